From an optimization exercise on the open Yosys and OpenROAD flow, aimed at small area, a short achievable clock period and few clock cycles per item; shortcuts taken in it are not production practice. RTL that was checked went through simulation tests only; none was proved equivalent to the original. Order is by start time. A run may have started before the one above it ended, and the first run may already hold edits. The series may have gaps, and a smaller design here may also do less where the tests do not look. The RTL of runs 1 to 5, 8, 10, 15 and 16 was laid out without a check of its function. Power figures rest on the tool's default switching activity, not on a simulated workload.

File: flow/design.v
package bpr_pkg;
   localparam int unsigned PAT_BYTES = 16;
endpackage
module byte_pattern_replace_core (
   input  logic        clock,
   input  logic        reset,
   input  logic        req_valid,
   output logic        req_ready,
   input  logic [8:0]  req_data,
   output logic        rsp_valid,
   input  logic        rsp_ready,
   output logic [26:0] rsp_data,
   input  logic        csr_write_en,
   input  logic [2:0]  csr_index,
   input  logic [63:0] csr_write_data
);
   localparam int N = 17;    
   logic [15:0][7:0] pat_q, rpl_q;
   logic [4:0]       len_q;      
   logic [15:0]      lim_q;
   logic [63:0]      wd;
   logic [5:0]       cfg_en;
   assign wd = csr_write_data & {64{~reset}};
   always_comb begin
      for (int k = 0; k < 6; k++)
         cfg_en[k] = reset | (csr_write_en && csr_index == 3'(k));
   end
   always_ff @(posedge clock) begin
      if (cfg_en[0]) pat_q[7:0]  <= wd;
      if (cfg_en[1]) pat_q[15:8] <= wd;
      if (cfg_en[2]) rpl_q[7:0]  <= wd;
      if (cfg_en[3]) rpl_q[15:8] <= wd;
      if (cfg_en[4]) len_q <= (wd[4] && wd[3:0] != 4'd0) ? 5'd16 : wd[4:0];
      if (cfg_en[5]) lim_q <= wd[15:0];
   end
   logic [3:0]  lm1;
   logic        lz;
   logic [15:0] len_oh;     
   logic [N-1:0] len_lt;    
   always_comb begin
      lm1 = 4'(len_q - 5'd1);
      lz  = len_q == 5'd0;
      for (int j = 0; j < 16; j++) len_oh[j] = len_q == 5'(j + 1);
      for (int p = 0; p < N; p++) len_lt[p] = 5'(p) < len_q;
   end
   logic        ib_v, ib_rp, ib_e;
   logic [7:0]  ib_b;
   logic [N-1:0][7:0] qb;
   logic [N-1:0] qe, qr, qn;
   logic [4:0]  occ;         
   logic [3:0]  fill;        
   logic [4:0]  rix;         
   logic [15:0] dv;          
   logic [15:0] cnt_in;      
   logic        ready_q;
   logic        rp_go;
   logic [4:0]  rp_left;
   logic        x_inc;
   logic        ov, o_rep, o_rend, o_done;
   logic [7:0]  o_byte;
   logic [15:0] cnt_out;
   logic        run_start, prev_done;
   logic [3:0]  rep_idx;
   logic        accept, proc, push, load;
   logic [15:0] eq, dn;
   logic        hit, allowed, do_rep, full;
   logic [4:0]  f1;
   logic [3:0]  fill_new;
   logic        rend0, x_set;
   logic [N-1:0] rend_set;
   assign accept = req_valid && ready_q;
   assign proc   = ib_v && !ib_rp;
   always_comb begin
      for (int j = 0; j < 16; j++) eq[j] = ib_b == pat_q[j];
      dn[0] = eq[0];
      for (int j = 1; j < 16; j++) dn[j] = dv[j-1] && eq[j];
      hit     = |(dn & len_oh);
      allowed = (lim_q == 16'd0) || (cnt_in < lim_q);
      do_rep  = hit && allowed;
      f1      = {1'b0, fill} + 5'd1;
      full    = !lz && (f1 >= len_q);
      if (ib_e || do_rep || lz) fill_new = 4'd0;
      else if (full)            fill_new = lm1;
      else                      fill_new = f1[3:0];
      rend0 = ib_e || do_rep || lz || (full && len_q == 5'd1);
      for (int p = 0; p < N; p++)
         rend_set[p] = (p != 0) && (4'(p) == lm1) && (p < 16) && full && !do_rep && !ib_e;
      x_set = do_rep && (f1 > len_q);
   end
   logic        committed;
   logic [7:0]  ent_b;
   logic        ent_e, ent_r, ent_n;
   logic [15:0] base, cnt_run;
   logic        rp_read;
   always_comb begin
      committed = occ > {1'b0, fill};
      load      = committed && (!ov || rsp_ready);
      push      = proc && ((occ < 5'(N)) || load);
      ent_b = qb[rix];
      ent_e = qe[rix];
      ent_r = qr[rix];
      ent_n = qn[rix];
      base    = prev_done ? 16'd0 : cnt_out;
      cnt_run = ((ent_r || x_inc) && base != 16'hFFFF) ? base + 16'd1 : base;
      rp_read = (rp_left != 5'd0) && !csr_write_en;
   end
   logic [4:0] occ_n;
   logic [4:0] rp_left_n;
   logic       rp_go_n, ib_v_n;
   always_comb begin
      occ_n     = occ + 5'(push) - 5'(load);
      rp_go_n   = csr_write_en && (fill != 4'd0 || ib_v);
      rp_left_n = csr_write_en ? 5'd0 : rp_go ? {1'b0, fill} : rp_read ? rp_left - 5'd1 : rp_left;
      ib_v_n    = accept || rp_read || (ib_v && !ib_rp && !push);
   end
   always_ff @(posedge clock) begin
      if (reset) begin
         ib_v      <= 1'b0;
         ib_rp     <= 1'b0;
         occ       <= '0;
         fill      <= '0;
         rix       <= 5'h1F;
         cnt_in    <= '0;
         ready_q   <= 1'b0;
         rp_go     <= 1'b0;
         rp_left   <= '0;
         x_inc     <= 1'b0;
         ov        <= 1'b0;
         cnt_out   <= '0;
         run_start <= 1'b1;
         prev_done <= 1'b0;
         rep_idx   <= '0;
      end else begin
         ib_v    <= ib_v_n;
         if (accept) ib_rp <= 1'b0;
         else if (rp_read) ib_rp <= 1'b1;
         occ     <= occ_n;
         rix     <= rp_read ? rix - 5'd1 : occ_n - 5'd1;
         rp_go   <= rp_go_n;
         rp_left <= rp_left_n;
         ready_q <= !rp_go_n && rp_left_n == 5'd0 && (!ib_v_n || occ_n < 5'(N));
         if (push) begin
            fill   <= fill_new;
            cnt_in <= ib_e ? 16'd0 : (do_rep && cnt_in != 16'hFFFF) ? cnt_in + 16'd1 : cnt_in;
         end
         if (push && x_set) x_inc <= 1'b1;
         else if (load && run_start) x_inc <= 1'b0;
         ov <= load || (ov && !rsp_ready);
         if (load) begin
            run_start <= ent_n;
            prev_done <= ent_n && ent_e;
            if (run_start) cnt_out <= cnt_run;
            if (ent_r) rep_idx <= (rep_idx == lm1) ? 4'd0 : rep_idx + 4'd1;
         end
      end
   end
   always_ff @(posedge clock) begin
      if (accept) begin
         ib_b <= req_data[8:1];
         ib_e <= req_data[0];
      end else if (rp_read) begin
         ib_b <= ent_b;
         ib_e <= 1'b0;
      end
      if (csr_write_en) dv <= '0;
      else if (push) dv <= (ib_e || do_rep) ? 16'd0 : dn;
      else if (ib_v && ib_rp) dv <= dn;
      if (push) begin
         qb[0] <= ib_b;
         qe[0] <= ib_e;
         qr[0] <= do_rep;
         qn[0] <= rend0;
         for (int p = 1; p < N; p++) begin
            qb[p] <= qb[p-1];
            qe[p] <= qe[p-1];
            qr[p] <= qr[p-1] || (do_rep && len_lt[p]);
            qn[p] <= qn[p-1] || rend_set[p];
         end
      end
      if (load) begin
         o_byte <= ent_r ? rpl_q[rep_idx] : ent_b;
         o_rep  <= ent_r;
         o_rend <= ent_n;
         o_done <= ent_n && ent_e;
      end
   end
   assign req_ready = ready_q;
   assign rsp_valid = ov;
   assign rsp_data  = {o_byte, o_rep, o_rend, o_done, cnt_out};
endmodule
File: flow/run.sh
#!/bin/bash
# synth_recipe.tcl (not shown) runs the flow's synth.tcl, then flattens the netlist and writes it again
# the make line also repeats each setting of config.mk as NAME=value (left out here)
make -C /OpenROAD-flow-scripts/flow DESIGN_CONFIG=/design/flow/config.mk WORK_HOME=/design/flow/orfs CLKGATE_MAP_FILE= SYNTH_SCRIPT=/design/flow/synth_recipe.tcl finish
File: flow/config.mk
export PLATFORM = sky130hd
export DESIGN_NAME = byte_pattern_replace_core
export DESIGN_NICKNAME = byte_pattern_replace_core
export VERILOG_FILES = /design/flow/design.v
export SDC_FILE = /design/flow/constraint.sdc
export NUM_CORES = 4
export LEC_CHECK = 0
export CAP_MARGIN = 20
export CORE_MARGIN = 2
export CORE_UTILIZATION = 40
export SLEW_MARGIN = 20
File: flow/constraint.sdc
create_clock -name core_clock -period 6.5 [get_ports {clock}]
set_input_delay 1.3000 -clock core_clock [delete_from_list [all_inputs] [get_ports {clock}]]
set_output_delay 1.3000 -clock core_clock [all_outputs]
set_load 0.01 [all_outputs]
==> results_dict.tcl, run 1 <==
set metrics [dict create \
    antenna_cells 0 \
    cts_resized 0 \
    p_int_mw 7.402 \
    final-setup-viol-count 0 \
    run_status "timing/DRC/antenna clean" \
    grt_start_max_net_pins 113 \
    max_freq_ghz 0.2249 \
    rows 91 \
    placedCellCount 2574 \
    final_number_of_hold_violating_endpoints 0 \
    ys_seq_area_share_pct 64.73 \
    gp_routability_congestion 0.8955 \
    place.port_buffers 109 \
    post-cts-setup-buffers 0 \
    detailed_place_hpwl_um 40970 \
    mappedNetlistNets 1809 \
    drive_above_1_share_pct 13.88 \
    hold_path.class "reg -> reg" \
    cap_viol_max_count 0 \
    pwr-share-comb_pct 23.6 \
    die_x_um 253.3 \
    yosys.area.top_type_share_pct 58.45 \
    cts-root-to-sink-buffers 3 \
    setup-tns-final_ns 0 \
    drc 0 \
    critPathArrivalTime_ns 4.91 \
    synth-async-reset-ratio_pct 0 \
    timing.final.ws_setup_ns 2.054 \
    fin_skew_ns 0.01836 \
    drt_first_pass_iters 6 \
    synth-simple-area-share_pct 10.13 \
    clk_transition_reported_paths_ns 0.06 \
    die_area_mm2 0.06417 \
    synth_enable_flop_cells 484 \
    crit_path_end_kind "flop" \
    ant_nets 0 \
    final_min_period_over_clock_period_pct 68.40 \
    core_area_mm2 0.06160 \
    pwr-share-clk_pct 31.4 \
    pwr_density_cell_mw_per_mm2 359.9 \
    power_switching_mw 2.956 \
    path_class "reg -> reg" \
    cts_root_buf "sky130_fd_sc_hd__clkbuf_16" \
    number_of_antenna_violations_at_the_first_check_in_global_routing 3 \
    num_vias 14620 \
    worst_pin_slew_ns 1.173 \
    ys_top_cells_by_area "sky130_fd_sc_hd__edfxtp_1, sky130_fd_sc_hd__mux4_2, sky130_fd_sc_hd__dfxtp_1" \
    post_drt_via_cell_ratio 5.440 \
    wire_length_of_the_first_global_routing_pass_um 90580 \
    slew_headroom_pct 21.07 \
    clock_latency_ns 0.62 \
    critical_path_peak_fanout 10 \
    routed_wl_um 59620 \
    finalNetCount 1926 \
    synth-compound-area-share_pct 5.359 \
    synthAdderAreaFrac_pct 2.295 \
    timing_max_transition_violations_final 0 \
    synthMuxAreaShare_pct 9.581 \
    pin_count 110 \
    cts_tree "done" \
    overflow 0 \
    yosys.area.top_type "sky130_fd_sc_hd__edfxtp_1" \
    die_h_um 253.3 \
    share_seq_of_total_power_pct 45.0 \
    critical_path_required_ns 6.96 \
    timing.rr.start "fill[1]" \
    cts.htree.levels 2 \
    worst_ir_drop_vdd_uv 235.9 \
    fin_crit_ns 4.446 \
    first_iter_violations 1299 \
    switching_share_pct 28.54 \
    multiInputGateArea_mm2 0.008202 \
    mapped_cell_area_mm2 0.02486 \
    post-route-util_pct 46.72 \
    area_growth_pct 15.74 \
    synthFlopType "sky130_fd_sc_hd__edfxtp_1" \
    via_count_of_the_first_global_routing_pass 14680 \
    final-instance-count-excl-fill 2688 \
    global_route.usage.total_pct 18.81 \
    report.power.total_mw 10.36 \
    fillCellCount 5369 \
    worstHoldStart "qb[8]" \
    detail_route.wl_per_cell_um 22.18 \
    worstSetupStartpointType "flop" \
    yosys.area_share.xor_xnor_pct 5.495 \
    cts.hold.buffers_added 0 \
    yosysWarningCount 1 \
    place_ws_ns 1.694 \
    static-leakage-power_nw 9.542 \
    rsz0062_at_grt "no" \
    post_synthesis_instance_total 1683 \
    timing.critical_path.from "fill[1]" \
    ys_ff_latch 562 \
    start_util_pct 40.36 \
    cts_num_sinks 562 \
    postSynthAreaPerCell_um2 14.77 \
    netlist-cell-type-count 65 \
    main_combinational_cell_family_by_area_after_synthesis "simple AND/OR/NAND/NOR gates" \
    clock_buffers_created_by_tritoncts 60 \
    final-seq-area_mm2 0.01610 \
]
## routing by layer
layer  routed length [um]  GRT usage [%]  vias to the layer above
met5                    0              0                        -
met4                 1978          6.509                        0
met3                 2668          3.002                      104
met2                29690          31.86                      378
met1                25280          24.58                     7425
li1                     -              -                     6717
## worst max-delay path: stages (launching register included)
cell and delay [ns]:
sky130_fd_sc_hd__dfxtp_1 0.41, sky130_fd_sc_hd__inv_1 0.10, sky130_fd_sc_hd__ha_1 0.30, sky130_fd_sc_hd__nor2b_1 0.14
sky130_fd_sc_hd__o21ai_0 0.24, sky130_fd_sc_hd__a21oi_1 0.16, sky130_fd_sc_hd__o21ai_0 0.47, sky130_fd_sc_hd__inv_1 0.28
sky130_fd_sc_hd__buf_4 0.27, sky130_fd_sc_hd__nand2b_1 0.16, sky130_fd_sc_hd__o21ai_0 0.12, sky130_fd_sc_hd__ha_1 0.22
sky130_fd_sc_hd__fa_1 0.41, sky130_fd_sc_hd__a21o_1 0.18, sky130_fd_sc_hd__a21oi_1 0.16, sky130_fd_sc_hd__xor2_1 0.25
sky130_fd_sc_hd__nor2_1 0.07, sky130_fd_sc_hd__a21oi_1 0.18, sky130_fd_sc_hd__xnor2_1 0.13, sky130_fd_sc_hd__nand2_1 0.06
## cell usage in the layout, fill, tap and decap left out, drive strengths merged, types with 13 or more instances in the layout
master         instances
ha                    44
xnor2                144
nand3                 53
nand4                 43
nor2                  64
a32o                  13
nor2b                 82
a21oi                 48
mux2                  18
and3                  15
o21ai                 32
nand2                 99
buf                   35
mux4                  95
a41o                  15
inv                   49
a31oi                 18
clkinv                25
clkdlybuf4s50        108
nor3                  44
clkbuf                83
nor4                  28
dfxtp                 78
edfxtp               484
## state kept, by name, summed over array words and instances (netlist names), 4 cells and up
signal and count:
cnt_in 16, cnt_out 16, dv 15, fill 4, ib_b 8, len_q 5, lim_q 16, o_byte 8
occ 5, pat_q 128, qb 136, qe 17, qn 17, qr 17, rep_idx 4, rix 5
rp_left 5, rpl_q 128
## cells in the mapped netlist (28+ instances only)
library cell               count
sky130_fd_sc_hd__edfxtp_1    484
sky130_fd_sc_hd__xnor2_1     144
sky130_fd_sc_hd__nand2_1      99
sky130_fd_sc_hd__mux4_2       95
sky130_fd_sc_hd__nor2b_1      81
sky130_fd_sc_hd__dfxtp_1      78
sky130_fd_sc_hd__nor2_1       64
sky130_fd_sc_hd__nand3_1      53
sky130_fd_sc_hd__a21oi_1      48
sky130_fd_sc_hd__inv_1        48
sky130_fd_sc_hd__clkbuf_1     44
sky130_fd_sc_hd__ha_1         44
sky130_fd_sc_hd__nor3_1       44
sky130_fd_sc_hd__nand4_1      43
sky130_fd_sc_hd__o21ai_0      32
sky130_fd_sc_hd__nor4_1       28
## cell type report
class | instances | area share, %
Clock inverter | 30 | 0.7305
Timing Repair Buffer | 143 | 4.722
Sequential cell | 562 | 55.95
Tap cell | 837 | 3.639
Multi-Input combinational cell | 985 | 28.50
Inverter | 48 | 0.6435
Clock buffer | 83 | 5.809
## path summary, 6_finish.rpt
check                           endpoint  slack (ns)  cells after the start
worst min-delay path              qb[16]        0.44                      0
worst max register to register    rix[4]        2.05                     19
worst max-delay path              rix[4]        2.05                     19
worst min register to register    qb[16]        0.44                      0
## power by group through the flow
stage | clock [mW] | combinational (mW) | sequential, mW
finish | 3.26 | 2.44 | 4.66
CTS | 3.33 | 2.48 | 4.67
floorplan | 0 | 1.74 | 4.67
global placement | 0 | 2.42 | 4.74
global route | 3.47 | 2.66 | 4.71
detailed placement | 0 | 2.47 | 4.74
## logic make-up after synthesis
| group | after synthesis |
|---|---|
| AND/OR/NAND/NOR | 476 |
| XOR/XNOR | 156 |
| adder cells (fa/ha/maj) | 45 |
| multiplexers | 117 |
| flip-flops | 562 |
| buffers and inverters | 136 |
| AO/OA/AOI/OAI | 191 |
## per-stage QoR
step / hold WS [ns] / cell area [um2]
floorplan: 0.4206 / 24870
CTS: 0.4440 / 28760
finish: 0.4403 / 28780
global route: 0.4506 / 28780
detailed placement: 0.4303 / 26880
global placement: 0.4258 / 26860
==> run 2: changes to the inputs <==
--- a/flow/design.v
+++ b/flow/design.v
@@ -46,11 +46,15 @@
    logic        ib_v, ib_rp, ib_e;
    logic [7:0]  ib_b;
+   logic [15:0] eq_q;        
    logic [N-1:0][7:0] qb;
    logic [N-1:0] qe, qr, qn;
    logic [4:0]  occ;         
+   logic        room;        
+   logic        has_com;     
    logic [3:0]  fill;        
    logic [4:0]  rix;         
    logic [15:0] dv;          
    logic [15:0] cnt_in;      
+   logic        allow_q;     
    logic        ready_q;
    logic        rp_go;
@@ -62,39 +66,40 @@
    logic        run_start, prev_done;
    logic [3:0]  rep_idx;
-   logic        accept, proc, push, load;
-   logic [15:0] eq, dn;
-   logic        hit, allowed, do_rep, full;
-   logic [4:0]  f1;
+   logic        accept, push, load, rp_read;
+   logic [15:0] dn;
+   logic        hit, do_rep, full, clr;
    logic [3:0]  fill_new;
    logic        rend0, x_set;
    logic [N-1:0] rend_set;
+   logic [7:0]  ib_in;
+   logic [15:0] eq_in;
+   logic [15:0] cnt_p1;
+   logic        lim0, lt_p1;
    assign accept = req_valid && ready_q;
-   assign proc   = ib_v && !ib_rp;
-   always_comb begin
-      for (int j = 0; j < 16; j++) eq[j] = ib_b == pat_q[j];
-      dn[0] = eq[0];
-      for (int j = 1; j < 16; j++) dn[j] = dv[j-1] && eq[j];
+   assign push   = ib_v && !ib_rp && room;
+   always_comb begin
+      dn[0] = eq_q[0];
+      for (int j = 1; j < 16; j++) dn[j] = dv[j-1] && eq_q[j];
       hit     = |(dn & len_oh);
-      allowed = (lim_q == 16'd0) || (cnt_in < lim_q);
-      do_rep  = hit && allowed;
-      f1      = {1'b0, fill} + 5'd1;
-      full    = !lz && (f1 >= len_q);
+      do_rep  = hit && allow_q;
+      full    = !lz && ({1'b0, fill} >= {1'b0, lm1});
       if (ib_e || do_rep || lz) fill_new = 4'd0;
       else if (full)            fill_new = lm1;
-      else                      fill_new = f1[3:0];
+      else                      fill_new = fill + 4'd1;
       rend0 = ib_e || do_rep || lz || (full && len_q == 5'd1);
-      for (int p = 0; p < N; p++)
-         rend_set[p] = (p != 0) && (4'(p) == lm1) && (p < 16) && full && !do_rep && !ib_e;
-      x_set = do_rep && (f1 > len_q);
-   end
-   logic        committed;
+      rend_set = '0;
+      for (int p = 1; p < 16; p++)
+         rend_set[p] = len_oh[p] && full && !do_rep && !ib_e;
+      x_set = do_rep && ({1'b0, fill} >= len_q);
+      clr   = ib_e || do_rep;
+      lim0   = lim_q == 16'd0;
+      cnt_p1 = cnt_in + 16'd1;
+      lt_p1  = cnt_p1 < lim_q;
+   end
    logic [7:0]  ent_b;
    logic        ent_e, ent_r, ent_n;
    logic [15:0] base, cnt_run;
-   logic        rp_read;
-   always_comb begin
-      committed = occ > {1'b0, fill};
-      load      = committed && (!ov || rsp_ready);
-      push      = proc && ((occ < 5'(N)) || load);
+   always_comb begin
+      load  = has_com && (!ov || rsp_ready);
       ent_b = qb[rix];
       ent_e = qe[rix];
@@ -104,10 +109,24 @@
       cnt_run = ((ent_r || x_inc) && base != 16'hFFFF) ? base + 16'd1 : base;
       rp_read = (rp_left != 5'd0) && !csr_write_en;
-   end
-   logic [4:0] occ_n;
+      ib_in   = accept ? req_data[8:1] : ent_b;
+      for (int j = 0; j < 16; j++) eq_in[j] = ib_in == pat_q[j];
+   end
+   logic [4:0] occ_n, rix_n;
+   logic [3:0] fill_n;
    logic [4:0] rp_left_n;
    logic       rp_go_n, ib_v_n;
    always_comb begin
-      occ_n     = occ + 5'(push) - 5'(load);
+      case ({push, load})
+         2'b10:   occ_n = occ + 5'd1;
+         2'b01:   occ_n = occ - 5'd1;
+         default: occ_n = occ;
+      endcase
+      if (rp_read) rix_n = rix - 5'd1;
+      else case ({push, load})
+         2'b10:   rix_n = occ;
+         2'b01:   rix_n = occ - 5'd2;
+         default: rix_n = occ - 5'd1;
+      endcase
+      fill_n    = push ? fill_new : fill;
       rp_go_n   = csr_write_en && (fill != 4'd0 || ib_v);
       rp_left_n = csr_write_en ? 5'd0 : rp_go ? {1'b0, fill} : rp_read ? rp_left - 5'd1 : rp_left;
@@ -119,7 +138,10 @@
          ib_rp     <= 1'b0;
          occ       <= '0;
+         room      <= 1'b1;
+         has_com   <= 1'b0;
          fill      <= '0;
          rix       <= 5'h1F;
          cnt_in    <= '0;
+         allow_q   <= 1'b1;
          ready_q   <= 1'b0;
          rp_go     <= 1'b0;
@@ -136,11 +158,19 @@
          else if (rp_read) ib_rp <= 1'b1;
          occ     <= occ_n;
-         rix     <= rp_read ? rix - 5'd1 : occ_n - 5'd1;
+         room    <= occ_n < 5'(N);
+         has_com <= occ_n > {1'b0, fill_n};
+         fill    <= fill_n;
+         rix     <= rix_n;
          rp_go   <= rp_go_n;
          rp_left <= rp_left_n;
          ready_q <= !rp_go_n && rp_left_n == 5'd0 && (!ib_v_n || occ_n < 5'(N));
+         if (csr_write_en && csr_index == 3'd5)
+            allow_q <= (wd[15:0] == 16'd0) || (cnt_in < wd[15:0]);
+         else if (push && ib_e)
+            allow_q <= 1'b1;
+         else if (push && do_rep && cnt_in != 16'hFFFF)
+            allow_q <= lim0 || lt_p1;
          if (push) begin
-            fill   <= fill_new;
-            cnt_in <= ib_e ? 16'd0 : (do_rep && cnt_in != 16'hFFFF) ? cnt_in + 16'd1 : cnt_in;
+            cnt_in <= ib_e ? 16'd0 : (do_rep && cnt_in != 16'hFFFF) ? cnt_p1 : cnt_in;
          end
          if (push && x_set) x_inc <= 1'b1;
@@ -156,13 +186,11 @@
    end
    always_ff @(posedge clock) begin
-      if (accept) begin
-         ib_b <= req_data[8:1];
-         ib_e <= req_data[0];
-      end else if (rp_read) begin
-         ib_b <= ent_b;
-         ib_e <= 1'b0;
+      if (accept || rp_read) begin
+         ib_b <= ib_in;
+         ib_e <= accept && req_data[0];
+         eq_q <= eq_in;
       end
       if (csr_write_en) dv <= '0;
-      else if (push) dv <= (ib_e || do_rep) ? 16'd0 : dn;
+      else if (push) dv <= clr ? 16'd0 : dn;
       else if (ib_v && ib_rp) dv <= dn;
       if (push) begin
--- a/flow/config.mk
+++ b/flow/config.mk
@@ -6,6 +6,8 @@
 export NUM_CORES = 4
 export LEC_CHECK = 0
+export ABC_CLOCK_PERIOD_IN_PS = 2500
 export CAP_MARGIN = 20
 export CORE_MARGIN = 2
-export CORE_UTILIZATION = 40
+export CORE_UTILIZATION = 55
+export SETUP_SLACK_MARGIN = 3.9
 export SLEW_MARGIN = 20
==> run 2 against run 1 <==
Against the previous run:
- still clean on timing, DRC and antenna
- area after synthesis grew 14%
- flip-flop and latch count rose by 19
- combinational power up 38%
- clock-buffer cell count shrank 14
- utilization grew 24 points
- largest power group unchanged
==> results_dict.tcl, run 2 <==
set metrics [dict create \
    run_status "timing/DRC/antenna clean" \
    cts-root-to-sink-buffers 3 \
    overflow 0 \
    number_of_antenna_violations_at_the_first_check_in_global_routing 1 \
    drc 0 \
    max_freq_ghz 0.2907 \
    core_area_mm2 0.05120 \
    synth_enable_flop_cells 500 \
    gp_routability_congestion 0.8989 \
    rows 83 \
    placedCellCount 2895 \
    die_x_um 231.4 \
    timing.final.ws_setup_ns 3.060 \
    clock_latency_ns 0.64 \
    cap_viol_max_count 0 \
    cts.htree.levels 2 \
    via_count_of_the_first_global_routing_pass 21310 \
    final_min_period_over_clock_period_pct 52.93 \
    rsz0062_at_grt "yes" \
    final-instance-count-excl-fill 3228 \
    mapped_cell_area_mm2 0.02844 \
    start_util_pct 55.55 \
    place.port_buffers 109 \
    ant_nets 0 \
    pin_count 110 \
    antenna_cells 0 \
    ys_ff_latch 581 \
    post_drt_via_cell_ratio 6.945 \
    ys_top_cells_by_area "sky130_fd_sc_hd__edfxtp_1, sky130_fd_sc_hd__dfxtp_1, sky130_fd_sc_hd__mux4_2" \
    crit_path_end_kind "flop" \
    worstSetupStartpointType "flop" \
    fin_skew_ns 0.02480 \
    final-setup-viol-count 0 \
    cts_tree "done" \
    placed_cell_area_mm2 0.03025 \
    yosys.area.top_type_share_pct 52.79 \
    netlist-cell-type-count 84 \
    synth.most_common_cell "sky130_fd_sc_hd__edfxtp_1" \
    ys_seq_area_share_pct 58.50 \
    synthFlopType "sky130_fd_sc_hd__edfxtp_1" \
    post_synthesis_instance_total 2214 \
    clk_transition_reported_paths_ns 0.06 \
    final-seq-area_mm2 0.01670 \
    mappedNetlistNets 2355 \
    path_class "reg -> reg" \
    synth-async-reset-ratio_pct 0 \
    largest_register_ffs 136 \
    wire_length_of_the_first_global_routing_pass_um 139200 \
    cts_root_buf "sky130_fd_sc_hd__clkbuf_16" \
    grt_start_max_net_pins 190 \
    fillCellCount 3482 \
    timing_max_transition_violations_final 0 \
    synthTopCellsByCount "sky130_fd_sc_hd__edfxtp_1, sky130_fd_sc_hd__nand2_1, sky130_fd_sc_hd__nor2_1" \
    detail_route.wl_per_cell_um 30.07 \
    layout_top_registers "qb: 136 flops, pat_q: 128 flops, rpl_q: 128 flops" \
    layout_commonest_cell "sky130_fd_sc_hd__edfxtp_1" \
    final_number_of_hold_violating_endpoints 0 \
    pwr_density_cell_mw_per_mm2 323.1 \
    critPathArrivalTime_ns 3.94 \
    hold_path.class "reg -> reg" \
    hold-worst-slack_ns 0.4182 \
    worst_ir_drop_vdd_uv 257.7 \
    drive_above_1_share_pct 29.71 \
    die_area_mm2 0.05354 \
    clock_buffers_created_by_tritoncts 60 \
    finalNetCount 2641 \
    critical_path_required_ns 7.00 \
    die_h_um 231.4 \
    cts_num_sinks 581 \
    num_vias 22420 \
    routed_wl_um 97080 \
    slew_headroom_pct 24.33 \
    postSynthAreaPerCell_um2 12.85 \
    place_ws_ns 1.785 \
    setup-tns-final_ns 0 \
    global_route.usage.total_pct 35.61 \
    detailed_place_hpwl_um 56440 \
    mostFrequentLayoutCells "sky130_fd_sc_hd__edfxtp_1, sky130_fd_sc_hd__buf_4, sky130_fd_sc_hd__nand2_1" \
    static-leakage-power_nw 13.19 \
    yosysWarningCount 1 \
    registers.top_by_ff_count "qb" \
    multiInputGateArea_mm2 0.01265 \
    worst_pin_slew_ns 1.135 \
    final_area_mm2 0.03628 \
    critical_path_peak_fanout 4 \
    first_iter_violations 3267 \
    fin_crit_ns 3.441 \
    area_growth_pct 27.56 \
    drt_first_pass_iters 17 \
    yosys.area.top_type "sky130_fd_sc_hd__edfxtp_1" \
]
[run 2: timing repair]
item / CTS / global route
gates resized for setup: 394 / 155
endpoints found under the setup margin: 332 / 251
cloned: 19 / 8
pin swaps: 83 / 83
setup buffers: 135 / 61
hold buffers: 0 / 0
[run 2: cell type report]
class                   instances  area share (%)
clock buffers                  69           4.259
clock inverters                41           1.493
inverters                      83           1.076
flip-flops and latches        581           46.03
multi-input cells            1426           34.86
well taps                     680           2.345
repair buffers                348           9.933
[run 2: final timing paths]
kind         startpoint      end  slack, ns  cells past startpoint
max            len_q[0]  has_com       3.06                     17
min             ib_b[7]    qb[7]       0.42                      0
max reg2reg    len_q[0]  has_com       3.06                     17
min reg2reg     ib_b[7]    qb[7]       0.42                      0
[run 2: logic make-up (layout without fill, tap and decap cells)]
kind of cell	Yosys count	after routing	synth area share (%)
xor+xnor	123	123	3.788
flops	581	581	58.50
mux	131	131	7.479
fa+ha+maj	60	60	2.640
simple gates	598	612	11.34
buf+inv	223	541	3.348
compound gates	498	500	12.91
[run 2: metrics by stage]
step	power, mW	util (%)
6_report	11.72	70.86
5_1_grt	12.03	70.86
4_1_cts	11.34	68.51
3_5_place_dp	7.027	59.09
3_3_place_gp	7.001	59.09
2_1_floorplan	6.246	-
[run 2: metal layers]
| layer | global-route usage [%] | part of all wire [%] | vias up |
|---|---|---|---|
| met4 | 15.93 | 5.2 | 0 |
| li1 | - | - | 9336 |
| met3 | 10.38 | 12 | 367 |
| met2 | 52.45 | 44 | 1625 |
| met1 | 49.13 | 39 | 11090 |
| met5 | 0 | 0 | - |
[run 2: worst max-delay path: stages (launching register included)]
cell	delay [ns]
sky130_fd_sc_hd__edfxtp_1	0.55
sky130_fd_sc_hd__inv_8	0.07
sky130_fd_sc_hd__ha_4	0.19
sky130_fd_sc_hd__and3_4	0.16
sky130_fd_sc_hd__a311o_1	0.31
sky130_fd_sc_hd__a221o_1	0.36
sky130_fd_sc_hd__o21ai_4	0.21
sky130_fd_sc_hd__clkinvlp_4	0.20
sky130_fd_sc_hd__nor3_4	0.15
sky130_fd_sc_hd__nand4_1	0.17
sky130_fd_sc_hd__a31oi_2	0.24
sky130_fd_sc_hd__ha_2	0.19
sky130_fd_sc_hd__nor2b_1	0.04
sky130_fd_sc_hd__o21ai_1	0.11
sky130_fd_sc_hd__nand2b_1	0.08
sky130_fd_sc_hd__a21oi_2	0.14
sky130_fd_sc_hd__a41o_1	0.10
sky130_fd_sc_hd__a21oi_1	0.06
[run 2: report_power, final]
group | internal, mW | switching, mW | total (mW)
combinational | 1.48 | 1.89 | 3.37
sequential | 4.40 | 0.294 | 4.69
clock | 2.18 | 1.48 | 3.66
==> run 3: changes to the inputs <==
--- a/flow/config.mk
+++ b/flow/config.mk
@@ -6,8 +6,6 @@
 export NUM_CORES = 4
 export LEC_CHECK = 0
-export ABC_CLOCK_PERIOD_IN_PS = 2500
 export CAP_MARGIN = 20
 export CORE_MARGIN = 2
-export CORE_UTILIZATION = 55
-export SETUP_SLACK_MARGIN = 3.9
+export CORE_UTILIZATION = 40
 export SLEW_MARGIN = 20
==> run 3 against run 2 <==
Against the previous run:
- critical endpoint unchanged
- utilization shrank 25 points
- still clean on timing, DRC and antenna
- final area shrank 10%
- sequential share of layout area grew 5.1 points
- synthesized cell count is the same
- sequential power grew 0.9%
- first-iteration DRC count shrank 21%
- largest cell class unchanged
- combinational power shrank 32%
- power shrank 8.6%
==> results_dict.tcl, run 3 <==
set metrics [dict create \
    first_iter_violations 2565 \
    place_ws_ns 2.141 \
    fin_crit_ns 4.470 \
    clock_buffers_created_by_tritoncts 61 \
    critPathArrivalTime_ns 4.96 \
    buffers_and_inverters_on_the_worst_path 2 \
    ys_seq_area_share_pct 58.50 \
    core_area_mm2 0.07027 \
    timing_max_transition_violations_final 0 \
    final_area_mm2 0.03257 \
    timing.critical_path.slowest_stage_cell "sky130_fd_sc_hd__edfxtp_1" \
    max_freq_ghz 0.2237 \
    synthTopCellsByCount "sky130_fd_sc_hd__edfxtp_1, sky130_fd_sc_hd__nand2_1, sky130_fd_sc_hd__nor2_1" \
    cts-root-to-sink-buffers 3 \
    die_x_um 270.6 \
    rsz0062_at_grt "no" \
    placed_cell_area_mm2 0.03042 \
    slew_headroom_pct 16.31 \
    finalNetCount 2430 \
    synth.most_common_cell "sky130_fd_sc_hd__edfxtp_1" \
    postSynthAreaPerCell_um2 12.85 \
    rows 97 \
    worst_ir_drop_vdd_uv 251.6 \
    timing.final.ws_setup_ns 2.030 \
    cts_tree "done" \
    synth-async-reset-ratio_pct 0 \
    layout_commonest_cell "sky130_fd_sc_hd__edfxtp_1" \
    area_growth_pct 14.52 \
    ys_top_cells_by_area "sky130_fd_sc_hd__edfxtp_1, sky130_fd_sc_hd__dfxtp_1, sky130_fd_sc_hd__mux4_2" \
    grt_start_max_net_pins 83 \
    die_h_um 270.6 \
    crit_path_end_kind "flop" \
    antenna_cells 0 \
    clk_transition_reported_paths_ns 0.06 \
    detailed_place_hpwl_um 58380 \
    ant_nets 0 \
    yosys.area.top_type "sky130_fd_sc_hd__edfxtp_1" \
    cap_viol_max_count 0 \
    mapped_cell_area_mm2 0.02844 \
    die_area_mm2 0.07325 \
    final-instance-count-excl-fill 3280 \
    global_route.usage.total_pct 23.57 \
    clock_latency_ns 0.65 \
    fin_skew_ns 0.02538 \
    report.power.total_mw 10.72 \
    number_of_antenna_violations_at_the_first_check_in_global_routing 2 \
    fillCellCount 6187 \
    routed_wl_um 88280 \
    final_number_of_hold_violating_endpoints 0 \
    worst_pin_slew_ns 1.254 \
    post_synthesis_instance_total 2214 \
    mostFrequentLayoutCells "sky130_fd_sc_hd__edfxtp_1, sky130_fd_sc_hd__nand2_1, sky130_fd_sc_hd__clkdlybuf4s50_1" \
    worstSetupStartpointType "flop" \
    yosys.area.top_type_share_pct 52.79 \
    pin_count 110 \
    worstHoldStart "ib_b[0]" \
    wire_length_of_the_first_global_routing_pass_um 130300 \
    cts.hold.buffers_added 0 \
    path_class "reg -> reg" \
    critical_path_peak_fanout 11 \
    critical_path_required_ns 6.99 \
    post-cts-setup-buffers 0 \
    place.port_buffers 109 \
    mappedNetlistNets 2355 \
    cts_root_buf "sky130_fd_sc_hd__clkbuf_16" \
    cts_resized 0 \
    start_util_pct 40.47 \
    drc 0 \
    yosysWarningCount 1 \
    final_min_period_over_clock_period_pct 68.76 \
    via_count_of_the_first_global_routing_pass 19860 \
    synthFlopType "sky130_fd_sc_hd__edfxtp_1" \
    hold_path.class "reg -> reg" \
    overflow 0 \
    critPathMaxStageDelay_ns 0.58 \
    timing.rr.start "len_q[0]" \
    cts_num_sinks 581 \
    registers.top_by_ff_count "qb" \
    cts.htree.levels 2 \
    drt_first_pass_iters 13 \
    detail_route.wl_per_cell_um 26.92 \
    netlist-cell-type-count 84 \
    largest_register_ffs 136 \
    static-leakage-power_nw 11.51 \
    timing.critical_path.from "len_q[0]" \
    num_vias 20560 \
    pwr_density_cell_mw_per_mm2 329.1 \
    crit_chain "inv_1, ha_1, and3_1, a311o_1, a221o_1, o21ai_2, inv_1, nor3_1, nand4_1, a31oi_1, ha_1, nor2b_1, o21ai_0, nand2b_1, a21oi_1, a41o_1, a21oi_1" \
    setup-tns-final_ns 0 \
    drive_above_1_share_pct 11.71 \
    run_status "timing/DRC/antenna clean" \
    ys_ff_latch 581 \
    gp_routability_congestion 0.8914 \
    layout_top_registers "qb: 136 flops, pat_q: 128 flops, rpl_q: 128 flops" \
    placedCellCount 3165 \
    final-setup-viol-count 0 \
    synth_enable_flop_cells 500 \
    cp_top_family "compound AO/OA/AOI/OAI gates" \
    post_drt_via_cell_ratio 6.268 \
]
[run 3: cell types whose count changed in the layout (fill, tap and decap cells not counted), sizes merged, moves of 2 or more]
cell           delta
buf             -204
bufbuf            -2
bufinv            -2
clkbuf           -10
clkdlybuf4s15    -14
clkdlybuf4s50    +39
clkinv            +5
clkinvlp          -9
dlygate4sd2       -5
inv              +10
nand2            -11
[run 3: through the flow]
step	util, %	hold WS [ns]
floorplan	-	0.4003
global placement	43.28	0.4040
detailed placement	43.29	0.4052
CTS	46.32	0.4198
global route	46.35	0.4338
finish	46.35	0.4153
[run 3: cells by family after synthesis]
logic type | synth area share, %
compound gates | 12.91
xor+xnor | 3.788
fa+ha+maj | 2.640
buf+inv | 3.348
flops | 58.50
mux | 7.479
simple gates | 11.34
[run 3: layout make-up]
type	count	area, um2	area share [%]
sequential	581	16640	51.09
clock inverter	45	513.0	1.575
clock buffer	69	1618	4.967
inverter	83	315.3	0.9681
timing repair buffer	152	1419	4.356
multi-input combinational	1410	10890	33.43
tap	940	1176	3.611
[run 3: power by group]
| part | switching (mW) | total [mW] | leakage [nW] | internal (mW) |
|---|---|---|---|---|
| combinational | 1.41 | 2.28 | 5.07 | 0.871 |
| clock | 1.51 | 3.70 | 1.03 | 2.18 |
| sequential | 0.343 | 4.73 | 5.41 | 4.39 |
[run 3: worst paths after layout]
check / end / depth (start not counted) / slack, ns
max: has_com / 17 / 2.03
min: qb[0] / 0 / 0.42
max reg2reg: has_com / 17 / 2.03
min reg2reg: qb[0] / 0 / 0.42
[run 3: metal layers]
layer	routed length (um)	up-vias	global-route usage [%]	share of wire (%)
met2	38760	1188	35.45	44
met3	7485	229	3.808	8.5
met5	23	-	0	0.026
li1	-	8885	-	-
met1	38120	10250	33.64	43
met4	3894	4	10.48	4.4
==> run 4: changes to the inputs <==
--- a/flow/design.v
+++ b/flow/design.v
@@ -45,4 +45,5 @@
    end
    logic        ib_v, ib_rp, ib_e;
+   logic        rs1;         
    logic [7:0]  ib_b;
    logic [15:0] eq_q;        
@@ -56,5 +57,6 @@
    logic [15:0] dv;          
    logic [15:0] cnt_in;      
-   logic        allow_q;     
+   logic        full_q;      
+   logic        gt1;
    logic        ready_q;
    logic        rp_go;
@@ -75,5 +77,5 @@
    logic [15:0] eq_in;
    logic [15:0] cnt_p1;
-   logic        lim0, lt_p1;
+   logic        lim0;
    assign accept = req_valid && ready_q;
    assign push   = ib_v && !ib_rp && room;
@@ -82,6 +84,6 @@
       for (int j = 1; j < 16; j++) dn[j] = dv[j-1] && eq_q[j];
       hit     = |(dn & len_oh);
-      do_rep  = hit && allow_q;
-      full    = !lz && ({1'b0, fill} >= {1'b0, lm1});
+      do_rep  = hit && (lim0 || cnt_in < lim_q);
+      full    = full_q;
       if (ib_e || do_rep || lz) fill_new = 4'd0;
       else if (full)            fill_new = lm1;
@@ -95,5 +97,4 @@
       lim0   = lim_q == 16'd0;
       cnt_p1 = cnt_in + 16'd1;
-      lt_p1  = cnt_p1 < lim_q;
    end
    logic [7:0]  ent_b;
@@ -107,7 +108,8 @@
       ent_n = qn[rix];
       base    = prev_done ? 16'd0 : cnt_out;
+      gt1     = occ > {1'b0, fill} + 5'd1;
       cnt_run = ((ent_r || x_inc) && base != 16'hFFFF) ? base + 16'd1 : base;
       rp_read = (rp_left != 5'd0) && !csr_write_en;
-      ib_in   = accept ? req_data[8:1] : ent_b;
+      ib_in   = rs1 ? ib_b : req_data[8:1];
       for (int j = 0; j < 16; j++) eq_in[j] = ib_in == pat_q[j];
    end
@@ -131,5 +133,5 @@
       rp_go_n   = csr_write_en && (fill != 4'd0 || ib_v);
       rp_left_n = csr_write_en ? 5'd0 : rp_go ? {1'b0, fill} : rp_read ? rp_left - 5'd1 : rp_left;
-      ib_v_n    = accept || rp_read || (ib_v && !ib_rp && !push);
+      ib_v_n    = accept || rs1 || (ib_v && !ib_rp && !push);
    end
    always_ff @(posedge clock) begin
@@ -137,4 +139,5 @@
          ib_v      <= 1'b0;
          ib_rp     <= 1'b0;
+         rs1       <= 1'b0;
          occ       <= '0;
          room      <= 1'b1;
@@ -143,5 +146,5 @@
          rix       <= 5'h1F;
          cnt_in    <= '0;
-         allow_q   <= 1'b1;
+         full_q    <= 1'b0;
          ready_q   <= 1'b0;
          rp_go     <= 1'b0;
@@ -156,19 +159,15 @@
          ib_v    <= ib_v_n;
          if (accept) ib_rp <= 1'b0;
-         else if (rp_read) ib_rp <= 1'b1;
+         else if (rs1) ib_rp <= 1'b1;
+         rs1     <= rp_read;
          occ     <= occ_n;
          room    <= occ_n < 5'(N);
-         has_com <= occ_n > {1'b0, fill_n};
+         has_com <= (push && (clr || lz || full)) || (load ? gt1 : has_com);
+         full_q  <= !lz && (fill_n >= lm1);
          fill    <= fill_n;
          rix     <= rix_n;
          rp_go   <= rp_go_n;
          rp_left <= rp_left_n;
-         ready_q <= !rp_go_n && rp_left_n == 5'd0 && (!ib_v_n || occ_n < 5'(N));
-         if (csr_write_en && csr_index == 3'd5)
-            allow_q <= (wd[15:0] == 16'd0) || (cnt_in < wd[15:0]);
-         else if (push && ib_e)
-            allow_q <= 1'b1;
-         else if (push && do_rep && cnt_in != 16'hFFFF)
-            allow_q <= lim0 || lt_p1;
+         ready_q <= !rp_go_n && rp_left_n == 5'd0 && !rp_read && (!ib_v_n || occ_n < 5'(N));
          if (push) begin
             cnt_in <= ib_e ? 16'd0 : (do_rep && cnt_in != 16'hFFFF) ? cnt_p1 : cnt_in;
@@ -186,9 +185,12 @@
    end
    always_ff @(posedge clock) begin
-      if (accept || rp_read) begin
-         ib_b <= ib_in;
-         ib_e <= accept && req_data[0];
-         eq_q <= eq_in;
-      end
+      if (accept) begin
+         ib_b <= req_data[8:1];
+         ib_e <= req_data[0];
+      end else if (rp_read) begin
+         ib_b <= ent_b;
+         ib_e <= 1'b0;
+      end
+      if (accept || rs1) eq_q <= eq_in;
       if (csr_write_en) dv <= '0;
       else if (push) dv <= clr ? 16'd0 : dn;
==> run 4 against run 3 <==
Against the previous run:
- still clean on timing, DRC and antenna
- combinational power is 74% lower
- cell count is 17% lower
- critical path type unchanged
- clock-buffer cell count is 8 higher
- sequential power is 7.4% lower
==> results_dict.tcl, run 4 <==
set metrics [dict create \
    run_status "timing/DRC/antenna clean" \
    largest_register_ffs 136 \
    die_h_um 256.4 \
    worst_ir_drop_vdd_uv 199.7 \
    synth_enable_flop_cells 500 \
    cts_resized 0 \
    pwr-share-comb_pct 7.2 \
    main_combinational_cell_family_by_area_after_synthesis "multiplexers" \
    final_min_period_over_clock_period_pct 66.97 \
    share_seq_of_total_power_pct 53.0 \
    critical_path_required_ns 6.97 \
    routed_wl_um 60110 \
    mostFrequentLayoutCells "sky130_fd_sc_hd__edfxtp_1, sky130_fd_sc_hd__xor2_1, sky130_fd_sc_hd__clkdlybuf4s50_1" \
    worstHoldStart "qb[93]" \
    ant_nets 0 \
    report.power.total_mw 8.276 \
    final_number_of_hold_violating_endpoints 0 \
    place_ws_ns 1.839 \
    num_vias 14840 \
    synth-compound-area-share_pct 6.682 \
    clock_buffers_created_by_tritoncts 61 \
    synthMuxAreaShare_pct 9.460 \
    grt_start_max_net_pins 78 \
    layout_commonest_cell "sky130_fd_sc_hd__edfxtp_1" \
    worstSetupStartpointType "flop" \
    drive_above_1_share_pct 12.83 \
    final_area_mm2 0.02932 \
    cts.htree.levels 2 \
    detail_route.wl_per_cell_um 22.12 \
    power_switching_mw 1.872 \
    postSynthAreaPerCell_um2 14.84 \
    yosys.area.top_type "sky130_fd_sc_hd__edfxtp_1" \
    fin_skew_ns 0.01146 \
    die_area_mm2 0.06575 \
    static-leakage-power_nw 10.07 \
    critical_path_peak_fanout 26 \
    clk_transition_reported_paths_ns 0.06 \
    yosys.area_share.xor_xnor_pct 5.121 \
    timing.critical_path.slowest_stage_cell "sky130_fd_sc_hd__edfxtp_1" \
    area_growth_pct 15.05 \
    cts_root_buf "sky130_fd_sc_hd__clkbuf_16" \
    timing.final.ws_setup_ns 2.147 \
    drt_first_pass_iters 5 \
    final-setup-viol-count 0 \
    grt_most_used_layer "met2" \
    first_iter_violations 1301 \
    rows 92 \
    cap_viol_max_count 0 \
    hold_path.class "reg -> reg" \
    cts_num_sinks 582 \
    ys_ff_latch 582 \
    synth.most_common_cell "sky130_fd_sc_hd__edfxtp_1" \
    worst_pin_slew_ns 1.055 \
    ys_top_cells_by_area "sky130_fd_sc_hd__edfxtp_1, sky130_fd_sc_hd__mux4_2, sky130_fd_sc_hd__dfxtp_1" \
    cp_top_family "compound AO/OA/AOI/OAI gates" \
    placed_cell_area_mm2 0.02746 \
    core_area_mm2 0.06308 \
    timing.hold.worst_endpoint "qb[101]" \
    buffers_and_inverters_on_the_worst_path 3 \
    path_class "reg -> reg" \
    cts.hold.buffers_added 0 \
    cts_tree "done" \
    mappedNetlistNets 1844 \
    overflow 0 \
    critPathArrivalTime_ns 4.82 \
    registers.top_by_ff_count "qb" \
    global_route.usage.total_pct 18.20 \
    post_synthesis_instance_total 1717 \
    synth-async-reset-ratio_pct 0 \
    synthAdderAreaFrac_pct 2.258 \
    layout_top_registers "qb: 136 flops, pat_q: 128 flops, rpl_q: 128 flops" \
    rsz0062_at_grt "no" \
    via_count_of_the_first_global_routing_pass 15000 \
    max_freq_ghz 0.2297 \
    critPathMaxStageDelay_ns 0.65 \
    clock_latency_ns 0.62 \
    place.port_buffers 109 \
    mapped_cell_area_mm2 0.02549 \
    die_x_um 256.4 \
    met1_usage_pct 24.34 \
    yosys.area.top_type_share_pct 58.91 \
    ys_seq_area_share_pct 65.35 \
    wire_length_of_the_first_global_routing_pass_um 92140 \
    pwr-share-clk_pct 39.9 \
    antenna_cells 0 \
    regToRegEndpoint "full_q" \
    synth-simple-area-share_pct 8.724 \
    synthTopCellsByCount "sky130_fd_sc_hd__edfxtp_1, sky130_fd_sc_hd__xor2_1, sky130_fd_sc_hd__nand2_1" \
    cts-root-to-sink-buffers 3 \
    met3_usage_pct 2.956 \
    switching_share_pct 22.62 \
    fin_crit_ns 4.353 \
    crit_path_end_kind "flop" \
    slew_headroom_pct 29.70 \
    minimum_setup_slack_among_reg_to_reg_paths_ns 2.15 \
    post-cts-setup-buffers 0 \
    post_drt_via_cell_ratio 5.462 \
    synthFlopType "sky130_fd_sc_hd__edfxtp_1" \
    crit_chain "inv_1, ha_1, and3_1, a311o_1, a22oi_1, nand4_2, nand2_2, inv_2, o31a_1, inv_1, ha_1, a21o_1, a21o_1, a21oi_1, a211oi_1" \
    finalNetCount 1950 \
    groute.layer.met2.usage_pct 30.38 \
    pin_count 110 \
    gp_routability_congestion 0.8718 \
    timing.rr.start "len_q[1]" \
    netlist-cell-type-count 81 \
    start_util_pct 40.40 \
    drc 0 \
    number_of_antenna_violations_at_the_first_check_in_global_routing 1 \
    pwr_density_cell_mw_per_mm2 282.2 \
    yosysWarningCount 1 \
    post-route-util_pct 46.48 \
    worstHoldPathCells 0 \
    timing_max_transition_violations_final 0 \
    ff2ff_path_depth 15 \
    p_int_mw 6.403 \
    detailed_place_hpwl_um 40380 \
]
## run 4: cell types whose count changed in the layout (fill, tap and decap cells not counted), sizes merged, moves of 22 or more
cell     before  now
o2111ai      26    4
nor3         45   13
a22oi        29    5
o22ai        62   10
a21oi        76   54
inv          82   47
xor2         68  133
nor4         56    6
nand2       135  107
xnor2        55   16
nor2        106   70
## run 4: cell families (layout without fill, tap and decap cells)
kind of cell | count (synthesis) | count (layout)
DFF | 582 | 582
AOI/OAI and AO/OA | 246 | 246
and+or+nand+nor | 420 | 420
muxes | 136 | 136
buffers and inverters | 138 | 292
adders and majority gates | 46 | 46
xor gates and xnor gates | 149 | 149
## run 4: final cells by class
type / instances / area [um2]
clock buffers: 77 / 1587
flip-flops and latches: 582 / 16660
clock inverters: 34 / 271.5
multi-input cells: 997 / 8284
fillers: 5510 / 33760
well taps: 846 / 1059
inverters: 46 / 177.7
repair buffers: 135 / 1284
## run 4: how the worst max path moves through the flow
stage	from	end	slack [ns]	cells past startpoint
3_3_place_gp	rsp_ready	ready_q	1.91	13
5_1_grt	len_q[1]	full_q	1.95	15
3_5_place_dp	rsp_ready	ready_q	1.84	13
2_1_floorplan	csr_write_en	rpl_q[100]	-0.54	5
4_1_cts	len_q[1]	full_q	2.19	15
6_report	len_q[1]	full_q	2.15	15
## run 4: power by group through the flow
stage	combinational (mW)	sequential [mW]	clock, mW
2_1_floorplan	0.400	4.42	0
3_3_place_gp	0.590	4.45	0
3_5_place_dp	0.601	4.46	0
4_1_cts	0.604	4.38	3.37
5_1_grt	0.648	4.40	3.52
6_report	0.593	4.38	3.30
## run 4: through the flow
step	std cells	TNS [ns]	hold WS, ns
3_3_place_gp	2605	0	0.4259
5_1_grt	2717	0	0.4496
3_5_place_dp	2606	0	0.4312
2_1_floorplan	1717	-68.51	0.4207
6_report	2717	0	0.4422
4_1_cts	2717	0	0.4465
## run 4: layer usage
layer	part of all wire [%]	vias up	wire, um
li1	-	6807	-
met1	44	7522	26160
met2	49	428	29190
met3	5.2	84	3096
met4	2.8	0	1670
met5	0	-	0
==> run 5: changes to the inputs <==
--- a/flow/design.v
+++ b/flow/design.v
@@ -35,10 +35,12 @@
    end
    logic [3:0]  lm1;
-   logic        lz;
+   logic        lz, l1, lim0;
    logic [15:0] len_oh;     
    logic [N-1:0] len_lt;    
    always_comb begin
-      lm1 = 4'(len_q - 5'd1);
-      lz  = len_q == 5'd0;
+      lm1  = 4'(len_q - 5'd1);
+      lz   = len_q == 5'd0;
+      l1   = len_q == 5'd1;
+      lim0 = lim_q == 16'd0;
       for (int j = 0; j < 16; j++) len_oh[j] = len_q == 5'(j + 1);
       for (int p = 0; p < N; p++) len_lt[p] = 5'(p) < len_q;
@@ -48,4 +50,6 @@
    logic [7:0]  ib_b;
    logic [15:0] eq_q;        
+   logic        eql_q;       
+   logic        dlast;       
    logic [N-1:0][7:0] qb;
    logic [N-1:0] qe, qr, qn;
@@ -57,6 +61,6 @@
    logic [15:0] dv;          
    logic [15:0] cnt_in;      
+   logic        allow_q;     
    logic        full_q;      
-   logic        gt1;
    logic        ready_q;
    logic        rp_go;
@@ -69,6 +73,6 @@
    logic [3:0]  rep_idx;
    logic        accept, push, load, rp_read;
-   logic [15:0] dn;
-   logic        hit, do_rep, full, clr;
+   logic [15:0] dn, dv_n;
+   logic        hit, do_rep, full, clr, emit;
    logic [3:0]  fill_new;
    logic        rend0, x_set;
@@ -77,5 +81,5 @@
    logic [15:0] eq_in;
    logic [15:0] cnt_p1;
-   logic        lim0;
+   logic        allow_cmp, f0_ge, f1_ge;
    assign accept = req_valid && ready_q;
    assign push   = ib_v && !ib_rp && room;
@@ -83,22 +87,30 @@
       dn[0] = eq_q[0];
       for (int j = 1; j < 16; j++) dn[j] = dv[j-1] && eq_q[j];
-      hit     = |(dn & len_oh);
-      do_rep  = hit && (lim0 || cnt_in < lim_q);
+      hit     = eql_q && (dlast || l1);
+      do_rep  = hit && allow_q;
       full    = full_q;
-      if (ib_e || do_rep || lz) fill_new = 4'd0;
-      else if (full)            fill_new = lm1;
-      else                      fill_new = fill + 4'd1;
-      rend0 = ib_e || do_rep || lz || (full && len_q == 5'd1);
+      clr     = ib_e || do_rep;
+      emit    = clr || lz || full;     
+      if (clr || lz)  fill_new = 4'd0;
+      else if (full)  fill_new = lm1;
+      else            fill_new = fill + 4'd1;
+      rend0 = clr || lz || (full && l1);
       rend_set = '0;
       for (int p = 1; p < 16; p++)
-         rend_set[p] = len_oh[p] && full && !do_rep && !ib_e;
+         rend_set[p] = len_oh[p] && full && !clr;
       x_set = do_rep && ({1'b0, fill} >= len_q);
-      clr   = ib_e || do_rep;
-      lim0   = lim_q == 16'd0;
-      cnt_p1 = cnt_in + 16'd1;
+      cnt_p1    = cnt_in + 16'd1;
+      allow_cmp = lim0 || (cnt_in < lim_q);
+      f0_ge     = !lz && (fill >= lm1);
+      f1_ge     = !lz && ({1'b0, fill} + 5'd1 >= {1'b0, lm1});
+      if (csr_write_en)       dv_n = '0;
+      else if (push)          dv_n = clr ? 16'd0 : dn;
+      else if (ib_v && ib_rp) dv_n = dn;
+      else                    dv_n = dv;
    end
    logic [7:0]  ent_b;
    logic        ent_e, ent_r, ent_n;
    logic [15:0] base, cnt_run;
+   logic        gt1;
    always_comb begin
       load  = has_com && (!ov || rsp_ready);
@@ -115,5 +127,4 @@
    end
    logic [4:0] occ_n, rix_n;
-   logic [3:0] fill_n;
    logic [4:0] rp_left_n;
    logic       rp_go_n, ib_v_n;
@@ -130,5 +141,4 @@
          default: rix_n = occ - 5'd1;
       endcase
-      fill_n    = push ? fill_new : fill;
       rp_go_n   = csr_write_en && (fill != 4'd0 || ib_v);
       rp_left_n = csr_write_en ? 5'd0 : rp_go ? {1'b0, fill} : rp_read ? rp_left - 5'd1 : rp_left;
@@ -146,4 +156,5 @@
          rix       <= 5'h1F;
          cnt_in    <= '0;
+         allow_q   <= 1'b1;
          full_q    <= 1'b0;
          ready_q   <= 1'b0;
@@ -163,7 +174,5 @@
          occ     <= occ_n;
          room    <= occ_n < 5'(N);
-         has_com <= (push && (clr || lz || full)) || (load ? gt1 : has_com);
-         full_q  <= !lz && (fill_n >= lm1);
-         fill    <= fill_n;
+         has_com <= (push && emit) || (load ? gt1 : has_com);
          rix     <= rix_n;
          rp_go   <= rp_go_n;
@@ -171,5 +180,11 @@
          ready_q <= !rp_go_n && rp_left_n == 5'd0 && !rp_read && (!ib_v_n || occ_n < 5'(N));
          if (push) begin
+            fill   <= fill_new;
             cnt_in <= ib_e ? 16'd0 : (do_rep && cnt_in != 16'hFFFF) ? cnt_p1 : cnt_in;
+            allow_q <= ib_e || (do_rep ? (lim0 || cnt_p1 != lim_q) : allow_cmp);
+            full_q  <= (clr || lz) ? l1 : (full ? !lz : f1_ge);
+         end else begin
+            allow_q <= allow_cmp;
+            full_q  <= f0_ge;
          end
          if (push && x_set) x_inc <= 1'b1;
@@ -192,8 +207,10 @@
          ib_e <= 1'b0;
       end
-      if (accept || rs1) eq_q <= eq_in;
-      if (csr_write_en) dv <= '0;
-      else if (push) dv <= clr ? 16'd0 : dn;
-      else if (ib_v && ib_rp) dv <= dn;
+      if (accept || rs1) begin
+         eq_q  <= eq_in;
+         eql_q <= |(eq_in & len_oh);
+      end
+      dv    <= dv_n;
+      dlast <= |(dv_n[14:0] & len_oh[15:1]);
       if (push) begin
          qb[0] <= ib_b;
--- a/flow/config.mk
+++ b/flow/config.mk
@@ -8,4 +8,5 @@
 export CAP_MARGIN = 20
 export CORE_MARGIN = 2
-export CORE_UTILIZATION = 40
+export CORE_UTILIZATION = 55
+export SETUP_SLACK_MARGIN = 4.0
 export SLEW_MARGIN = 20
==> run 5 against run 4 <==
Against the previous run:
- still clean
- sequential share of layout area down 4.3 points
- wire length up 8.9%
- sequential power up 2%
- first-iteration DRC count up 23%
- flip-flop and latch count up 2
- clock-buffer cell count down 6
- worst hold slack better by 0.0013 ns
- cell count down 0.11%
- clock power up 2%
- clock skew up 0.0079 ns
- critical path depth down 6
- combinational power up 61%
- largest cell class unchanged
==> results_dict.tcl, run 5 <==
set metrics [dict create \
    timing_max_transition_violations_final 0 \
    synthTopCellsByCount "sky130_fd_sc_hd__edfxtp_1, sky130_fd_sc_hd__xor2_1, sky130_fd_sc_hd__nor2_1" \
    cts.htree.levels 2 \
    post_drt_via_cell_ratio 5.928 \
    rows 79 \
    critPathArrivalTime_ns 3.10 \
    slew_headroom_pct 23.04 \
    cts_tree "done" \
    critical_path.endpoint "eql_q" \
    registers.top_by_ff_count "qb" \
    core_area_mm2 0.04665 \
    mostFrequentLayoutCells "sky130_fd_sc_hd__edfxtp_1, sky130_fd_sc_hd__xor2_1, sky130_fd_sc_hd__buf_4" \
    rsz0062_at_grt "yes" \
    worstSetupStartpointType "primary input" \
    die_x_um 221.6 \
    mappedNetlistNets 1941 \
    antenna_cells 0 \
    yosysWarningCount 1 \
    detail_route.wl_per_cell_um 24.12 \
    grt_start_max_net_pins 92 \
    fin_crit_ns 2.745 \
    timing.critical_path.from "req_data[2]" \
    hold_path.class "reg -> reg" \
    power_switching_mw 2.072 \
    cts.hold.buffers_added 0 \
    cap_viol_max_count 0 \
    start_util_pct 55.83 \
    final_min_period_over_clock_period_pct 42.23 \
    ant_nets 0 \
    yosys.area.top_type "sky130_fd_sc_hd__edfxtp_1" \
    place.port_buffers 109 \
    final-instance-count-excl-fill 2714 \
    finalNetCount 2190 \
    ff2ff_path_depth 9 \
    post-route-util_pct 68.34 \
    path_class "in -> reg" \
    postSynthAreaPerCell_um2 14.40 \
    clk_transition_reported_paths_ns 0.06 \
    die_h_um 221.6 \
    number_of_antenna_violations_at_the_first_check_in_global_routing 0 \
    critical_path_peak_fanout 7 \
    pin_count 110 \
    final_number_of_hold_violating_endpoints 0 \
    placedCellCount 2450 \
    num_vias 16090 \
    clock_latency_ns 0.63 \
    post_synthesis_instance_total 1809 \
    setup-tns-final_ns 0 \
    regToRegEndpoint "eql_q" \
    final-setup-viol-count 0 \
    synth.most_common_cell "sky130_fd_sc_hd__edfxtp_1" \
    synthFlopType "sky130_fd_sc_hd__edfxtp_1" \
    wire_length_of_the_first_global_routing_pass_um 96880 \
    clock_buffers_created_by_tritoncts 60 \
    crit_path_end_kind "flop" \
    ys_top_cells_by_area "sky130_fd_sc_hd__edfxtp_1, sky130_fd_sc_hd__mux4_2, sky130_fd_sc_hd__dfxtp_1" \
    cts_root_buf "sky130_fd_sc_hd__clkbuf_16" \
    synth_enable_flop_cells 500 \
    routed_wl_um 65480 \
    static-leakage-power_nw 11.43 \
    drc 0 \
    layout_top_registers "qb: 136 flops, pat_q: 128 flops, rpl_q: 128 flops" \
    timing.rr.start "rs1" \
    worst_pin_slew_ns 1.152 \
    die_area_mm2 0.04911 \
    hold-worst-slack_ns 0.4435 \
    report.power.total_mw 8.782 \
    via_count_of_the_first_global_routing_pass 15680 \
    yosys.area.top_type_share_pct 57.65 \
    layout_commonest_cell "sky130_fd_sc_hd__edfxtp_1" \
    worst_ir_drop_vdd_uv 250.5 \
    ys_ff_latch 584 \
    share_seq_of_total_power_pct 50.9 \
    global_route.usage.total_pct 26.05 \
    ys_seq_area_share_pct 64.10 \
    mapped_cell_area_mm2 0.02605 \
    netlist-cell-type-count 71 \
    synth-async-reset-ratio_pct 0 \
    first_iter_violations 1598 \
    area_growth_pct 22.41 \
    drive_above_1_share_pct 24.82 \
    drt_first_pass_iters 16 \
    run_status "timing/DRC/antenna clean" \
    largest_register_ffs 136 \
    minimum_setup_slack_among_reg_to_reg_paths_ns 3.81 \
    gp_routability_congestion 0.8941 \
    fin_skew_ns 0.01936 \
    overflow 0 \
    max_freq_ghz 0.3643 \
    critical_path_required_ns 6.85 \
    cts_num_sinks 584 \
    pwr_density_cell_mw_per_mm2 275.4 \
    cts-root-to-sink-buffers 3 \
    pwr-share-clk_pct 38.2 \
    switching_share_pct 23.59 \
    p_int_mw 6.710 \
    pwr-share-comb_pct 10.9 \
    detailed_place_hpwl_um 39140 \
]
-- run 5: per-layer routing --
metal | vias to the layer above | track usage (%) | part of all wire [%]
met3 | 94 | 3.777 | 5.4
li1 | 7387 | - | -
met4 | 0 | 8.413 | 2.9
met1 | 8078 | 36.87 | 43
met5 | - | 0 | 0
met2 | 530 | 42.05 | 49
-- run 5: cell type report --
class	instances	area, um2
timing repair inverter	1	5.005
sequential	584	16740
inverter	59	245.2
tap	607	759.5
clock inverter	40	344.1
clock buffer	71	1564
multi-input combinational	1084	9428
fill	3307	14770
timing repair buffer	268	2803
-- run 5: logic make-up (layout without fill, tap and decap cells) --
| family | Yosys count | count (layout) | share of synthesized area (%) |
|---|---|---|---|
| DFF | 584 | 584 | 64.10 |
| and+or+nand+nor | 466 | 473 | 9.516 |
| AOI/OAI and AO/OA | 262 | 263 | 6.379 |
| xor gates and xnor gates | 170 | 170 | 5.716 |
| buffers and inverters | 149 | 439 | 2.339 |
| muxes | 127 | 127 | 9.497 |
| adders and majority gates | 51 | 51 | 2.450 |
-- run 5: worst min path at each step --
stage                     slack, ns  startpoint      end  cells after the start
after floorplan                0.42     qb[112]  qb[120]                      0
after global placement         0.42     qb[125]  qb[133]                      0
after detailed placement       0.43       qe[6]    qe[7]                      0
after CTS                      0.44      qb[56]   qb[64]                      0
after global routing           0.45      qb[31]   qb[39]                      0
final                          0.44      qb[56]   qb[64]                      0
-- run 5: worst max-delay path: stages --
cell,delay (ns)
sky130_fd_sc_hd__buf_6,0.10
sky130_fd_sc_hd__mux2i_4,0.24
sky130_fd_sc_hd__buf_12,0.18
sky130_fd_sc_hd__xnor2_2,0.11
sky130_fd_sc_hd__nor2_1,0.06
sky130_fd_sc_hd__and4_1,0.20
sky130_fd_sc_hd__a32o_1,0.23
sky130_fd_sc_hd__a21o_1,0.15
sky130_fd_sc_hd__or4_1,0.51
-- run 5: power groups by stage --
stage | registers (mW) | logic [mW] | clock network, mW
after global placement | 4.56 | 0.722 | 0
final | 4.47 | 0.953 | 3.36
after global routing | 4.49 | 1.02 | 3.57
after detailed placement | 4.57 | 0.731 | 0
after floorplan | 4.50 | 0.534 | 0
after CTS | 4.47 | 0.891 | 3.42
-- run 5: through the flow --
step / setup WS (ns) / cell area [um2]
after floorplan: 1.583 / 26320
after global placement: 1.793 / 27790
after detailed placement: 1.630 / 27790
after CTS: 3.847 / 31180
after global routing: 3.771 / 31880
final: 3.755 / 31880
-- run 5: repair_timing --
item                                   in CTS  in global routing
pin swaps                                  34                 33
endpoints found under the hold margin       0                  0
resized for setup                         249                 81
setup buffers                             103                 32
cloned                                      9                  9
setup endpoints to repair                 728                228
==> run 6: changes to the inputs <==
--- a/flow/design.v
+++ b/flow/design.v
@@ -50,5 +50,4 @@
    logic [7:0]  ib_b;
    logic [15:0] eq_q;        
-   logic        eql_q;       
    logic        dlast;       
    logic [N-1:0][7:0] qb;
@@ -74,5 +73,6 @@
    logic        accept, push, load, rp_read;
    logic [15:0] dn, dv_n;
-   logic        hit, do_rep, full, clr, emit;
+   logic        eql, hit, do_rep, full, clr, emit;
+   logic        dnl, dvl, dlast_n;
    logic [3:0]  fill_new;
    logic        rend0, x_set;
@@ -87,5 +87,6 @@
       dn[0] = eq_q[0];
       for (int j = 1; j < 16; j++) dn[j] = dv[j-1] && eq_q[j];
-      hit     = eql_q && (dlast || l1);
+      eql     = |(eq_q & len_oh);
+      hit     = eql && (dlast || l1);
       do_rep  = hit && allow_q;
       full    = full_q;
@@ -108,4 +109,10 @@
       else if (ib_v && ib_rp) dv_n = dn;
       else                    dv_n = dv;
+      dnl = |(dn[14:0] & len_oh[15:1]);
+      dvl = |(dv[14:0] & len_oh[15:1]);
+      if (csr_write_en)       dlast_n = 1'b0;
+      else if (push)          dlast_n = !clr && dnl;
+      else if (ib_v && ib_rp) dlast_n = dnl;
+      else                    dlast_n = dvl;
    end
    logic [7:0]  ent_b;
@@ -207,10 +214,7 @@
          ib_e <= 1'b0;
       end
-      if (accept || rs1) begin
-         eq_q  <= eq_in;
-         eql_q <= |(eq_in & len_oh);
-      end
+      if (accept || rs1) eq_q <= eq_in;
       dv    <= dv_n;
-      dlast <= |(dv_n[14:0] & len_oh[15:1]);
+      dlast <= dlast_n;
       if (push) begin
          qb[0] <= ib_b;
--- a/flow/config.mk
+++ b/flow/config.mk
@@ -9,4 +9,4 @@
 export CORE_MARGIN = 2
 export CORE_UTILIZATION = 55
-export SETUP_SLACK_MARGIN = 4.0
+export SETUP_SLACK_MARGIN = 3.6
 export SLEW_MARGIN = 20
==> run 6 against run 5 <==
Against the previous run:
- still clean
- clock-buffer cell count grew 12
- worst hold slack lost 0.0061 ns
- worst setup slack lost 0.13 ns
- clock skew shrank 0.0025 ns
- critical path depth grew 2
- cell count shrank 3.4%
- sequential power is essentially flat
- register-to-register slack lost 0.10 ns
- largest power group unchanged
==> results_dict.tcl, run 6 <==
set metrics [dict create \
    final-instance-count-excl-fill 2623 \
    via_count_of_the_first_global_routing_pass 15600 \
    detailed_place_hpwl_um 42380 \
    ys_top_cells_by_area "sky130_fd_sc_hd__edfxtp_1, sky130_fd_sc_hd__mux4_2, sky130_fd_sc_hd__dfxtp_1" \
    cts_root_buf "sky130_fd_sc_hd__clkbuf_16" \
    layout_commonest_cell "sky130_fd_sc_hd__edfxtp_1" \
    grt_start_max_net_pins 188 \
    minimum_setup_slack_among_reg_to_reg_paths_ns 3.71 \
    mappedNetlistNets 1962 \
    rsz0062_at_grt "yes" \
    start_util_pct 55.42 \
    mapped_cell_area_mm2 0.02635 \
    max_freq_ghz 0.3483 \
    wire_length_of_the_first_global_routing_pass_um 97430 \
    gp_routability_congestion 0.8811 \
    worstHoldPathCells 0 \
    die_area_mm2 0.04967 \
    setup-tns-final_ns 0 \
    placedCellCount 2479 \
    run_status "timing/DRC/antenna clean" \
    clock_latency_ns 0.62 \
    fin_skew_ns 0.01686 \
    hold_path.class "reg -> reg" \
    clk_transition_reported_paths_ns 0.06 \
    drt_first_pass_iters 5 \
    critical_path_required_ns 6.99 \
    static-leakage-power_nw 10.67 \
    pwr-share-comb_pct 9.8 \
    synth_enable_flop_cells 500 \
    worstHoldStart "qb[113]" \
    final_number_of_hold_violating_endpoints 0 \
    report.power.total_mw 8.798 \
    cts_tree "done" \
    worstSetupStartpointType "primary input" \
    ant_nets 0 \
    ff2ff_path_depth 8 \
    final-seq-area_mm2 0.01671 \
    timing_max_transition_violations_final 0 \
    hold-worst-slack_ns 0.4374 \
    crit_path_end_kind "flop" \
    main_combinational_cell_family_by_area_after_synthesis "simple AND/OR/NAND/NOR gates" \
    share_seq_of_total_power_pct 51.1 \
    final_area_mm2 0.03050 \
    core_area_mm2 0.04755 \
    cts-root-to-sink-buffers 3 \
    routed_wl_um 65070 \
    path_class "in -> reg" \
    ys_ff_latch 584 \
    rows 80 \
    yosys.area.top_type "sky130_fd_sc_hd__edfxtp_1" \
    pwr_density_cell_mw_per_mm2 288.5 \
    largest_register_ffs 136 \
    num_vias 15850 \
    first_iter_violations 1408 \
    synthMuxAreaShare_pct 9.507 \
    area_growth_pct 15.74 \
    ys_seq_area_share_pct 63.36 \
    detail_route.wl_per_cell_um 24.81 \
    number_of_antenna_violations_at_the_first_check_in_global_routing 1 \
    worst_pin_slew_ns 1.056 \
    yosys.area_share.xor_xnor_pct 5.950 \
    final-setup-viol-count 0 \
    cts.htree.levels 2 \
    drc 0 \
    synthTopCellsByCount "sky130_fd_sc_hd__edfxtp_1, sky130_fd_sc_hd__xor2_1, sky130_fd_sc_hd__nand2_1" \
    synth-compound-area-share_pct 6.544 \
    registers.top_by_ff_count "qb" \
    placed_cell_area_mm2 0.02804 \
    timing.hold.worst_endpoint "qb[121]" \
    pwr-share-clk_pct 39.2 \
    mostFrequentLayoutCells "sky130_fd_sc_hd__edfxtp_1, sky130_fd_sc_hd__xor2_1, sky130_fd_sc_hd__nand2_1" \
    die_h_um 222.9 \
    multiInputGateArea_mm2 0.009213 \
    slew_headroom_pct 29.60 \
    postSynthAreaPerCell_um2 14.40 \
    clock_buffers_created_by_tritoncts 60 \
    yosys.area.top_type_share_pct 56.98 \
    fin_crit_ns 2.871 \
    die_x_um 222.9 \
    timing.rr.start "cnt_in[1]" \
    global_route.usage.total_pct 26.29 \
    finalNetCount 2089 \
    post_synthesis_instance_total 1830 \
    overflow 0 \
    timing.critical_path.from "rsp_ready" \
    cts_num_sinks 584 \
    critPathArrivalTime_ns 3.36 \
    synth-simple-area-share_pct 9.540 \
    pin_count 110 \
    place.port_buffers 109 \
    cap_viol_max_count 0 \
    synthFlopType "sky130_fd_sc_hd__edfxtp_1" \
    regToRegEndpoint "allow_q" \
    layout_top_registers "qb: 136 flops, pat_q: 128 flops, rpl_q: 128 flops" \
    switching_share_pct 23.37 \
    p_int_mw 6.742 \
    netlist-cell-type-count 81 \
    antenna_cells 0 \
    post_drt_via_cell_ratio 6.043 \
    drive_above_1_share_pct 17.88 \
    power_switching_mw 2.056 \
    yosysWarningCount 1 \
    critical_path_peak_fanout 8 \
    synthAdderAreaFrac_pct 2.422 \
    worst_ir_drop_vdd_uv 233.2 \
    final_min_period_over_clock_period_pct 44.17 \
    synth.most_common_cell "sky130_fd_sc_hd__edfxtp_1" \
    fillCellCount 3529 \
    synth-async-reset-ratio_pct 0 \
]
-- run 6: cell count changes in the layout (fill, tap and decap cells not counted), moves of 22 or more --
cell and change:
sky130_fd_sc_hd__a21oi_1 -38, sky130_fd_sc_hd__clkdlybuf4s50_1 +25, sky130_fd_sc_hd__buf_12 -22, sky130_fd_sc_hd__nand2_1 +43
sky130_fd_sc_hd__buf_4 -62, sky130_fd_sc_hd__buf_6 -22, sky130_fd_sc_hd__buf_2 -22, sky130_fd_sc_hd__xor2_1 +39
-- run 6: power by group through the flow --
| stage | Sequential (mW) | Combinational (mW) | Clock, mW |
|---|---|---|---|
| 3_3_place_gp | 4.59 | 0.782 | 0 |
| 6_report | 4.49 | 0.858 | 3.45 |
| 5_1_grt | 4.52 | 0.931 | 3.65 |
| 3_5_place_dp | 4.59 | 0.793 | 0 |
| 4_1_cts | 4.50 | 0.839 | 3.52 |
| 2_1_floorplan | 4.51 | 0.567 | 0 |
-- run 6: repair_timing --
| action | CTS | global route |
|---|---|---|
| hold buffers | 0 | 0 |
| pin swaps | 3 | 6 |
| endpoints found under the hold margin | 0 | 0 |
| setup buffers | 16 | 14 |
| setup endpoints to repair | 240 | 160 |
| gates resized for setup | 30 | 39 |
| cloned | 1 | 0 |
-- run 6: routing by layer --
metal / share of wire (%) / up-vias / GRT usage [%]
met1: 44 / 8104 / 36.75
li1: - / 7201 / -
met5: 0.028 / - / 0
met3: 5.3 / 85 / 4.017
met4: 1.8 / 2 / 6.582
met2: 49 / 459 / 43.70
-- run 6: stage by stage --
step | worst slack (ns) | util (%)
3_3_place_gp | 1.956 | 58.97
6_report | 3.629 | 64.14
3_5_place_dp | 1.881 | 58.97
5_1_grt | 3.498 | 64.14
2_1_floorplan | 1.627 | -
4_1_cts | 3.320 | 63.61
-- run 6: area by class of cell --
cell class | count | share of cell area, %
inverters | 62 | 0.8205
well taps | 615 | 2.523
flip-flops and latches | 584 | 54.81
multi-input cells | 1089 | 30.21
clock buffers | 83 | 5.436
clock inverters | 30 | 1.042
repair buffers | 160 | 5.161
-- run 6: critical path, cell delays in order --
cell and delay [ns]:
sky130_fd_sc_hd__dlygate4sd2_1 0.27, sky130_fd_sc_hd__nand2b_4 0.17, sky130_fd_sc_hd__nand2_4 0.09, sky130_fd_sc_hd__clkinvlp_4 0.15
sky130_fd_sc_hd__ha_4 0.31, sky130_fd_sc_hd__buf_4 0.16, sky130_fd_sc_hd__nor3_1 0.06, sky130_fd_sc_hd__a21o_1 0.17
sky130_fd_sc_hd__a221oi_2 0.30, sky130_fd_sc_hd__nor3_2 0.09, sky130_fd_sc_hd__a2111oi_0 0.28
-- run 6: cells by family after synthesis --
family	after synthesis
muxes	131
DFF	584
buffers and inverters	158
and+or+nand+nor	477
adders and majority gates	51
xor gates and xnor gates	179
AOI/OAI and AO/OA	250
-- run 6: worst max path at each step --
| stage | end | slack, ns | depth (start not counted) |
|---|---|---|---|
| 2_1_floorplan | ready_q | 1.63 | 13 |
| 3_3_place_gp | ready_q | 1.96 | 12 |
| 3_5_place_dp | ready_q | 1.88 | 12 |
| 4_1_cts | ready_q | 3.32 | 6 |
| 5_1_grt | ready_q | 3.50 | 6 |
| 6_report | ready_q | 3.63 | 11 |
Testbench counts for the RTL of run 6, summed over its fixed seeds: cycles 23,020, bytes 22,436.
==> run 7: changes to the inputs <==
--- a/flow/config.mk
+++ b/flow/config.mk
@@ -9,4 +9,4 @@
 export CORE_MARGIN = 2
 export CORE_UTILIZATION = 55
-export SETUP_SLACK_MARGIN = 3.6
+export SETUP_SLACK_MARGIN = 4.0
 export SLEW_MARGIN = 20
==> run 7 against run 6 <==
Against the previous run:
- still clean
- combinational power grew 12%
- first-iteration DRC count grew 0.78%
- power is 4.2% higher
- utilization up 3.2 points
- worst hold slack improved by 0.0028 ns
- sequential power hardly changed
- die area stayed put
- area after synthesis unchanged
- clock skew up 0.0081 ns
- register-to-register slack improved by 0.32 ns
- final area is 5.0% higher
- critical path type unchanged
- largest power group unchanged
==> results_dict.tcl, run 7 <==
set metrics [dict create \
    yosysWarningCount 1 \
    die_h_um 222.9 \
    cts.htree.levels 3 \
    fin_crit_ns 2.504 \
    global_route.usage.total_pct 27.40 \
    synth-async-reset-ratio_pct 0 \
    final_area_mm2 0.03202 \
    pwr_density_cell_mw_per_mm2 286.3 \
    synthFlopType "sky130_fd_sc_hd__edfxtp_1" \
    via_count_of_the_first_global_routing_pass 16090 \
    drive_above_1_share_pct 25.98 \
    critical_path_required_ns 6.98 \
    first_iter_violations 1419 \
    mapped_cell_area_mm2 0.02635 \
    p_int_mw 7.005 \
    critPathArrivalTime_ns 2.99 \
    switching_share_pct 23.57 \
    critical_path_peak_fanout 11 \
    share_seq_of_total_power_pct 49.0 \
    clock_latency_ns 0.60 \
    pwr-share-clk_pct 40.5 \
    cts-root-to-sink-buffers 3 \
    yosys.area.top_type "sky130_fd_sc_hd__edfxtp_1" \
    pin_count 110 \
    yosys.area.top_type_share_pct 56.98 \
    synth.most_common_cell "sky130_fd_sc_hd__edfxtp_1" \
    cts_tree "done" \
    final-setup-viol-count 0 \
    rows 80 \
    worst_pin_slew_ns 1.043 \
    placedCellCount 2482 \
    synthTopCellsByCount "sky130_fd_sc_hd__edfxtp_1, sky130_fd_sc_hd__xor2_1, sky130_fd_sc_hd__nand2_1" \
    netlist-cell-type-count 81 \
    clk_transition_reported_paths_ns 0.06 \
    start_util_pct 55.42 \
    crit_chain "clkdlybuf4s15_2, a21oi_2, nand2_1, xor2_1, o21ai_0, a2111oi_2" \
    area_growth_pct 21.51 \
    slew_headroom_pct 30.34 \
    cts_num_sinks 584 \
    die_x_um 222.9 \
    finalNetCount 2170 \
    hold-worst-slack_ns 0.4402 \
    synth_enable_flop_cells 500 \
    final-instance-count-excl-fill 2705 \
    post-route-util_pct 67.34 \
    placed_cell_area_mm2 0.02809 \
    drc 0 \
    rsz0062_at_grt "yes" \
    ys_seq_area_share_pct 63.36 \
    clock_buffers_created_by_tritoncts 66 \
    number_of_antenna_violations_at_the_first_check_in_global_routing 0 \
    place.port_buffers 109 \
    routed_wl_um 67450 \
    static-leakage-power_nw 11.32 \
    critPathMaxStageDelay_ns 0.49 \
    cap_viol_max_count 0 \
    cts_root_buf "sky130_fd_sc_hd__clkbuf_16" \
    ys_top_cells_by_area "sky130_fd_sc_hd__edfxtp_1, sky130_fd_sc_hd__mux4_2, sky130_fd_sc_hd__dfxtp_1" \
    max_freq_ghz 0.3993 \
    detail_route.wl_per_cell_um 24.93 \
    final_min_period_over_clock_period_pct 38.53 \
    fin_skew_ns 0.02500 \
    setup-tns-final_ns 0 \
    post_drt_via_cell_ratio 6.026 \
    crit_path_end_kind "flop" \
    num_vias 16300 \
    postSynthAreaPerCell_um2 14.40 \
    detailed_place_hpwl_um 43160 \
    run_status "timing/DRC/antenna clean" \
    core_area_mm2 0.04755 \
    power_switching_mw 2.160 \
    ant_nets 0 \
    largest_register_ffs 136 \
    cts.hold.buffers_added 0 \
    overflow 0 \
    registers.top_by_ff_count "qb" \
    timing_max_transition_violations_final 0 \
    pwr-share-comb_pct 10.5 \
    gp_routability_congestion 0.8929 \
    antenna_cells 0 \
    die_area_mm2 0.04967 \
    layout_commonest_cell "sky130_fd_sc_hd__edfxtp_1" \
    final_number_of_hold_violating_endpoints 0 \
    timing.critical_path.slowest_stage_cell "sky130_fd_sc_hd__a21oi_2" \
    layout_top_registers "qb: 136 flops, pat_q: 128 flops, rpl_q: 128 flops" \
    wire_length_of_the_first_global_routing_pass_um 100800 \
    grt_start_max_net_pins 69 \
    drt_first_pass_iters 5 \
    mostFrequentLayoutCells "sky130_fd_sc_hd__edfxtp_1, sky130_fd_sc_hd__xor2_1, sky130_fd_sc_hd__nand2_1" \
    hold_path.class "reg -> reg" \
    worstSetupStartpointType "primary input" \
    ys_ff_latch 584 \
    worst_ir_drop_vdd_uv 255.7 \
    mappedNetlistNets 1962 \
    path_class "in -> reg" \
    post_synthesis_instance_total 1830 \
]
[run 7: kinds of logic (layout without fill, tap and decap cells)]
kind of cell / count (synthesis) / after routing / synth area share [%]
flops: 584 / 584 / 63.36
compound gates: 250 / 251 / 6.544
fa+ha+maj: 51 / 51 / 2.422
buf+inv: 158 / 410 / 2.673
simple gates: 477 / 484 / 9.540
mux: 131 / 131 / 9.507
xor+xnor: 179 / 179 / 5.950
[run 7: routing by layer]
| metal | vias up | GRT usage (%) | part of all wire, % | wire length, um |
|---|---|---|---|---|
| li1 | 7385 | - | - | - |
| met1 | 8199 | 38.04 | 42 | 28580 |
| met2 | 581 | 43.96 | 48 | 32400 |
| met3 | 134 | 5.268 | 6.2 | 4213 |
| met4 | 0 | 9.115 | 3.3 | 2257 |
| met5 | - | 0 | 0 | 0 |
[run 7: worst paths after layout]
check | start | endpoint | slack (ns) | depth (start not counted)
worst min-delay path | qe[10] | qe[11] | 0.44 | 0
worst max-delay path | csr_write_en | ready_q | 4.00 | 6
worst min register to register | qe[10] | qe[11] | 0.44 | 0
worst max register to register | rix[0] | cnt_out[2] | 4.03 | 10
[run 7: timing repair]
action                     4_1_cts  5_1_grt
pin swaps                       18       24
gates cloned                     7        3
resized for setup              228       99
setup endpoints to repair      536      329
setup buffers                   53       40
[run 7: power groups by stage]
stage	combinational, mW	clock [mW]	sequential, mW
floorplan	0.571	0	4.51
global placement	0.779	0	4.58
detailed placement	0.793	0	4.59
CTS	0.899	3.78	4.49
global route	1.03	3.92	4.51
finish	0.962	3.72	4.49
[run 7: final cells by class]
cell class | count | area, um2
multi-input combinational | 1096 | 9708
timing repair buffer | 227 | 2300
sequential | 584 | 16770
clock buffer | 86 | 1892
timing repair inverter | 1 | 8.758
tap | 615 | 769.5
inverter | 62 | 271.5
fill | 3350 | 15530
clock inverter | 34 | 299.0
[run 7: critical path: cells and delay by family]
kind                   cells  cell delay, ns
AO/OA/AOI/OAI              3            1.05
buffers and inverters      1            0.34
XOR/XNOR                   1            0.16
AND/OR/NAND/NOR            1            0.13
[run 7: through the flow]
step	setup slack [ns]	power, mW
2_1_floorplan	1.627	5.085
4_1_cts	3.798	9.170
3_5_place_dp	2.097	5.384
5_1_grt	3.925	9.464
3_3_place_gp	2.149	5.362
6_report	3.996	9.165
==> run 8: changes to the inputs <==
--- a/flow/design.v
+++ b/flow/design.v
@@ -47,5 +47,4 @@
    end
    logic        ib_v, ib_rp, ib_e;
-   logic        rs1;         
    logic [7:0]  ib_b;
    logic [15:0] eq_q;        
@@ -78,6 +77,4 @@
    logic        rend0, x_set;
    logic [N-1:0] rend_set;
-   logic [7:0]  ib_in;
-   logic [15:0] eq_in;
    logic [15:0] cnt_p1;
    logic        allow_cmp, f0_ge, f1_ge;
@@ -130,6 +127,5 @@
       cnt_run = ((ent_r || x_inc) && base != 16'hFFFF) ? base + 16'd1 : base;
       rp_read = (rp_left != 5'd0) && !csr_write_en;
-      ib_in   = rs1 ? ib_b : req_data[8:1];
-      for (int j = 0; j < 16; j++) eq_in[j] = ib_in == pat_q[j];
+      for (int j = 0; j < 16; j++) eq_q[j] = ib_b == pat_q[j];
    end
    logic [4:0] occ_n, rix_n;
@@ -150,5 +146,5 @@
       rp_go_n   = csr_write_en && (fill != 4'd0 || ib_v);
       rp_left_n = csr_write_en ? 5'd0 : rp_go ? {1'b0, fill} : rp_read ? rp_left - 5'd1 : rp_left;
-      ib_v_n    = accept || rs1 || (ib_v && !ib_rp && !push);
+      ib_v_n    = accept || rp_read || (ib_v && !ib_rp && !push);
    end
    always_ff @(posedge clock) begin
@@ -156,5 +152,4 @@
          ib_v      <= 1'b0;
          ib_rp     <= 1'b0;
-         rs1       <= 1'b0;
          occ       <= '0;
          room      <= 1'b1;
@@ -177,6 +172,5 @@
          ib_v    <= ib_v_n;
          if (accept) ib_rp <= 1'b0;
-         else if (rs1) ib_rp <= 1'b1;
-         rs1     <= rp_read;
+         else if (rp_read) ib_rp <= 1'b1;
          occ     <= occ_n;
          room    <= occ_n < 5'(N);
@@ -185,5 +179,5 @@
          rp_go   <= rp_go_n;
          rp_left <= rp_left_n;
-         ready_q <= !rp_go_n && rp_left_n == 5'd0 && !rp_read && (!ib_v_n || occ_n < 5'(N));
+         ready_q <= !rp_go_n && rp_left_n == 5'd0 && (!ib_v_n || occ_n < 5'(N));
          if (push) begin
             fill   <= fill_new;
@@ -214,5 +208,4 @@
          ib_e <= 1'b0;
       end
-      if (accept || rs1) eq_q <= eq_in;
       dv    <= dv_n;
       dlast <= dlast_n;
==> run 8 against run 7 <==
Against the previous run:
- sequential share of layout area shrank 0.58 points
- wire length fell by 4.3%
- worst hold slack better by 0.0020 ns
- clock power fell by 12%
- via count is 1.0% lower
- register-to-register slack got worse by 0.39 ns
==> results_dict.tcl, run 8 <==
set metrics [dict create \
    drc 0 \
    placedCellCount 2475 \
    area_growth_pct 21.40 \
    mostFrequentLayoutCells "sky130_fd_sc_hd__edfxtp_1, sky130_fd_sc_hd__xnor2_1, sky130_fd_sc_hd__nand2_1" \
    core_area_mm2 0.04646 \
    final_min_period_over_clock_period_pct 43.92 \
    synthTopCellsByCount "sky130_fd_sc_hd__edfxtp_1, sky130_fd_sc_hd__xnor2_1, sky130_fd_sc_hd__nand2_1" \
    via_count_of_the_first_global_routing_pass 15620 \
    num_vias 16130 \
    max_freq_ghz 0.3502 \
    multiInputGateArea_mm2 0.009554 \
    registers.top_by_ff_count "qb" \
    yosys.area.top_type "sky130_fd_sc_hd__edfxtp_1" \
    final-setup-viol-count 0 \
    die_area_mm2 0.04869 \
    critical_path.endpoint "qr[5]" \
    ys_ff_latch 567 \
    first_iter_violations 1371 \
    layout_top_registers "qb: 136 flops, pat_q: 128 flops, rpl_q: 128 flops" \
    final_number_of_hold_violating_endpoints 0 \
    ys_top_cells_by_area "sky130_fd_sc_hd__edfxtp_1, sky130_fd_sc_hd__mux4_2, sky130_fd_sc_hd__dfxtp_1" \
    start_util_pct 55.58 \
    cts_num_sinks 567 \
    fillCellCount 3337 \
    timing_max_transition_violations_final 0 \
    timing.critical_path.from "ib_b[5]" \
    detail_route.wl_per_cell_um 23.69 \
    ff2ff_path_depth 14 \
    drive_above_1_share_pct 25.46 \
    ys_seq_area_share_pct 62.73 \
    rows 79 \
    setup-tns-final_ns 0 \
    worstSetupStartpointType "flop" \
    critical_path_required_ns 6.86 \
    slew_headroom_pct 27.98 \
    path_class "reg -> reg" \
    pin_count 110 \
    worst_ir_drop_vdd_uv 278.8 \
    worst_pin_slew_ns 1.080 \
    ant_nets 0 \
    global_route.usage.total_pct 26.61 \
    drt_first_pass_iters 5 \
    post_synthesis_instance_total 1831 \
    final-seq-area_mm2 0.01623 \
    cts_tree "done" \
    postSynthAreaPerCell_um2 14.10 \
    yosys.area.top_type_share_pct 56.29 \
    critPathArrivalTime_ns 3.21 \
    largest_register_ffs 136 \
    wire_length_of_the_first_global_routing_pass_um 96570 \
    netlist-cell-type-count 93 \
    detailed_place_hpwl_um 40160 \
    critical_path_peak_fanout 7 \
    report.power.total_mw 8.546 \
    static-leakage-power_nw 10.92 \
    number_of_antenna_violations_at_the_first_check_in_global_routing 0 \
    grt_start_max_net_pins 191 \
    final-instance-count-excl-fill 2725 \
    hold_path.class "reg -> reg" \
    clock_latency_ns 0.62 \
    die_x_um 220.7 \
    fin_crit_ns 2.855 \
    fin_skew_ns 0.02609 \
    cts.htree.levels 2 \
    overflow 0 \
    synthFlopType "sky130_fd_sc_hd__edfxtp_1" \
    synth_enable_flop_cells 484 \
    cts_root_buf "sky130_fd_sc_hd__clkbuf_16" \
    mapped_cell_area_mm2 0.02582 \
    crit_path_end_kind "flop" \
    cts.hold.buffers_added 0 \
    synth.most_common_cell "sky130_fd_sc_hd__edfxtp_1" \
    rsz0062_at_grt "yes" \
    mappedNetlistNets 1964 \
    pwr_density_cell_mw_per_mm2 272.7 \
    hold-worst-slack_ns 0.4422 \
    cts-root-to-sink-buffers 3 \
    die_h_um 220.7 \
    finalNetCount 2202 \
    yosysWarningCount 1 \
    clk_transition_reported_paths_ns 0.06 \
    gp_routability_congestion 0.8808 \
    synth-async-reset-ratio_pct 0 \
    regToRegEndpoint "qr[5]" \
    clock_buffers_created_by_tritoncts 59 \
    minimum_setup_slack_among_reg_to_reg_paths_ns 3.64 \
    post_drt_via_cell_ratio 5.919 \
    layout_commonest_cell "sky130_fd_sc_hd__edfxtp_1" \
    post-route-util_pct 67.47 \
    place.port_buffers 109 \
    routed_wl_um 64560 \
    timing.rr.start "ib_b[5]" \
    run_status "timing/DRC/antenna clean" \
    cap_viol_max_count 0 \
]
run 8: cell types whose count changed after synthesis, moves of 11 or more:
cell	previous run	this run
sky130_fd_sc_hd__xor2_1	152	38
sky130_fd_sc_hd__nand2_1	117	132
sky130_fd_sc_hd__nor2_1	97	80
sky130_fd_sc_hd__nor3_1	22	36
sky130_fd_sc_hd__o21ai_0	56	92
sky130_fd_sc_hd__o211ai_1	25	6
sky130_fd_sc_hd__mux2i_1	17	30
sky130_fd_sc_hd__clkbuf_1	53	42
sky130_fd_sc_hd__o21bai_1	4	15
sky130_fd_sc_hd__xnor2_1	27	144
sky130_fd_sc_hd__nor4_1	10	25
sky130_fd_sc_hd__mux2_2	20	0
sky130_fd_sc_hd__edfxtp_1	500	484
run 8: cells by family (layout without fill, tap and decap cells):
kind of cell | count (synthesis) | in the layout | synth area share [%]
compound gates | 269 | 273 | 7.008
xor+xnor | 182 | 182 | 6.174
fa+ha+maj | 52 | 52 | 2.520
buf+inv | 157 | 437 | 3.344
flops | 567 | 567 | 62.73
mux | 114 | 114 | 8.490
other cells | 0 | 1 | 0
simple gates | 490 | 492 | 9.736
run 8: timing repair:
| action | 4_1_cts | 5_1_grt |
|---|---|---|
| gates resized for setup | 298 | 77 |
| pin swaps | 63 | 31 |
| setup endpoints to repair | 458 | 299 |
| setup buffers | 106 | 25 |
| gates cloned | 7 | 2 |
run 8: per-stage QoR:
stage	instance area (um2)	worst slack, ns
final	31340	3.645
after global routing	31340	3.517
after CTS	30900	3.610
after detailed placement	27280	1.895
after global placement	27280	2.036
after floorplan	25850	1.748
run 8: per-layer routing:
layer  share of wire, %  track usage (%)  vias to the layer above  routed length [um]
li1                   -                -                     7380                   -
met2                 48            43.32                      546               31290
met1                 43            37.53                     8106               27630
met4                2.4            7.000                        0                1553
met3                6.3            4.357                       97                4087
met5                  0                0                        -                   0
run 8: power breakdown:
part | internal (mW) | switching [mW] | leakage (nW)
Sequential | 4.19 | 0.105 | 5.29
Combinational | 0.437 | 0.523 | 4.75
Clock | 1.87 | 1.42 | 0.882
Total | 6.50 | 2.05 | 10.9
run 8: worst min-delay path by stage:
| stage | endpoint | slack (ns) | cells after the start | start |
|---|---|---|---|---|
| global route | qb[28] | 0.45 | 0 | qb[20] |
| global placement | qb[63] | 0.42 | 0 | qb[55] |
| detailed placement | qb[24] | 0.43 | 0 | qb[16] |
| CTS | qb[43] | 0.44 | 0 | qb[35] |
| finish | qb[105] | 0.44 | 0 | qb[97] |
| floorplan | qb[120] | 0.42 | 0 | qb[112] |
run 8: layout make-up:
type | count | share of cell area [%]
Antenna cell | 1 | 0.007984
Clock buffer | 70 | 4.842
Clock inverter | 39 | 1.110
Inverter | 57 | 0.7425
Multi-Input combinational cell | 1113 | 30.48
Sequential cell | 567 | 51.80
Tap cell | 607 | 2.423
Timing Repair Buffer | 271 | 8.595
run 8: worst max-delay path: stages, from the launching register on:
cell	delay, ns
sky130_fd_sc_hd__edfxtp_1	0.47
sky130_fd_sc_hd__buf_6	0.18
sky130_fd_sc_hd__clkbuf_16	0.17
sky130_fd_sc_hd__buf_4	0.14
sky130_fd_sc_hd__xnor2_1	0.12
sky130_fd_sc_hd__nand4_1	0.13
sky130_fd_sc_hd__nor2_2	0.08
sky130_fd_sc_hd__a211oi_2	0.34
sky130_fd_sc_hd__nand4_4	0.19
sky130_fd_sc_hd__o21bai_4	0.18
sky130_fd_sc_hd__buf_12	0.14
sky130_fd_sc_hd__buf_4	0.10
sky130_fd_sc_hd__buf_6	0.08
sky130_fd_sc_hd__a21oi_1	0.04
sky130_fd_sc_hd__or2_4	0.23
==> run 9: changes to the inputs <==
--- a/flow/design.v
+++ b/flow/design.v
@@ -47,4 +47,5 @@
    end
    logic        ib_v, ib_rp, ib_e;
+   logic        rs1;         
    logic [7:0]  ib_b;
    logic [15:0] eq_q;        
@@ -77,4 +78,6 @@
    logic        rend0, x_set;
    logic [N-1:0] rend_set;
+   logic [7:0]  ib_in;
+   logic [15:0] eq_in;
    logic [15:0] cnt_p1;
    logic        allow_cmp, f0_ge, f1_ge;
@@ -127,5 +130,6 @@
       cnt_run = ((ent_r || x_inc) && base != 16'hFFFF) ? base + 16'd1 : base;
       rp_read = (rp_left != 5'd0) && !csr_write_en;
-      for (int j = 0; j < 16; j++) eq_q[j] = ib_b == pat_q[j];
+      ib_in   = rs1 ? ib_b : req_data[8:1];
+      for (int j = 0; j < 16; j++) eq_in[j] = ib_in == pat_q[j];
    end
    logic [4:0] occ_n, rix_n;
@@ -146,5 +150,5 @@
       rp_go_n   = csr_write_en && (fill != 4'd0 || ib_v);
       rp_left_n = csr_write_en ? 5'd0 : rp_go ? {1'b0, fill} : rp_read ? rp_left - 5'd1 : rp_left;
-      ib_v_n    = accept || rp_read || (ib_v && !ib_rp && !push);
+      ib_v_n    = accept || rs1 || (ib_v && !ib_rp && !push);
    end
    always_ff @(posedge clock) begin
@@ -152,4 +156,5 @@
          ib_v      <= 1'b0;
          ib_rp     <= 1'b0;
+         rs1       <= 1'b0;
          occ       <= '0;
          room      <= 1'b1;
@@ -172,5 +177,6 @@
          ib_v    <= ib_v_n;
          if (accept) ib_rp <= 1'b0;
-         else if (rp_read) ib_rp <= 1'b1;
+         else if (rs1) ib_rp <= 1'b1;
+         rs1     <= rp_read;
          occ     <= occ_n;
          room    <= occ_n < 5'(N);
@@ -179,5 +185,5 @@
          rp_go   <= rp_go_n;
          rp_left <= rp_left_n;
-         ready_q <= !rp_go_n && rp_left_n == 5'd0 && (!ib_v_n || occ_n < 5'(N));
+         ready_q <= !rp_go_n && rp_left_n == 5'd0 && !rp_read && (!ib_v_n || occ_n < 5'(N));
          if (push) begin
             fill   <= fill_new;
@@ -208,4 +214,5 @@
          ib_e <= 1'b0;
       end
+      if (accept || rs1) eq_q <= eq_in;
       dv    <= dv_n;
       dlast <= dlast_n;
--- a/flow/config.mk
+++ b/flow/config.mk
@@ -9,4 +9,6 @@
 export CORE_MARGIN = 2
 export CORE_UTILIZATION = 55
+export CTS_BUF_LIST = sky130_fd_sc_hd__clkbuf_8
 export SETUP_SLACK_MARGIN = 4.0
 export SLEW_MARGIN = 20
+export TNS_END_PERCENT = 20
==> run 9 against run 8 <==
Against the previous run:
- clock skew barely moved
- non-clock buffer count shrank 75
- via count rose by 0.24%
- clock-buffer cell count is 30 higher
- wire length up 1.4%
- sequential share of layout area up 2.7 points
==> results_dict.tcl, run 9 <==
set metrics [dict create \
    cp_top_family "flip-flops" \
    cts_root_buf "sky130_fd_sc_hd__clkbuf_8" \
    area_growth_pct 16.54 \
    crit_path_end_kind "primary output" \
    die_h_um 222.9 \
    hold_path.class "reg -> reg" \
    global_route.usage.total_pct 26.74 \
    mappedNetlistNets 1962 \
    netlist-cell-type-count 81 \
    die_area_mm2 0.04967 \
    drt_first_pass_iters 5 \
    yosys.area_share.xor_xnor_pct 5.950 \
    yosys.area.top_type_share_pct 56.98 \
    drive_above_1_share_pct 22.04 \
    synth-async-reset-ratio_pct 0 \
    rsz0062_at_grt "yes" \
    layout_top_registers "qb: 136 flops, pat_q: 128 flops, rpl_q: 128 flops" \
    largest_register_ffs 136 \
    main_combinational_cell_family_by_area_after_synthesis "simple AND/OR/NAND/NOR gates" \
    fin_crit_ns 2.626 \
    synth.most_common_cell "sky130_fd_sc_hd__edfxtp_1" \
    ys_top_cells_by_area "sky130_fd_sc_hd__edfxtp_1, sky130_fd_sc_hd__mux4_2, sky130_fd_sc_hd__dfxtp_1" \
    minimum_setup_slack_among_reg_to_reg_paths_ns 3.92 \
    final-seq-area_mm2 0.01675 \
    timing.critical_path.slowest_stage_cell "sky130_fd_sc_hd__edfxtp_1" \
    yosysWarningCount 1 \
    worstSetupStartpointType "flop" \
    ant_nets 0 \
    ys_ff_latch 584 \
    fillCellCount 3562 \
    max_freq_ghz 0.3808 \
    buffers_and_inverters_on_the_worst_path 1 \
    cts.hold.buffers_added 0 \
    postSynthAreaPerCell_um2 14.40 \
    synthAdderAreaFrac_pct 2.422 \
    mostFrequentLayoutCells "sky130_fd_sc_hd__edfxtp_1, sky130_fd_sc_hd__xor2_1, sky130_fd_sc_hd__nand2_1" \
    detail_route.wl_per_cell_um 24.09 \
    registers.top_by_ff_count "qb" \
    critical_path_peak_fanout 1 \
    cts_num_sinks 584 \
    synth-compound-area-share_pct 6.544 \
    critPathArrivalTime_ns 1.33 \
    cts.htree.levels 3 \
    detailed_place_hpwl_um 42410 \
    slew_headroom_pct 31.26 \
    clock_buffers_created_by_tritoncts 95 \
    run_status "timing/DRC/antenna clean" \
    mapped_cell_area_mm2 0.02635 \
    grt_start_max_net_pins 85 \
    crit_chain "clkdlybuf4s15_2" \
    pwr_density_cell_mw_per_mm2 269.6 \
    via_count_of_the_first_global_routing_pass 16430 \
    timing.critical_path.depth 1 \
    drc 0 \
    clk_transition_reported_paths_ns 0.06 \
    num_vias 16170 \
    routed_wl_um 65450 \
    critical_path_required_ns 5.20 \
    worst_ir_drop_vdd_uv 160.7 \
    final_number_of_hold_violating_endpoints 0 \
    cts_tree "done" \
    final_min_period_over_clock_period_pct 40.40 \
    start_util_pct 55.42 \
    setup-tns-final_ns 0 \
    post_synthesis_instance_total 1830 \
    ys_seq_area_share_pct 63.36 \
    synthFlopType "sky130_fd_sc_hd__edfxtp_1" \
    first_iter_violations 1281 \
    synthMuxAreaShare_pct 9.507 \
    die_x_um 222.9 \
    wire_length_of_the_first_global_routing_pass_um 99710 \
    fin_skew_ns 0.02590 \
    worst_pin_slew_ns 1.031 \
    timing.rr.start "cnt_in[0]" \
    path_class "reg -> out" \
    multiInputGateArea_mm2 0.009310 \
    clock_latency_ns 0.69 \
    ff2ff_path_depth 8 \
    pin_count 110 \
    timing_max_transition_violations_final 0 \
    static-leakage-power_nw 10.93 \
    cts-root-to-sink-buffers 3 \
    regToRegEndpoint "allow_q" \
    place.port_buffers 109 \
    layout_commonest_cell "sky130_fd_sc_hd__edfxtp_1" \
    cap_viol_max_count 0 \
    post_drt_via_cell_ratio 5.951 \
    gp_routability_congestion 0.8756 \
    finalNetCount 2162 \
    core_area_mm2 0.04755 \
    critical_path.endpoint "rsp_data[26]" \
    yosys.area.top_type "sky130_fd_sc_hd__edfxtp_1" \
    synth-simple-area-share_pct 9.540 \
    rows 80 \
    synth_enable_flop_cells 500 \
    timing.critical_path.from "o_byte[7]" \
    overflow 0 \
    final-setup-viol-count 0 \
    post-route-util_pct 64.59 \
    number_of_antenna_violations_at_the_first_check_in_global_routing 3 \
    critPathMaxStageDelay_ns 0.41 \
    synthTopCellsByCount "sky130_fd_sc_hd__edfxtp_1, sky130_fd_sc_hd__xor2_1, sky130_fd_sc_hd__nand2_1" \
]
## run 9: cell count changes after synthesis, moves of 17 or more
cell | previous run | this run
sky130_fd_sc_hd__xor2_1 | 38 | 152
sky130_fd_sc_hd__mux2_2 | 0 | 20
sky130_fd_sc_hd__xnor2_1 | 144 | 27
sky130_fd_sc_hd__nor2_1 | 80 | 97
sky130_fd_sc_hd__o21ai_0 | 92 | 56
sky130_fd_sc_hd__o211ai_1 | 6 | 25
## run 9: worst min-delay path by stage
stage,cells past startpoint,start,slack (ns),to
after floorplan,0,qb[112],0.42,qb[120]
after global placement,0,qb[12],0.43,qb[20]
after detailed placement,0,qe[4],0.43,qe[5]
after CTS,0,qb[121],0.43,qb[129]
after global routing,0,qb[3],0.43,qb[11]
final,0,qb[29],0.43,qb[37]
## run 9: routing by layer
| layer | GRT usage [%] | share of wire, % | vias to the layer above |
|---|---|---|---|
| met5 | 0 | 0 | - |
| met4 | 7.079 | 2.2 | 0 |
| met3 | 4.280 | 4.5 | 97 |
| met2 | 43.85 | 49 | 497 |
| met1 | 37.60 | 45 | 8216 |
| li1 | - | - | 7358 |
## run 9: logic make-up after synthesis
kind of cell,after synthesis
fa+ha+maj,51
simple gates,477
xor+xnor,179
buf+inv,158
compound gates,250
flops,584
mux,131
## run 9: area by class of cell
| class | instances | share of cell area, % |
|---|---|---|
| inverters | 62 | 0.8312 |
| flip-flops and latches | 584 | 54.54 |
| diodes | 1 | 0.008149 |
| well taps | 615 | 2.506 |
| repair buffers | 196 | 6.254 |
| multi-input cells | 1090 | 30.32 |
| clock buffers | 100 | 4.482 |
| repair inverters | 1 | 0.01630 |
| clock inverters | 68 | 1.047 |
## run 9: report_power, final
part / internal [mW] / switching (mW)
sequential: 4.36 / 0.126
combinational: 0.395 / 0.501
clock: 1.46 / 1.44
## run 9: metrics by stage
step / hold slack (ns) / std cells / total power, mW / worst slack (ns) / cell area (um2)
after floorplan: 0.4207 / 1830 / 5.080 / 1.610 / 26440
after global placement: 0.4259 / 2485 / 5.356 / 1.973 / 28030
after detailed placement: 0.4285 / 2486 / 5.377 / 1.906 / 28050
after CTS: 0.4334 / 2711 / 8.349 / 3.822 / 30600
after global routing: 0.4296 / 2717 / 8.597 / 3.811 / 30710
final: 0.4302 / 2717 / 8.280 / 3.874 / 30710
## run 9: timing repair
| item | 4_1_cts | 5_1_grt |
|---|---|---|
| pin swaps | 15 | 8 |
| endpoints found under the setup margin | 573 | 518 |
| cloned | 5 | 0 |
| hold endpoints to repair | 0 | 0 |
| gates resized for setup | 193 | 43 |
| setup buffers | 52 | 5 |
Testbench counts for the RTL of run 9, summed over its fixed seeds: cycles 23,020, bytes 22,436.
==> run 10: changes to the inputs <==
--- a/flow/design.v
+++ b/flow/design.v
@@ -185,5 +185,6 @@
          rp_go   <= rp_go_n;
          rp_left <= rp_left_n;
-         ready_q <= !rp_go_n && rp_left_n == 5'd0 && !rp_read && (!ib_v_n || occ_n < 5'(N));
+         ready_q <= (csr_write_en ? (fill == 4'd0 && !ib_v) : rp_go ? (fill == 4'd0) : (rp_left == 5'd0))
+                    && (!ib_v_n || occ_n < 5'(N));
          if (push) begin
             fill   <= fill_new;
--- a/flow/config.mk
+++ b/flow/config.mk
@@ -9,5 +9,5 @@
 export CORE_MARGIN = 2
 export CORE_UTILIZATION = 55
-export CTS_BUF_LIST = sky130_fd_sc_hd__clkbuf_8
+export CTS_BUF_LIST = sky130_fd_sc_hd__clkbuf_4 sky130_fd_sc_hd__clkbuf_8
 export SETUP_SLACK_MARGIN = 4.0
 export SLEW_MARGIN = 20
==> run 10 against run 9 <==
Against the previous run:
- still clean
- power grew 0.93%
- worst setup slack hardly changed
- die area hardly changed
- utilization grew 0.92 points
- final area grew 1.4%
- sequential share of layout area decreased by 0.74 points
- combinational power is 8.9% lower
- first-iteration DRC count increased by 4.0%
- critical endpoint is now pat_q[89]
==> results_dict.tcl, run 10 <==
set metrics [dict create \
    final-instance-count-excl-fill 2757 \
    minimum_setup_slack_among_reg_to_reg_paths_ns 3.92 \
    synth.most_common_cell "sky130_fd_sc_hd__edfxtp_1" \
    slew_headroom_pct 25.56 \
    ys_seq_area_share_pct 63.40 \
    place.port_buffers 109 \
    cts.hold.buffers_added 0 \
    post_drt_via_cell_ratio 5.966 \
    clock_latency_ns 0.68 \
    fillCellCount 3488 \
    yosys.area_share.xor_xnor_pct 6.053 \
    ys_top_cells_by_area "sky130_fd_sc_hd__edfxtp_1, sky130_fd_sc_hd__mux4_2, sky130_fd_sc_hd__dfxtp_1" \
    synthTopCellsByCount "sky130_fd_sc_hd__edfxtp_1, sky130_fd_sc_hd__xor2_1, sky130_fd_sc_hd__nand2_1, sky130_fd_sc_hd__nor2_1, sky130_fd_sc_hd__nor2b_1" \
    finalNetCount 2199 \
    critPathArrivalTime_ns 2.94 \
    static-leakage-power_nw 11.21 \
    clk_transition_reported_paths_ns 0.06 \
    ys_ff_latch 584 \
    pin_count 110 \
    cts_num_sinks 584 \
    num_vias 16450 \
    crit_path_end_kind "flop" \
    gp_routability_congestion 0.8682 \
    post_synthesis_instance_total 1849 \
    synth_enable_flop_cells 500 \
    detail_route.wl_per_cell_um 23.91 \
    clock_buffers_created_by_tritoncts 97 \
    regToRegEndpoint "dv[4]" \
    final_min_period_over_clock_period_pct 40.40 \
    wire_length_of_the_first_global_routing_pass_um 99340 \
    post-route-util_pct 65.51 \
    start_util_pct 55.39 \
    die_h_um 222.8 \
    yosys.area.top_type_share_pct 57.02 \
    grt_start_max_net_pins 76 \
    first_iter_violations 1332 \
    max_freq_ghz 0.3808 \
    placed_cell_area_mm2 0.02812 \
    setup-tns-final_ns 0 \
    placedCellCount 2500 \
    worst_pin_slew_ns 1.112 \
    drt_first_pass_iters 7 \
    report.power.total_mw 8.357 \
    mappedNetlistNets 1981 \
    worst_ir_drop_vdd_uv 223.4 \
    fin_skew_ns 0.02225 \
    routed_wl_um 65930 \
    cts_tree "done" \
    overflow 0 \
    timing_max_transition_violations_final 0 \
    main_combinational_cell_family_by_area_after_synthesis "simple AND/OR/NAND/NOR gates" \
    timing.critical_path.from "csr_index[0]" \
    timing.final.ws_setup_ns 3.874 \
    timing.rr.start "len_q[0]" \
    place_ws_ns 2.204 \
    layout_commonest_cell "sky130_fd_sc_hd__edfxtp_1" \
    cap_viol_max_count 0 \
    synthMuxAreaShare_pct 8.757 \
    area_growth_pct 18.27 \
    mapped_cell_area_mm2 0.02633 \
    global_route.usage.total_pct 26.69 \
    detailed_place_hpwl_um 41120 \
    worstSetupStartpointType "primary input" \
    fin_crit_ns 2.626 \
    pwr_density_cell_mw_per_mm2 268.3 \
    registers.top_by_ff_count "qb" \
    cts.htree.levels 3 \
    synth-async-reset-ratio_pct 0 \
    yosysWarningCount 1 \
    ff2ff_path_depth 10 \
    final_number_of_hold_violating_endpoints 0 \
    critical_path_required_ns 6.81 \
    synth-compound-area-share_pct 6.671 \
    critical_path_peak_fanout 64 \
    die_area_mm2 0.04965 \
    largest_register_ffs 136 \
    netlist-cell-type-count 85 \
    yosys.area.top_type "sky130_fd_sc_hd__edfxtp_1" \
    layout_top_registers "qb: 136 flops, pat_q: 128 flops, rpl_q: 128 flops" \
    drive_above_1_share_pct 23.17 \
    rsz0062_at_grt "yes" \
    number_of_antenna_violations_at_the_first_check_in_global_routing 3 \
    core_area_mm2 0.04755 \
    via_count_of_the_first_global_routing_pass 16200 \
    hold-worst-slack_ns 0.4419 \
    drc 0 \
    cts-root-to-sink-buffers 3 \
    synthAdderAreaFrac_pct 2.423 \
    run_status "timing/DRC/antenna clean" \
    synthFlopType "sky130_fd_sc_hd__edfxtp_1" \
    final-setup-viol-count 0 \
    path_class "in -> reg" \
    postSynthAreaPerCell_um2 14.24 \
    synth-simple-area-share_pct 10.31 \
    cts_root_buf "sky130_fd_sc_hd__clkbuf_8" \
    final_area_mm2 0.03114 \
    critical_path.endpoint "pat_q[89]" \
    rows 80 \
    ant_nets 0 \
    mostFrequentLayoutCells "sky130_fd_sc_hd__edfxtp_1, sky130_fd_sc_hd__xor2_1, sky130_fd_sc_hd__clkbuf_8" \
    die_x_um 222.8 \
    hold_path.class "reg -> reg" \
]
==> run 10: changes by cell type after synthesis, sizes merged, moves of 9 or more <==
cell    previous run  this run
mux2i             17        47
a21oi             44        66
nand2            117        95
o211ai            25         5
mux2              21         3
inv               60        43
a32o               2        15
mux4              93        80
xnor2             27        36
==> run 10: worst min path at each step <==
stage	start	endpoint	cells after the start
2_1_floorplan	qb[112]	qb[120]	0
3_3_place_gp	qe[4]	qe[5]	0
3_5_place_dp	qb[85]	qb[93]	0
4_1_cts	qb[88]	qb[96]	0
5_1_grt	qb[26]	qb[34]	0
6_report	qb[88]	qb[96]	0
==> run 10: cells by family after synthesis <==
| kind of cell | Yosys count |
|---|---|
| buffers and inverters | 144 |
| adder cells (fa/ha/maj) | 51 |
| AND/OR/NAND/NOR | 498 |
| flip-flops | 584 |
| multiplexers | 130 |
| AO/OA/AOI/OAI | 260 |
| XOR/XNOR | 182 |
==> run 10: critical path, stage by stage <==
cell and delay, ns:
sky130_fd_sc_hd__clkdlybuf4s50_1 0.57, sky130_fd_sc_hd__inv_1 0.21, sky130_fd_sc_hd__nor2_1 0.21, sky130_fd_sc_hd__nand2_1 0.15, sky130_fd_sc_hd__nand2_8 0.40
==> run 10: per-layer routing <==
| metal | track usage [%] | routed length, um |
|---|---|---|
| met2 | 44.01 | 31800 |
| met4 | 7.469 | 1907 |
| met5 | 0 | 0 |
| met3 | 4.681 | 3732 |
| met1 | 36.79 | 28490 |
==> run 10: what timing repair did <==
action,CTS,global route
cloned,8,0
endpoints found under the setup margin,458,362
gates resized for setup,183,94
setup buffers,43,32
pin swaps,31,17
==> run 10: where the power goes <==
group	switching, mW	total (mW)	internal (mW)
sequential	0.108	4.42	4.31
combinational	0.465	0.816	0.350
clock	1.48	3.12	1.64
==> run 10: cell type report <==
cell class | count | area (um2) | share of cell area (%)
clock inverter | 58 | 354.1 | 1.137
inverter | 43 | 217.7 | 0.6990
multi-input combinational | 1124 | 9519 | 30.56
clock buffer | 115 | 1489 | 4.781
antenna | 1 | 2.502 | 0.008035
timing repair buffer | 215 | 2022 | 6.492
tap | 615 | 769.5 | 2.471
timing repair inverter | 2 | 17.52 | 0.05624
sequential | 584 | 16750 | 53.79
==> run 11: changes to the inputs <==
--- a/flow/design.v
+++ b/flow/design.v
@@ -185,6 +185,5 @@
          rp_go   <= rp_go_n;
          rp_left <= rp_left_n;
-         ready_q <= (csr_write_en ? (fill == 4'd0 && !ib_v) : rp_go ? (fill == 4'd0) : (rp_left == 5'd0))
-                    && (!ib_v_n || occ_n < 5'(N));
+         ready_q <= !rp_go_n && rp_left_n == 5'd0 && !rp_read && (!ib_v_n || occ_n < 5'(N));
          if (push) begin
             fill   <= fill_new;
--- a/flow/config.mk
+++ b/flow/config.mk
@@ -8,6 +8,6 @@
 export CAP_MARGIN = 20
 export CORE_MARGIN = 2
-export CORE_UTILIZATION = 55
-export CTS_BUF_LIST = sky130_fd_sc_hd__clkbuf_4 sky130_fd_sc_hd__clkbuf_8
+export CORE_UTILIZATION = 65
+export CTS_BUF_LIST = sky130_fd_sc_hd__clkbuf_8
 export SETUP_SLACK_MARGIN = 4.0
 export SLEW_MARGIN = 20
==> run 11 against run 10 <==
Against the previous run:
- area after synthesis about the same
- die area down 15%
- critical path depth fell by 4
- flip-flop and latch count unchanged
- worst hold slack got worse by 0.0056 ns
- final area fell by 0.62%
- utilization up 12 points
- sequential power increased by 2%
- critical path type is now reg -> out
- critical endpoint is now rsp_data[16]
- highest routed layer is now met5
==> results_dict.tcl, run 11 <==
set metrics [dict create \
    critPathMaxStageDelay_ns 0.40 \
    main_combinational_cell_family_by_area_after_synthesis "simple AND/OR/NAND/NOR gates" \
    timing_max_transition_violations_final 0 \
    cp_top_family "flip-flops" \
    pwr_density_cell_mw_per_mm2 275.7 \
    ff2ff_path_depth 6 \
    crit_path_end_kind "primary output" \
    worstSetupStartpointType "flop" \
    ys_top_cells_by_area "sky130_fd_sc_hd__edfxtp_1, sky130_fd_sc_hd__mux4_2, sky130_fd_sc_hd__dfxtp_1" \
    final-setup-viol-count 0 \
    slew_headroom_pct 35.72 \
    post_synthesis_instance_total 1830 \
    synth_enable_flop_cells 500 \
    regToRegEndpoint "o_byte[7]" \
    worst_pin_slew_ns 0.9629 \
    detailed_place_hpwl_um 41700 \
    timing.critical_path.slowest_stage_cell "sky130_fd_sc_hd__edfxtp_1" \
    ant_nets 0 \
    setup-tns-final_ns 0 \
    post_drt_via_cell_ratio 6.330 \
    worstHoldPathCells 0 \
    report.power.total_mw 8.534 \
    area_growth_pct 17.47 \
    critical_path_peak_fanout 1 \
    drive_above_1_share_pct 22.56 \
    yosys.area_share.xor_xnor_pct 5.950 \
    max_freq_ghz 0.3757 \
    synthFlopType "sky130_fd_sc_hd__edfxtp_1" \
    clock_buffers_created_by_tritoncts 93 \
    final_min_period_over_clock_period_pct 40.94 \
    synth-compound-area-share_pct 6.544 \
    timing.rr.start "rix[0]" \
    registers.top_by_ff_count "qb" \
    drt_first_pass_iters 6 \
    ys_ff_latch 584 \
    synthTopCellsByCount "sky130_fd_sc_hd__edfxtp_1, sky130_fd_sc_hd__xor2_1, sky130_fd_sc_hd__nand2_1" \
    cts.hold.buffers_added 0 \
    worstHoldStart "qb[80]" \
    detail_route.wl_per_cell_um 25.05 \
    clk_transition_reported_paths_ns 0.07 \
    timing.critical_path.from "o_done" \
    yosysWarningCount 1 \
    via_count_of_the_first_global_routing_pass 16700 \
    postSynthAreaPerCell_um2 14.40 \
    fin_crit_ns 2.661 \
    synth.most_common_cell "sky130_fd_sc_hd__edfxtp_1" \
    first_iter_violations 1729 \
    global_route.usage.total_pct 32.14 \
    mapped_cell_area_mm2 0.02635 \
    rows 73 \
    multiInputGateArea_mm2 0.009412 \
    final-seq-area_mm2 0.01673 \
    place_ws_ns 1.910 \
    netlist-cell-type-count 81 \
    routed_wl_um 66360 \
    timing.final.ws_setup_ns 3.839 \
    num_vias 16770 \
    number_of_antenna_violations_at_the_first_check_in_global_routing 3 \
    mostFrequentLayoutCells "sky130_fd_sc_hd__edfxtp_1, sky130_fd_sc_hd__xor2_1, sky130_fd_sc_hd__nand2_1" \
    wire_length_of_the_first_global_routing_pass_um 99680 \
    ys_seq_area_share_pct 63.36 \
    synthAdderAreaFrac_pct 2.422 \
    largest_register_ffs 136 \
    gp_routability_congestion 0.9074 \
    cts_root_buf "sky130_fd_sc_hd__clkbuf_8" \
    run_status "timing/DRC/antenna clean" \
    die_x_um 205.3 \
    cts_tree "done" \
    yosys.area.top_type "sky130_fd_sc_hd__edfxtp_1" \
    fillCellCount 2355 \
    cts-root-to-sink-buffers 3 \
    overflow 0 \
    layout_top_registers "qb: 136 flops, pat_q: 128 flops, rpl_q: 128 flops" \
    cap_viol_max_count 0 \
    synth-async-reset-ratio_pct 0 \
    cts.htree.levels 3 \
    synthMuxAreaShare_pct 9.507 \
    place.port_buffers 109 \
    clock_latency_ns 0.70 \
    start_util_pct 66.01 \
    core_area_mm2 0.03991 \
    grt_start_max_net_pins 95 \
    layout_commonest_cell "sky130_fd_sc_hd__edfxtp_1" \
    die_area_mm2 0.04216 \
    minimum_setup_slack_among_reg_to_reg_paths_ns 3.86 \
    cts_num_sinks 584 \
    critPathArrivalTime_ns 1.36 \
    pin_count 110 \
    synth-simple-area-share_pct 9.540 \
    buffers_and_inverters_on_the_worst_path 1 \
    timing.critical_path.depth 1 \
    final_number_of_hold_violating_endpoints 0 \
    drc 0 \
    path_class "reg -> out" \
    worst_ir_drop_vdd_uv 275.6 \
    critical_path.endpoint "rsp_data[16]" \
    yosys.area.top_type_share_pct 56.98 \
    hold_path.class "reg -> reg" \
    finalNetCount 2175 \
    rsz0062_at_grt "yes" \
    die_h_um 205.3 \
    fin_skew_ns 0.03438 \
    crit_chain "clkdlybuf4s15_1" \
    critical_path_required_ns 5.20 \
    mappedNetlistNets 1962 \
    static-leakage-power_nw 11.10 \
]
## run 11: area by class of cell
class | count | area share [%]
multi-input combinational | 1092 | 30.41
clock inverter | 73 | 1.395
inverter | 62 | 0.8206
sequential | 584 | 54.04
tap | 525 | 2.122
timing repair buffer | 209 | 6.654
clock buffer | 102 | 4.536
antenna | 1 | 0.008085
timing repair inverter | 1 | 0.01617
## run 11: worst min-delay path by stage
| stage | end | slack (ns) |
|---|---|---|
| floorplan | qb[120] | 0.42 |
| global placement | qb[67] | 0.43 |
| detailed placement | qb[27] | 0.43 |
| CTS | qb[88] | 0.44 |
| global route | qb[88] | 0.44 |
| finish | qb[88] | 0.44 |
## run 11: cell families after synthesis
group	Yosys count
AO/OA/AOI/OAI	250
XOR/XNOR	179
adder cells (fa/ha/maj)	51
buffers and inverters	158
flip-flops	584
multiplexers	131
AND/OR/NAND/NOR	477
## run 11: routing by layer
metal  up-vias  share of wire, %  global-route usage, %
met5         -             0.020                      0
met4         2               3.3                  11.61
met3       146               8.3                  6.826
met2       891                48                  51.47
met1      8336                40                  44.06
li1       7394                 -                      -
## run 11: power breakdown
group          internal [mW]  total, mW  leakage, nW  switching, mW
combinational          0.415      0.934         4.60          0.519
sequential              4.36       4.49         5.44          0.135
clock                   1.62       3.10         1.06           1.49
## run 11: repair_timing
action	4_1_cts	5_1_grt
gates resized for setup	144	55
endpoints found under the hold margin	0	0
setup buffers	57	13
pin swaps	15	22
setup endpoints to repair	604	334
cloned	7	0
## run 11: stage by stage
step	instances	util, %	cell area [um2]	hold slack (ns)
floorplan	1830	-	26440	0.4207
global placement	2396	69.94	27920	0.4262
detailed placement	2396	69.94	27920	0.4277
CTS	2635	76.92	30700	0.4365
global route	2648	77.54	30950	0.4407
finish	2649	77.54	30950	0.4362
Testbench counts for the RTL of run 11, summed over its fixed seeds: cycles 23,020, bytes 22,436.
==> run 12: changes to the inputs <==
--- a/flow/config.mk
+++ b/flow/config.mk
@@ -8,7 +8,7 @@
 export CAP_MARGIN = 20
 export CORE_MARGIN = 2
-export CORE_UTILIZATION = 65
+export CORE_UTILIZATION = 55
 export CTS_BUF_LIST = sky130_fd_sc_hd__clkbuf_8
 export SETUP_SLACK_MARGIN = 4.0
 export SLEW_MARGIN = 20
-export TNS_END_PERCENT = 20
+export TNS_END_PERCENT = 5
==> run 12 against run 11 <==
Against the previous run:
- still clean on timing, DRC and antenna
- first-iteration DRC count down 19%
- flip-flop and latch count unchanged
- power down 1.8%
- clock-buffer cell count up 2
- sequential share of layout area up 0.30 points
- die area up 18%
- wire length down 1.5%
- sequential power about the same
- utilization down 13 points
- clock power down 4%
- non-clock buffer count down 10
- clock skew down 0.0064 ns
- largest power group unchanged
==> results_dict.tcl, run 12 <==
set metrics [dict create \
    ant_nets 0 \
    pwr-share-clk_pct 35.7 \
    ys_seq_area_share_pct 63.36 \
    die_area_mm2 0.04967 \
    ys_top_cells_by_area "sky130_fd_sc_hd__edfxtp_1, sky130_fd_sc_hd__mux4_2, sky130_fd_sc_hd__dfxtp_1" \
    cap_viol_max_count 0 \
    synthFlopType "sky130_fd_sc_hd__edfxtp_1" \
    static-leakage-power_nw 10.92 \
    yosys.area_share.xor_xnor_pct 5.950 \
    yosys.area.top_type_share_pct 56.98 \
    clk_transition_reported_paths_ns 0.06 \
    cts_root_buf "sky130_fd_sc_hd__clkbuf_8" \
    mapped_cell_area_mm2 0.02635 \
    wire_length_of_the_first_global_routing_pass_um 97610 \
    cts.htree.levels 3 \
    grt_start_max_net_pins 98 \
    p_int_mw 6.278 \
    critPathArrivalTime_ns 3.20 \
    crit_path_end_kind "flop" \
    synth-compound-area-share_pct 6.544 \
    place.port_buffers 109 \
    timing_max_transition_violations_final 0 \
    drive_above_1_share_pct 21.43 \
    pwr-share-comb_pct 10.8 \
    finalNetCount 2167 \
    max_freq_ghz 0.3750 \
    via_count_of_the_first_global_routing_pass 16000 \
    main_combinational_cell_family_by_area_after_synthesis "simple AND/OR/NAND/NOR gates" \
    cts-root-to-sink-buffers 3 \
    mostFrequentLayoutCells "sky130_fd_sc_hd__edfxtp_1, sky130_fd_sc_hd__xor2_1, sky130_fd_sc_hd__nand2_1" \
    start_util_pct 55.42 \
    clock_buffers_created_by_tritoncts 97 \
    cts.hold.buffers_added 0 \
    registers.top_by_ff_count "qb" \
    detail_route.wl_per_cell_um 23.95 \
    largest_register_ffs 136 \
    switching_share_pct 25.11 \
    synth-async-reset-ratio_pct 0 \
    post_synthesis_instance_total 1830 \
    netlist-cell-type-count 81 \
    pwr_density_cell_mw_per_mm2 272.3 \
    synth_enable_flop_cells 500 \
    overflow 0 \
    postSynthAreaPerCell_um2 14.40 \
    core_area_mm2 0.04755 \
    gp_routability_congestion 0.8824 \
    report.power.total_mw 8.383 \
    detailed_place_hpwl_um 41280 \
    critical_path_required_ns 7.03 \
    pin_count 110 \
    rows 80 \
    synthMuxAreaShare_pct 9.507 \
    synthTopCellsByCount "sky130_fd_sc_hd__edfxtp_1, sky130_fd_sc_hd__xor2_1, sky130_fd_sc_hd__nand2_1" \
    post-route-util_pct 64.74 \
    post_drt_via_cell_ratio 5.972 \
    die_h_um 222.9 \
    run_status "timing/DRC/antenna clean" \
    layout_commonest_cell "sky130_fd_sc_hd__edfxtp_1" \
    synth-simple-area-share_pct 9.540 \
    final_min_period_over_clock_period_pct 41.03 \
    power_switching_mw 2.105 \
    drc 0 \
    yosysWarningCount 1 \
    yosys.area.top_type "sky130_fd_sc_hd__edfxtp_1" \
    path_class "reg -> reg" \
    global_route.usage.total_pct 26.20 \
    hold_path.class "reg -> reg" \
    area_growth_pct 16.82 \
    critical_path_peak_fanout 6 \
    num_vias 16300 \
    setup-tns-final_ns 0 \
    cts_tree "done" \
    number_of_antenna_violations_at_the_first_check_in_global_routing 3 \
    first_iter_violations 1399 \
    final_number_of_hold_violating_endpoints 0 \
    die_x_um 222.9 \
    synth.most_common_cell "sky130_fd_sc_hd__edfxtp_1" \
    ys_ff_latch 584 \
    worst_ir_drop_vdd_uv 209.4 \
    drt_first_pass_iters 6 \
    mappedNetlistNets 1962 \
    layout_top_registers "qb: 136 flops, pat_q: 128 flops, rpl_q: 128 flops" \
    rsz0062_at_grt "yes" \
    final-setup-viol-count 0 \
    cts_num_sinks 584 \
    synthAdderAreaFrac_pct 2.422 \
    worstSetupStartpointType "flop" \
    clock_latency_ns 0.69 \
    fin_crit_ns 2.667 \
    share_seq_of_total_power_pct 53.5 \
    slew_headroom_pct 36.25 \
    routed_wl_um 65380 \
    fin_skew_ns 0.02799 \
    worst_pin_slew_ns 0.9543 \
]
[run 12: cell counts after synthesis]
Identical to the previous run, type by type.
[run 12: metrics by stage]
stage	cells	instance area [um2]	setup slack [ns]	hold slack (ns)
finish	2730	30780	3.833	0.4353
detailed placement	2483	28040	1.918	0.4300
global placement	2482	28010	2.053	0.4241
floorplan	1830	26420	1.610	0.4207
global route	2730	30780	3.779	0.4451
CTS	2703	30480	3.834	0.4421
[run 12: kinds of logic after synthesis]
kind of cell / count (synthesis)
buf+inv: 158
flops: 584
fa+ha+maj: 51
compound gates: 250
simple gates: 477
mux: 131
xor+xnor: 179
[run 12: final timing paths]
check                                from       to  slack (ns)  cells past startpoint
worst max-delay path            cnt_in[1]  allow_q        3.83                      8
worst min-delay path              qb[100]  qb[108]        0.44                      0
worst min register to register    qb[100]  qb[108]        0.44                      0
worst max register to register  cnt_in[1]  allow_q        3.83                      8
[run 12: power groups by stage]
| stage | combinational, mW | sequential, mW | clock (mW) |
|---|---|---|---|
| after CTS | 0.884 | 4.49 | 3.06 |
| final | 0.904 | 4.49 | 2.99 |
| after floorplan | 0.563 | 4.52 | 0 |
| after detailed placement | 0.789 | 4.58 | 0 |
| after global placement | 0.777 | 4.58 | 0 |
| after global routing | 0.976 | 4.51 | 3.21 |
[run 12: layer usage]
| metal | vias up | share of wire, % | global-route usage [%] |
|---|---|---|---|
| met3 | 125 | 5.2 | 4.188 |
| met2 | 540 | 47 | 41.82 |
| li1 | 7365 | - | - |
| met1 | 8274 | 45 | 37.67 |
| met4 | 0 | 2.7 | 7.404 |
| met5 | - | 0 | 0 |
[run 12: area by class of cell]
type	instances	area, um2
clock buffers	104	1431
inverters	62	259.0
multi-input cells	1091	9266
flip-flops and latches	584	16730
clock inverters	74	345.3
repair buffers	199	1981
diodes	1	2.502
fillers	3581	16760
well taps	615	769.5
[run 12: repair_timing]
item	in CTS	in global routing
gates cloned	5	4
pin swaps	13	9
setup buffers	37	22
resized for setup	164	25
setup endpoints to repair	444	413
[run 12: worst max-delay path: stages, from the launching register on]
cell and delay, ns:
sky130_fd_sc_hd__dfxtp_1 0.49, sky130_fd_sc_hd__ha_4 0.23, sky130_fd_sc_hd__inv_1 0.09, sky130_fd_sc_hd__or3_1 0.48
sky130_fd_sc_hd__a21oi_1 0.19, sky130_fd_sc_hd__mux2i_1 0.09, sky130_fd_sc_hd__or4_1 0.45, sky130_fd_sc_hd__nor4_2 0.36
sky130_fd_sc_hd__a31oi_1 0.15
==> run 13: changes to the inputs <==
==> flow/flow/run.sh (new file) <==
#!/bin/bash
# The standard layout, with the port buffers made from buf_4 cells instead of the
# resizer's default choice.  standard.sh's output goes to standard.log.
set -e
export BUFFER_PORTS_ARGS="-buffer_cell sky130_fd_sc_hd__buf_4"
bash standard.sh > standard.log 2>&1
==> flow/standard.sh (new file) <==
#!/bin/bash
# synth_recipe.tcl (not shown) runs the flow's synth.tcl, then flattens the netlist and writes it again
# the make line also repeats each setting of config.mk as NAME=value (left out here)
make -C /OpenROAD-flow-scripts/flow DESIGN_CONFIG=/design/flow/config.mk WORK_HOME=/design/flow/orfs CLKGATE_MAP_FILE= SYNTH_SCRIPT=/design/flow/synth_recipe.tcl "${@:-finish}"
--- a/flow/config.mk
+++ b/flow/config.mk
@@ -12,3 +12,3 @@
 export SETUP_SLACK_MARGIN = 4.0
 export SLEW_MARGIN = 20
-export TNS_END_PERCENT = 5
+export TNS_END_PERCENT = 20
removed: flow/run.sh
==> run 13 against run 12 <==
Against the previous run:
- clock skew rose by 0.0041 ns
- flip-flop and latch count did not move
- die area did not move
- wire length rose by 1.6%
- global-route usage rose by 0.74 points
- cell count fell by 0.48%
- critical path depth rose by 4
- clock-buffer cell count rose by 4
- critical endpoint is now qn[1]
- sequential share of layout area rose by 0.26 points
- register-to-register slack improved by 0.09 ns
- final area fell by 0.46%
==> results_dict.tcl, run 13 <==
set metrics [dict create \
    run_status "timing/DRC/antenna clean" \
    final_min_period_over_clock_period_pct 39.72 \
    final_area_mm2 0.03064 \
    placed_cell_area_mm2 0.02775 \
    switching_share_pct 25.11 \
    power_switching_mw 2.106 \
    cts_root_buf "sky130_fd_sc_hd__clkbuf_8" \
    routed_wl_um 66440 \
    clock_buffers_created_by_tritoncts 96 \
    worstSetupStartpointType "flop" \
    gp_routability_congestion 0.9180 \
    mappedNetlistNets 1962 \
    critPathMaxStageDelay_ns 0.42 \
    mapped_cell_area_mm2 0.02635 \
    pwr-share-clk_pct 35.6 \
    slew_headroom_pct 39.73 \
    ys_ff_latch 584 \
    number_of_antenna_violations_at_the_first_check_in_global_routing 4 \
    synth-async-reset-ratio_pct 0 \
    share_seq_of_total_power_pct 53.5 \
    die_h_um 222.9 \
    die_x_um 222.9 \
    drc 0 \
    synthTopCellsByCount "sky130_fd_sc_hd__edfxtp_1, sky130_fd_sc_hd__xor2_1, sky130_fd_sc_hd__nand2_1" \
    fin_crit_ns 2.582 \
    drt_first_pass_iters 5 \
    start_util_pct 55.42 \
    post-route-util_pct 64.44 \
    clk_transition_reported_paths_ns 0.06 \
    hold-worst-slack_ns 0.4362 \
    crit_path_end_kind "flop" \
    static-leakage-power_nw 11.04 \
    first_iter_violations 1329 \
    buffers_and_inverters_on_the_worst_path 6 \
    ys_top_cells_by_area "sky130_fd_sc_hd__edfxtp_1, sky130_fd_sc_hd__mux4_2, sky130_fd_sc_hd__dfxtp_1" \
    worstHoldPathCells 0 \
    final-instance-count-excl-fill 2717 \
    registers.top_by_ff_count "qb" \
    cp_top_family "buffers and inverters" \
    synth_enable_flop_cells 500 \
    area_growth_pct 16.29 \
    path_class "reg -> reg" \
    grt_start_max_net_pins 98 \
    detail_route.wl_per_cell_um 24.45 \
    core_area_mm2 0.04755 \
    pwr_density_cell_mw_per_mm2 273.7 \
    cts_num_sinks 584 \
    layout_top_registers "qb: 136 flops, pat_q: 128 flops, rpl_q: 128 flops" \
    critical_path_peak_fanout 15 \
    via_count_of_the_first_global_routing_pass 16130 \
    post_synthesis_instance_total 1830 \
    overflow 0 \
    die_area_mm2 0.04967 \
    cpMostUsedCell "sky130_fd_sc_hd__buf_6" \
    pin_count 110 \
    timing_max_transition_violations_final 0 \
    netlist-cell-type-count 81 \
    timing.rr.start "len_q[1]" \
    rsz0062_at_grt "yes" \
    place.port_buffers 109 \
    yosys.area.top_type_share_pct 56.98 \
    critPathArrivalTime_ns 3.00 \
    worst_ir_drop_vdd_uv 219.6 \
    post_drt_via_cell_ratio 5.974 \
    finalNetCount 2160 \
    wire_length_of_the_first_global_routing_pass_um 99650 \
    layout_commonest_cell "sky130_fd_sc_hd__edfxtp_1" \
    final-setup-viol-count 0 \
    timing.critical_path.from "len_q[1]" \
    ant_nets 0 \
    cts.htree.levels 3 \
    timing.critical_path.depth 12 \
    cts_tree "done" \
    yosys.area.top_type "sky130_fd_sc_hd__edfxtp_1" \
    final_number_of_hold_violating_endpoints 0 \
    largest_register_ffs 136 \
    synth.most_common_cell "sky130_fd_sc_hd__edfxtp_1" \
    cap_viol_max_count 0 \
    detailed_place_hpwl_um 41850 \
    critical_path_required_ns 6.92 \
    ff2ff_path_depth 12 \
    rows 80 \
    synthFlopType "sky130_fd_sc_hd__edfxtp_1" \
    cts.hold.buffers_added 0 \
    drive_above_1_share_pct 26.42 \
    postSynthAreaPerCell_um2 14.40 \
    setup-tns-final_ns 0 \
    hold_path.class "reg -> reg" \
    fin_skew_ns 0.03205 \
    ys_seq_area_share_pct 63.36 \
    num_vias 16230 \
    max_freq_ghz 0.3873 \
    p_int_mw 6.281 \
    global_route.usage.total_pct 26.94 \
    clock_latency_ns 0.68 \
    worstHoldStart "qe[4]" \
    pwr-share-comb_pct 10.9 \
    timing.critical_path.slowest_stage_cell "sky130_fd_sc_hd__edfxtp_1" \
    worst_pin_slew_ns 0.9021 \
    placedCellCount 2482 \
    cts-root-to-sink-buffers 3 \
    yosysWarningCount 1 \
    crit_chain "buf_6, buf_6, buf_4, nor2b_4, buf_6, a32oi_1, and4_4, a41oi_4, buf_6, nor2_4, buf_12, a31o_2" \
    mostFrequentLayoutCells "sky130_fd_sc_hd__edfxtp_1, sky130_fd_sc_hd__buf_4, sky130_fd_sc_hd__xor2_1" \
]
==> run 13: cell counts after synthesis <==
Identical to the previous run, type by type.
==> run 13: area by class of cell <==
class / count / area [um2]
Inverter: 62 / 259.0
Antenna cell: 1 / 2.502
Clock inverter: 63 / 280.3
Sequential cell: 584 / 16730
Timing Repair Buffer: 194 / 1755
Clock buffer: 108 / 1486
Tap cell: 615 / 769.5
Multi-Input combinational cell: 1090 / 9359
Fill cell: 3567 / 16910
==> run 13: worst reg2reg max path, stage by stage, from the launching register on <==
cell                       delay [ns]
sky130_fd_sc_hd__edfxtp_1        0.42
sky130_fd_sc_hd__buf_6           0.15
sky130_fd_sc_hd__buf_6           0.13
sky130_fd_sc_hd__buf_4           0.14
sky130_fd_sc_hd__nor2b_4         0.20
sky130_fd_sc_hd__buf_6           0.13
sky130_fd_sc_hd__a32oi_1         0.05
sky130_fd_sc_hd__and4_4          0.23
sky130_fd_sc_hd__a41oi_4         0.30
sky130_fd_sc_hd__buf_6           0.15
sky130_fd_sc_hd__nor2_4          0.04
sky130_fd_sc_hd__buf_12          0.15
sky130_fd_sc_hd__a31o_2          0.24
==> run 13: final timing paths <==
path / to / slack, ns
max: qn[1] / 3.92
min: qe[5] / 0.44
max reg2reg: qn[1] / 3.92
min reg2reg: qe[5] / 0.44
==> run 13: cell families after synthesis <==
family,synth area share [%]
AND/OR/NAND/NOR,9.540
AO/OA/AOI/OAI,6.544
flip-flops,63.36
XOR/XNOR,5.950
buffers and inverters,2.673
multiplexers,9.507
adder cells (fa/ha/maj),2.422
==> run 13: layer usage <==
layer	vias to the layer above	track usage, %	part of all wire, %
met2	584	43.67	48
met4	2	7.101	1.9
met1	8191	37.86	44
li1	7353	-	-
met3	102	5.097	6.2
met5	-	0	0.020
==> run 13: repair_timing <==
action | CTS | global route
gates resized for setup | 84 | 45
cloned | 7 | 0
pin swaps | 26 | 5
setup endpoints to repair | 338 | 306
setup buffers | 45 | 11
==> run 13: metrics by stage <==
stage                     total power, mW  setup slack, ns
after floorplan                     5.080            1.610
final                               8.388            3.918
after global routing                8.687            3.879
after detailed placement            5.364            2.160
after CTS                           8.444            3.851
after global placement              5.345            2.331
==> run 13: power groups by stage <==
stage                     sequential, mW  combinational [mW]  clock, mW
after floorplan                     4.52               0.564          0
after global placement              4.58               0.762          0
after detailed placement            4.59               0.772          0
after CTS                           4.49               0.903       3.05
after global routing                4.51               0.988       3.19
final                               4.49               0.916       2.98
==> run 14: changes to the inputs <==
--- a/flow/config.mk
+++ b/flow/config.mk
@@ -6,4 +6,5 @@
 export NUM_CORES = 4
 export LEC_CHECK = 0
+export ABC_AREA = 1
 export CAP_MARGIN = 20
 export CORE_MARGIN = 2
==> run 14 against run 13 <==
Against the previous run:
- still clean
- worst setup slack worse by 0.033 ns
- via count up 21%
- register-to-register slack better by 0.13 ns
- critical endpoint is now rsp_data[26]
- largest cell class unchanged
- highest routed layer is now met4
==> results_dict.tcl, run 14 <==
set metrics [dict create \
    run_status "timing/DRC/antenna clean" \
    main_combinational_cell_family_by_area_after_synthesis "simple AND/OR/NAND/NOR gates" \
    yosysWarningCount 1 \
    synth_enable_flop_cells 500 \
    start_util_pct 55.49 \
    yosys.area_share.xor_xnor_pct 4.436 \
    area_growth_pct 15.20 \
    yosys.area.top_type "sky130_fd_sc_hd__edfxtp_1" \
    clock_buffers_created_by_tritoncts 97 \
    critical_path_peak_fanout 1 \
    cp_top_family "flip-flops" \
    fin_skew_ns 0.02815 \
    mappedNetlistNets 2744 \
    cap_viol_max_count 0 \
    timing.critical_path.depth 1 \
    synth-async-reset-ratio_pct 0 \
    detail_route.wl_per_cell_um 19.99 \
    synthTopCellsByCount "sky130_fd_sc_hd__edfxtp_1, sky130_fd_sc_hd__nand2_1, sky130_fd_sc_hd__nor2_1" \
    wire_length_of_the_first_global_routing_pass_um 105300 \
    critical_path.endpoint "rsp_data[26]" \
    timing.rr.start "ib_v" \
    post_synthesis_instance_total 2612 \
    timing.critical_path.slowest_stage_cell "sky130_fd_sc_hd__edfxtp_1" \
    mostFrequentLayoutCells "sky130_fd_sc_hd__edfxtp_1, sky130_fd_sc_hd__nand2_1, sky130_fd_sc_hd__nor2_1" \
    clock_latency_ns 0.69 \
    hold-worst-slack_ns 0.4419 \
    ys_top_cells_by_area "sky130_fd_sc_hd__edfxtp_1, sky130_fd_sc_hd__dfxtp_1, sky130_fd_sc_hd__nand2_1" \
    routed_wl_um 70200 \
    ys_seq_area_share_pct 61.72 \
    layout_commonest_cell "sky130_fd_sc_hd__edfxtp_1" \
    worstSetupStartpointType "flop" \
    rows 81 \
    cts.htree.levels 3 \
    static-leakage-power_nw 11.96 \
    fin_crit_ns 2.615 \
    synth.most_common_cell "sky130_fd_sc_hd__edfxtp_1" \
    die_area_mm2 0.05098 \
    global_route.usage.total_pct 27.20 \
    report.power.total_mw 9.779 \
    synthFlopType "sky130_fd_sc_hd__edfxtp_1" \
    postSynthAreaPerCell_um2 10.36 \
    regToRegEndpoint "dv[3]" \
    ys_ff_latch 584 \
    pin_count 110 \
    pwr_density_cell_mw_per_mm2 313.8 \
    timing_max_transition_violations_final 0 \
    critPathMaxStageDelay_ns 0.47 \
    die_x_um 225.8 \
    first_iter_violations 1707 \
    detailed_place_hpwl_um 45720 \
    placedCellCount 3294 \
    gp_routability_congestion 0.9676 \
    core_area_mm2 0.04875 \
    buffers_and_inverters_on_the_worst_path 1 \
    grt_start_max_net_pins 191 \
    final_number_of_hold_violating_endpoints 0 \
    overflow 0 \
    largest_register_ffs 136 \
    max_freq_ghz 0.3824 \
    finalNetCount 2902 \
    synthAdderAreaFrac_pct 2.359 \
    fillCellCount 4012 \
    die_h_um 225.8 \
    synthMuxAreaShare_pct 0.5180 \
    slew_headroom_pct 39.08 \
    worst_ir_drop_vdd_uv 184.7 \
    cts-root-to-sink-buffers 3 \
    final-setup-viol-count 0 \
    crit_path_end_kind "primary output" \
    clk_transition_reported_paths_ns 0.06 \
    setup-tns-final_ns 0 \
    ant_nets 0 \
    synth-simple-area-share_pct 16.36 \
    number_of_antenna_violations_at_the_first_check_in_global_routing 1 \
    drive_above_1_share_pct 14.58 \
    minimum_setup_slack_among_reg_to_reg_paths_ns 4.05 \
    post-route-util_pct 63.93 \
    final_min_period_over_clock_period_pct 40.23 \
    registers.top_by_ff_count "qb" \
    mapped_cell_area_mm2 0.02705 \
    path_class "reg -> out" \
    layout_top_registers "qb: 136 flops, pat_q: 128 flops, rpl_q: 128 flops" \
    yosys.area.top_type_share_pct 55.50 \
    netlist-cell-type-count 52 \
    final-instance-count-excl-fill 3511 \
    cts_root_buf "sky130_fd_sc_hd__clkbuf_8" \
    via_count_of_the_first_global_routing_pass 18460 \
    num_vias 19600 \
    synth-compound-area-share_pct 9.264 \
    drc 0 \
    cts_tree "done" \
    cts_num_sinks 584 \
    hold_path.class "reg -> reg" \
    timing.critical_path.from "o_byte[7]" \
    place.port_buffers 109 \
    rsz0062_at_grt "yes" \
    worst_pin_slew_ns 0.9055 \
    critPathArrivalTime_ns 1.31 \
    drt_first_pass_iters 7 \
    crit_chain "buf_6" \
    critical_path_required_ns 5.20 \
    ff2ff_path_depth 9 \
    post_drt_via_cell_ratio 5.582 \
]
run 14: final cells by class:
| type | count | area, um2 | area share (%) |
|---|---|---|---|
| sequential | 584 | 16710 | 53.61 |
| clock inverter | 70 | 387.9 | 1.245 |
| multi-input combinational | 1664 | 9245 | 29.67 |
| clock buffer | 105 | 1445 | 4.637 |
| timing repair buffer | 174 | 1556 | 4.994 |
| inverter | 249 | 991.0 | 3.180 |
| antenna | 1 | 2.502 | 0.008030 |
| tap | 664 | 830.8 | 2.666 |
run 14: stage by stage:
| stage | area (um2) | setup WS [ns] |
|---|---|---|
| after floorplan | 27200 | 2.746 |
| after global placement | 28520 | 2.723 |
| after detailed placement | 28520 | 2.699 |
| after CTS | 30720 | 3.850 |
| after global routing | 31160 | 3.824 |
| final | 31160 | 3.885 |
run 14: logic make-up (layout without fill, tap and decap cells):
| group | count (synthesis) | in the layout |
|---|---|---|
| AND/OR/NAND/NOR | 1042 | 1044 |
| flip-flops | 584 | 584 |
| AO/OA/AOI/OAI | 418 | 418 |
| buffers and inverters | 366 | 598 |
| XOR/XNOR | 137 | 137 |
| adder cells (fa/ha/maj) | 51 | 51 |
| multiplexers | 14 | 14 |
| other | 0 | 1 |
run 14: worst min-delay path by stage:
stage / startpoint / cells past startpoint / to / slack, ns
detailed placement: qb[14] / 0 / qb[22] / 0.43
global placement: qe[1] / 0 / qe[2] / 0.42
finish: qb[85] / 0 / qb[93] / 0.44
CTS: qb[114] / 0 / qb[122] / 0.44
floorplan: qb[96] / 0 / qb[104] / 0.42
global route: qb[15] / 0 / qb[23] / 0.45
run 14: layer usage:
layer  share of wire [%]  wire length (um)  track usage [%]
met5                   0                 0                0
met2                  48             33340            44.09
met1                  44             30850            38.05
met4                 2.6              1840            8.203
met3                 5.9              4162            4.176
run 14: repair_timing:
action	4_1_cts	5_1_grt
hold buffers	0	0
pin swaps	2	9
setup buffers	23	12
setup endpoints to repair	442	268
cloned	1	5
resized for setup	47	58
run 14: where the power goes:
part	switching (mW)	leakage, nW	internal (mW)
Clock	1.48	1.05	1.61
Sequential	0.228	5.43	4.56
Combinational	1.26	5.48	0.647
==> run 15: changes to the inputs <==
--- a/flow/design.v
+++ b/flow/design.v
@@ -135,5 +135,5 @@
    logic [4:0] occ_n, rix_n;
    logic [4:0] rp_left_n;
-   logic       rp_go_n, ib_v_n;
+   logic       rp_go_n, ib_v_n, room_n;
    always_comb begin
       case ({push, load})
@@ -151,4 +151,7 @@
       rp_left_n = csr_write_en ? 5'd0 : rp_go ? {1'b0, fill} : rp_read ? rp_left - 5'd1 : rp_left;
       ib_v_n    = accept || rs1 || (ib_v && !ib_rp && !push);
+      if (occ < 5'(N - 1))       room_n = 1'b1;
+      else if (occ == 5'(N - 1)) room_n = load || !push;
+      else                       room_n = load && !push;
    end
    always_ff @(posedge clock) begin
@@ -180,10 +183,11 @@
          rs1     <= rp_read;
          occ     <= occ_n;
-         room    <= occ_n < 5'(N);
+         room    <= room_n;
          has_com <= (push && emit) || (load ? gt1 : has_com);
          rix     <= rix_n;
          rp_go   <= rp_go_n;
          rp_left <= rp_left_n;
-         ready_q <= !rp_go_n && rp_left_n == 5'd0 && !rp_read && (!ib_v_n || occ_n < 5'(N));
+         ready_q <= (csr_write_en ? (fill == 4'd0 && !ib_v) : rp_go ? (fill == 4'd0) : (rp_left == 5'd0))
+                    && (!ib_v_n || room_n);
          if (push) begin
             fill   <= fill_new;
--- a/flow/config.mk
+++ b/flow/config.mk
@@ -6,5 +6,4 @@
 export NUM_CORES = 4
 export LEC_CHECK = 0
-export ABC_AREA = 1
 export CAP_MARGIN = 20
 export CORE_MARGIN = 2
==> run 15 against run 14 <==
Against the previous run:
- largest cell class unchanged
- flip-flop and latch count stayed put
- area after synthesis is 2.9% lower
- die area shrank 2.8%
==> results_dict.tcl, run 15 <==
set metrics [dict create \
    run_status "timing/DRC/antenna clean" \
    pwr_density_cell_mw_per_mm2 281.3 \
    power_switching_mw 2.170 \
    critical_path_peak_fanout 6 \
    setup-tns-final_ns 0 \
    path_class "reg -> reg" \
    timing.critical_path.depth 10 \
    fin_skew_ns 0.03620 \
    place.port_buffers 109 \
    critical_path.endpoint "qn[0]" \
    synthTopCellsByCount "sky130_fd_sc_hd__edfxtp_1, sky130_fd_sc_hd__nand2_1, sky130_fd_sc_hd__xor2_1" \
    slew_headroom_pct 30.17 \
    mostFrequentLayoutCells "sky130_fd_sc_hd__edfxtp_1, sky130_fd_sc_hd__buf_4, sky130_fd_sc_hd__xor2_1" \
    first_iter_violations 1274 \
    cts_tree "done" \
    registers.top_by_ff_count "qb" \
    route.layer.met1.wl_um 28630 \
    die_area_mm2 0.04955 \
    yosys.area.top_type "sky130_fd_sc_hd__edfxtp_1" \
    core_area_mm2 0.04745 \
    grt_start_max_net_pins 145 \
    timing.critical_path.slowest_stage_cell "sky130_fd_sc_hd__edfxtp_1" \
    buffers_and_inverters_on_the_worst_path 4 \
    ys_top_cells_by_area "sky130_fd_sc_hd__edfxtp_1, sky130_fd_sc_hd__mux4_2, sky130_fd_sc_hd__dfxtp_1" \
    ys_ff_latch 584 \
    postSynthAreaPerCell_um2 13.90 \
    rsz0062_at_grt "yes" \
    die_h_um 222.6 \
    synth-async-reset-ratio_pct 0 \
    mapped_cell_area_mm2 0.02628 \
    routed_wl_um 66850 \
    final_min_period_over_clock_period_pct 40.95 \
    ys_seq_area_share_pct 63.53 \
    worstHoldPathCells 0 \
    hold_path.class "reg -> reg" \
    clock_latency_ns 0.70 \
    gp_routability_congestion 0.8887 \
    num_vias 16560 \
    post-route-util_pct 64.33 \
    cts_num_sinks 584 \
    synth_enable_flop_cells 500 \
    cap_viol_max_count 0 \
    cts-root-to-sink-buffers 3 \
    wire_length_of_the_first_global_routing_pass_um 100600 \
    drc 0 \
    start_util_pct 55.39 \
    detailed_place_hpwl_um 44130 \
    crit_chain "buf_6, and2_4, and3_1, a2111o_1, o21ai_2, buf_6, inv_8, or3_4, buf_6, a21o_1" \
    yosysWarningCount 1 \
    yosys.area.top_type_share_pct 57.13 \
    critPathArrivalTime_ns 3.10 \
    overflow 0 \
    mappedNetlistNets 2024 \
    finalNetCount 2213 \
    detail_route.wl_per_cell_um 24.06 \
    fin_crit_ns 2.662 \
    worst_ir_drop_vdd_uv 223.8 \
    clock_buffers_created_by_tritoncts 98 \
    regToRegEndpoint "qn[0]" \
    share_seq_of_total_power_pct 52.0 \
    static-leakage-power_nw 11.04 \
    worst_pin_slew_ns 1.045 \
    pwr-share-comb_pct 11.1 \
    detailed_routed_wire_length_on_met2_um 32020 \
    number_of_antenna_violations_at_the_first_check_in_global_routing 3 \
    worstSetupStartpointType "flop" \
    largest_register_ffs 136 \
    final_number_of_hold_violating_endpoints 0 \
    met3_length_um 4014 \
    global_route.usage.total_pct 27.18 \
    layout_commonest_cell "sky130_fd_sc_hd__edfxtp_1" \
    cp_top_family "compound AO/OA/AOI/OAI gates" \
    switching_share_pct 25.27 \
    clk_transition_reported_paths_ns 0.06 \
    top_signal_layer_used "met4" \
    layout_top_registers "qb: 136 flops, pat_q: 128 flops, rpl_q: 128 flops" \
    critPathMaxStageDelay_ns 0.45 \
    p_int_mw 6.416 \
    crit_path_end_kind "flop" \
    ff2ff_path_depth 10 \
    drt_first_pass_iters 5 \
    synthFlopType "sky130_fd_sc_hd__edfxtp_1" \
    cts.htree.levels 3 \
    cpMostUsedCell "sky130_fd_sc_hd__buf_6" \
    synth.most_common_cell "sky130_fd_sc_hd__edfxtp_1" \
    post_synthesis_instance_total 1891 \
    timing_max_transition_violations_final 0 \
    pwr-share-clk_pct 36.8 \
    minimum_setup_slack_among_reg_to_reg_paths_ns 3.84 \
    timing.critical_path.from "len_q[1]" \
    via_count_of_the_first_global_routing_pass 16570 \
    timing.rr.start "len_q[1]" \
    max_freq_ghz 0.3757 \
    area_growth_pct 16.14 \
    netlist-cell-type-count 74 \
    final-setup-viol-count 0 \
    post_drt_via_cell_ratio 5.960 \
    rows 80 \
    die_x_um 222.6 \
    cts_root_buf "sky130_fd_sc_hd__clkbuf_8" \
    pin_count 110 \
    critical_path_required_ns 6.94 \
    ant_nets 0 \
    drive_above_1_share_pct 23.50 \
]
run 15: cell count changes after synthesis, sizes merged, moves of 36 or more:
cell / delta
o221ai: -36
nor2: -283
inv: -194
nor2b: +85
nand2: -288
mux4: +75
nand3: -85
o21ai: -150
xor2: +62
run 15: power by group through the flow:
stage               Sequential [mW]  Clock [mW]  Combinational (mW)
floorplan                      4.49           0               0.609
global placement               4.56           0               0.840
detailed placement             4.56           0               0.852
CTS                            4.47        3.23               0.956
global route                   4.49        3.38                1.04
finish                         4.46        3.16               0.957
run 15: worst min-delay path by stage:
stage / to / startpoint / slack, ns
after floorplan: rp_left[4] / rp_left[4] / 0.41
after global placement: qb[18] / qb[10] / 0.42
after detailed placement: qb[91] / qb[83] / 0.43
after CTS: qb[36] / qb[28] / 0.42
after global routing: qb[18] / qb[10] / 0.44
final: qb[36] / qb[28] / 0.43
run 15: kinds of logic (layout without fill, tap and decap cells):
group	after synthesis	count (layout)	synth area share [%]
compound gates	263	263	6.594
xor+xnor	179	179	5.966
fa+ha+maj	52	52	2.476
buf+inv	150	420	2.328
flops	584	584	63.53
mux	134	134	8.803
other cells	0	2	0
simple gates	529	530	10.30
run 15: routing by layer:
| metal | up-vias | track usage, % |
|---|---|---|
| li1 | 7534 | - |
| met1 | 8314 | 37.27 |
| met2 | 587 | 43.97 |
| met3 | 129 | 4.814 |
| met4 | 0 | 9.829 |
| met5 | - | 0 |
run 15: timing repair:
item / in CTS / in global routing
pin swaps: 15 / 3
setup buffers: 46 / 0
resized for setup: 87 / 11
gates cloned: 4 / 1
hold buffers: 0 / 0
setup endpoints to repair: 690 / 358
run 15: area by class of cell:
cell class,instances,area [um2]
Fill cell,3650,16920
Sequential cell,584,16710
Multi-Input combinational cell,1158,9295
Timing Repair Buffer,188,1598
Clock buffer,109,1500
Tap cell,615,769.5
Clock inverter,73,417.9
Inverter,50,225.2
Antenna cell,2,5.005
run 15: through the flow:
step           total power [mW]  area, um2  worst slack [ns]  instances  hold slack, ns
3_5_place_dp              5.415      27770             2.433       2544          0.4285
2_1_floorplan             5.101      26340             1.945       1891          0.4144
3_3_place_gp              5.396      27770             2.477       2544          0.4240
5_1_grt                   8.903      30520             3.740       2779          0.4426
6_report                  8.586      30520             3.838       2779          0.4283
4_1_cts                   8.649      30450             3.804       2776          0.4189
==> run 16: changes to the inputs <==
==> flow/flow/run.sh (replaced) <==
#!/bin/bash
# The standard layout, with the port buffers made from buf_2 cells instead of the
# resizer's default choice.  standard.sh's output goes to standard.log.
set -e
export BUFFER_PORTS_ARGS="-buffer_cell sky130_fd_sc_hd__buf_2"
bash standard.sh > standard.log 2>&1
==> run 16 against run 15 <==
Against the previous run:
- still clean
- non-clock buffer count increased by 20
- combinational power is 2.3% higher
- via count up 1.0%
- sequential power about the same
- clock skew up 0.0034 ns
- cell count grew 0.76%
- critical path depth rose by 2
- fmax down 0.16%
- worst setup slack worse by 0.0043 ns
- first-iteration DRC count increased by 24%
- worst hold slack improved by 0.010 ns
- critical path type unchanged
==> results_dict.tcl, run 16 <==
set metrics [dict create \
    core_area_mm2 0.04745 \
    postSynthAreaPerCell_um2 13.90 \
    synthFlopType "sky130_fd_sc_hd__edfxtp_1" \
    via_count_of_the_first_global_routing_pass 16700 \
    pin_count 110 \
    gp_routability_congestion 0.9040 \
    synth.most_common_cell "sky130_fd_sc_hd__edfxtp_1" \
    mostFrequentLayoutCells "sky130_fd_sc_hd__edfxtp_1, sky130_fd_sc_hd__xor2_1, sky130_fd_sc_hd__nand2_1" \
    run_status "timing/DRC/antenna clean" \
    detail_route.wl_per_cell_um 24.34 \
    critical_path_peak_fanout 5 \
    hold_path.class "reg -> reg" \
    post_synthesis_instance_total 1891 \
    cts_num_sinks 584 \
    final_number_of_hold_violating_endpoints 0 \
    fin_crit_ns 2.666 \
    die_h_um 222.6 \
    rows 80 \
    critical_path_required_ns 7.09 \
    yosys.area.top_type "sky130_fd_sc_hd__edfxtp_1" \
    setup-tns-final_ns 0 \
    ys_top_cells_by_area "sky130_fd_sc_hd__edfxtp_1, sky130_fd_sc_hd__mux4_2, sky130_fd_sc_hd__dfxtp_1" \
    worstSetupStartpointType "flop" \
    cap_viol_max_count 0 \
    clock_buffers_created_by_tritoncts 99 \
    mappedNetlistNets 2024 \
    timing_max_transition_violations_final 0 \
    detailed_place_hpwl_um 44370 \
    final-setup-viol-count 0 \
    path_class "reg -> reg" \
    die_area_mm2 0.04955 \
    final_min_period_over_clock_period_pct 41.02 \
    largest_register_ffs 136 \
    cts-root-to-sink-buffers 3 \
    max_freq_ghz 0.3751 \
    grt_start_max_net_pins 75 \
    drc 0 \
    global_route.usage.total_pct 27.90 \
    netlist-cell-type-count 74 \
    clk_transition_reported_paths_ns 0.06 \
    registers.top_by_ff_count "qb" \
    synth-async-reset-ratio_pct 0 \
    routed_wl_um 68150 \
    area_growth_pct 16.37 \
    die_x_um 222.6 \
    wire_length_of_the_first_global_routing_pass_um 102600 \
    worst_pin_slew_ns 1.105 \
    yosysWarningCount 1 \
    overflow 0 \
    layout_top_registers "qb: 136 flops, pat_q: 128 flops, rpl_q: 128 flops" \
    start_util_pct 55.39 \
    cts.hold.buffers_added 0 \
    yosys.area.top_type_share_pct 57.13 \
    final-instance-count-excl-fill 2800 \
    finalNetCount 2235 \
    worst_ir_drop_vdd_uv 172.6 \
    pwr_density_cell_mw_per_mm2 280.4 \
    fin_skew_ns 0.03960 \
    place.port_buffers 109 \
    ant_nets 0 \
    cts.htree.levels 3 \
    ys_seq_area_share_pct 63.53 \
    rsz0062_at_grt "yes" \
    ys_ff_latch 584 \
    synthTopCellsByCount "sky130_fd_sc_hd__edfxtp_1, sky130_fd_sc_hd__nand2_1, sky130_fd_sc_hd__xor2_1" \
    synth_enable_flop_cells 500 \
    crit_path_end_kind "flop" \
    layout_commonest_cell "sky130_fd_sc_hd__edfxtp_1" \
    critPathArrivalTime_ns 3.25 \
    mapped_cell_area_mm2 0.02628 \
    drive_above_1_share_pct 24.60 \
    minimum_setup_slack_among_reg_to_reg_paths_ns 3.83 \
    slew_headroom_pct 26.25 \
    first_iter_violations 1578 \
    cts_tree "done" \
    num_vias 16730 \
    static-leakage-power_nw 11.08 \
    clock_latency_ns 0.71 \
    cts_root_buf "sky130_fd_sc_hd__clkbuf_8" \
    post_drt_via_cell_ratio 5.976 \
    drt_first_pass_iters 5 \
    placedCellCount 2544 \
    number_of_antenna_violations_at_the_first_check_in_global_routing 2 \
]
## run 16: worst paths after layout
path,startpoint,endpoint,cells past startpoint
worst max-delay path,len_q[1],full_q,12
worst min-delay path,qe[13],qe[14],0
worst max register to register,len_q[1],full_q,12
worst min register to register,qe[13],qe[14],0
## run 16: layout make-up
class | count | area [um2]
flip-flops and latches | 584 | 16710
clock inverters | 79 | 455.4
repair buffers | 208 | 1555
well taps | 615 | 769.5
fillers | 3651 | 16860
multi-input cells | 1159 | 9442
diodes | 2 | 5.005
inverters | 50 | 225.2
clock buffers | 103 | 1418
## run 16: per-layer routing
| metal | track usage, % | routed length [um] |
|---|---|---|
| met5 | 0 | 0 |
| met4 | 10.74 | 2317 |
| met2 | 44.41 | 32500 |
| met3 | 5.290 | 4003 |
| met1 | 38.38 | 29330 |
## run 16: logic make-up after synthesis
| group | synth area share [%] |
|---|---|
| fa+ha+maj | 2.476 |
| buf+inv | 2.328 |
| xor+xnor | 5.966 |
| compound gates | 6.594 |
| flops | 63.53 |
| simple gates | 10.30 |
| mux | 8.803 |
## run 16: timing repair
action,4_1_cts,5_1_grt
pin swaps,29,5
endpoints found under the setup margin,524,439
cloned,5,0
setup buffers,59,8
gates resized for setup,114,19
## run 16: power by group
part           switching (mW)  leakage (nW)  internal [mW]  total, mW
clock network            1.50          1.05           1.63       3.14
logic                   0.566          4.58          0.413      0.979
registers               0.123          5.44           4.34       4.46
## run 16: stage by stage
stage	utilization, %	area (um2)	setup slack [ns]	power, mW	hold WS, ns
2_1_floorplan	-	26340	1.945	5.101	0.4144
3_3_place_gp	57.95	27490	2.456	5.384	0.4219
3_5_place_dp	57.95	27490	2.413	5.404	0.4301
4_1_cts	64.13	30430	3.879	8.627	0.4457
5_1_grt	64.46	30580	3.751	8.897	0.4549
6_report	64.46	30580	3.834	8.574	0.4383
## run 16: worst max-delay path, stage by stage (launching register included)
cell	delay, ns
sky130_fd_sc_hd__edfxtp_1	0.40
sky130_fd_sc_hd__buf_6	0.15
sky130_fd_sc_hd__buf_6	0.11
sky130_fd_sc_hd__ha_4	0.17
sky130_fd_sc_hd__nand3b_1	0.08
sky130_fd_sc_hd__a21oi_1	0.06
sky130_fd_sc_hd__a2111o_1	0.45
sky130_fd_sc_hd__o21ai_4	0.24
sky130_fd_sc_hd__inv_4	0.08
sky130_fd_sc_hd__or3_4	0.37
sky130_fd_sc_hd__buf_6	0.13
sky130_fd_sc_hd__mux2i_1	0.10
sky130_fd_sc_hd__o31ai_1	0.21
==> run 17: changes to the inputs <==
--- a/flow/design.v
+++ b/flow/design.v
@@ -135,5 +135,5 @@
    logic [4:0] occ_n, rix_n;
    logic [4:0] rp_left_n;
-   logic       rp_go_n, ib_v_n, room_n;
+   logic       rp_go_n, ib_v_n;
    always_comb begin
       case ({push, load})
@@ -151,7 +151,4 @@
       rp_left_n = csr_write_en ? 5'd0 : rp_go ? {1'b0, fill} : rp_read ? rp_left - 5'd1 : rp_left;
       ib_v_n    = accept || rs1 || (ib_v && !ib_rp && !push);
-      if (occ < 5'(N - 1))       room_n = 1'b1;
-      else if (occ == 5'(N - 1)) room_n = load || !push;
-      else                       room_n = load && !push;
    end
    always_ff @(posedge clock) begin
@@ -183,11 +180,10 @@
          rs1     <= rp_read;
          occ     <= occ_n;
-         room    <= room_n;
+         room    <= occ_n < 5'(N);
          has_com <= (push && emit) || (load ? gt1 : has_com);
          rix     <= rix_n;
          rp_go   <= rp_go_n;
          rp_left <= rp_left_n;
-         ready_q <= (csr_write_en ? (fill == 4'd0 && !ib_v) : rp_go ? (fill == 4'd0) : (rp_left == 5'd0))
-                    && (!ib_v_n || room_n);
+         ready_q <= !rp_go_n && rp_left_n == 5'd0 && !rp_read && (!ib_v_n || occ_n < 5'(N));
          if (push) begin
             fill   <= fill_new;
==> flow/flow/run.sh (replaced) <==
#!/bin/bash
# The standard layout, with the port buffers made from buf_4 cells instead of the
# resizer's default choice.  standard.sh's output goes to standard.log.
set -e
export BUFFER_PORTS_ARGS="-buffer_cell sky130_fd_sc_hd__buf_4"
bash standard.sh > standard.log 2>&1
--- a/flow/config.mk
+++ b/flow/config.mk
@@ -10,4 +10,6 @@
 export CORE_UTILIZATION = 55
 export CTS_BUF_LIST = sky130_fd_sc_hd__clkbuf_8
+export CTS_CLUSTER_DIAMETER = 60
+export CTS_CLUSTER_SIZE = 20
 export SETUP_SLACK_MARGIN = 4.0
 export SLEW_MARGIN = 20
==> run 17 against run 16 <==
Against the previous run:
- still clean on timing, DRC and antenna
- worst hold slack better by 0.014 ns
- sequential share of layout area up 1.4 points
- area after synthesis up 0.26%
==> results_dict.tcl, run 17 <==
set metrics [dict create \
    run_status "timing/DRC/antenna clean" \
    crit_chain "buf_6" \
    cap_viol_max_count 0 \
    gp_routability_congestion 0.9180 \
    postSynthAreaPerCell_um2 14.40 \
    worst_pin_slew_ns 0.9294 \
    drc 0 \
    yosysWarningCount 1 \
    fin_skew_ns 0.02684 \
    synth-compound-area-share_pct 6.544 \
    die_h_um 222.9 \
    synthAdderAreaFrac_pct 2.422 \
    timing.critical_path.slowest_stage_cell "sky130_fd_sc_hd__edfxtp_1" \
    num_vias 15880 \
    timing_max_transition_violations_final 0 \
    synth-async-reset-ratio_pct 0 \
    ant_nets 0 \
    synth-simple-area-share_pct 9.540 \
    worst_ir_drop_vdd_uv 317.8 \
    cp_top_family "flip-flops" \
    final-seq-area_mm2 0.01673 \
    switching_share_pct 25.85 \
    report.power.total_mw 7.646 \
    routed_wl_um 65260 \
    clock_latency_ns 0.66 \
    synth.most_common_cell "sky130_fd_sc_hd__edfxtp_1" \
    finalNetCount 2101 \
    fillCellCount 3622 \
    main_combinational_cell_family_by_area_after_synthesis "simple AND/OR/NAND/NOR gates" \
    cts_tree "done" \
    core_area_mm2 0.04755 \
    critPathArrivalTime_ns 1.30 \
    final_min_period_over_clock_period_pct 40.08 \
    power_switching_mw 1.977 \
    pin_count 110 \
    yosys.area.top_type "sky130_fd_sc_hd__edfxtp_1" \
    cts.htree.levels 2 \
    detailed_place_hpwl_um 41850 \
    p_int_mw 5.669 \
    mappedNetlistNets 1962 \
    yosys.area_share.xor_xnor_pct 5.950 \
    rsz0062_at_grt "yes" \
    critPathMaxStageDelay_ns 0.48 \
    post_synthesis_instance_total 1830 \
    detail_route.wl_per_cell_um 24.91 \
    post_drt_via_cell_ratio 6.061 \
    layout_top_registers "qb: 136 flops, pat_q: 128 flops, rpl_q: 128 flops" \
    multiInputGateArea_mm2 0.009368 \
    max_freq_ghz 0.3839 \
    overflow 0 \
    final_number_of_hold_violating_endpoints 0 \
    die_x_um 222.9 \
    cts_root_buf "sky130_fd_sc_hd__clkbuf_8" \
    rows 80 \
    cts_num_sinks 584 \
    path_class "reg -> out" \
    setup-tns-final_ns 0 \
    first_iter_violations 1283 \
    synthMuxAreaShare_pct 9.507 \
    synth_enable_flop_cells 500 \
    die_area_mm2 0.04967 \
    pwr-share-clk_pct 29.6 \
    ys_seq_area_share_pct 63.36 \
    synthFlopType "sky130_fd_sc_hd__edfxtp_1" \
    worstSetupStartpointType "flop" \
    pwr_density_cell_mw_per_mm2 256.1 \
    area_growth_pct 13.31 \
    fin_crit_ns 2.605 \
    largest_register_ffs 136 \
    crit_path_end_kind "primary output" \
    wire_length_of_the_first_global_routing_pass_um 97810 \
    registers.top_by_ff_count "qb" \
    ys_ff_latch 584 \
    final-setup-viol-count 0 \
    share_seq_of_total_power_pct 58.6 \
    layout_commonest_cell "sky130_fd_sc_hd__edfxtp_1" \
    pwr-share-comb_pct 11.8 \
    critical_path_peak_fanout 1 \
    number_of_antenna_violations_at_the_first_check_in_global_routing 5 \
    clock_buffers_created_by_tritoncts 46 \
    mapped_cell_area_mm2 0.02635 \
    grt_start_max_net_pins 98 \
    clk_transition_reported_paths_ns 0.11 \
    critical_path_required_ns 5.20 \
    via_count_of_the_first_global_routing_pass 15720 \
    synthTopCellsByCount "sky130_fd_sc_hd__edfxtp_1, sky130_fd_sc_hd__xor2_1, sky130_fd_sc_hd__nand2_1" \
    yosys.area.top_type_share_pct 56.98 \
    global_route.usage.total_pct 26.30 \
    drive_above_1_share_pct 25.05 \
    ys_top_cells_by_area "sky130_fd_sc_hd__edfxtp_1, sky130_fd_sc_hd__mux4_2, sky130_fd_sc_hd__dfxtp_1" \
    buffers_and_inverters_on_the_worst_path 1 \
    cts-root-to-sink-buffers 3 \
    static-leakage-power_nw 10.51 \
    slew_headroom_pct 37.95 \
    netlist-cell-type-count 81 \
    mostFrequentLayoutCells "sky130_fd_sc_hd__edfxtp_1, sky130_fd_sc_hd__buf_4, sky130_fd_sc_hd__xor2_1" \
    place.port_buffers 109 \
    drt_first_pass_iters 7 \
    hold_path.class "reg -> reg" \
    start_util_pct 55.42 \
]
## run 17: cell types whose count changed after synthesis, sizes merged, moves of 11 or more
cell,delta
mux2i,-15
xnor2,-12
mux4,+18
o211ai,+16
clkbuf,-16
xor2,+12
buf,+12
inv,+11
nand2,-24
nand2b,-11
o21ai,+12
a21oi,-25
## run 17: timing repair
item                       4_1_cts  5_1_grt
hold buffers                     0        0
hold endpoints to repair         0        0
pin swaps                       24       15
gates cloned                     7        0
setup endpoints to repair      340      362
gates resized for setup         85       46
setup buffers                   36       11
## run 17: worst reg2reg max path, stage by stage, from the launching register on
cell and delay, ns:
sky130_fd_sc_hd__edfxtp_1 0.49, sky130_fd_sc_hd__inv_4 0.16, sky130_fd_sc_hd__ha_4 0.19, sky130_fd_sc_hd__and4bb_2 0.29, sky130_fd_sc_hd__a22oi_1 0.11, sky130_fd_sc_hd__and4_4 0.20, sky130_fd_sc_hd__a41oi_4 0.26, sky130_fd_sc_hd__buf_4 0.17
sky130_fd_sc_hd__nor2_4 0.04, sky130_fd_sc_hd__buf_12 0.15, sky130_fd_sc_hd__a41o_1 0.24
## run 17: final cells by class
cell class,instances,area share [%]
antenna,1,0.008382
clock buffer,49,2.259
clock inverter,34,1.282
inverter,62,0.8675
multi-input combinational,1090,31.38
sequential,584,56.03
tap,615,2.577
timing repair buffer,185,5.595
## run 17: final timing paths
| path | start | end | slack, ns | depth (start not counted) |
|---|---|---|---|---|
| worst max-delay path | o_byte[5] | rsp_data[24] | 3.90 | 1 |
| worst min-delay path | qb[35] | qb[43] | 0.45 | 0 |
| worst max register to register | len_q[0] | qn[11] | 3.95 | 10 |
| worst min register to register | qb[35] | qb[43] | 0.45 | 0 |
## run 17: kinds of logic after synthesis
family | after synthesis
fa+ha+maj | 51
flops | 584
mux | 131
compound gates | 250
buf+inv | 158
xor+xnor | 179
simple gates | 477
## run 17: layer usage
| layer | GRT usage [%] | part of all wire [%] | up-vias |
|---|---|---|---|
| li1 | - | - | 7197 |
| met1 | 37.99 | 45 | 8081 |
| met2 | 42.67 | 48 | 509 |
| met3 | 3.042 | 5.1 | 92 |
| met4 | 7.512 | 2.2 | 2 |
| met5 | 0 | 0.021 | - |
## run 17: through the flow
step	setup slack, ns	cell area [um2]	utilization [%]	hold WS [ns]	std cells
2_1_floorplan	1.610	26440	-	0.4207	1830
3_3_place_gp	2.331	27750	58.36	0.4252	2482
3_5_place_dp	2.160	27750	58.36	0.4297	2482
4_1_cts	3.836	29580	62.22	0.4461	2608
5_1_grt	3.868	29850	62.79	0.4648	2620
6_report	3.895	29850	62.79	0.4526	2620
## run 17: power by group through the flow
stage / Combinational [mW] / Sequential (mW) / Clock (mW)
5_1_grt: 0.975 / 4.50 / 2.43
3_5_place_dp: 0.772 / 4.59 / 0
3_3_place_gp: 0.762 / 4.58 / 0
4_1_cts: 0.890 / 4.48 / 2.33
2_1_floorplan: 0.564 / 4.52 / 0
6_report: 0.903 / 4.48 / 2.26
Testbench counts for the RTL of run 17, summed over its fixed seeds: cycles 23,020, bytes 22,436.
==> run 18: changes to the inputs <==
--- a/flow/design.v
+++ b/flow/design.v
@@ -40,9 +40,11 @@
    always_comb begin
       lm1  = 4'(len_q - 5'd1);
-      lz   = len_q == 5'd0;
-      l1   = len_q == 5'd1;
       lim0 = lim_q == 16'd0;
-      for (int j = 0; j < 16; j++) len_oh[j] = len_q == 5'(j + 1);
       for (int p = 0; p < N; p++) len_lt[p] = 5'(p) < len_q;
+   end
+   always_ff @(posedge clock) begin
+      lz <= len_q == 5'd0;
+      l1 <= len_q == 5'd1;
+      for (int j = 0; j < 16; j++) len_oh[j] <= len_q == 5'(j + 1);
    end
    logic        ib_v, ib_rp, ib_e;
@@ -103,6 +105,6 @@
       cnt_p1    = cnt_in + 16'd1;
       allow_cmp = lim0 || (cnt_in < lim_q);
-      f0_ge     = !lz && (fill >= lm1);
-      f1_ge     = !lz && ({1'b0, fill} + 5'd1 >= {1'b0, lm1});
+      f0_ge     = len_q != 5'd0 && (fill >= lm1);
+      f1_ge     = len_q != 5'd0 && ({1'b0, fill} + 5'd1 >= {1'b0, lm1});
       if (csr_write_en)       dv_n = '0;
       else if (push)          dv_n = clr ? 16'd0 : dn;
@@ -135,5 +137,5 @@
    logic [4:0] occ_n, rix_n;
    logic [4:0] rp_left_n;
-   logic       rp_go_n, ib_v_n;
+   logic       rp_go_n, ib_v_n, room_n;
    always_comb begin
       case ({push, load})
@@ -151,4 +153,7 @@
       rp_left_n = csr_write_en ? 5'd0 : rp_go ? {1'b0, fill} : rp_read ? rp_left - 5'd1 : rp_left;
       ib_v_n    = accept || rs1 || (ib_v && !ib_rp && !push);
+      if (occ < 5'(N - 1))       room_n = 1'b1;
+      else if (occ == 5'(N - 1)) room_n = load || !push;
+      else                       room_n = load && !push;
    end
    always_ff @(posedge clock) begin
@@ -180,10 +185,11 @@
          rs1     <= rp_read;
          occ     <= occ_n;
-         room    <= occ_n < 5'(N);
+         room    <= room_n;
          has_com <= (push && emit) || (load ? gt1 : has_com);
          rix     <= rix_n;
          rp_go   <= rp_go_n;
          rp_left <= rp_left_n;
-         ready_q <= !rp_go_n && rp_left_n == 5'd0 && !rp_read && (!ib_v_n || occ_n < 5'(N));
+         ready_q <= (csr_write_en ? (fill == 4'd0 && !ib_v) : rp_go ? (fill == 4'd0) : (rp_left == 5'd0))
+                    && (!ib_v_n || room_n);
          if (push) begin
             fill   <= fill_new;
--- a/flow/config.mk
+++ b/flow/config.mk
@@ -10,6 +10,6 @@
 export CORE_UTILIZATION = 55
 export CTS_BUF_LIST = sky130_fd_sc_hd__clkbuf_8
-export CTS_CLUSTER_DIAMETER = 60
-export CTS_CLUSTER_SIZE = 20
+export CTS_CLUSTER_DIAMETER = 50
+export CTS_CLUSTER_SIZE = 16
 export SETUP_SLACK_MARGIN = 4.0
 export SLEW_MARGIN = 20
==> run 18 against run 17 <==
Against the previous run:
- still clean
- fmax shrank 0.81%
- power grew 5.1%
- sequential share of layout area grew 1.3 points
- worst hold slack got worse by 0.010 ns
- flip-flop and latch count grew 17
- cell count up 1.3%
- die area up 0.33%
- final area decreased by 0.36%
- register-to-register slack gained 0.03 ns
- largest cell class unchanged
==> results_dict.tcl, run 18 <==
set metrics [dict create \
    max_freq_ghz 0.3808 \
    layout_commonest_cell "sky130_fd_sc_hd__edfxtp_1" \
    place.port_buffers 109 \
    pwr_density_cell_mw_per_mm2 270.1 \
    critical_path.endpoint "rsp_data[23]" \
    ys_top_cells_by_area "sky130_fd_sc_hd__edfxtp_1, sky130_fd_sc_hd__dfxtp_1, sky130_fd_sc_hd__mux4_2" \
    final-setup-viol-count 0 \
    critPathMaxStageDelay_ns 0.45 \
    cts.hold.buffers_added 0 \
    mappedNetlistNets 1996 \
    place_ws_ns 2.615 \
    cts_tree "done" \
    crit_path_end_kind "primary output" \
    path_class "reg -> out" \
    via_count_of_the_first_global_routing_pass 15320 \
    post_drt_via_cell_ratio 5.956 \
    timing.final.ws_setup_ns 3.874 \
    detail_route.wl_per_cell_um 24.02 \
    report.power.total_mw 8.036 \
    cts_num_sinks 601 \
    overflow 0 \
    fin_crit_ns 2.626 \
    gp_routability_congestion 0.8752 \
    mapped_cell_area_mm2 0.02644 \
    area_growth_pct 12.53 \
    global_route.usage.total_pct 25.71 \
    synth-async-reset-ratio_pct 0 \
    core_area_mm2 0.04755 \
    ys_ff_latch 601 \
    setup-tns-final_ns 0 \
    critical_path_required_ns 5.20 \
    clock_latency_ns 0.71 \
    fin_skew_ns 0.03059 \
    slew_headroom_pct 36.10 \
    clock_buffers_created_by_tritoncts 58 \
    timing.rr.start "rix[1]" \
    rows 80 \
    final_number_of_hold_violating_endpoints 0 \
    hold_path.class "reg -> reg" \
    yosys.area.top_type "sky130_fd_sc_hd__edfxtp_1" \
    netlist-cell-type-count 72 \
    die_h_um 223.2 \
    postSynthAreaPerCell_um2 14.19 \
    ff2ff_path_depth 8 \
    final_min_period_over_clock_period_pct 40.40 \
    wire_length_of_the_first_global_routing_pass_um 95800 \
    drive_above_1_share_pct 19.89 \
    routed_wl_um 63730 \
    worstHoldStart "qb[93]" \
    ant_nets 0 \
    synth_enable_flop_cells 500 \
    synthFlopType "sky130_fd_sc_hd__edfxtp_1" \
    grt_start_max_net_pins 74 \
    cts_root_buf "sky130_fd_sc_hd__clkbuf_8" \
    yosysWarningCount 1 \
    critical_path_peak_fanout 1 \
    start_util_pct 55.60 \
    number_of_antenna_violations_at_the_first_check_in_global_routing 1 \
    static-leakage-power_nw 10.45 \
    synthTopCellsByCount "sky130_fd_sc_hd__edfxtp_1, sky130_fd_sc_hd__xor2_1, sky130_fd_sc_hd__nor2_1" \
    mostFrequentLayoutCells "sky130_fd_sc_hd__edfxtp_1, sky130_fd_sc_hd__xor2_1, sky130_fd_sc_hd__buf_4" \
    regToRegEndpoint "cnt_out[12]" \
    timing_max_transition_violations_final 0 \
    detailed_place_hpwl_um 41570 \
    num_vias 15800 \
    worst_pin_slew_ns 0.9571 \
    pin_count 110 \
    worstSetupStartpointType "flop" \
    ys_seq_area_share_pct 64.44 \
    drc 0 \
    post_synthesis_instance_total 1863 \
    cp_top_family "flip-flops" \
    largest_register_ffs 136 \
    run_status "timing/DRC/antenna clean" \
    synth.most_common_cell "sky130_fd_sc_hd__edfxtp_1" \
    finalNetCount 2120 \
    yosys.area.top_type_share_pct 56.79 \
    cap_viol_max_count 0 \
    placed_cell_area_mm2 0.02788 \
    timing.critical_path.from "o_byte[4]" \
    timing.critical_path.depth 1 \
    minimum_setup_slack_among_reg_to_reg_paths_ns 3.98 \
    die_area_mm2 0.04984 \
    registers.top_by_ff_count "qb" \
    crit_chain "buf_4" \
    cts.htree.levels 2 \
    rsz0062_at_grt "yes" \
    critPathArrivalTime_ns 1.33 \
    layout_top_registers "qb: 136 flops, pat_q: 128 flops, rpl_q: 128 flops" \
    first_iter_violations 1435 \
    timing.critical_path.slowest_stage_cell "sky130_fd_sc_hd__edfxtp_1" \
    drt_first_pass_iters 5 \
    cts-root-to-sink-buffers 3 \
    final_area_mm2 0.02975 \
    clk_transition_reported_paths_ns 0.11 \
    die_x_um 223.2 \
    worst_ir_drop_vdd_uv 200.7 \
    buffers_and_inverters_on_the_worst_path 1 \
]
run 18: changes by cell type in the layout (fill, tap and decap cells not counted), moves of 19 or more:
cell,previous run,this run
sky130_fd_sc_hd__a21oi_1,43,83
sky130_fd_sc_hd__o211ai_1,25,5
sky130_fd_sc_hd__buf_4,162,141
sky130_fd_sc_hd__nor2_1,92,116
sky130_fd_sc_hd__dfxtp_1,68,92
sky130_fd_sc_hd__mux2_2,20,1
run 18: final cells by class:
cell class                 count  area, um2
fill                        3615      17800
sequential                   601      17060
multi-input combinational   1126       9074
timing repair buffer         157       1292
clock buffer                  63      867.1
tap                          615      769.5
clock inverter                46      495.5
inverter                      43      190.2
antenna                        2      5.005
run 18: metal layers:
metal  wire length, um  track usage (%)  vias to the layer above
met4              1519            6.430                        0
met5                 0                0                        -
met3              3287            3.582                       97
met1             28400            37.31                     7974
met2             30530            41.48                      458
li1                  -                -                     7272
run 18: cell families after synthesis:
kind of cell | Yosys count | synth area share (%)
xor gates and xnor gates | 174 | 5.765
muxes | 116 | 8.372
buffers and inverters | 137 | 2.324
AOI/OAI and AO/OA | 259 | 6.233
and+or+nand+nor | 524 | 10.40
DFF | 601 | 64.44
adders and majority gates | 52 | 2.461
run 18: worst min path at each step:
| stage | endpoint | cells after the start |
|---|---|---|
| after detailed placement | qb[60] | 0 |
| after CTS | qb[101] | 0 |
| after floorplan | rp_left[4] | 2 |
| after global placement | qb[124] | 0 |
| final | qb[101] | 0 |
| after global routing | qb[101] | 0 |
run 18: metrics by stage:
| step | hold WS, ns | instances | util (%) |
|---|---|---|---|
| 2_1_floorplan | 0.4144 | 1863 | - |
| 4_1_cts | 0.4362 | 2642 | 62.17 |
| 5_1_grt | 0.4430 | 2652 | 62.56 |
| 3_3_place_gp | 0.4252 | 2514 | 58.63 |
| 6_report | 0.4425 | 2653 | 62.57 |
| 3_5_place_dp | 0.4279 | 2514 | 58.63 |
run 18: timing repair:
action | CTS | global route
resized for setup | 28 | 27
pin swaps | 4 | 4
setup buffers | 18 | 9
cloned | 1 | 0
setup endpoints to repair | 504 | 96
run 18: where the power goes:
part           total (mW)  internal (mW)  switching [mW]
combinational       0.813          0.344           0.469
clock                2.66           1.21            1.46
sequential           4.56           4.42           0.138
Testbench counts for the RTL of run 18, summed over its fixed seeds: cycles 23,020, bytes 22,436.
==> run 19: changes to the inputs <==
--- a/flow/config.mk
+++ b/flow/config.mk
@@ -9,7 +9,7 @@
 export CORE_MARGIN = 2
 export CORE_UTILIZATION = 55
-export CTS_BUF_LIST = sky130_fd_sc_hd__clkbuf_8
-export CTS_CLUSTER_DIAMETER = 50
-export CTS_CLUSTER_SIZE = 16
+export CTS_BUF_LIST = sky130_fd_sc_hd__clkbuf_8 sky130_fd_sc_hd__clkbuf_16
+export CTS_CLUSTER_DIAMETER = 60
+export CTS_CLUSTER_SIZE = 20
 export SETUP_SLACK_MARGIN = 4.0
 export SLEW_MARGIN = 20
==> run 19 against run 18 <==
Against the previous run:
- wire length about the same
- area after synthesis is the same
- sequential share of layout area decreased by 0.51 points
- die area is the same
- worst hold slack is essentially flat
- clock-buffer cell count fell by 12
- utilization rose by 0.58 points
- worst setup slack improved by 0.097 ns
- power is 3.8% higher
- register-to-register slack better by 0.02 ns
- critical path depth rose by 4
- highest routed layer unchanged
==> results_dict.tcl, run 19 <==
set metrics [dict create \
    synth-async-reset-ratio_pct 0 \
    detail_route.wl_per_cell_um 24.23 \
    first_iter_violations 1406 \
    ant_nets 0 \
    mapped_cell_area_mm2 0.02644 \
    final_number_of_hold_violating_endpoints 0 \
    pin_count 110 \
    final_area_mm2 0.03002 \
    path_class "in -> reg" \
    crit_path_end_kind "flop" \
    overflow 0 \
    fin_skew_ns 0.02329 \
    ff2ff_path_depth 9 \
    final-setup-viol-count 0 \
    post_drt_via_cell_ratio 6.001 \
    mappedNetlistNets 1996 \
    netlist-cell-type-count 72 \
    antenna_cells 0 \
    cts_tree "done" \
    drive_above_1_share_pct 19.36 \
    critical_path_peak_fanout 64 \
    cap_viol_max_count 0 \
    detailed_place_hpwl_um 41570 \
    core_area_mm2 0.04755 \
    registers.top_by_ff_count "qb" \
    clock_buffers_created_by_tritoncts 45 \
    ys_ff_latch 601 \
    synthFlopType "sky130_fd_sc_hd__edfxtp_1" \
    worstHoldPathCells 0 \
    cts_root_buf "sky130_fd_sc_hd__clkbuf_16" \
    place.port_buffers 109 \
    yosys.area.top_type "sky130_fd_sc_hd__edfxtp_1" \
    synthTopCellsByCount "sky130_fd_sc_hd__edfxtp_1, sky130_fd_sc_hd__xor2_1, sky130_fd_sc_hd__nor2_1" \
    num_vias 15780 \
    drt_first_pass_iters 5 \
    cts.hold.buffers_added 0 \
    worst_ir_drop_vdd_uv 242.1 \
    drc 0 \
    fin_crit_ns 2.530 \
    worstSetupStartpointType "primary input" \
    largest_register_ffs 136 \
    layout_top_registers "qb: 136 flops, pat_q: 128 flops, rpl_q: 128 flops" \
    synth.most_common_cell "sky130_fd_sc_hd__edfxtp_1" \
    area_growth_pct 13.56 \
    place_ws_ns 2.615 \
    mostFrequentLayoutCells "sky130_fd_sc_hd__edfxtp_1, sky130_fd_sc_hd__buf_4, sky130_fd_sc_hd__xor2_1" \
    pwr_density_cell_mw_per_mm2 278.0 \
    number_of_antenna_violations_at_the_first_check_in_global_routing 0 \
    die_x_um 223.2 \
    die_area_mm2 0.04984 \
    timing_max_transition_violations_final 0 \
    max_freq_ghz 0.3953 \
    static-leakage-power_nw 10.56 \
    cts.htree.levels 2 \
    post_synthesis_instance_total 1863 \
    synth_enable_flop_cells 500 \
    setup-tns-final_ns 0 \
    die_h_um 223.2 \
    start_util_pct 55.60 \
    worst_pin_slew_ns 0.9439 \
    yosysWarningCount 1 \
    hold_path.class "reg -> reg" \
    run_status "timing/DRC/antenna clean" \
    slew_headroom_pct 36.98 \
    placed_cell_area_mm2 0.02788 \
    cts-root-to-sink-buffers 3 \
    rsz0062_at_grt "yes" \
    clk_transition_reported_paths_ns 0.08 \
    rows 80 \
    ys_top_cells_by_area "sky130_fd_sc_hd__edfxtp_1, sky130_fd_sc_hd__dfxtp_1, sky130_fd_sc_hd__mux4_2" \
    wire_length_of_the_first_global_routing_pass_um 95640 \
    finalNetCount 2110 \
    gp_routability_congestion 0.8752 \
    via_count_of_the_first_global_routing_pass 15280 \
    yosys.area.top_type_share_pct 56.79 \
    fillCellCount 3560 \
    layout_commonest_cell "sky130_fd_sc_hd__edfxtp_1" \
    postSynthAreaPerCell_um2 14.19 \
    post-route-util_pct 63.14 \
    cts_num_sinks 601 \
    ys_seq_area_share_pct 64.44 \
    critical_path_required_ns 6.72 \
    final_min_period_over_clock_period_pct 38.92 \
    critPathArrivalTime_ns 2.75 \
    routed_wl_um 63700 \
    grt_start_max_net_pins 74 \
    clock_latency_ns 0.61 \
    timing.final.ws_setup_ns 3.970 \
    global_route.usage.total_pct 25.65 \
]
==> run 19: cell counts after synthesis <==
No cell type changed its count.
==> run 19: routing by layer <==
layer | share of wire, % | vias to the layer above | track usage [%]
li1 | - | 7254 | -
met1 | 45 | 7984 | 37.37
met2 | 48 | 458 | 41.28
met3 | 4.7 | 80 | 3.016
met4 | 2.4 | 0 | 7.209
met5 | 0 | - | 0
==> run 19: worst max-delay path: stages <==
cell and delay, ns:
sky130_fd_sc_hd__buf_6 0.36, sky130_fd_sc_hd__clkinvlp_4 0.19, sky130_fd_sc_hd__buf_4 0.21, sky130_fd_sc_hd__buf_4 0.18
sky130_fd_sc_hd__nand2_8 0.39
==> run 19: repair_timing <==
action                                  CTS  global route
cloned                                    1             0
resized for setup                        28            37
setup buffers                            18            12
pin swaps                                 4             7
endpoints found under the setup margin  702           360
==> run 19: worst paths after layout <==
check          start           to  slack [ns]
max reg2reg   rix[1]  cnt_out[13]        4.00
min          qb[113]      qb[121]        0.44
min reg2reg  qb[113]      qb[121]        0.44
max            reset   pat_q[101]        3.97
==> run 19: cell type report <==
| cell class | instances | area [um2] | area share, % |
|---|---|---|---|
| multi-input cells | 1126 | 9087 | 30.27 |
| flip-flops and latches | 601 | 17060 | 56.82 |
| well taps | 615 | 769.5 | 2.563 |
| clock buffers | 51 | 1231 | 4.101 |
| repair buffers | 160 | 1341 | 4.468 |
| clock inverters | 33 | 341.6 | 1.138 |
| inverters | 43 | 193.9 | 0.6460 |
==> run 19: logic make-up after synthesis <==
kind of cell             synth area share (%)
multiplexers                            8.372
AND/OR/NAND/NOR                         10.40
buffers and inverters                   2.324
flip-flops                              64.44
adder cells (fa/ha/maj)                 2.461
AO/OA/AOI/OAI                           6.233
XOR/XNOR                                5.765
==> run 19: per-stage QoR <==
stage | hold slack [ns] | total power, mW | std cells
after CTS | 0.4452 | 8.401 | 2617
after floorplan | 0.4144 | 5.120 | 1863
final | 0.4425 | 8.345 | 2629
after global routing | 0.4516 | 8.630 | 2629
after global placement | 0.4252 | 5.397 | 2514
after detailed placement | 0.4279 | 5.408 | 2514
==> run 19: power by group <==
group	internal [mW]	switching, mW
clock	1.50	1.47
sequential	4.42	0.139
combinational	0.348	0.471
==> run 20: changes to the inputs <==
--- a/flow/config.mk
+++ b/flow/config.mk
@@ -10,6 +10,6 @@
 export CORE_UTILIZATION = 55
 export CTS_BUF_LIST = sky130_fd_sc_hd__clkbuf_8 sky130_fd_sc_hd__clkbuf_16
-export CTS_CLUSTER_DIAMETER = 60
-export CTS_CLUSTER_SIZE = 20
+export CTS_CLUSTER_DIAMETER = 70
+export CTS_CLUSTER_SIZE = 28
 export SETUP_SLACK_MARGIN = 4.0
 export SLEW_MARGIN = 20
==> run 20 against run 19 <==
Against the previous run:
- synthesized cell count unchanged
- combinational power is 2% higher
- still clean on timing, DRC and antenna
- largest power group unchanged
- final area down 0.75%
==> results_dict.tcl, run 20 <==
set metrics [dict create \
    placed_cell_area_mm2 0.02788 \
    setup-tns-final_ns 0 \
    yosysWarningCount 1 \
    worst_ir_drop_vdd_uv 247.1 \
    grt_start_max_net_pins 74 \
    drc 0 \
    buffers_and_inverters_on_the_worst_path 4 \
    largest_register_ffs 136 \
    via_count_of_the_first_global_routing_pass 15210 \
    global_route.usage.total_pct 25.60 \
    layout_commonest_cell "sky130_fd_sc_hd__edfxtp_1" \
    clock_buffers_created_by_tritoncts 37 \
    worstHoldStart "qb[17]" \
    synthTopCellsByCount "sky130_fd_sc_hd__edfxtp_1, sky130_fd_sc_hd__xor2_1, sky130_fd_sc_hd__nor2_1" \
    number_of_antenna_violations_at_the_first_check_in_global_routing 0 \
    static-leakage-power_nw 10.43 \
    crit_chain "buf_6, clkinvlp_4, buf_4, buf_4, nand2_8" \
    mostFrequentLayoutCells "sky130_fd_sc_hd__edfxtp_1, sky130_fd_sc_hd__buf_4, sky130_fd_sc_hd__xor2_1" \
    overflow 0 \
    final_min_period_over_clock_period_pct 39.09 \
    mapped_cell_area_mm2 0.02644 \
    cts_num_sinks 601 \
    final_number_of_hold_violating_endpoints 0 \
    multiInputGateArea_mm2 0.009102 \
    postSynthAreaPerCell_um2 14.19 \
    pin_count 110 \
    gp_routability_congestion 0.8752 \
    timing_max_transition_violations_final 0 \
    clock_latency_ns 0.59 \
    finalNetCount 2108 \
    rows 80 \
    minimum_setup_slack_among_reg_to_reg_paths_ns 4.05 \
    critical_path_peak_fanout 64 \
    synth-async-reset-ratio_pct 0 \
    timing.hold.worst_endpoint "qb[25]" \
    hold-worst-slack_ns 0.4398 \
    synth.most_common_cell "sky130_fd_sc_hd__edfxtp_1" \
    ys_ff_latch 601 \
    fillCellCount 3594 \
    final_area_mm2 0.02980 \
    cp_top_family "buffers and inverters" \
    final-seq-area_mm2 0.01706 \
    layout_top_registers "qb: 136 flops, pat_q: 128 flops, rpl_q: 128 flops" \
    post_drt_via_cell_ratio 6.031 \
    core_area_mm2 0.04755 \
    pwr_density_cell_mw_per_mm2 269.3 \
    post_synthesis_instance_total 1863 \
    detail_route.wl_per_cell_um 24.34 \
    routed_wl_um 63630 \
    regToRegEndpoint "prev_done" \
    ys_top_cells_by_area "sky130_fd_sc_hd__edfxtp_1, sky130_fd_sc_hd__dfxtp_1, sky130_fd_sc_hd__mux4_2" \
    place.port_buffers 109 \
    critical_path_required_ns 6.71 \
    critPathMaxStageDelay_ns 0.41 \
    drive_above_1_share_pct 19.26 \
    start_util_pct 55.60 \
    cts.hold.buffers_added 0 \
    first_iter_violations 1557 \
    worstHoldPathCells 0 \
    run_status "timing/DRC/antenna clean" \
    crit_path_end_kind "flop" \
    registers.top_by_ff_count "qb" \
    synthFlopType "sky130_fd_sc_hd__edfxtp_1" \
    mappedNetlistNets 1996 \
    report.power.total_mw 8.024 \
    num_vias 15760 \
    die_h_um 223.2 \
    antenna_cells 0 \
    die_x_um 223.2 \
    worstSetupStartpointType "primary input" \
    yosys.area.top_type "sky130_fd_sc_hd__edfxtp_1" \
    max_freq_ghz 0.3935 \
    detailed_place_hpwl_um 41570 \
    fin_crit_ns 2.541 \
    slew_headroom_pct 36.66 \
    drt_first_pass_iters 5 \
    synth_enable_flop_cells 500 \
    yosys.area.top_type_share_pct 56.79 \
    ant_nets 0 \
    timing.critical_path.slowest_stage_cell "sky130_fd_sc_hd__nand2_8" \
    cts-root-to-sink-buffers 3 \
    path_class "in -> reg" \
    cts_root_buf "sky130_fd_sc_hd__clkbuf_16" \
    final-setup-viol-count 0 \
    timing.rr.start "rix[3]" \
    ff2ff_path_depth 5 \
    cts_tree "done" \
    wire_length_of_the_first_global_routing_pass_um 95290 \
    ys_seq_area_share_pct 64.44 \
    worst_pin_slew_ns 0.9489 \
    cpMostUsedCell "sky130_fd_sc_hd__buf_4" \
    rsz0062_at_grt "yes" \
    area_growth_pct 12.71 \
    netlist-cell-type-count 72 \
    clk_transition_reported_paths_ns 0.11 \
    critPathArrivalTime_ns 2.76 \
    die_area_mm2 0.04984 \
    cap_viol_max_count 0 \
    fin_skew_ns 0.02256 \
    hold_path.class "reg -> reg" \
    cts.htree.levels 2 \
]
==> run 20: layer usage <==
metal | global-route usage, % | share of wire, % | vias to the layer above
met5 | 0 | 0 | -
met4 | 6.885 | 2.3 | 0
met3 | 2.674 | 4.5 | 66
met2 | 41.51 | 48 | 458
met1 | 37.38 | 45 | 8003
li1 | - | - | 7237
==> run 20: layout make-up <==
class / instances / area share, %
Multi-Input combinational cell: 1126 / 30.55
Tap cell: 615 / 2.583
Sequential cell: 601 / 57.24
Timing Repair Buffer: 166 / 4.665
Clock inverter: 26 / 1.205
Inverter: 43 / 0.6509
Clock buffer: 37 / 3.107
==> run 20: report_power, final <==
group / internal, mW / total, mW / switching [mW]
registers: 4.42 / 4.56 / 0.137
clock network: 1.21 / 2.63 / 1.42
logic: 0.360 / 0.835 / 0.476
total: 5.99 / 8.02 / 2.04
==> run 20: cell families (layout without fill, tap and decap cells) <==
logic type	count (synthesis)	in the layout	share of synthesized area, %
muxes	116	116	8.372
adders and majority gates	52	52	2.461
xor gates and xnor gates	174	174	5.765
DFF	601	601	64.44
buffers and inverters	137	272	2.324
and+or+nand+nor	524	524	10.40
AOI/OAI and AO/OA	259	260	6.233
==> run 20: worst max path at each step <==
stage / cells past startpoint / start / endpoint
after floorplan: 4 / csr_write_en / rpl_q[100]
after global placement: 4 / reset / rpl_q[80]
after detailed placement: 4 / reset / rpl_q[90]
after CTS: 8 / eq_q[11] / cnt_in[12]
after global routing: 5 / reset / rpl_q[83]
final: 5 / reset / pat_q[35]
==> run 20: what timing repair did <==
| action | in CTS | in global routing |
|---|---|---|
| gates cloned | 1 | 0 |
| endpoints found under the hold margin | 0 | 0 |
| gates resized for setup | 24 | 44 |
| pin swaps | 3 | 9 |
| setup buffers | 18 | 18 |
| endpoints found under the setup margin | 701 | 372 |
==> run 20: per-stage QoR <==
stage	instances	utilization [%]	setup WS (ns)
after floorplan	1863	-	3.338
after global placement	2514	58.63	2.648
after detailed placement	2514	58.63	2.615
after CTS	2596	61.98	3.742
after global routing	2614	62.67	3.900
final	2614	62.67	3.959
==> run 21: changes to the inputs <==
--- a/flow/config.mk
+++ b/flow/config.mk
@@ -10,7 +10,7 @@
 export CORE_UTILIZATION = 55
 export CTS_BUF_LIST = sky130_fd_sc_hd__clkbuf_8 sky130_fd_sc_hd__clkbuf_16
-export CTS_CLUSTER_DIAMETER = 70
-export CTS_CLUSTER_SIZE = 28
-export SETUP_SLACK_MARGIN = 4.0
+export CTS_CLUSTER_DIAMETER = 60
+export CTS_CLUSTER_SIZE = 20
+export SETUP_SLACK_MARGIN = 4.2
 export SLEW_MARGIN = 20
 export TNS_END_PERCENT = 20
==> run 21 against run 20 <==
Against the previous run:
- still clean
- via count increased by 2.9%
- die area is the same
- utilization is 2.3 points higher
- power is 2.0% higher
- sequential share of layout area is 1.9 points lower
- global-route usage up 0.29 points
- wire length up 2.9%
- synthesized cell count stayed put
- first-iteration DRC count fell by 0.26%
- register-to-register slack improved by 0.12 ns
- critical path depth is 4 lower
- largest cell class unchanged
==> results_dict.tcl, run 21 <==
set metrics [dict create \
    rsz0062_at_grt "yes" \
    static-leakage-power_nw 11.00 \
    die_area_mm2 0.04984 \
    pin_count 110 \
    mappedNetlistNets 1996 \
    cts_tree "done" \
    setup-tns-final_ns 0 \
    timing.critical_path.depth 1 \
    post_synthesis_instance_total 1863 \
    synthTopCellsByCount "sky130_fd_sc_hd__edfxtp_1, sky130_fd_sc_hd__xor2_1, sky130_fd_sc_hd__nor2_1" \
    final_min_period_over_clock_period_pct 38.85 \
    first_iter_violations 1553 \
    die_h_um 223.2 \
    ys_seq_area_share_pct 64.44 \
    regToRegEndpoint "cnt_out[14]" \
    area_growth_pct 16.90 \
    run_status "timing/DRC/antenna clean" \
    minimum_setup_slack_among_reg_to_reg_paths_ns 4.17 \
    registers.top_by_ff_count "qb" \
    drt_first_pass_iters 6 \
    ys_ff_latch 601 \
    timing_max_transition_violations_final 0 \
    final-seq-area_mm2 0.01712 \
    drive_above_1_share_pct 24.19 \
    global_route.usage.total_pct 25.89 \
    yosysWarningCount 1 \
    core_area_mm2 0.04755 \
    num_vias 16230 \
    post-route-util_pct 65.00 \
    synth_enable_flop_cells 500 \
    worstHoldStart "qb[55]" \
    gp_routability_congestion 0.8732 \
    pwr-share-clk_pct 33.5 \
    synthFlopType "sky130_fd_sc_hd__edfxtp_1" \
    finalNetCount 2181 \
    via_count_of_the_first_global_routing_pass 15340 \
    p_int_mw 6.175 \
    synth-async-reset-ratio_pct 0 \
    hold_path.class "reg -> reg" \
    postSynthAreaPerCell_um2 14.19 \
    grt_start_max_net_pins 76 \
    fillCellCount 3443 \
    worst_pin_slew_ns 0.9796 \
    cts.htree.levels 2 \
    clk_transition_reported_paths_ns 0.08 \
    fin_crit_ns 2.525 \
    layout_top_registers "qb: 136 flops, pat_q: 128 flops, rpl_q: 128 flops" \
    timing.critical_path.slowest_stage_cell "sky130_fd_sc_hd__edfxtp_1" \
    power_switching_mw 2.008 \
    buffers_and_inverters_on_the_worst_path 1 \
    timing.critical_path.from "o_rep" \
    largest_register_ffs 136 \
    yosys.area.top_type "sky130_fd_sc_hd__edfxtp_1" \
    pwr-share-comb_pct 10.9 \
    worst_ir_drop_vdd_uv 233.7 \
    timing.rr.start "rix[1]" \
    max_freq_ghz 0.3960 \
    worstHoldPathCells 0 \
    hold-worst-slack_ns 0.4489 \
    rows 80 \
    ff2ff_path_depth 8 \
    switching_share_pct 24.54 \
    crit_path_end_kind "primary output" \
    overflow 0 \
    cts-root-to-sink-buffers 3 \
    number_of_antenna_violations_at_the_first_check_in_global_routing 0 \
    place.port_buffers 109 \
    crit_chain "buf_6" \
    path_class "reg -> out" \
    share_seq_of_total_power_pct 55.6 \
    detailed_place_hpwl_um 41440 \
    cts_root_buf "sky130_fd_sc_hd__clkbuf_16" \
    multiInputGateArea_mm2 0.009326 \
    mapped_cell_area_mm2 0.02644 \
    drc 0 \
    start_util_pct 55.60 \
    routed_wl_um 65450 \
    die_x_um 223.2 \
    cts_num_sinks 601 \
    clock_latency_ns 0.60 \
    ys_top_cells_by_area "sky130_fd_sc_hd__edfxtp_1, sky130_fd_sc_hd__dfxtp_1, sky130_fd_sc_hd__mux4_2" \
    post_drt_via_cell_ratio 6.023 \
    pwr_density_cell_mw_per_mm2 264.8 \
    critPathMaxStageDelay_ns 0.46 \
    mostFrequentLayoutCells "sky130_fd_sc_hd__edfxtp_1, sky130_fd_sc_hd__buf_4, sky130_fd_sc_hd__xor2_1" \
    worstSetupStartpointType "flop" \
    final_number_of_hold_violating_endpoints 0 \
    antenna_cells 0 \
    wire_length_of_the_first_global_routing_pass_um 96250 \
    critical_path_peak_fanout 1 \
    clock_buffers_created_by_tritoncts 43 \
    layout_commonest_cell "sky130_fd_sc_hd__edfxtp_1" \
    netlist-cell-type-count 72 \
    yosys.area.top_type_share_pct 56.79 \
    detail_route.wl_per_cell_um 24.30 \
    cap_viol_max_count 0 \
    critical_path_required_ns 5.20 \
    critPathArrivalTime_ns 1.23 \
    fin_skew_ns 0.02573 \
    final-setup-viol-count 0 \
    timing.hold.worst_endpoint "qb[63]" \
    slew_headroom_pct 34.61 \
    synth.most_common_cell "sky130_fd_sc_hd__edfxtp_1" \
    cp_top_family "flip-flops" \
    ant_nets 0 \
]
run 21: cell count changes in the layout (fill, tap and decap cells not counted), moves of 7 or more:
| cell | previous run | this run |
|---|---|---|
| sky130_fd_sc_hd__buf_12 | 7 | 14 |
| sky130_fd_sc_hd__buf_6 | 4 | 33 |
| sky130_fd_sc_hd__clkbuf_16 | 37 | 47 |
| sky130_fd_sc_hd__dfxtp_4 | 2 | 15 |
| sky130_fd_sc_hd__inv_1 | 38 | 50 |
| sky130_fd_sc_hd__buf_4 | 150 | 179 |
| sky130_fd_sc_hd__dfxtp_1 | 90 | 67 |
| sky130_fd_sc_hd__dfxtp_2 | 9 | 19 |
run 21: layer usage:
metal  vias up  wire, um  GRT usage (%)
met5         -         0              0
met4         0      1857          7.902
met3        99      3196          3.424
met2       514     31870          42.38
met1      8229     28530          36.53
li1       7383         -              -
run 21: power by group through the flow:
stage	logic (mW)	clock network (mW)	registers (mW)
floorplan	0.548	0	4.57
global placement	0.725	0	4.67
detailed placement	0.736	0	4.67
CTS	0.843	2.79	4.55
global route	0.961	2.93	4.57
finish	0.891	2.74	4.55
run 21: cells by family after synthesis:
kind of cell | after synthesis | share of synthesized area [%]
xor gates and xnor gates | 174 | 5.765
muxes | 116 | 8.372
DFF | 601 | 64.44
AOI/OAI and AO/OA | 259 | 6.233
buffers and inverters | 137 | 2.324
adders and majority gates | 52 | 2.461
and+or+nand+nor | 524 | 10.40
run 21: area by class of cell:
class,count,area share [%]
flip-flops and latches,601,55.39
multi-input cells,1127,30.18
repair buffers,231,6.757
clock buffers,47,3.769
well taps,615,2.490
clock inverters,29,0.7369
inverters,43,0.6276
repair inverters,1,0.05263
run 21: stage by stage:
| step | total power [mW] | cells | cell area [um2] | setup slack, ns |
|---|---|---|---|---|
| floorplan | 5.120 | 1863 | 26600 | 3.338 |
| global placement | 5.391 | 2514 | 27880 | 2.899 |
| detailed placement | 5.406 | 2514 | 27880 | 2.878 |
| CTS | 8.192 | 2623 | 29850 | 3.933 |
| global route | 8.469 | 2694 | 30900 | 3.952 |
| finish | 8.183 | 2694 | 30900 | 3.975 |
run 21: repair_timing:
| action | 4_1_cts | 5_1_grt |
|---|---|---|
| cloned | 2 | 3 |
| setup endpoints to repair | 676 | 405 |
| pin swaps | 10 | 28 |
| gates resized for setup | 58 | 121 |
| hold buffers | 0 | 0 |
| setup buffers | 31 | 68 |
run 21: how the worst max path moves through the flow:
stage | to | slack [ns]
after CTS | rsp_data[18] | 3.93
after detailed placement | cnt_out[12] | 2.88
after floorplan | rpl_q[100] | 3.34
after global placement | cnt_out[12] | 2.90
after global routing | rsp_data[18] | 3.95
final | rsp_data[18] | 3.97
==> run 22: changes to the inputs <==
--- a/flow/config.mk
+++ b/flow/config.mk
@@ -12,5 +12,5 @@
 export CTS_CLUSTER_DIAMETER = 60
 export CTS_CLUSTER_SIZE = 20
-export SETUP_SLACK_MARGIN = 4.2
+export SETUP_SLACK_MARGIN = 3.8
 export SLEW_MARGIN = 20
 export TNS_END_PERCENT = 20
==> run 22 against run 21 <==
Against the previous run:
- clock power grew 4%
- via count is 4.0% lower
- fmax decreased by 6.4%
- register-to-register slack worse by 0.37 ns
- clock-buffer cell count unchanged
- highest routed layer unchanged
- cell count shrank 3.2%
- combinational power is 12% lower
- largest cell class unchanged
- critical endpoint is now eq_q[9]
- area after synthesis did not move
==> results_dict.tcl, run 22 <==
set metrics [dict create \
    run_status "timing/DRC/antenna clean" \
    largest_register_ffs 136 \
    layout_commonest_cell "sky130_fd_sc_hd__edfxtp_1" \
    synth_enable_flop_cells 500 \
    clk_transition_reported_paths_ns 0.08 \
    final_number_of_hold_violating_endpoints 0 \
    gp_routability_congestion 0.8683 \
    timing_max_transition_violations_final 0 \
    yosys.area.top_type "sky130_fd_sc_hd__edfxtp_1" \
    buffers_and_inverters_on_the_worst_path 1 \
    worst_ir_drop_vdd_uv 212.7 \
    die_h_um 223.2 \
    synthMuxAreaShare_pct 8.372 \
    layout_top_registers "qb: 136 flops, pat_q: 128 flops, rpl_q: 128 flops" \
    drt_first_pass_iters 6 \
    area_growth_pct 12.17 \
    critical_path_peak_fanout 16 \
    antenna_cells 0 \
    main_combinational_cell_family_by_area_after_synthesis "simple AND/OR/NAND/NOR gates" \
    mappedNetlistNets 1996 \
    drc 0 \
    drive_above_1_share_pct 17.55 \
    critPathMaxStageDelay_ns 1.00 \
    final_area_mm2 0.02965 \
    place.port_buffers 109 \
    hold_path.class "reg -> reg" \
    postSynthAreaPerCell_um2 14.19 \
    crit_chain "mux2i_2, buf_4, xor2_1, nand4_1, nor2_1" \
    synthFlopType "sky130_fd_sc_hd__edfxtp_1" \
    static-leakage-power_nw 10.40 \
    worstSetupStartpointType "flop" \
    via_count_of_the_first_global_routing_pass 15520 \
    yosysWarningCount 1 \
    ys_top_cells_by_area "sky130_fd_sc_hd__edfxtp_1, sky130_fd_sc_hd__dfxtp_1, sky130_fd_sc_hd__mux4_2" \
    fin_crit_ns 2.698 \
    final-setup-viol-count 0 \
    registers.top_by_ff_count "qb" \
    rsz0062_at_grt "yes" \
    worst_pin_slew_ns 1.019 \
    netlist-cell-type-count 72 \
    core_area_mm2 0.04755 \
    synth-async-reset-ratio_pct 0 \
    fin_skew_ns 0.02488 \
    ant_nets 0 \
    rows 80 \
    ys_ff_latch 601 \
    synthAdderAreaFrac_pct 2.461 \
    crit_path_end_kind "flop" \
    overflow 0 \
    yosys.area_share.xor_xnor_pct 5.765 \
    cts_tree "done" \
    placed_cell_area_mm2 0.02788 \
    clock_latency_ns 0.60 \
    critPathArrivalTime_ns 3.03 \
    finalNetCount 2095 \
    post_drt_via_cell_ratio 5.970 \
    first_iter_violations 1262 \
    global_route.usage.total_pct 25.38 \
    timing.critical_path.slowest_stage_cell "sky130_fd_sc_hd__dfxtp_1" \
    clock_buffers_created_by_tritoncts 44 \
    cts-root-to-sink-buffers 3 \
    post_synthesis_instance_total 1863 \
    fillCellCount 3632 \
    die_x_um 223.2 \
    final_min_period_over_clock_period_pct 41.51 \
    wire_length_of_the_first_global_routing_pass_um 94750 \
    ys_seq_area_share_pct 64.44 \
    synth-simple-area-share_pct 10.40 \
    pwr_density_cell_mw_per_mm2 276.0 \
    cts_num_sinks 601 \
    pin_count 110 \
    mostFrequentLayoutCells "sky130_fd_sc_hd__edfxtp_1, sky130_fd_sc_hd__xor2_1, sky130_fd_sc_hd__buf_4" \
    num_vias 15580 \
    cap_viol_max_count 0 \
    cts.htree.levels 2 \
    grt_start_max_net_pins 149 \
    max_freq_ghz 0.3706 \
    detail_route.wl_per_cell_um 23.89 \
    path_class "reg -> reg" \
    number_of_antenna_violations_at_the_first_check_in_global_routing 1 \
    yosys.area.top_type_share_pct 56.79 \
    cp_top_family "flip-flops" \
    detailed_place_hpwl_um 41250 \
    synthTopCellsByCount "sky130_fd_sc_hd__edfxtp_1, sky130_fd_sc_hd__xor2_1, sky130_fd_sc_hd__nor2_1" \
    slew_headroom_pct 31.95 \
    setup-tns-final_ns 0 \
    critical_path_required_ns 6.83 \
    routed_wl_um 62330 \
    cts_root_buf "sky130_fd_sc_hd__clkbuf_16" \
    synth-compound-area-share_pct 6.233 \
    start_util_pct 55.60 \
    synth.most_common_cell "sky130_fd_sc_hd__edfxtp_1" \
    mapped_cell_area_mm2 0.02644 \
    die_area_mm2 0.04984 \
]
## run 22: area by class of cell
| class | instances | area, um2 | area share, % |
|---|---|---|---|
| flip-flops and latches | 601 | 17040 | 57.47 |
| multi-input cells | 1125 | 8991 | 30.32 |
| repair buffers | 147 | 1177 | 3.970 |
| clock buffers | 47 | 1165 | 3.928 |
| well taps | 615 | 769.5 | 2.595 |
| clock inverters | 31 | 314.1 | 1.059 |
| inverters | 43 | 193.9 | 0.6540 |
## run 22: kinds of logic (layout without fill, tap and decap cells)
| kind of cell | count (synthesis) | after routing |
|---|---|---|
| buf+inv | 137 | 268 |
| simple gates | 524 | 524 |
| mux | 116 | 116 |
| fa+ha+maj | 52 | 52 |
| compound gates | 259 | 259 |
| xor+xnor | 174 | 174 |
| flops | 601 | 601 |
## run 22: repair_timing
item,CTS,global route
hold buffers,0,0
gates resized for setup,12,10
setup buffers,6,11
pin swaps,1,2
endpoints found under the setup margin,505,223
## run 22: layer usage
layer | GRT usage [%] | wire length [um] | up-vias
li1 | - | - | 7208
met4 | 8.963 | 1934 | 0
met5 | 0 | 0 | -
met3 | 2.937 | 2866 | 108
met2 | 41.89 | 30370 | 413
met1 | 35.29 | 27160 | 7846
## run 22: where the power goes
part | switching (mW) | internal, mW | total [mW]
Combinational | 0.454 | 0.332 | 0.786
Sequential | 0.135 | 4.42 | 4.56
Clock | 1.42 | 1.43 | 2.84
## run 22: per-stage QoR
step	worst slack [ns]	power, mW	hold slack, ns	instances	util (%)
6_report	3.802	8.184	0.4396	2609	62.37
4_1_cts	3.706	8.244	0.4439	2598	62.05
2_1_floorplan	3.338	5.118	0.4144	1863	-
3_3_place_gp	2.730	5.394	0.4235	2514	58.64
5_1_grt	3.610	8.466	0.4566	2609	62.37
3_5_place_dp	2.653	5.408	0.4287	2514	58.64
## run 22: worst min-delay path, cell delays in order (launching register included)
cell and delay [ns]:
sky130_fd_sc_hd__dfxtp_1 0.31, sky130_fd_sc_hd__inv_1 0.04, sky130_fd_sc_hd__a2111oi_0 0.04
## run 22: final timing paths
check | start | end | slack, ns | depth (start not counted)
worst max register to register | rs1 | eq_q[9] | 3.80 | 5
worst min-delay path | rp_left[4] | rp_left[4] | 0.44 | 2
worst min register to register | rp_left[4] | rp_left[4] | 0.44 | 2
worst max-delay path | rs1 | eq_q[9] | 3.80 | 5

re-timing with driven ports:
No port has a modelled driver above. Below, the same layouts with a new extraction and two added sets of constraints. Step 1 sets driving cells, clkbuf_16 on the clock port and buf_2 on the other inputs (assumed; they add their load-dependent delay and slew). Step 2 also shifts input and output timing later by t, the mid clock arrival at the registers, as if the neighbouring blocks saw the same clock. Three values: no drivers, after step 1, after step 2; two values: the first two.
| run | shift t [ns] | setup WS [ns] | worst register clock-pin slew, ns |
|---|---|---|---|
| run 1 | 0.672 | 2.054 / 2.054 / 1.714 | 0.06 / 0.06 |
| run 2 | 0.689 | 3.059 / 3.060 / 2.894 | 0.07 / 0.07 |
| run 3 | 0.702 | 2.030 / 2.030 / 2.030 | 0.07 / 0.07 |
| run 4 | 0.673 | 2.147 / 2.147 / 1.756 | 0.06 / 0.06 |
| run 5 | 0.672 | 3.755 / 3.781 / 3.109 | 0.06 / 0.06 |
| run 6 | 0.669 | 3.629 / 3.581 / 2.990 | 0.07 / 0.07 |
| run 7 | 0.649 | 3.996 / 3.962 / 3.372 | 0.06 / 0.06 |
| run 8 | 0.663 | 3.645 / 3.645 / 3.208 | 0.06 / 0.06 |
| run 9 | 0.730 | 3.874 / 3.818 / 3.242 | 0.07 / 0.07 |
| run 10 | 0.726 | 3.874 / 3.868 / 3.177 | 0.07 / 0.07 |
| run 11 | 0.736 | 3.839 / 3.784 / 3.241 | 0.07 / 0.07 |
| run 12 | 0.732 | 3.833 / 3.828 / 3.222 | 0.07 / 0.07 |
| run 13 | 0.724 | 3.918 / 3.866 / 3.224 | 0.07 / 0.07 |
| run 14 | 0.724 | 3.885 / 3.832 / 3.256 | 0.06 / 0.06 |
| run 15 | 0.744 | 3.838 / 3.821 / 3.213 | 0.07 / 0.07 |
| run 16 | 0.744 | 3.834 / 3.834 / 3.169 | 0.07 / 0.07 |
| run 17 | 0.707 | 3.895 / 3.841 / 3.282 | 0.12 / 0.12 |
| run 18 | 0.748 | 3.874 / 3.822 / 3.275 | 0.11 / 0.11 |
| run 19 | 0.655 | 3.970 / 3.913 / 3.335 | 0.09 / 0.09 |
| run 20 | 0.636 | 3.959 / 3.928 / 3.342 | 0.11 / 0.11 |
| run 21 | 0.650 | 3.975 / 3.914 / 3.572 | 0.08 / 0.08 |
| run 22 | 0.645 | 3.802 / 3.802 / 3.195 | 0.09 / 0.09 |
After both steps every run listed still meets setup and hold. The setup slack of run 10, which loses most, moves by -0.006 ns with the drivers and by -0.697 ns with both steps.
